Source: an optimization exercise on an open RTL-to-GDS flow (aim: small area). Production flows keep margins and buffers that such runs may drop. At most, simulation tests tie the RTL to the original design; equivalence was not proved. Runs are listed by start time; runs that overlapped did not see each other's results, and the first one shown may already differ from the original design. Some runs may be left out. An edit can pass the tests and still lose a function that they never use. The RTL of runs 5 and 6 was laid out without a check of its function.

==> flow/design.v <==
package ascon_pkg;
  typedef enum logic [2:0] {
    ST_IDLE,
    ST_LOAD,
    ST_START,
    ST_WAIT,
    ST_GAP,
    ST_UNLOAD,
    ST_RESP
  } state_t;
  localparam logic MODE_ENC = 1'b0;
  localparam logic MODE_DEC = 1'b1;
  localparam int K_DEF = 128;
  localparam int A_L_DEF = 112;
  localparam int TEXT_L_DEF = 128;
  localparam int NONCE_L = 128;
  localparam int TAG_L = 128;
  function automatic int max4(input int a, input int b, input int c, input int d);
    int ab;
    int cd;
    ab = a > b ? a : b;
    cd = c > d ? c : d;
    max4 = ab > cd ? ab : cd;
  endfunction
endpackage
module ascon_serdes #(
  parameter int W = 128,
  parameter int N = 128,
  parameter int IW = 8
) (
  input  logic          clk,
  input  logic          rst,
  input  logic          ld,
  input  logic [W-1:0]  ld_val,
  input  logic          sh,
  output logic          so,
  input  logic          cap,
  input  logic [IW-1:0] idx,
  input  logic          si,
  output logic [W-1:0]  q
);
  logic [N-1:0] piso_q, piso_d;
  logic [W-1:0] sipo_q, sipo_d;
  always_comb begin
    piso_d = ld ? N'(ld_val) << (N - W) : sh ? piso_q << 1 : piso_q;
    sipo_d = ld ? '0 : cap && 32'(idx) < W ? (sipo_q & ~(W'(1) << idx)) | (W'(si) << idx) : sipo_q;
  end
  always_ff @(posedge clk or posedge rst) begin
    if (rst) begin
      piso_q <= '0;
      sipo_q <= '0;
    end else begin
      piso_q <= piso_d;
      sipo_q <= sipo_d;
    end
  end
  assign so = piso_q[N-1];
  assign q = sipo_q;
endmodule
module ascon_ctrl #(
  parameter int K = ascon_pkg::K_DEF,
  parameter int A_L = ascon_pkg::A_L_DEF,
  parameter int TEXT_L = ascon_pkg::TEXT_L_DEF,
  parameter int MAX = ascon_pkg::max4(K, A_L, TEXT_L, ascon_pkg::TAG_L),
  parameter int START_CYC = 5,
  parameter int GAP_CYC = 2,
  parameter int TIMEOUT = 4095
) (
  input  logic               clk,
  input  logic               rst,
  input  logic               req_valid,
  output logic               req_ready,
  input  logic               req_mode,
  input  logic [K-1:0]       req_key,
  input  logic [ascon_pkg::NONCE_L-1:0] req_nonce,
  input  logic [A_L-1:0]     req_ad,
  input  logic [TEXT_L-1:0]  req_text,
  input  logic [ascon_pkg::TAG_L-1:0]   req_tag,
  output logic               core_key_SI,
  output logic               core_nonce_SI,
  output logic               core_ad_SI,
  output logic               core_text_SI,
  output logic               core_tag_SI,
  output logic               core_enc_start,
  output logic               core_dec_start,
  input  logic               core_text_SO,
  input  logic               core_tag_SO,
  input  logic               core_enc_done,
  input  logic               core_dec_done,
  input  logic               core_auth,
  output logic               rsp_valid,
  input  logic               rsp_ready,
  output logic [TEXT_L-1:0]  rsp_text,
  output logic [ascon_pkg::TAG_L-1:0]   rsp_tag,
  output logic               rsp_auth,
  output logic               rsp_err,
  output logic               rsp_mode,
  output logic               busy
);
  localparam int CW = $clog2((MAX > TIMEOUT ? MAX : TIMEOUT) + 1);
  ascon_pkg::state_t state_q, state_d;
  logic [CW-1:0] cnt_q, cnt_d;
  logic mode_q, mode_d, done_seen_q, done_seen_d, auth_q, auth_d, err_q, err_d;
  logic enc_start_q, enc_start_d, dec_start_q, dec_start_d;
  logic [MAX-1:0] key_sr_q, key_sr_d, nonce_sr_q, nonce_sr_d, ad_sr_q, ad_sr_d;
  logic accept, load, unload, done_m;
  assign accept = state_q == ascon_pkg::ST_IDLE && req_valid;
  assign load = state_q == ascon_pkg::ST_LOAD;
  assign unload = state_q == ascon_pkg::ST_UNLOAD;
  assign done_m = mode_q == ascon_pkg::MODE_DEC ? core_dec_done : core_enc_done;
  always_comb begin
    state_d = state_q;
    cnt_d = cnt_q + 1'b1;
    mode_d = mode_q;
    done_seen_d = done_seen_q;
    auth_d = auth_q;
    err_d = err_q;
    case (state_q)
      ascon_pkg::ST_IDLE: if (req_valid) begin
        state_d = ascon_pkg::ST_LOAD;
        cnt_d = '0;
        mode_d = req_mode;
        done_seen_d = 1'b0;
        auth_d = 1'b0;
        err_d = 1'b0;
      end
      ascon_pkg::ST_LOAD: if (cnt_q == CW'(MAX - 1)) begin
        state_d = ascon_pkg::ST_START;
        cnt_d = '0;
      end
      ascon_pkg::ST_START: begin
        if (done_m) begin
          done_seen_d = 1'b1;
          auth_d = mode_q == ascon_pkg::MODE_DEC && core_auth;
        end
        if (cnt_q == CW'(START_CYC - 1)) begin
          state_d = ascon_pkg::ST_WAIT;
          cnt_d = '0;
        end
      end
      ascon_pkg::ST_WAIT: if (done_seen_q || done_m) begin
        state_d = ascon_pkg::ST_GAP;
        cnt_d = '0;
        auth_d = done_m ? mode_q == ascon_pkg::MODE_DEC && core_auth : auth_q;
      end else if (cnt_q == CW'(TIMEOUT - 1)) begin
        state_d = ascon_pkg::ST_RESP;
        err_d = 1'b1;
      end
      ascon_pkg::ST_GAP: if (cnt_q == CW'(GAP_CYC - 1)) begin
        state_d = ascon_pkg::ST_UNLOAD;
        cnt_d = '0;
      end
      ascon_pkg::ST_UNLOAD: if (cnt_q == CW'(MAX - 1)) state_d = ascon_pkg::ST_RESP;
      ascon_pkg::ST_RESP: if (rsp_ready) state_d = ascon_pkg::ST_IDLE;
      default: state_d = ascon_pkg::ST_IDLE;
    endcase
    enc_start_d = state_d == ascon_pkg::ST_START && mode_d == ascon_pkg::MODE_ENC;
    dec_start_d = state_d == ascon_pkg::ST_START && mode_d == ascon_pkg::MODE_DEC;
    key_sr_d = accept ? MAX'(req_key) << (MAX - K) : load ? key_sr_q << 1 : key_sr_q;
    nonce_sr_d = accept ? MAX'(req_nonce) << (MAX - ascon_pkg::NONCE_L) : load ? nonce_sr_q << 1 : nonce_sr_q;
    ad_sr_d = accept ? MAX'(req_ad) << (MAX - A_L) : load ? ad_sr_q << 1 : ad_sr_q;
  end
  always_ff @(posedge clk or posedge rst) begin
    if (rst) begin
      state_q <= ascon_pkg::ST_IDLE;
      cnt_q <= '0;
      mode_q <= 1'b0;
      done_seen_q <= 1'b0;
      auth_q <= 1'b0;
      err_q <= 1'b0;
      enc_start_q <= 1'b0;
      dec_start_q <= 1'b0;
      key_sr_q <= '0;
      nonce_sr_q <= '0;
      ad_sr_q <= '0;
    end else begin
      state_q <= state_d;
      cnt_q <= cnt_d;
      mode_q <= mode_d;
      done_seen_q <= done_seen_d;
      auth_q <= auth_d;
      err_q <= err_d;
      enc_start_q <= enc_start_d;
      dec_start_q <= dec_start_d;
      key_sr_q <= key_sr_d;
      nonce_sr_q <= nonce_sr_d;
      ad_sr_q <= ad_sr_d;
    end
  end
  ascon_serdes #(.W(TEXT_L), .N(MAX), .IW(CW)) u_text (
    .clk(clk), .rst(rst), .ld(accept), .ld_val(req_text), .sh(load), .so(core_text_SI),
    .cap(unload), .idx(cnt_q), .si(core_text_SO), .q(rsp_text)
  );
  ascon_serdes #(.W(ascon_pkg::TAG_L), .N(MAX), .IW(CW)) u_tag (
    .clk(clk), .rst(rst), .ld(accept), .ld_val(req_tag), .sh(load), .so(core_tag_SI),
    .cap(unload), .idx(cnt_q), .si(core_tag_SO), .q(rsp_tag)
  );
  assign core_key_SI = key_sr_q[MAX-1];
  assign core_nonce_SI = nonce_sr_q[MAX-1];
  assign core_ad_SI = ad_sr_q[MAX-1];
  assign core_enc_start = enc_start_q;
  assign core_dec_start = dec_start_q;
  assign req_ready = state_q == ascon_pkg::ST_IDLE;
  assign busy = state_q != ascon_pkg::ST_IDLE;
  assign rsp_valid = state_q == ascon_pkg::ST_RESP;
  assign rsp_auth = auth_q;
  assign rsp_err = err_q;
  assign rsp_mode = mode_q;
endmodule
==> flow/run.sh <==
#!/bin/bash
# synth_recipe.tcl (not shown) runs the flow's synth.tcl, then flattens the netlist and writes it again
# the make line also repeats each setting of config.mk as NAME=value (left out here)
make -C /OpenROAD-flow-scripts/flow DESIGN_CONFIG=/design/flow/config.mk WORK_HOME=/design/flow/orfs CLKGATE_MAP_FILE= SYNTH_SCRIPT=/design/flow/synth_recipe.tcl finish
==> flow/config.mk <==
export PLATFORM = sky130hd
export DESIGN_NAME = ascon_ctrl
export DESIGN_NICKNAME = ascon_ctrl
export VERILOG_FILES = /design/flow/design.v
export SDC_FILE = /design/flow/constraint.sdc
export NUM_CORES = 4
export LEC_CHECK = 0
export CAP_MARGIN = 20
export CORE_AREA = 5 5 325 325
export DIE_AREA = 0 0 330 330
export SLEW_MARGIN = 20
==> flow/constraint.sdc <==
create_clock -name core_clock -period 4.0 [get_ports {clk}]
set_input_delay 0.8000 -clock core_clock [delete_from_list [all_inputs] [get_ports {clk}]]
set_output_delay 0.8000 -clock core_clock [all_outputs]
set_load 0.01 [all_outputs]
==> results of run 1 <==
[cells in the mapped netlist (2+ instances only)]
master / count
mux2i_1: 116
nor2b_1: 12
nor2_1: 658
o311ai_0: 4
nor3_2: 7
a21oi_1: 15
nor4_1: 10
o21ai_0: 104
and3_1: 3
xor2_1: 3
o31ai_1: 2
nor3b_1: 4
clkbuf_1: 354
nand4_1: 12
nor4b_1: 2
inv_1: 8
xnor2_1: 7
ha_1: 4
nor4_2: 5
a31oi_1: 619
buf_2: 23
buf_1: 6
a22o_1: 8
and2_1: 18
or2_2: 2
a221oi_1: 2
o211ai_1: 3
nand2_1: 1551
nand2b_1: 8
nor3_1: 27
buf_6: 3
or4_1: 3
nand3_1: 121
nor4_4: 12
o22ai_1: 15
and4_1: 4
a32o_1: 18
dfrtp_1: 901
or3_1: 2
[kinds of logic after synthesis]
| logic type | share of synthesized area [%] |
|---|---|
| AND/OR/NAND/NOR | 24.9 |
| flip-flops | 55.8 |
| adder cells (fa/ha/maj) | 0.124 |
| buffers and inverters | 3.83 |
| AO/OA/AOI/OAI | 12.2 |
| multiplexers | 2.90 |
| XOR/XNOR | 0.217 |
[layout make-up]
| type | count | area share (%) |
|---|---|---|
| Inverter | 10 | 0.0764 |
| Clock buffer | 141 | 5.39 |
| Clock inverter | 33 | 0.611 |
| Antenna cell | 31 | 0.144 |
| Multi-Input combinational cell | 3395 | 30.2 |
| Sequential cell | 901 | 41.7 |
| Timing Repair Buffer | 995 | 18.7 |
| Tap cell | 1368 | 3.17 |
[state kept, by name, indices dropped and copies added (netlist names), 12 cells and up]
name           count
ad_sr_q          112
cnt_q             12
key_sr_q         128
nonce_sr_q       128
u_tag.piso_q     128
u_tag.sipo_q     128
u_text.piso_q    128
u_text.sipo_q    128
[through the flow]
stage | hold WS (ns) | cell area [um2]
finish | 0.497 | 54000
global route | 0.521 | 54000
CTS | 0.501 | 54000
detailed placement | 0.484 | 50700
global placement | 0.481 | 50700
floorplan | 0.466 | 40400
[cell usage in the layout, fill, tap and decap left out, drive strengths merged, types with 31 or more instances in the layout]
| cell type | instances |
|---|---|
| dfrtp | 901 |
| nand3 | 121 |
| mux2i | 116 |
| a31oi | 619 |
| clkdlybuf4s50 | 900 |
| nand2 | 1551 |
| nor3 | 34 |
| nor2 | 658 |
| clkbuf | 141 |
| o21ai | 104 |
| diode | 31 |
| buf | 95 |
[final timing paths]
| path | endpoint | cells after the start | slack (ns) |
|---|---|---|---|
| max reg2reg | u_tag.sipo_q[101] | 5 | 1.03 |
| max | rsp_valid | 3 | 0.77 |
| max in group asynchronous | u_text.piso_q[77] | 3 | 2.24 |
| min reg2reg | u_text.sipo_q[91] | 1 | 0.50 |
| min in group asynchronous | u_text.sipo_q[41] | 2 | 0.54 |
| min | u_text.sipo_q[91] | 1 | 0.50 |
[metal layers]
metal	track usage (%)	vias up	share of wire, %
met5	0	-	0.054
met4	10.8	14	3.7
met3	8.60	272	8.2
met2	44.6	1151	48
met1	33.6	18400	40
li1	-	17200	-
==> results.json, run 1 <==
{
  "ios": 903,
  "ys_async_sr_fraction_pct": 100,
  "grt_pass1_wl_um": 228000,
  "ctsHtreeMaxLevel": 3,
  "root_buffer": "clkbuf_16",
  "setup_viol": 0,
  "criticalPathCategory": "reg -> out",
  "synth_ff_type": "dfrtp_1",
  "max-clock-path-buffers": 3,
  "dpl.hpwl_um": 108000,
  "place_inst": 6669,
  "regArea_um2": 22500,
  "synth-seq-cells": 901,
  "drt_wl_total_um": 155000,
  "r2r-start": "state_q[0]",
  "hp-class": "reg -> reg",
  "viasPerCell": 5.39,
  "syn_area_um2": 40400,
  "timing.setup.tns_ns": 0,
  "antenna_found_initial": 35,
  "cts_buffers": 99,
  "rows": 117,
  "ant_nets": 0,
  "fmax_ghz": 0.309,
  "postCtsSetupRepairBufs": 0,
  "tritoncts": "done",
  "area_growth_pct": 33.8,
  "critical-path-slowest-cell": "dfrtp_1",
  "worstSetupStartpoint": "state_q[1]",
  "hold_start": "u_text.sipo_q[91]",
  "status": "timing/DRC/antenna clean",
  "core_um2": 102000,
  "fillers": 9513,
  "finish.utilization_pct": 53.1,
  "nets": 6040,
  "post-route-period-util_pct": 80.8,
  "ys_types": 56,
  "post-place-ws_ns": 0.760,
  "maxCapViolations": 0,
  "critPathBufInv": 1,
  "synth_area_leader_cell": "dfrtp_1",
  "grt_max_degree": 229,
  "cts_num_sinks": 901,
  "slew_viol_final": 0,
  "fin_crit_ns": 3.23,
  "syn-instance-count": 4693,
  "portBuffers": 902,
  "setup_ws_ns": 0.768,
  "instances_no_fill": 6874,
  "drc": 0,
  "post_cts_resized": 0,
  "yosys-top-cells-area": "dfrtp_1, nand2_1, a31oi_1",
  "synth_top_area_share_pct": 55.8,
  "drive_above_1_share_pct": 5.30,
  "crit_family": "flip-flops",
  "die-area_um2": 109000,
  "tightest_slew_ns": 1.15,
  "crit_chain": "nor2b_1 -> and2_1 -> clkdlybuf4s50_1",
  "overflow": 0,
  "cts.hold.buffers_added": 0,
  "critPathLaunchType": "register",
  "die_w_um": 330,
  "routabilityCongestion": 0.867,
  "synth.net_count": 5331,
  "crit_arrival_ns": 2.43,
  "first_iter_violations": 3298,
  "worst_clock_skew_ns": 0.0173,
  "slew_headroom_pct": 23.5,
  "start_util_pct": 39.7,
  "dr.pass1.iters": 5,
  "synth_edf_count": 0,
  "synth-warning-count": 2,
  "endpoint_kind": "output port",
  "track_usage_pct": 27.2,
  "grt_pass1_vias": 36000,
  "num_vias": 37000,
  "crit_required_ns": 3.20,
  "clkTransAtPathRegs_ns": 0.06,
  "multi_input_area_um2": 16300,
  "synth-seq-area-share_pct": 55.8,
  "hold_violations": 0,
  "fp.dieH_um": 330,
  "cpPeakStageDelay_ns": 0.76,
  "syn_avg_cell_area_um2": 8.60,
  "routedWlPerCell_um": 22.5,
  "rsz0062_at_grt": "no",
  "crit_fanout": 18,
  "clkLatencyLatePin_ns": 0.67
}
Power of run 1 is not shown: the default activity estimate is doubtful for this run.
==> run 2, diff against run 1 <==
--- a/flow/design.v
+++ b/flow/design.v
@@ -1,12 +1,12 @@
 package ascon_pkg;
   typedef enum logic [2:0] {
-    ST_IDLE,
-    ST_LOAD,
-    ST_START,
-    ST_WAIT,
-    ST_GAP,
-    ST_UNLOAD,
-    ST_RESP
+    ST_IDLE   = 3'd0,
+    ST_LOAD   = 3'd1,
+    ST_START  = 3'd2,
+    ST_WAIT   = 3'd3,
+    ST_GAP    = 3'd6,
+    ST_UNLOAD = 3'd7,
+    ST_RESP   = 3'd4
   } state_t;
   localparam logic MODE_ENC = 1'b0;
   localparam logic MODE_DEC = 1'b1;
@@ -23,39 +23,40 @@
     max4 = ab > cd ? ab : cd;
   endfunction
 endpackage
+module ascon_sr_out #(
+  parameter int W = 128
+) (
+  input  logic         clk,
+  input  logic         ld,
+  input  logic [W-1:0] ld_val,
+  output logic         s0
+);
+  logic [W-1:0] sr_q;
+  always_ff @(posedge clk) begin
+    for (int j = 0; j < W; j++)
+      sr_q[j] <= ~(ld ? ld_val[W-1-j] : (j == W-1 ? 1'b0 : sr_q[(j+1) % W]));
+  end
+  assign s0 = sr_q[0];
+endmodule
 module ascon_serdes #(
-  parameter int W = 128,
-  parameter int N = 128,
-  parameter int IW = 8
+  parameter int W = 128
 ) (
-  input  logic          clk,
-  input  logic          rst,
-  input  logic          ld,
-  input  logic [W-1:0]  ld_val,
-  input  logic          sh,
-  output logic          so,
-  input  logic          cap,
-  input  logic [IW-1:0] idx,
-  input  logic          si,
-  output logic [W-1:0]  q
+  input  logic         clk,
+  input  logic         ld,
+  input  logic [W-1:0] ld_val,
+  input  logic         hold,
+  input  logic         sh,
+  input  logic         si,
+  output logic         so,
+  output logic [W-1:0] q
 );
-  logic [N-1:0] piso_q, piso_d;
-  logic [W-1:0] sipo_q, sipo_d;
-  always_comb begin
-    piso_d = ld ? N'(ld_val) << (N - W) : sh ? piso_q << 1 : piso_q;
-    sipo_d = ld ? '0 : cap && 32'(idx) < W ? (sipo_q & ~(W'(1) << idx)) | (W'(si) << idx) : sipo_q;
-  end
-  always_ff @(posedge clk or posedge rst) begin
-    if (rst) begin
-      piso_q <= '0;
-      sipo_q <= '0;
-    end else begin
-      piso_q <= piso_d;
-      sipo_q <= sipo_d;
-    end
-  end
-  assign so = piso_q[N-1];
-  assign q = sipo_q;
+  logic [W-1:0] sr_q;
+  always_ff @(posedge clk) begin
+    for (int j = 0; j < W; j++)
+      sr_q[j] <= (ld & ld_val[W-1-j]) | (hold & sr_q[j]) | (sh & (j == W-1 ? si : sr_q[(j+1) % W]));
+  end
+  assign so = sr_q[0];
+  assign q = sr_q;
 endmodule
 module ascon_ctrl #(
   parameter int K = ascon_pkg::K_DEF,
@@ -101,12 +102,13 @@
   ascon_pkg::state_t state_q, state_d;
   logic [CW-1:0] cnt_q, cnt_d;
   logic mode_q, mode_d, done_seen_q, done_seen_d, auth_q, auth_d, err_q, err_d;
-  logic enc_start_q, enc_start_d, dec_start_q, dec_start_d;
-  logic [MAX-1:0] key_sr_q, key_sr_d, nonce_sr_q, nonce_sr_d, ad_sr_q, ad_sr_d;
-  logic accept, load, unload, done_m;
-  assign accept = state_q == ascon_pkg::ST_IDLE && req_valid;
+  logic idle, load, unload, resp, shift, done_m, ad_live;
+  logic key_s0, nonce_s0, ad_s0, text_s0, tag_s0;
+  assign idle = state_q == ascon_pkg::ST_IDLE;
   assign load = state_q == ascon_pkg::ST_LOAD;
   assign unload = state_q == ascon_pkg::ST_UNLOAD;
+  assign resp = state_q == ascon_pkg::ST_RESP;
+  assign shift = !idle && !resp;
   assign done_m = mode_q == ascon_pkg::MODE_DEC ? core_dec_done : core_enc_done;
   always_comb begin
     state_d = state_q;
@@ -154,11 +156,6 @@
       ascon_pkg::ST_RESP: if (rsp_ready) state_d = ascon_pkg::ST_IDLE;
       default: state_d = ascon_pkg::ST_IDLE;
     endcase
-    enc_start_d = state_d == ascon_pkg::ST_START && mode_d == ascon_pkg::MODE_ENC;
-    dec_start_d = state_d == ascon_pkg::ST_START && mode_d == ascon_pkg::MODE_DEC;
-    key_sr_d = accept ? MAX'(req_key) << (MAX - K) : load ? key_sr_q << 1 : key_sr_q;
-    nonce_sr_d = accept ? MAX'(req_nonce) << (MAX - ascon_pkg::NONCE_L) : load ? nonce_sr_q << 1 : nonce_sr_q;
-    ad_sr_d = accept ? MAX'(req_ad) << (MAX - A_L) : load ? ad_sr_q << 1 : ad_sr_q;
   end
   always_ff @(posedge clk or posedge rst) begin
     if (rst) begin
@@ -168,11 +165,6 @@
       done_seen_q <= 1'b0;
       auth_q <= 1'b0;
       err_q <= 1'b0;
-      enc_start_q <= 1'b0;
-      dec_start_q <= 1'b0;
-      key_sr_q <= '0;
-      nonce_sr_q <= '0;
-      ad_sr_q <= '0;
     end else begin
       state_q <= state_d;
       cnt_q <= cnt_d;
@@ -180,29 +172,30 @@
       done_seen_q <= done_seen_d;
       auth_q <= auth_d;
       err_q <= err_d;
-      enc_start_q <= enc_start_d;
-      dec_start_q <= dec_start_d;
-      key_sr_q <= key_sr_d;
-      nonce_sr_q <= nonce_sr_d;
-      ad_sr_q <= ad_sr_d;
     end
   end
-  ascon_serdes #(.W(TEXT_L), .N(MAX), .IW(CW)) u_text (
-    .clk(clk), .rst(rst), .ld(accept), .ld_val(req_text), .sh(load), .so(core_text_SI),
-    .cap(unload), .idx(cnt_q), .si(core_text_SO), .q(rsp_text)
+  ascon_sr_out #(.W(K)) u_key (.clk(clk), .ld(idle), .ld_val(req_key), .s0(key_s0));
+  ascon_sr_out #(.W(ascon_pkg::NONCE_L)) u_nonce (.clk(clk), .ld(idle), .ld_val(req_nonce), .s0(nonce_s0));
+  ascon_sr_out #(.W(A_L)) u_ad (.clk(clk), .ld(idle), .ld_val(req_ad), .s0(ad_s0));
+  ascon_serdes #(.W(TEXT_L)) u_text (
+    .clk(clk), .ld(idle), .ld_val(req_text), .hold(resp), .sh(shift), .si(unload & core_text_SO),
+    .so(text_s0), .q(rsp_text)
   );
-  ascon_serdes #(.W(ascon_pkg::TAG_L), .N(MAX), .IW(CW)) u_tag (
-    .clk(clk), .rst(rst), .ld(accept), .ld_val(req_tag), .sh(load), .so(core_tag_SI),
-    .cap(unload), .idx(cnt_q), .si(core_tag_SO), .q(rsp_tag)
+  ascon_serdes #(.W(ascon_pkg::TAG_L)) u_tag (
+    .clk(clk), .ld(idle), .ld_val(req_tag), .hold(resp), .sh(shift), .si(unload & core_tag_SO),
+    .so(tag_s0), .q(rsp_tag)
   );
-  assign core_key_SI = key_sr_q[MAX-1];
-  assign core_nonce_SI = nonce_sr_q[MAX-1];
-  assign core_ad_SI = ad_sr_q[MAX-1];
-  assign core_enc_start = enc_start_q;
-  assign core_dec_start = dec_start_q;
-  assign req_ready = state_q == ascon_pkg::ST_IDLE;
-  assign busy = state_q != ascon_pkg::ST_IDLE;
-  assign rsp_valid = state_q == ascon_pkg::ST_RESP;
+  assign ad_live = cnt_q < CW'(A_L);
+  assign core_key_SI = load & (key_s0 ^ ~cnt_q[0]);
+  assign core_nonce_SI = load & (nonce_s0 ^ ~cnt_q[0]);
+  assign core_ad_SI = load & ad_live & (ad_s0 ^ ~cnt_q[0]);
+  assign core_text_SI = load & text_s0;
+  assign core_tag_SI = load & tag_s0;
+  assign core_enc_start = state_q == ascon_pkg::ST_START && mode_q == ascon_pkg::MODE_ENC;
+  assign core_dec_start = state_q == ascon_pkg::ST_START && mode_q == ascon_pkg::MODE_DEC;
+  assign req_ready = idle;
+  assign busy = !idle;
+  assign rsp_valid = resp;
   assign rsp_auth = auth_q;
   assign rsp_err = err_q;
   assign rsp_mode = mode_q;
==> results.json, run 2 <==
{
  "root_buffer": "clkbuf_16",
  "clkLatencyLatePin_ns": 0.64,
  "dr.pass1.iters": 5,
  "rows": 117,
  "slew_viol_final": 0,
  "ys_async_sr_fraction_pct": 2.95,
  "crit_chain": "or4_4 -> nor2_1 -> nand3_1 -> nor2_1 -> clkdlybuf4s50_1",
  "fin_crit_ns": 3.58,
  "dpl.hpwl_um": 68100,
  "antenna_found_initial": 24,
  "synth.net_count": 2658,
  "endpoint_kind": "output port",
  "cpPeakStageDelay_ns": 0.76,
  "die_w_um": 330,
  "cts_buffers": 76,
  "hold_slack_ns": 0.389,
  "synth_area_leader_cell": "dfxtp_1",
  "syn_avg_cell_area_um2": 11.3,
  "setup_viol": 0,
  "postCtsSetupRepairBufs": 0,
  "start_util_pct": 22.3,
  "cts_num_sinks": 643,
  "hold_violations": 0,
  "grt_pass1_vias": 17900,
  "cpMostUsedCell": "nor2_1",
  "fp.dieH_um": 330,
  "grt_busiest_layer": "met2",
  "synth_top_area_share_pct": 55.0,
  "first_iter_violations": 954,
  "use_met3_pct": 6.75,
  "worstSetupStartpoint": "cnt_q[7]",
  "die-area_um2": 109000,
  "track_usage_pct": 15.0,
  "synth-seq-area-share_pct": 57.1,
  "crit_required_ns": 3.20,
  "grtUsageMet2_pct": 24.5,
  "synth_ff_type": "dfxtp_1",
  "rrSetupSlack_ns": 1.00,
  "r2r-start": "state_q[2]",
  "yosys-top-cells-area": "dfxtp_1, mux2i_1, o21ai_0",
  "ant_nets": 0,
  "use_met1_pct": 17.1,
  "drt_wl_total_um": 87200,
  "ios": 903,
  "synth-warning-count": 4,
  "post-route-period-util_pct": 89.6,
  "synth_most_common_cell": "dfxtp_1",
  "synthTopCellsByCount": "dfxtp_1, mux2i_1, nand2_1",
  "criticalPathCategory": "reg -> out",
  "hp-class": "reg -> reg",
  "fmax_ghz": 0.279,
  "cts.hold.buffers_added": 0,
  "max-clock-path-buffers": 3,
  "crit_arrival_ns": 2.78,
  "worst_clock_skew_ns": 0.0410,
  "ctsHtreeMaxLevel": 3,
  "critPathBufInv": 1,
  "grt_max_degree": 232,
  "tritoncts": "done",
  "overflow": 0,
  "portBuffers": 902,
  "status": "timing/DRC/antenna clean",
  "slew_headroom_pct": 28.9,
  "maxCapViolations": 0,
  "nets": 3519,
  "critPathLaunchType": "register",
  "crit_family": "simple AND/OR/NAND/NOR gates",
  "area_growth_pct": 57.3,
  "layout_commonest_cell": "clkdlybuf4s50_1",
  "hold_start": "u_key.sr_q[109]",
  "syn_area_um2": 22700,
  "routabilityCongestion": 0.863,
  "core_um2": 102000,
  "routedWlPerCell_um": 20.2,
  "drc": 0,
  "clkTransAtPathRegs_ns": 0.06,
  "post_cts_resized": 0,
  "critical-path-slowest-cell": "clkdlybuf4s50_1",
  "syn-instance-count": 2020,
  "rsz0062_at_grt": "no",
  "crit_fanout": 4,
  "layout_common_cells": "clkdlybuf4s50_1, dfxtp_1, mux2i_1",
  "timing.setup.tns_ns": 0,
  "num_vias": 17800,
  "viasPerCell": 4.11,
  "drive_above_1_share_pct": 5.10,
  "ys_types": 45,
  "grt_pass1_wl_um": 120000,
  "tightest_slew_ns": 1.07,
  "synth-seq-cells": 643,
  "synth_edf_count": 0
}
## run 2: worst paths after layout
check,endpoint,cells past startpoint
max in group asynchronous,state_q[2],2
min in group asynchronous,auth_q,2
hold reg to reg,u_key.sr_q[108],1
setup / recovery,core_ad_SI,5
hold / removal,u_key.sr_q[108],1
setup reg to reg,u_text.sr_q[59],5
## run 2: kinds of logic after synthesis
kind of cell,after synthesis,synth area share [%]
XOR/XNOR,13,0.501
multiplexers,624,27.5
AND/OR/NAND/NOR,325,5.82
AO/OA/AOI/OAI,270,6.11
flip-flops,643,57.1
adder cells (fa/ha/maj),4,0.220
buffers and inverters,141,2.80
## run 2: cell type report
type	instances	area, um2
flip-flops and latches	643	13000
inverters	9	33.8
diodes	9	22.5
multi-input cells	1236	9140
well taps	1368	1710
repair buffers	915	9200
clock inverters	25	412
fillers	10300	66000
clock buffers	113	2270
## run 2: routing by layer
metal	up-vias	share of wire, %
met3	166	11
met1	8154	39
met5	-	0.27
met2	679	46
met4	28	3.9
li1	8725	-
## run 2: per-stage QoR
stage	util, %	setup WS [ns]	instances	cell area, um2
finish	35.1	0.416	4318	35800
global route	35.1	0.219	4313	35700
CTS	35.1	0.317	4309	35700
detailed placement	32.5	0.978	4171	33100
global placement	32.5	0.995	4171	33100
floorplan	-	1.79	2020	22700
## run 2: worst register-to-register path, cell delays in order, from the launching register on
cell and delay, ns:
dfrtp_4 0.41, buf_4 0.57, buf_12 0.58, buf_12 0.57, mux2i_1 0.60, o21ai_0 0.10
Power of run 2 is not shown: the default activity estimate is doubtful for this run.
==> run 3, diff against run 2 <==
==> flow/flow/run.sh (new file) <==
#!/bin/bash
set -euo pipefail
cd "$(dirname "$0")/.."
bash standard.sh \
  "BUFFER_PORTS_ARGS=-buffer_cell sky130_fd_sc_hd__buf_1" \
  "CTS_ARGS=-sink_clustering_enable -repair_clock_nets -dont_use_dummy_load -buf_list sky130_fd_sc_hd__clkbuf_8" \
  finish > make_finish.log 2>&1
==> flow/standard.sh (new file) <==
#!/bin/bash
# synth_recipe.tcl (not shown) runs the flow's synth.tcl, then flattens the netlist and writes it again
# the make line also repeats each setting of config.mk as NAME=value (left out here)
make -C /OpenROAD-flow-scripts/flow DESIGN_CONFIG=/design/flow/config.mk WORK_HOME=/design/flow/orfs CLKGATE_MAP_FILE= SYNTH_SCRIPT=/design/flow/synth_recipe.tcl "${@:-finish}"
removed: flow/run.sh
==> results.json, run 3 <==
{
  "layout_common_cells": "buf_1, dfxtp_1, mux2i_1",
  "grt_max_degree": 191,
  "synth-warning-count": 4,
  "routedWlPerCell_um": 19.3,
  "worst_clock_skew_ns": 0.0845,
  "tightest_slew_ns": 1.05,
  "endpoint_kind": "output port",
  "timing.setup.tns_ns": 0,
  "die_w_um": 330,
  "syn_avg_cell_area_um2": 11.3,
  "start_util_pct": 22.3,
  "hp-class": "in -> reg",
  "num_vias": 17800,
  "area_growth_pct": 27.2,
  "fp.dieH_um": 330,
  "max-clock-path-buffers": 3,
  "dpl.hpwl_um": 64400,
  "root_buffer": "clkbuf_8",
  "routabilityCongestion": 0.857,
  "nets": 3551,
  "fmax_ghz": 0.286,
  "grt_pass1_wl_um": 115000,
  "rows": 117,
  "ctsHtreeMaxLevel": 3,
  "fillers": 10900,
  "hold_violations": 0,
  "synth_edf_count": 0,
  "track_usage_pct": 14.2,
  "die-area_um2": 109000,
  "synth_top_area_share_pct": 55.0,
  "ant_nets": 0,
  "postCtsSetupRepairBufs": 0,
  "rsz0062_at_grt": "no",
  "synth-seq-cells": 643,
  "critPathLaunchType": "register",
  "cts_buffers": 108,
  "tritoncts": "done",
  "synth_area_leader_cell": "dfxtp_1",
  "syn-instance-count": 2020,
  "synth.net_count": 2658,
  "drive_above_1_share_pct": 4.64,
  "clkLatencyLatePin_ns": 0.72,
  "clkTransAtPathRegs_ns": 0.06,
  "setup_viol": 0,
  "post-route-period-util_pct": 87.5,
  "criticalPathCategory": "reg -> out",
  "grt_pass1_vias": 17600,
  "dr.pass1.iters": 4,
  "overflow": 0,
  "ys_types": 45,
  "cts_num_sinks": 643,
  "regArea_um2": 13000,
  "timing.rr.end": "u_tag.sr_q[102]",
  "crit_arrival_ns": 2.70,
  "synthTopCellsByCount": "dfxtp_1, mux2i_1, nand2_1",
  "r2r-start": "state_q[2]",
  "crit_required_ns": 3.20,
  "viasPerCell": 4.16,
  "ios": 903,
  "rr_worst_depth": 4,
  "synth-seq-area-share_pct": 57.1,
  "synth_most_common_cell": "dfxtp_1",
  "core_um2": 102000,
  "rrSetupSlack_ns": 1.43,
  "crit_fanout": 14,
  "synth_ff_type": "dfxtp_1",
  "critPathCapture": "core_ad_SI",
  "status": "timing/DRC/antenna clean",
  "yosys-top-cells-area": "dfxtp_1, mux2i_1, o21ai_0",
  "drt_wl_total_um": 82400,
  "portBuffers": 902,
  "maxCapViolations": 0,
  "ys_async_sr_fraction_pct": 2.95,
  "syn_area_um2": 22700,
  "layout_commonest_cell": "buf_1",
  "drc": 0,
  "slew_headroom_pct": 30.0,
  "fin_crit_ns": 3.50,
  "multi_input_area_um2": 9140,
  "first_iter_violations": 773,
  "worstSetupStartpoint": "state_q[2]",
  "antenna_found_initial": 18,
  "post_cts_resized": 0,
  "slew_viol_final": 0,
  "cts.hold.buffers_added": 0
}
## run 3: cell counts after synthesis
No cell type changed its count.
## run 3: worst min path at each step
stage / start / to / slack [ns] / cells after the start
after floorplan: u_ad.sr_q[1] / u_ad.sr_q[0] / 0.39 / 1
final: req_nonce[0] / u_nonce.sr_q[127] / 0.22 / 2
after CTS: req_nonce[0] / u_nonce.sr_q[127] / 0.08 / 2
after global placement: u_nonce.sr_q[69] / u_nonce.sr_q[68] / 0.39 / 1
after global routing: req_nonce[0] / u_nonce.sr_q[127] / 0.11 / 2
after detailed placement: u_nonce.sr_q[79] / u_nonce.sr_q[78] / 0.40 / 1
## run 3: cells by family after synthesis
family | after synthesis | synth area share, %
AO/OA/AOI/OAI | 270 | 6.11
buffers and inverters | 141 | 2.80
AND/OR/NAND/NOR | 325 | 5.82
flip-flops | 643 | 57.1
adder cells (fa/ha/maj) | 4 | 0.220
XOR/XNOR | 13 | 0.501
multiplexers | 624 | 27.5
## run 3: per-stage QoR
stage | cell area [um2] | hold slack, ns | utilization, % | std cells | setup WS, ns
floorplan | 22700 | 0.391 | - | 2020 | 1.79
global placement | 27400 | 0.392 | 26.9 | 4171 | 1.03
detailed placement | 27400 | 0.398 | 26.9 | 4171 | 1.04
CTS | 28900 | 0.0766 | 28.4 | 4279 | 0.236
global route | 28900 | 0.112 | 28.4 | 4279 | 0.147
finish | 28900 | 0.222 | 28.4 | 4281 | 0.501
## run 3: worst max-delay path, cell delays in order, from the launching register on
cell and delay, ns:
dfrtp_4 0.57, inv_1 0.19, nand2_1 0.12, nor2_1 0.52, nand3_1 0.19, nor2_1 0.14
buf_1 0.32
## run 3: final cells by class
type	count	area share (%)
antenna	2	0.0173
inverter	9	0.117
clock buffer	108	5.14
tap	1368	5.92
sequential	643	44.9
multi-input combinational	1236	31.6
timing repair buffer	915	12.3
## run 3: layer usage
metal | GRT usage, % | share of wire, % | up-vias | wire [um]
met2 | 23.1 | 46 | 700 | 37800
met4 | 5.22 | 3.3 | 22 | 2750
met5 | 0 | 0.16 | - | 129
met3 | 5.62 | 9.9 | 141 | 8130
li1 | - | - | 8722 | -
met1 | 17.0 | 41 | 8216 | 33600
Power of run 3 is not shown: the default activity estimate is doubtful for this run.
==> run 4, diff against run 3 <==
==> flow/flow/run.sh (replaced) <==
#!/bin/bash
set -euo pipefail
cd "$(dirname "$0")/.."
bash standard.sh \
  "BUFFER_PORTS_ARGS=-buffer_cell sky130_fd_sc_hd__buf_1" \
  "CTS_ARGS=-sink_clustering_enable -repair_clock_nets -dont_use_dummy_load -buf_list sky130_fd_sc_hd__clkbuf_4" \
  finish > make_finish.log 2>&1
==> results.json, run 4 <==
{
  "status": "timing/DRC/antenna clean",
  "die-area_um2": 109000,
  "synth_area_leader_cell": "dfxtp_1",
  "num_vias": 20900,
  "crit_chain": "inv_1 -> nand2_1 -> nor2_4 -> nand3_1 -> nor2_1 -> buf_1",
  "core_um2": 102000,
  "die_w_um": 330,
  "grt_pass1_vias": 21800,
  "start_util_pct": 22.3,
  "overflow": 0,
  "max-clock-path-buffers": 3,
  "critPathBufInv": 2,
  "timing.setup.tns_ns": 0,
  "crit_required_ns": 3.20,
  "dr.pass1.iters": 6,
  "rrSetupSlack_ns": 1.33,
  "routedWlPerCell_um": 18.7,
  "rsz0062_at_grt": "no",
  "endpoint_kind": "output port",
  "fmax_ghz": 0.286,
  "setup_ws_ns": 0.504,
  "place_inst": 4171,
  "cts_buffers": 174,
  "synth-seq-area-share_pct": 57.1,
  "antenna_found_initial": 22,
  "syn_area_um2": 22700,
  "portBuffers": 902,
  "clkTransAtPathRegs_ns": 0.05,
  "synth_ff_type": "dfxtp_1",
  "post-route-period-util_pct": 87.4,
  "syn-instance-count": 2020,
  "postCtsSetupRepairBufs": 0,
  "synth.net_count": 2658,
  "slew_viol_final": 0,
  "synth_most_common_cell": "dfxtp_1",
  "crit_fanout": 14,
  "setup_viol": 0,
  "ant_nets": 0,
  "routabilityCongestion": 0.857,
  "tightest_slew_ns": 1.07,
  "grt_max_degree": 191,
  "synth-warning-count": 4,
  "instances_no_fill": 4950,
  "dpl.hpwl_um": 64400,
  "hold_violations": 0,
  "synth-seq-cells": 643,
  "grt_pass1_wl_um": 133000,
  "ios": 903,
  "fin_crit_ns": 3.50,
  "criticalPathCategory": "reg -> out",
  "yosys-top-cells-area": "dfxtp_1, mux2i_1, o21ai_0",
  "ys_types": 45,
  "rr_worst_depth": 4,
  "synth_top_area_share_pct": 55.0,
  "ctsHtreeMaxLevel": 4,
  "slew_headroom_pct": 28.8,
  "multi_input_area_um2": 9140,
  "regArea_um2": 13000,
  "worst_clock_skew_ns": 0.117,
  "first_iter_violations": 944,
  "synth_edf_count": 0,
  "cts_num_sinks": 643,
  "r2r-start": "state_q[2]",
  "area_growth_pct": 52.3,
  "tritoncts": "done",
  "post-place-ws_ns": 1.04,
  "cpPeakStageDelay_ns": 0.58,
  "layout_commonest_cell": "buf_1",
  "critPathCapture": "core_ad_SI",
  "dpl_cell_area_um2": 27400,
  "fin_area_um2": 34600,
  "crit_arrival_ns": 2.70,
  "nets": 4200,
  "maxCapViolations": 0,
  "critPathLaunchType": "register",
  "root_buffer": "clkbuf_4",
  "drive_above_1_share_pct": 5.67,
  "cp.depth": 6,
  "drc": 0,
  "crit_family": "simple AND/OR/NAND/NOR gates",
  "drt_wl_total_um": 92300,
  "timing.rr.end": "u_tag.sr_q[125]",
  "worstSetupStartpoint": "state_q[2]",
  "track_usage_pct": 16.1,
  "hp-class": "in -> reg",
  "synthTopCellsByCount": "dfxtp_1, mux2i_1, nand2_1",
  "rows": 117,
  "layout_common_cells": "buf_1, dfxtp_1, mux2i_1",
  "critical-path-slowest-cell": "dfrtp_4",
  "ys_async_sr_fraction_pct": 2.95,
  "fp.dieH_um": 330,
  "syn_avg_cell_area_um2": 11.3,
  "clkLatencyLatePin_ns": 1.02,
  "fillers": 10200,
  "viasPerCell": 4.22
}
run 4: cell counts after synthesis:
No cell type changed its count.
run 4: timing repair:
action / CTS / global route
hold buffers: 583 / 0
gates cloned: 0 / 0
endpoints found under the hold margin: 599 / 0
resized for setup: 1 / 1
endpoints found under the setup margin: 1 / 1
run 4: final cells by class:
| class | instances | share of cell area (%) |
|---|---|---|
| well taps | 1368 | 4.94 |
| flip-flops and latches | 643 | 37.5 |
| diodes | 22 | 0.159 |
| clock buffers | 174 | 3.77 |
| multi-input cells | 1236 | 26.4 |
| repair buffers | 1498 | 27.1 |
| inverters | 9 | 0.0976 |
run 4: metal layers:
layer	GRT usage [%]	up-vias	wire length, um
met5	0	-	38
met3	5.20	215	7350
met4	6.97	6	3530
met1	18.9	9718	37600
met2	26.8	891	43900
li1	-	10100	-
run 4: worst reg2reg max path, stage by stage (launching register included):
cell	delay, ns
dfrtp_4	0.55
buf_4	0.68
buf_4	0.85
mux2i_1	0.34
o21ai_0	0.12
run 4: worst min path at each step:
| stage | startpoint | end | slack (ns) | cells after the start |
|---|---|---|---|---|
| 2_1_floorplan | u_ad.sr_q[1] | u_ad.sr_q[0] | 0.39 | 1 |
| 3_3_place_gp | u_nonce.sr_q[69] | u_nonce.sr_q[68] | 0.39 | 1 |
| 3_5_place_dp | u_nonce.sr_q[79] | u_nonce.sr_q[78] | 0.40 | 1 |
| 4_1_cts | req_tag[117] | u_tag.sr_q[10] | 0.0008 | 3 |
| 5_1_grt | req_nonce[32] | u_nonce.sr_q[95] | 0.007 | 2 |
| 6_report | req_tag[50] | u_tag.sr_q[77] | 0.17 | 3 |
run 4: cells by family (layout without fill, tap and decap cells):
kind of cell             after synthesis  count (layout)  synth area share, %
XOR/XNOR                              13              13                0.501
adder cells (fa/ha/maj)                4               4                0.220
AND/OR/NAND/NOR                      325             325                 5.82
AO/OA/AOI/OAI                        270             270                 6.11
buffers and inverters                141            1681                 2.80
other                                  0              22                    0
multiplexers                         624             624                 27.5
flip-flops                           643             643                 57.1
run 4: stage by stage:
stage	hold WS, ns	utilization, %
floorplan	0.391	-
global placement	0.392	26.9
detailed placement	0.398	26.9
CTS	0.000773	34.0
global route	0.00720	34.0
finish	0.174	34.0
Power of run 4 is not shown: the default activity estimate is doubtful for this run.
==> run 5, diff against run 4 <==
--- a/flow/design.v
+++ b/flow/design.v
@@ -28,13 +28,14 @@
 ) (
   input  logic         clk,
   input  logic         ld,
+  input  logic         sh,
   input  logic [W-1:0] ld_val,
   output logic         s0
 );
   logic [W-1:0] sr_q;
   always_ff @(posedge clk) begin
     for (int j = 0; j < W; j++)
-      sr_q[j] <= ~(ld ? ld_val[W-1-j] : (j == W-1 ? 1'b0 : sr_q[(j+1) % W]));
+      sr_q[j] <= ~((ld & ld_val[W-1-j]) | (sh & (j == W-1 ? 1'b0 : sr_q[(j+1) % W])));
   end
   assign s0 = sr_q[0];
 endmodule
@@ -102,13 +103,12 @@
   ascon_pkg::state_t state_q, state_d;
   logic [CW-1:0] cnt_q, cnt_d;
   logic mode_q, mode_d, done_seen_q, done_seen_d, auth_q, auth_d, err_q, err_d;
-  logic idle, load, unload, resp, shift, done_m, ad_live;
+  logic idle, load, unload, resp, shift, shift_out, done_m, ad_live;
   logic key_s0, nonce_s0, ad_s0, text_s0, tag_s0;
   assign idle = state_q == ascon_pkg::ST_IDLE;
   assign load = state_q == ascon_pkg::ST_LOAD;
   assign unload = state_q == ascon_pkg::ST_UNLOAD;
   assign resp = state_q == ascon_pkg::ST_RESP;
-  assign shift = !idle && !resp;
   assign done_m = mode_q == ascon_pkg::MODE_DEC ? core_dec_done : core_enc_done;
   always_comb begin
     state_d = state_q;
@@ -165,6 +165,8 @@
       done_seen_q <= 1'b0;
       auth_q <= 1'b0;
       err_q <= 1'b0;
+      shift <= 1'b0;
+      shift_out <= 1'b0;
     end else begin
       state_q <= state_d;
       cnt_q <= cnt_d;
@@ -172,11 +174,13 @@
       done_seen_q <= done_seen_d;
       auth_q <= auth_d;
       err_q <= err_d;
+      shift <= state_d != ascon_pkg::ST_IDLE && state_d != ascon_pkg::ST_RESP;
+      shift_out <= state_d != ascon_pkg::ST_IDLE;
     end
   end
-  ascon_sr_out #(.W(K)) u_key (.clk(clk), .ld(idle), .ld_val(req_key), .s0(key_s0));
-  ascon_sr_out #(.W(ascon_pkg::NONCE_L)) u_nonce (.clk(clk), .ld(idle), .ld_val(req_nonce), .s0(nonce_s0));
-  ascon_sr_out #(.W(A_L)) u_ad (.clk(clk), .ld(idle), .ld_val(req_ad), .s0(ad_s0));
+  ascon_sr_out #(.W(K)) u_key (.clk(clk), .ld(idle), .sh(shift_out), .ld_val(req_key), .s0(key_s0));
+  ascon_sr_out #(.W(ascon_pkg::NONCE_L)) u_nonce (.clk(clk), .ld(idle), .sh(shift_out), .ld_val(req_nonce), .s0(nonce_s0));
+  ascon_sr_out #(.W(A_L)) u_ad (.clk(clk), .ld(idle), .sh(shift_out), .ld_val(req_ad), .s0(ad_s0));
   ascon_serdes #(.W(TEXT_L)) u_text (
     .clk(clk), .ld(idle), .ld_val(req_text), .hold(resp), .sh(shift), .si(unload & core_text_SO),
     .so(text_s0), .q(rsp_text)
==> flow/flow/run.sh (replaced) <==
#!/bin/bash
set -euo pipefail
cd "$(dirname "$0")/.."
bash standard.sh \
  "BUFFER_PORTS_ARGS=-buffer_cell sky130_fd_sc_hd__buf_1" \
  "CTS_ARGS=-sink_clustering_enable -repair_clock_nets -dont_use_dummy_load -buf_list sky130_fd_sc_hd__clkbuf_16 -sink_clustering_size 25 -sink_clustering_max_diameter 120" \
  finish > make_finish.log 2>&1
==> results.json, run 5 <==
{
  "clkTransAtPathRegs_ns": 0.10,
  "drt_wl_total_um": 81800,
  "maxCapViolations": 0,
  "drive_above_1_share_pct": 2.80,
  "dpl.hpwl_um": 63000,
  "ys_types": 51,
  "rsz0062_at_grt": "no",
  "criticalPathCategory": "reg -> out",
  "post-route-period-util_pct": 84.2,
  "layout_common_cells": "buf_1, dfxtp_1, a22oi_1",
  "grt_max_degree": 159,
  "ys_async_sr_fraction_pct": 3.26,
  "synth_most_common_cell": "dfxtp_1",
  "setup_viol": 0,
  "synth_top_area_share_pct": 60.2,
  "dr.pass1.iters": 17,
  "cts_num_sinks": 645,
  "drc": 0,
  "crit_fanout": 6,
  "syn_avg_cell_area_um2": 11.4,
  "cts.hold.buffers_added": 0,
  "post_cts_resized": 0,
  "worst_clock_skew_ns": 0.0461,
  "crit_arrival_ns": 2.57,
  "critPathLaunchType": "register",
  "syn-instance-count": 1817,
  "clkLatencyLatePin_ns": 0.62,
  "ios": 903,
  "ctsHtreeMaxLevel": 1,
  "antenna_found_initial": 18,
  "fin_crit_ns": 3.37,
  "rows": 117,
  "synth_ff_type": "dfxtp_1",
  "endpoint_kind": "output port",
  "yosys-top-cells-area": "dfxtp_1, a22oi_1, a222oi_1",
  "status": "timing/DRC/antenna clean",
  "synth-seq-area-share_pct": 62.8,
  "cts_buffers": 31,
  "timing.setup.tns_ns": 0,
  "core_um2": 102000,
  "die_w_um": 330,
  "synth_edf_count": 0,
  "hold_violations": 0,
  "portBuffers": 902,
  "track_usage_pct": 13.5,
  "syn_area_um2": 20700,
  "synth-seq-cells": 645,
  "synth_area_leader_cell": "dfxtp_1",
  "grt_pass1_vias": 17400,
  "tritoncts": "done",
  "die-area_um2": 109000,
  "fillers": 11100,
  "synth-warning-count": 4,
  "slew_headroom_pct": 31.5,
  "tightest_slew_ns": 1.03,
  "crit_required_ns": 3.20,
  "viasPerCell": 4.64,
  "grt_pass1_wl_um": 112000,
  "slew_viol_final": 0,
  "nets": 3243,
  "ant_nets": 0,
  "area_growth_pct": 26.7,
  "max-clock-path-buffers": 3,
  "postCtsSetupRepairBufs": 0,
  "layout_commonest_cell": "buf_1",
  "first_iter_violations": 2480,
  "root_buffer": "clkbuf_16",
  "routedWlPerCell_um": 20.6,
  "fmax_ghz": 0.297,
  "overflow": 0,
  "synthTopCellsByCount": "dfxtp_1, a22oi_1, inv_1",
  "hp-class": "in -> reg",
  "start_util_pct": 20.4,
  "synth.net_count": 2455,
  "fp.dieH_um": 330,
  "routabilityCongestion": 0.923,
  "num_vias": 18400
}
==> run 5: logic make-up (layout without fill, tap and decap cells) <==
family | after synthesis | in the layout | share of synthesized area (%)
XOR/XNOR | 13 | 13 | 0.549
multiplexers | 3 | 3 | 0.157
adder cells (fa/ha/maj) | 4 | 4 | 0.241
flip-flops | 645 | 645 | 62.8
AO/OA/AOI/OAI | 643 | 643 | 26.2
AND/OR/NAND/NOR | 72 | 72 | 1.92
other | 0 | 5 | 0
buffers and inverters | 437 | 1223 | 8.11
==> run 5: final cells by class <==
class	count	area (um2)	share of cell area, %
Tap cell	1368	1710	6.52
Clock buffer	31	776	2.95
Sequential cell	645	13000	49.6
Multi-Input combinational cell	735	6040	23.0
Antenna cell	5	12.5	0.0476
Timing Repair Buffer	930	3710	14.1
Inverter	262	991	3.77
==> run 5: through the flow <==
stage / instance area (um2) / setup slack [ns] / hold slack (ns) / util, % / instances
2_1_floorplan: 20700 / 1.66 / 0.406 / - / 1817
3_3_place_gp: 25500 / 1.26 / 0.412 / 25.0 / 3940
3_5_place_dp: 25500 / 1.25 / 0.416 / 25.0 / 3940
4_1_cts: 26300 / 0.529 / 0.245 / 25.8 / 3971
5_1_grt: 26300 / 0.482 / 0.257 / 25.8 / 3973
6_report: 26300 / 0.632 / 0.308 / 25.8 / 3976
==> run 5: critical path, cell delays in order (launching register included) <==
cell,delay (ns)
dfrtp_1,0.45
or4_4,0.59
nor4_1,0.68
buf_1,0.22
==> run 5: worst paths after layout <==
| path | from | to | slack, ns | cells after the start |
|---|---|---|---|---|
| worst max-delay path | cnt_q[7] | core_ad_SI | 0.63 | 3 |
| worst min-delay path | req_key[0] | u_key.sr_q[127] | 0.31 | 2 |
| worst max register to register | state_q[0] | u_ad.sr_q[0] | 1.25 | 4 |
| worst min register to register | u_ad.sr_q[89] | u_ad.sr_q[88] | 0.38 | 1 |
| max in group asynchronous | rst | shift | 2.98 | 2 |
| min in group asynchronous | rst | cnt_q[6] | 0.38 | 2 |
==> run 5: metal layers <==
layer / part of all wire, % / vias up / global-route usage (%) / wire length, um
met2: 49 / 891 / 23.4 / 39900
met4: 3.9 / 22 / 4.72 / 3220
met3: 9.4 / 133 / 4.22 / 7700
met5: 0.17 / - / 0 / 136
met1: 38 / 8930 / 15.8 / 30900
li1: - / 8469 / - / -
Power of run 5 is not shown: the default activity estimate is doubtful for this run.
==> run 6, diff against run 5 <==
==> flow/flow/run.sh (replaced) <==
#!/bin/bash
set -euo pipefail
cd "$(dirname "$0")/.."
bash standard.sh \
  "BUFFER_PORTS_ARGS=-buffer_cell sky130_fd_sc_hd__buf_1" \
  "CTS_ARGS=-sink_clustering_enable -repair_clock_nets -dont_use_dummy_load -buf_list sky130_fd_sc_hd__clkbuf_8 -sink_clustering_size 16 -sink_clustering_max_diameter 80" \
  finish > make_finish.log 2>&1
==> results.json, run 6 <==
{
  "core_um2": 102000,
  "syn_area_um2": 20700,
  "fp.dieH_um": 330,
  "die_w_um": 330,
  "area_growth_pct": 26.1,
  "root_buffer": "clkbuf_8",
  "overflow": 0,
  "synth.net_count": 2455,
  "ys_async_sr_fraction_pct": 3.26,
  "track_usage_pct": 13.7,
  "maxCapViolations": 0,
  "drt_wl_total_um": 82500,
  "synth_area_leader_cell": "dfxtp_1",
  "tritoncts": "done",
  "syn_avg_cell_area_um2": 11.4,
  "regArea_um2": 13000,
  "yosys-top-cells-area": "dfxtp_1, a22oi_1, a222oi_1",
  "layout_commonest_cell": "buf_1",
  "setup_viol": 0,
  "first_iter_violations": 2412,
  "clkTransAtPathRegs_ns": 0.10,
  "critPathLaunchType": "register",
  "fin_crit_ns": 3.43,
  "die-area_um2": 109000,
  "drive_above_1_share_pct": 3.44,
  "layout_common_cells": "buf_1, dfxtp_1, a22oi_1",
  "ant_nets": 0,
  "synth-seq-cells": 645,
  "cts_num_sinks": 645,
  "synth_top_area_share_pct": 60.2,
  "cts_buffers": 48,
  "crit_required_ns": 3.20,
  "grt_pass1_wl_um": 113000,
  "crit_fanout": 6,
  "hold_violations": 0,
  "max-clock-path-buffers": 3,
  "synth_ff_type": "dfxtp_1",
  "drc": 0,
  "timing.setup.tns_ns": 0,
  "fin_area_um2": 26100,
  "endpoint_kind": "output port",
  "antenna_found_initial": 18,
  "fmax_ghz": 0.291,
  "hp-class": "in -> reg",
  "worst_clock_skew_ns": 0.0772,
  "cts.hold.buffers_added": 0,
  "crit_arrival_ns": 2.63,
  "synth-seq-area-share_pct": 62.8,
  "post_cts_resized": 0,
  "ctsHtreeMaxLevel": 2,
  "tightest_slew_ns": 1.05,
  "fillers": 11100,
  "dpl_cell_area_um2": 25500,
  "viasPerCell": 4.65,
  "ys_types": 51,
  "synth_edf_count": 0,
  "criticalPathCategory": "reg -> out",
  "post-route-period-util_pct": 85.8,
  "synthTopCellsByCount": "dfxtp_1, a22oi_1, inv_1",
  "synth-warning-count": 4,
  "slew_viol_final": 0,
  "dpl.hpwl_um": 63000,
  "dr.pass1.iters": 17,
  "grt_max_degree": 159,
  "clkLatencyLatePin_ns": 0.68,
  "synth_most_common_cell": "dfxtp_1",
  "status": "timing/DRC/antenna clean",
  "rows": 117,
  "syn-instance-count": 1817,
  "portBuffers": 902,
  "postCtsSetupRepairBufs": 0,
  "num_vias": 18600,
  "grt_pass1_vias": 17500,
  "routedWlPerCell_um": 20.7,
  "place_inst": 3940,
  "multi_input_area_um2": 6040,
  "slew_headroom_pct": 30.1,
  "rsz0062_at_grt": "no",
  "ios": 903,
  "start_util_pct": 20.4,
  "instances_no_fill": 3993,
  "nets": 3260,
  "routabilityCongestion": 0.923
}
==> run 6: cell counts after synthesis <==
No cell type changed its count.
==> run 6: routing by layer <==
metal  wire, um  global-route usage [%]
met5        153                       0
met2      40300                    23.5
met1      30500                    15.6
met3       8230                    4.59
met4       3330                    5.87
==> run 6: area by class of cell <==
class | instances | share of cell area (%)
Sequential cell | 645 | 49.8
Inverter | 262 | 3.79
Antenna cell | 5 | 0.0478
Timing Repair Buffer | 930 | 14.2
Tap cell | 1368 | 6.55
Clock buffer | 48 | 2.53
Multi-Input combinational cell | 735 | 23.1
==> run 6: worst max-delay path: stages, from the launching register on <==
cell	delay [ns]
dfrtp_1	0.45
or4_4	0.59
nor4_1	0.69
buf_1	0.22
==> run 6: cells by family (layout without fill, tap and decap cells) <==
group | Yosys count | after routing | share of synthesized area [%]
flops | 645 | 645 | 62.8
compound gates | 643 | 643 | 26.2
buf+inv | 437 | 1240 | 8.11
simple gates | 72 | 72 | 1.92
xor+xnor | 13 | 13 | 0.549
fa+ha+maj | 4 | 4 | 0.241
mux | 3 | 3 | 0.157
other cells | 0 | 5 | 0
==> run 6: metrics by stage <==
stage / hold WS, ns / util (%) / setup WS [ns]
floorplan: 0.406 / - / 1.66
global placement: 0.412 / 25.0 / 1.26
detailed placement: 0.416 / 25.0 / 1.25
CTS: 0.131 / 25.7 / 0.442
global route: 0.164 / 25.7 / 0.411
finish: 0.250 / 25.7 / 0.568
==> run 6: final timing paths <==
check | start | end | slack [ns] | cells past startpoint
max in group asynchronous | rst | shift | 3.00 | 2
max | cnt_q[7] | core_ad_SI | 0.57 | 3
min reg2reg | u_key.sr_q[17] | u_key.sr_q[16] | 0.40 | 1
min in group asynchronous | rst | mode_q | 0.34 | 2
min | req_nonce[0] | u_nonce.sr_q[127] | 0.25 | 2
max reg2reg | state_q[0] | u_ad.sr_q[0] | 1.24 | 4
Power of run 6 is not shown: the default activity estimate is doubtful for this run.
==> run 7, diff against run 6 <==
==> flow/design.v (replaced) <==
package ascon_pkg;
  typedef enum logic [2:0] {
    ST_IDLE   = 3'd0,
    ST_LOAD   = 3'd1,
    ST_START  = 3'd2,
    ST_WAIT   = 3'd3,
    ST_GAP    = 3'd6,
    ST_UNLOAD = 3'd7,
    ST_RESP   = 3'd4
  } state_t;
  localparam logic MODE_ENC = 1'b0;
  localparam logic MODE_DEC = 1'b1;
  localparam int K_DEF = 128;
  localparam int A_L_DEF = 112;
  localparam int TEXT_L_DEF = 128;
  localparam int NONCE_L = 128;
  localparam int TAG_L = 128;
  function automatic int max4(input int a, input int b, input int c, input int d);
    int ab;
    int cd;
    ab = a > b ? a : b;
    cd = c > d ? c : d;
    max4 = ab > cd ? ab : cd;
  endfunction
endpackage
module ascon_sr_out #(
  parameter int W = 128
) (
  input  logic         clk,
  input  logic         ld_n,
  input  logic         sh_n,
  input  logic         top,
  input  logic [W-1:0] ld_val,
  output logic         s0
);
  logic [W-1:0] sr_q;
  always_ff @(posedge clk) begin
    for (int j = 0; j < W; j++)
      sr_q[j] <= ~((ld_n | ld_val[W-1-j]) & (sh_n | (j == W-1 ? top : sr_q[(j+1) % W])));
  end
  assign s0 = sr_q[0];
endmodule
module ascon_serdes #(
  parameter int W = 128
) (
  input  logic         clk,
  input  logic         ld,
  input  logic [W-1:0] ld_val,
  input  logic         hold_n,
  input  logic         sh_n,
  input  logic         si,
  output logic         so,
  output logic [W-1:0] q
);
  logic [W-1:0] sr_q, keep;
  always_comb begin
    for (int j = 0; j < W; j++)
      keep[j] = ~((hold_n | sr_q[j]) & (sh_n | (j == W-1 ? si : sr_q[(j+1) % W])));
  end
  always_ff @(posedge clk) begin
    for (int j = 0; j < W; j++)
      sr_q[j] <= ~((ld & ld_val[W-1-j]) | keep[j]);
  end
  assign so = sr_q[0];
  assign q = sr_q;
endmodule
module ascon_ctrl #(
  parameter int K = ascon_pkg::K_DEF,
  parameter int A_L = ascon_pkg::A_L_DEF,
  parameter int TEXT_L = ascon_pkg::TEXT_L_DEF,
  parameter int MAX = ascon_pkg::max4(K, A_L, TEXT_L, ascon_pkg::TAG_L),
  parameter int START_CYC = 5,
  parameter int GAP_CYC = 2,
  parameter int TIMEOUT = 4095
) (
  input  logic               clk,
  input  logic               rst,
  input  logic               req_valid,
  output logic               req_ready,
  input  logic               req_mode,
  input  logic [K-1:0]       req_key,
  input  logic [ascon_pkg::NONCE_L-1:0] req_nonce,
  input  logic [A_L-1:0]     req_ad,
  input  logic [TEXT_L-1:0]  req_text,
  input  logic [ascon_pkg::TAG_L-1:0]   req_tag,
  output logic               core_key_SI,
  output logic               core_nonce_SI,
  output logic               core_ad_SI,
  output logic               core_text_SI,
  output logic               core_tag_SI,
  output logic               core_enc_start,
  output logic               core_dec_start,
  input  logic               core_text_SO,
  input  logic               core_tag_SO,
  input  logic               core_enc_done,
  input  logic               core_dec_done,
  input  logic               core_auth,
  output logic               rsp_valid,
  input  logic               rsp_ready,
  output logic [TEXT_L-1:0]  rsp_text,
  output logic [ascon_pkg::TAG_L-1:0]   rsp_tag,
  output logic               rsp_auth,
  output logic               rsp_err,
  output logic               rsp_mode,
  output logic               busy
);
  localparam int CW = $clog2((MAX > TIMEOUT ? MAX : TIMEOUT) + 1);
  ascon_pkg::state_t state_q, state_d;
  logic [CW-1:0] cnt_q;
  logic mode_q, seen_q, auth_q, err_q, shift_q, busy_q;
  logic idle, load, start, waiting, gap, unload, resp, done_m, go_gap, timeout, clear;
  logic key_s0, nonce_s0, ad_s0, text_s0, tag_s0;
  assign idle = state_q == ascon_pkg::ST_IDLE;
  assign load = state_q == ascon_pkg::ST_LOAD;
  assign start = state_q == ascon_pkg::ST_START;
  assign waiting = state_q == ascon_pkg::ST_WAIT;
  assign gap = state_q == ascon_pkg::ST_GAP;
  assign unload = state_q == ascon_pkg::ST_UNLOAD;
  assign resp = state_q == ascon_pkg::ST_RESP;
  assign done_m = mode_q == ascon_pkg::MODE_DEC ? core_dec_done : core_enc_done;
  assign go_gap = seen_q || done_m;
  assign timeout = &cnt_q[CW-1:1];
  assign clear = idle || (start && cnt_q[2]) || (waiting && go_gap);
  always_comb begin
    state_d = state_q;
    case (state_q)
      ascon_pkg::ST_IDLE: if (req_valid) state_d = ascon_pkg::ST_LOAD;
      ascon_pkg::ST_LOAD: if (&cnt_q[6:0]) state_d = ascon_pkg::ST_START;
      ascon_pkg::ST_START: if (cnt_q[2]) state_d = ascon_pkg::ST_WAIT;
      ascon_pkg::ST_WAIT: if (go_gap) state_d = ascon_pkg::ST_GAP;
        else if (timeout) state_d = ascon_pkg::ST_RESP;
      ascon_pkg::ST_GAP: if (cnt_q[0]) state_d = ascon_pkg::ST_UNLOAD;
      ascon_pkg::ST_UNLOAD: if (cnt_q[7] && cnt_q[0]) state_d = ascon_pkg::ST_RESP;
      ascon_pkg::ST_RESP: if (rsp_ready) state_d = ascon_pkg::ST_IDLE;
      default: state_d = ascon_pkg::ST_IDLE;
    endcase
  end
  always_ff @(posedge clk or posedge rst) begin
    if (rst) begin
      state_q <= ascon_pkg::ST_IDLE;
      cnt_q <= '0;
      mode_q <= 1'b0;
      seen_q <= 1'b0;
      auth_q <= 1'b0;
      err_q <= 1'b0;
      shift_q <= 1'b0;
      busy_q <= 1'b0;
    end else begin
      state_q <= state_d;
      cnt_q <= clear ? '0 : cnt_q + 1'b1;
      if (idle) mode_q <= req_mode;
      seen_q <= !idle && (seen_q || (start && done_m));
      if (idle) auth_q <= 1'b0;
      else if ((start || waiting) && done_m) auth_q <= mode_q == ascon_pkg::MODE_DEC && core_auth;
      err_q <= !idle && (err_q || (waiting && !go_gap && timeout));
      shift_q <= state_d != ascon_pkg::ST_IDLE && state_d != ascon_pkg::ST_RESP;
      busy_q <= state_d != ascon_pkg::ST_IDLE;
    end
  end
  ascon_sr_out #(.W(K)) u_key (.clk(clk), .ld_n(busy_q), .sh_n(idle), .top(1'b1), .ld_val(req_key), .s0(key_s0));
  ascon_sr_out #(.W(ascon_pkg::NONCE_L)) u_nonce (.clk(clk), .ld_n(busy_q), .sh_n(idle), .top(1'b1), .ld_val(req_nonce), .s0(nonce_s0));
  ascon_sr_out #(.W(A_L)) u_ad (.clk(clk), .ld_n(busy_q), .sh_n(idle), .top(~cnt_q[0]), .ld_val(req_ad), .s0(ad_s0));
  ascon_serdes #(.W(TEXT_L)) u_text (
    .clk(clk), .ld(idle), .ld_val(req_text), .hold_n(!resp), .sh_n(!shift_q), .si(unload & core_text_SO),
    .so(text_s0), .q(rsp_text)
  );
  ascon_serdes #(.W(ascon_pkg::TAG_L)) u_tag (
    .clk(clk), .ld(idle), .ld_val(req_tag), .hold_n(!resp), .sh_n(!shift_q), .si(unload & core_tag_SO),
    .so(tag_s0), .q(rsp_tag)
  );
  assign core_key_SI = load & (key_s0 ^ ~cnt_q[0]);
  assign core_nonce_SI = load & (nonce_s0 ^ ~cnt_q[0]);
  assign core_ad_SI = load & (ad_s0 ^ ~cnt_q[0]);
  assign core_text_SI = load & ~text_s0;
  assign core_tag_SI = load & ~tag_s0;
  assign core_enc_start = start && mode_q == ascon_pkg::MODE_ENC;
  assign core_dec_start = start && mode_q == ascon_pkg::MODE_DEC;
  assign req_ready = !busy_q;
  assign busy = busy_q;
  assign rsp_valid = resp;
  assign rsp_auth = auth_q;
  assign rsp_err = err_q;
  assign rsp_mode = mode_q;
endmodule
==> flow/flow/run.sh (replaced) <==
#!/bin/bash
# The standard layout (standard.sh) with three changes to how it is built:
#  - ports are buffered with the smallest buffer, sky130_fd_sc_hd__buf_1;
#  - the clock tree uses clkbuf_8 on clusters of up to 16 sinks, without dummy loads;
#  - synthesis may not pick the larger drive strengths of the lane gates (o22ai, a21oi), on
#    top of the platform's own don't-use list.
# make's full output goes to make_finish.log here; each ORFS step keeps its own log under orfs/logs.
set -euo pipefail
cd "$(dirname "$0")/.."
DONT_USE="sky130_fd_sc_hd__probe_p_8 sky130_fd_sc_hd__probec_p_8 sky130_fd_sc_hd__lpflow_bleeder_1 sky130_fd_sc_hd__lpflow_clkbufkapwr_1 sky130_fd_sc_hd__lpflow_clkbufkapwr_16 sky130_fd_sc_hd__lpflow_clkbufkapwr_2 sky130_fd_sc_hd__lpflow_clkbufkapwr_4 sky130_fd_sc_hd__lpflow_clkbufkapwr_8 sky130_fd_sc_hd__lpflow_clkinvkapwr_1 sky130_fd_sc_hd__lpflow_clkinvkapwr_16 sky130_fd_sc_hd__lpflow_clkinvkapwr_2 sky130_fd_sc_hd__lpflow_clkinvkapwr_4 sky130_fd_sc_hd__lpflow_clkinvkapwr_8 sky130_fd_sc_hd__lpflow_decapkapwr_12 sky130_fd_sc_hd__lpflow_decapkapwr_3 sky130_fd_sc_hd__lpflow_decapkapwr_4 sky130_fd_sc_hd__lpflow_decapkapwr_6 sky130_fd_sc_hd__lpflow_decapkapwr_8 sky130_fd_sc_hd__lpflow_inputiso0n_1 sky130_fd_sc_hd__lpflow_inputiso0p_1 sky130_fd_sc_hd__lpflow_inputiso1n_1 sky130_fd_sc_hd__lpflow_inputiso1p_1 sky130_fd_sc_hd__lpflow_inputisolatch_1 sky130_fd_sc_hd__lpflow_isobufsrc_1 sky130_fd_sc_hd__lpflow_isobufsrc_16 sky130_fd_sc_hd__lpflow_isobufsrc_2 sky130_fd_sc_hd__lpflow_isobufsrc_4 sky130_fd_sc_hd__lpflow_isobufsrc_8 sky130_fd_sc_hd__lpflow_isobufsrckapwr_16 sky130_fd_sc_hd__lpflow_lsbuf_lh_hl_isowell_tap_1 sky130_fd_sc_hd__lpflow_lsbuf_lh_hl_isowell_tap_2 sky130_fd_sc_hd__lpflow_lsbuf_lh_hl_isowell_tap_4 sky130_fd_sc_hd__lpflow_lsbuf_lh_isowell_4 sky130_fd_sc_hd__lpflow_lsbuf_lh_isowell_tap_1 sky130_fd_sc_hd__lpflow_lsbuf_lh_isowell_tap_2 sky130_fd_sc_hd__lpflow_lsbuf_lh_isowell_tap_4 sky130_fd_sc_hd__o22ai_2 sky130_fd_sc_hd__o22ai_4 sky130_fd_sc_hd__a21oi_2 sky130_fd_sc_hd__a21oi_4"
bash standard.sh \
  "DONT_USE_CELLS=$DONT_USE" \
  "BUFFER_PORTS_ARGS=-buffer_cell sky130_fd_sc_hd__buf_1" \
  "CTS_ARGS=-sink_clustering_enable -repair_clock_nets -dont_use_dummy_load -buf_list sky130_fd_sc_hd__clkbuf_8 -sink_clustering_size 16 -sink_clustering_max_diameter 80" \
  finish > make_finish.log 2>&1
--- a/flow/config.mk
+++ b/flow/config.mk
@@ -5,6 +5,7 @@
 export SDC_FILE = /design/flow/constraint.sdc
 export NUM_CORES = 4
 export LEC_CHECK = 0
+export ABC_AREA = 1
 export CAP_MARGIN = 20
 export CORE_AREA = 5 5 325 325
 export DIE_AREA = 0 0 330 330
==> results.json, run 7 <==
{
  "status": "timing/DRC/antenna clean",
  "ys_async_sr_fraction_pct": 3.26,
  "area_growth_pct": 26.4,
  "portBuffers": 902,
  "critPathLaunchType": "register",
  "setup_viol": 0,
  "synth_top_area_share_pct": 63.1,
  "synth.net_count": 2469,
  "cts.hold.buffers_added": 0,
  "finish.utilization_pct": 24.6,
  "crit_fanout": 9,
  "synth_compound_area_share_pct": 26.4,
  "postCtsSetupRepairBufs": 0,
  "die-area_um2": 109000,
  "synth_edf_count": 0,
  "endpoint_kind": "output port",
  "synthTopCellsByCount": "dfxtp_1, o22ai_1, a21oi_1",
  "viasPerCell": 4.49,
  "clkLatencyLatePin_ns": 0.71,
  "cts_num_sinks": 645,
  "rows": 117,
  "synth-seq-area-share_pct": 65.8,
  "root_buffer": "clkbuf_8",
  "criticalPathCategory": "reg -> out",
  "timing.rr.end": "u_tag.sr_q[27]",
  "synth_ff_type": "dfxtp_1",
  "ys_types": 25,
  "synth_xor_area_share_pct": 0.354,
  "die_w_um": 330,
  "overflow": 0,
  "slew_viol_final": 0,
  "tritoncts": "done",
  "yosys-top-cells-area": "dfxtp_1, o22ai_1, a21oi_1",
  "fillers": 11200,
  "antenna_found_initial": 20,
  "drive_above_1_share_pct": 3.47,
  "rrSetupSlack_ns": 1.73,
  "clkTransAtPathRegs_ns": 0.12,
  "layout_common_cells": "buf_1, dfxtp_1, o22ai_1",
  "dpl.hpwl_um": 64600,
  "cpPeakStageDelay_ns": 0.49,
  "start_util_pct": 19.4,
  "drt_wl_total_um": 83800,
  "nets": 3286,
  "ios": 903,
  "synth-seq-cells": 645,
  "synth_comb_area_leader": "compound AO/OA/AOI/OAI gates",
  "critical-path-slowest-cell": "dfrtp_1",
  "hold_start": "req_tag[33]",
  "fin_crit_ns": 3.24,
  "critPathCapture": "core_key_SI",
  "syn_area_um2": 19800,
  "post_cts_resized": 0,
  "syn_avg_cell_area_um2": 10.8,
  "cts_buffers": 50,
  "synthAdderAreaFrac_pct": 0.0632,
  "tightest_slew_ns": 0.981,
  "crit_arrival_ns": 2.44,
  "ant_nets": 0,
  "first_iter_violations": 1254,
  "worstSetupStartpoint": "state_q[1]",
  "grt_pass1_wl_um": 115000,
  "synth_most_common_cell": "dfxtp_1",
  "slew_headroom_pct": 34.6,
  "rr_worst_depth": 5,
  "drc": 0,
  "yosys.area_share.simple_pct": 2.01,
  "synthMuxAreaShare_pct": 0,
  "dr.pass1.iters": 5,
  "track_usage_pct": 14.0,
  "crit_required_ns": 3.20,
  "grt_max_degree": 138,
  "synth_area_leader_cell": "dfxtp_1",
  "core_um2": 102000,
  "maxCapViolations": 0,
  "post-route-period-util_pct": 80.9,
  "num_vias": 18100,
  "routabilityCongestion": 0.916,
  "hp-class": "in -> reg",
  "worst_clock_skew_ns": 0.110,
  "rsz0062_at_grt": "no",
  "crit_chain": "nor3_1 -> inv_1 -> nor2_1 -> buf_1",
  "r2r-start": "state_q[1]",
  "hold_violations": 0,
  "ctsHtreeMaxLevel": 2,
  "layout_commonest_cell": "buf_1",
  "syn-instance-count": 1834,
  "fp.dieH_um": 330,
  "grt_pass1_vias": 17300,
  "synth-warning-count": 4,
  "routedWlPerCell_um": 20.8,
  "fmax_ghz": 0.309,
  "timing.setup.tns_ns": 0,
  "max-clock-path-buffers": 3
}
## run 7: layer usage
metal / vias up / wire length (um) / track usage (%)
met5: - / 135 / 0
met2: 746 / 40700 / 24.2
met4: 20 / 4120 / 6.26
met1: 8658 / 31100 / 15.6
met3: 135 / 7750 / 5.00
li1: 8523 / - / -
## run 7: through the flow
stage	cell area, um2	std cells	hold WS, ns	setup WS, ns
after floorplan	19800	1834	0.399	2.12
after global placement	24300	3967	0.401	1.37
after detailed placement	24300	3967	0.404	1.39
after CTS	25000	4017	0.138	0.552
after global routing	25000	4019	0.169	0.528
final	25000	4024	0.244	0.762
## run 7: cell families (layout without fill, tap and decap cells)
kind of cell / Yosys count / count (layout)
XOR/XNOR: 8 / 8
AND/OR/NAND/NOR: 94 / 94
other: 0 / 7
flip-flops: 645 / 645
buffers and inverters: 199 / 1014
adder cells (fa/ha/maj): 1 / 1
AO/OA/AOI/OAI: 887 / 887
## run 7: final cells by class
type	instances	area [um2]	share of cell area, %
Antenna cell	7	17.5	0.0701
Clock buffer	50	688	2.75
Inverter	28	128	0.511
Multi-Input combinational cell	990	5700	22.8
Sequential cell	645	13000	52.1
Tap cell	1368	1710	6.85
Timing Repair Buffer	936	3730	14.9
## run 7: how the worst min path moves through the flow
stage,depth (start not counted),endpoint,slack (ns)
after global routing,2,u_text.sr_q[18],0.17
after detailed placement,1,u_key.sr_q[39],0.40
final,2,u_tag.sr_q[94],0.24
after CTS,2,u_tag.sr_q[94],0.14
after floorplan,1,u_ad.sr_q[100],0.40
after global placement,1,u_key.sr_q[101],0.40
## run 7: worst max-delay path, delay by kind of cell, from the launching register on
| family | cells | cell delay [ns] |
|---|---|---|
| buffers and inverters | 2 | 0.65 |
| DFF | 1 | 0.49 |
| and+or+nand+nor | 2 | 0.60 |
Power of run 7 is not shown: the default activity estimate is doubtful for this run.
==> run 8, diff against run 7 <==
--- a/flow/flow/run.sh
+++ b/flow/flow/run.sh
@@ -11,5 +11,5 @@
 bash standard.sh \
   "DONT_USE_CELLS=$DONT_USE" \
   "BUFFER_PORTS_ARGS=-buffer_cell sky130_fd_sc_hd__buf_1" \
-  "CTS_ARGS=-sink_clustering_enable -repair_clock_nets -dont_use_dummy_load -buf_list sky130_fd_sc_hd__clkbuf_8 -sink_clustering_size 16 -sink_clustering_max_diameter 80" \
+  "CTS_ARGS=-sink_clustering_enable -repair_clock_nets -dont_use_dummy_load -buf_list sky130_fd_sc_hd__clkbuf_8 -sink_clustering_size 18 -sink_clustering_max_diameter 70" \
   finish > make_finish.log 2>&1
==> results.json, run 8 <==
{
  "drt_wl_total_um": 83800,
  "dr.pass1.iters": 5,
  "post-route-period-util_pct": 81.1,
  "regArea_um2": 13000,
  "hold_violations": 0,
  "start_util_pct": 19.4,
  "cpMostUsedCell": "inv_1",
  "viasPerCell": 4.51,
  "endpoint_kind": "output port",
  "routabilityCongestion": 0.916,
  "synth_top_area_share_pct": 63.1,
  "crit_required_ns": 3.20,
  "cpPeakStageDelay_ns": 0.49,
  "synth.net_count": 2469,
  "syn_area_um2": 19800,
  "crit_fanout": 7,
  "ctsHtreeMaxLevel": 2,
  "synth-warning-count": 4,
  "yosys-top-cells-area": "dfxtp_1, o22ai_1, a21oi_1",
  "synthTopCellsByCount": "dfxtp_1, o22ai_1, a21oi_1",
  "synth_most_common_cell": "dfxtp_1",
  "clkLatencyLatePin_ns": 0.69,
  "cts.hold.buffers_added": 0,
  "overflow": 0,
  "ant_nets": 0,
  "critical-path-slowest-cell": "dfrtp_1",
  "ys_types": 25,
  "synth_comb_area_leader": "compound AO/OA/AOI/OAI gates",
  "synth-seq-cells": 645,
  "drive_above_1_share_pct": 3.44,
  "tightest_slew_ns": 0.977,
  "criticalPathCategory": "reg -> out",
  "root_buffer": "clkbuf_8",
  "multi_input_area_um2": 5700,
  "nets": 3285,
  "synthAdderAreaFrac_pct": 0.0632,
  "fillers": 11200,
  "first_iter_violations": 1148,
  "synth-seq-area-share_pct": 65.8,
  "synth_xor_area_share_pct": 0.354,
  "maxCapViolations": 0,
  "setup_viol": 0,
  "slew_viol_final": 0,
  "post_cts_resized": 0,
  "slew_headroom_pct": 34.8,
  "layout_commonest_cell": "buf_1",
  "synth_edf_count": 0,
  "track_usage_pct": 14.0,
  "portBuffers": 902,
  "num_vias": 18100,
  "grt_pass1_vias": 17400,
  "cts_buffers": 49,
  "fp.dieH_um": 330,
  "die-area_um2": 109000,
  "tritoncts": "done",
  "finish.utilization_pct": 24.6,
  "routedWlPerCell_um": 20.8,
  "ios": 903,
  "critPathLaunchType": "register",
  "hold_slack_ns": 0.251,
  "timing.setup.tns_ns": 0,
  "crit_family": "buffers and inverters",
  "fmax_ghz": 0.308,
  "cts_num_sinks": 645,
  "clkTransAtPathRegs_ns": 0.12,
  "grt_max_degree": 138,
  "ys_async_sr_fraction_pct": 3.26,
  "crit_chain": "inv_1 -> nor3_1 -> inv_1 -> nor2_1 -> buf_1",
  "rsz0062_at_grt": "no",
  "fin_area_um2": 25000,
  "synthMuxAreaShare_pct": 0,
  "synth_area_leader_cell": "dfxtp_1",
  "max-clock-path-buffers": 3,
  "synth_compound_area_share_pct": 26.4,
  "area_growth_pct": 26.3,
  "synth_ff_type": "dfxtp_1",
  "status": "timing/DRC/antenna clean",
  "layout_common_cells": "buf_1, dfxtp_1, o22ai_1",
  "die_w_um": 330,
  "antenna_found_initial": 19,
  "dpl.hpwl_um": 64600,
  "drc": 0,
  "grt_pass1_wl_um": 115000,
  "critPathBufInv": 3,
  "yosys.area_share.simple_pct": 2.01,
  "core_um2": 102000,
  "hp-class": "in -> reg",
  "syn_avg_cell_area_um2": 10.8,
  "crit_arrival_ns": 2.44,
  "rows": 117,
  "fin_crit_ns": 3.24,
  "syn-instance-count": 1834,
  "dpl_cell_area_um2": 24300,
  "worst_clock_skew_ns": 0.0921,
  "postCtsSetupRepairBufs": 0
}
## run 8: changes by cell type in the layout (fill, tap and decap cells not counted)
cell / delta
clkbuf_8: -1
## run 8: final cells by class
type                            count  area share (%)
Multi-Input combinational cell    990            22.8
Sequential cell                   645            52.1
Tap cell                         1368            6.85
Antenna cell                        7          0.0701
Timing Repair Buffer              936            14.9
Clock buffer                       49            2.70
Inverter                           28           0.511
## run 8: metrics by stage
| stage | instances | worst slack [ns] |
|---|---|---|
| 3_3_place_gp | 3967 | 1.37 |
| 2_1_floorplan | 1834 | 2.12 |
| 5_1_grt | 4018 | 0.533 |
| 4_1_cts | 4016 | 0.542 |
| 3_5_place_dp | 3967 | 1.39 |
| 6_report | 4023 | 0.758 |
## run 8: layer usage
metal	track usage [%]	routed length, um	up-vias
met4	6.87	4350	18
li1	-	-	8534
met2	23.9	40600	750
met1	15.5	31100	8699
met3	4.83	7570	138
met5	0	120	-
## run 8: cells by family after synthesis
family          after synthesis
flops                       645
fa+ha+maj                     1
xor+xnor                      8
simple gates                 94
buf+inv                     199
compound gates              887
## run 8: final timing paths
path                                      from         endpoint  slack (ns)  cells after the start
min in group asynchronous                  rst           seen_q        0.27                      2
max in group asynchronous                  rst           busy_q        3.08                      2
worst min register to register  u_key.sr_q[69]   u_key.sr_q[68]        0.34                      1
worst max-delay path                state_q[0]      core_key_SI        0.76                      5
worst max register to register      state_q[1]    u_tag.sr_q[2]        1.65                      5
worst min-delay path              req_text[85]  u_text.sr_q[42]        0.25                      2
Power of run 8 is not shown: the default activity estimate is doubtful for this run.
==> run 9, diff against run 8 <==
--- a/flow/design.v
+++ b/flow/design.v
@@ -138,24 +138,21 @@
   always_ff @(posedge clk or posedge rst) begin
     if (rst) begin
       state_q <= ascon_pkg::ST_IDLE;
-      cnt_q <= '0;
-      mode_q <= 1'b0;
-      seen_q <= 1'b0;
-      auth_q <= 1'b0;
-      err_q <= 1'b0;
       shift_q <= 1'b0;
       busy_q <= 1'b0;
     end else begin
       state_q <= state_d;
-      cnt_q <= clear ? '0 : cnt_q + 1'b1;
-      if (idle) mode_q <= req_mode;
-      seen_q <= !idle && (seen_q || (start && done_m));
-      if (idle) auth_q <= 1'b0;
-      else if ((start || waiting) && done_m) auth_q <= mode_q == ascon_pkg::MODE_DEC && core_auth;
-      err_q <= !idle && (err_q || (waiting && !go_gap && timeout));
       shift_q <= state_d != ascon_pkg::ST_IDLE && state_d != ascon_pkg::ST_RESP;
       busy_q <= state_d != ascon_pkg::ST_IDLE;
     end
+  end
+  always_ff @(posedge clk) begin
+    cnt_q <= clear ? '0 : cnt_q + 1'b1;
+    if (idle) mode_q <= req_mode;
+    seen_q <= !idle && (seen_q || (start && done_m));
+    if (idle) auth_q <= 1'b0;
+    else if ((start || waiting) && done_m) auth_q <= mode_q == ascon_pkg::MODE_DEC && core_auth;
+    err_q <= !idle && (err_q || (waiting && !go_gap && timeout));
   end
   ascon_sr_out #(.W(K)) u_key (.clk(clk), .ld_n(busy_q), .sh_n(idle), .top(1'b1), .ld_val(req_key), .s0(key_s0));
   ascon_sr_out #(.W(ascon_pkg::NONCE_L)) u_nonce (.clk(clk), .ld_n(busy_q), .sh_n(idle), .top(1'b1), .ld_val(req_nonce), .s0(nonce_s0));
--- a/flow/flow/run.sh
+++ b/flow/flow/run.sh
@@ -11,5 +11,5 @@
 bash standard.sh \
   "DONT_USE_CELLS=$DONT_USE" \
   "BUFFER_PORTS_ARGS=-buffer_cell sky130_fd_sc_hd__buf_1" \
-  "CTS_ARGS=-sink_clustering_enable -repair_clock_nets -dont_use_dummy_load -buf_list sky130_fd_sc_hd__clkbuf_8 -sink_clustering_size 18 -sink_clustering_max_diameter 70" \
+  "CTS_ARGS=-sink_clustering_enable -repair_clock_nets -dont_use_dummy_load -buf_list sky130_fd_sc_hd__clkbuf_8 -sink_clustering_size 16 -sink_clustering_max_diameter 80" \
   finish > make_finish.log 2>&1
==> results.json, run 9 <==
{
  "die_w_um": 330,
  "ant_nets": 0,
  "rsz0062_at_grt": "no",
  "use_met1_pct": 16.1,
  "drt_wl_total_um": 82900,
  "use_met3_pct": 4.93,
  "fillers": 11200,
  "hp-class": "in -> reg",
  "layout_common_cells": "buf_1, dfxtp_1, o22ai_1",
  "ys_async_sr_fraction_pct": 0.775,
  "synth.net_count": 2472,
  "ios": 903,
  "crit_fanout": 7,
  "synth_top_area_share_pct": 64.9,
  "antenna_found_initial": 17,
  "die-area_um2": 109000,
  "synth_ff_type": "dfxtp_1",
  "syn_area_um2": 19700,
  "synth-seq-cells": 645,
  "rows": 117,
  "post-route-period-util_pct": 73.3,
  "core_um2": 102000,
  "synth_most_common_cell": "dfxtp_1",
  "grt_pass1_wl_um": 113000,
  "criticalPathCategory": "reg -> out",
  "nets": 3285,
  "cts_num_sinks": 645,
  "cts_buffers": 51,
  "maxCapViolations": 0,
  "area_growth_pct": 26.4,
  "fmax_ghz": 0.341,
  "fin_crit_ns": 2.93,
  "ys_types": 25,
  "crit_required_ns": 3.20,
  "timing.setup.tns_ns": 0,
  "slew_headroom_pct": 26.1,
  "track_usage_pct": 13.9,
  "dpl.hpwl_um": 62700,
  "synth-seq-area-share_pct": 65.7,
  "max-clock-path-buffers": 3,
  "grt_busiest_layer": "met2",
  "crit_arrival_ns": 2.13,
  "ctsHtreeMaxLevel": 2,
  "endpoint_kind": "output port",
  "hold_violations": 0,
  "drive_above_1_share_pct": 3.21,
  "status": "timing/DRC/antenna clean",
  "root_buffer": "clkbuf_8",
  "layout_commonest_cell": "buf_1",
  "synthTopCellsByCount": "dfxtp_1, o22ai_1, a21oi_1",
  "start_util_pct": 19.4,
  "clkTransAtPathRegs_ns": 0.10,
  "drc": 0,
  "routabilityCongestion": 0.919,
  "clkLatencyLatePin_ns": 0.71,
  "syn-instance-count": 1837,
  "critPathLaunchType": "register",
  "tritoncts": "done",
  "dr.pass1.iters": 6,
  "num_vias": 18100,
  "grt_max_degree": 157,
  "synth_area_leader_cell": "dfxtp_1",
  "overflow": 0,
  "synth_edf_count": 1,
  "yosys-top-cells-area": "dfxtp_1, o22ai_1, a21oi_1",
  "grtUsageMet2_pct": 22.6,
  "slew_viol_final": 0,
  "portBuffers": 902,
  "setup_viol": 0,
  "first_iter_violations": 1328,
  "syn_avg_cell_area_um2": 10.7,
  "fp.dieH_um": 330,
  "grt_pass1_vias": 17400,
  "tightest_slew_ns": 1.11,
  "viasPerCell": 4.50,
  "routedWlPerCell_um": 20.6,
  "worst_clock_skew_ns": 0.102,
  "synth-warning-count": 4
}
==> run 9: metrics by stage <==
step | util [%] | cell area, um2 | std cells | hold slack, ns | setup slack [ns]
floorplan | - | 19700 | 1837 | 0.399 | 2.19
CTS | 24.5 | 24900 | 4016 | 0.112 | 0.867
detailed placement | 23.8 | 24200 | 3964 | 0.405 | 1.69
global placement | 23.8 | 24200 | 3964 | 0.400 | 1.74
finish | 24.5 | 24900 | 4021 | 0.248 | 1.07
global route | 24.5 | 24900 | 4018 | 0.146 | 0.785
==> run 9: path summary, 6_finish.rpt <==
path / startpoint / to / slack [ns] / depth (start not counted)
setup / recovery: state_q[1] / core_text_SI / 1.07 / 6
hold / removal: req_key[0] / u_key.sr_q[127] / 0.25 / 2
setup reg to reg: state_q[2] / u_tag.sr_q[13] / 1.61 / 6
hold reg to reg: u_key.sr_q[29] / u_key.sr_q[28] / 0.34 / 1
max in group asynchronous: rst / shift_q / 3.11 / 3
min in group asynchronous: rst / busy_q / 0.57 / 3
==> run 9: cells by family after synthesis <==
| logic type | Yosys count | share of synthesized area (%) |
|---|---|---|
| xor gates and xnor gates | 6 | 0.267 |
| buffers and inverters | 204 | 5.47 |
| AOI/OAI and AO/OA | 890 | 26.6 |
| DFF | 645 | 65.7 |
| and+or+nand+nor | 91 | 1.92 |
| adders and majority gates | 1 | 0.0635 |
==> run 9: worst max-delay path, cell delays in order, from the launching register on <==
cell,delay [ns]
dfrtp_1,0.44
inv_1,0.11
nand2_1,0.07
nor2_1,0.13
inv_1,0.29
nor2_1,0.23
buf_1,0.17
==> run 9: cell type report <==
class	instances	area [um2]	share of cell area, %
Timing Repair Buffer	929	3690	14.8
Clock buffer	51	702	2.82
Inverter	35	154	0.618
Sequential cell	645	13000	52.0
Multi-Input combinational cell	988	5680	22.8
Tap cell	1368	1710	6.87
Antenna cell	5	12.5	0.0502
==> run 9: layer usage <==
metal | vias up | wire length (um)
met4 | 18 | 4270
met5 | - | 104
li1 | 8525 | -
met1 | 8616 | 31900
met3 | 161 | 7920
met2 | 760 | 38700
==> run 9: what timing repair did <==
item,4_1_cts,5_1_grt
endpoints found under the hold margin,4,0
setup buffers,0,0
hold buffers,1,0
resized for setup,0,0
Power of run 9 is not shown: the default activity estimate is doubtful for this run.
==> run 10, diff against run 9 <==
--- a/flow/config.mk
+++ b/flow/config.mk
@@ -9,4 +9,5 @@
 export CAP_MARGIN = 20
 export CORE_AREA = 5 5 325 325
 export DIE_AREA = 0 0 330 330
+export PLACE_DENSITY = 0.75
 export SLEW_MARGIN = 20
==> results.json, run 10 <==
{
  "max-clock-path-buffers": 3,
  "drive_above_1_share_pct": 3.47,
  "synth_area_leader_cell": "dfxtp_1",
  "ys_async_sr_fraction_pct": 0.775,
  "core_um2": 102000,
  "synthTopCellsByCount": "dfxtp_1, o22ai_1, a21oi_1",
  "synth-seq-area-share_pct": 65.7,
  "postCtsSetupRepairBufs": 0,
  "num_vias": 18500,
  "synth-seq-cells": 645,
  "timing.setup.tns_ns": 0,
  "crit_required_ns": 3.20,
  "dpl_cell_area_um2": 24200,
  "overflow": 0,
  "tritoncts": "done",
  "ant_nets": 0,
  "first_iter_violations": 1285,
  "antenna_found_initial": 27,
  "syn_avg_cell_area_um2": 10.7,
  "rows": 117,
  "worst_clock_skew_ns": 0.0830,
  "post-route-period-util_pct": 70.9,
  "hp-class": "in -> async",
  "grt_pass1_vias": 17300,
  "status": "timing/DRC/antenna clean",
  "root_buffer": "clkbuf_8",
  "nets": 3291,
  "layout_commonest_cell": "buf_1",
  "syn-instance-count": 1837,
  "track_usage_pct": 14.3,
  "hold_slack_ns": 0.0823,
  "slew_headroom_pct": 35.3,
  "fin_crit_ns": 2.84,
  "cts.hold.buffers_added": 0,
  "routabilityCongestion": 0.919,
  "fp.dieH_um": 330,
  "synth_ff_type": "dfxtp_1",
  "synth.net_count": 2472,
  "fin_area_um2": 24900,
  "synth_compound_area_share_pct": 26.6,
  "synth_most_common_cell": "dfxtp_1",
  "multi_input_area_um2": 5680,
  "setup_viol": 0,
  "criticalPathCategory": "reg -> out",
  "cts_num_sinks": 645,
  "area_growth_pct": 26.4,
  "routedWlPerCell_um": 21.2,
  "cts_buffers": 48,
  "ctsHtreeMaxLevel": 2,
  "clkLatencyLatePin_ns": 0.69,
  "synthMuxAreaShare_pct": 0,
  "layout_common_cells": "buf_1, dfxtp_1, o22ai_1",
  "ys_types": 25,
  "critPathBufInv": 2,
  "crit_family": "buffers and inverters",
  "endpoint_kind": "output port",
  "synthAdderAreaFrac_pct": 0.0635,
  "rsz0062_at_grt": "no",
  "synth_xor_area_share_pct": 0.267,
  "post_cts_resized": 0,
  "syn_area_um2": 19700,
  "fmax_ghz": 0.353,
  "die-area_um2": 109000,
  "crit_fanout": 7,
  "critical-path-slowest-cell": "dfrtp_1",
  "fillers": 11000,
  "start_util_pct": 19.4,
  "synth-warning-count": 4,
  "clkTransAtPathRegs_ns": 0.11,
  "cpPeakStageDelay_ns": 0.48,
  "hold_violations": 0,
  "viasPerCell": 4.58,
  "grt_pass1_wl_um": 115000,
  "dpl.hpwl_um": 66900,
  "drt_wl_total_um": 85300,
  "ios": 903,
  "synth_top_area_share_pct": 64.9,
  "synth_edf_count": 1,
  "crit_chain": "inv_2 -> nor3_2 -> buf_1",
  "regArea_um2": 13000,
  "critPathLaunchType": "register",
  "portBuffers": 902,
  "synth_comb_area_leader": "compound AO/OA/AOI/OAI gates",
  "yosys.area_share.simple_pct": 1.92,
  "yosys-top-cells-area": "dfxtp_1, o22ai_1, a21oi_1",
  "drc": 0,
  "die_w_um": 330,
  "tightest_slew_ns": 0.971,
  "maxCapViolations": 0,
  "grt_max_degree": 165,
  "crit_arrival_ns": 2.04,
  "slew_viol_final": 0,
  "dr.pass1.iters": 7
}
[run 10: worst paths after layout]
| check | from | to | slack (ns) | cells past startpoint |
|---|---|---|---|---|
| max reg2reg | state_q[2] | u_ad.sr_q[51] | 1.80 | 5 |
| min in group core_clock | req_text[27] | u_text.sr_q[100] | 0.27 | 2 |
| max in group asynchronous | rst | busy_q | 3.67 | 2 |
| max | state_q[2] | rsp_valid | 1.16 | 3 |
| min reg2reg | u_nonce.sr_q[70] | u_nonce.sr_q[69] | 0.40 | 1 |
| min | rst | state_q[2] | 0.08 | 2 |
[run 10: per-layer routing]
metal,vias up,wire length (um),track usage (%)
met5,-,122,0
met1,8835,32200,16.2
li1,8542,-,-
met4,18,3170,5.30
met3,162,7740,4.96
met2,917,42100,24.8
[run 10: cell type report]
class,count,area share [%]
sequential,645,52.0
multi-input combinational,988,22.8
timing repair buffer,938,15.0
tap,1368,6.87
clock buffer,48,2.65
inverter,35,0.618
antenna,10,0.100
[run 10: cells by family after synthesis]
family	count (synthesis)
flops	645
fa+ha+maj	1
buf+inv	204
compound gates	890
simple gates	91
xor+xnor	6
[run 10: stage by stage]
step	util (%)	setup WS (ns)	cells
floorplan	-	2.19	1837
global placement	23.8	1.67	3974
detailed placement	23.8	1.70	3974
CTS	24.5	0.944	4022
global route	24.5	0.942	4026
finish	24.5	1.16	4032
Power of run 10 is not shown: the default activity estimate is doubtful for this run.
==> run 11, diff against run 10 <==
--- a/flow/config.mk
+++ b/flow/config.mk
@@ -7,7 +7,6 @@
 export LEC_CHECK = 0
 export ABC_AREA = 1
 export CAP_MARGIN = 20
-export CORE_AREA = 5 5 325 325
-export DIE_AREA = 0 0 330 330
-export PLACE_DENSITY = 0.75
+export CORE_AREA = 5 5 265 265
+export DIE_AREA = 0 0 270 270
 export SLEW_MARGIN = 20
==> results.json, run 11 <==
{
  "hp-class": "in -> async",
  "post_cts_resized": 0,
  "synth_edf_count": 1,
  "synth-seq-area-share_pct": 65.7,
  "tritoncts": "done",
  "grt_pass1_vias": 17200,
  "root_buffer": "clkbuf_8",
  "routedWlPerCell_um": 22.6,
  "dpl_cell_area_um2": 23500,
  "dr.pass1.iters": 5,
  "die-area_um2": 72900,
  "yosys-top-cells-area": "dfxtp_1, o22ai_1, a21oi_1",
  "portBuffers": 902,
  "synth-warning-count": 4,
  "synth_ff_type": "dfxtp_1",
  "grt_pass1_wl_um": 113000,
  "crit_required_ns": 3.20,
  "area_growth_pct": 22.7,
  "synth_top_area_share_pct": 64.9,
  "overflow": 0,
  "layout_common_cells": "buf_1, dfxtp_1, o22ai_1",
  "synth-seq-cells": 645,
  "rows": 95,
  "ctsHtreeMaxLevel": 2,
  "viasPerCell": 5.12,
  "die_w_um": 270,
  "cpPeakStageDelay_ns": 0.46,
  "ios": 903,
  "slew_viol_final": 0,
  "post-route-period-util_pct": 78.0,
  "layout_commonest_cell": "buf_1",
  "track_usage_pct": 20.1,
  "nets": 3277,
  "cts.hold.buffers_added": 0,
  "start_util_pct": 29.3,
  "syn_avg_cell_area_um2": 10.7,
  "synth_area_leader_cell": "dfxtp_1",
  "worst_clock_skew_ns": 0.105,
  "syn-instance-count": 1837,
  "hold_violations": 0,
  "synthTopCellsByCount": "dfxtp_1, o22ai_1, a21oi_1",
  "num_vias": 18000,
  "tightest_slew_ns": 0.958,
  "synth.net_count": 2472,
  "criticalPathCategory": "reg -> out",
  "status": "timing/DRC/antenna clean",
  "r2r-start": "state_q[2]",
  "critPathLaunchType": "register",
  "dpl.hpwl_um": 60500,
  "antenna_found_initial": 12,
  "grt_max_degree": 222,
  "cts_num_sinks": 645,
  "ant_nets": 0,
  "cts_buffers": 47,
  "core_um2": 67200,
  "clkTransAtPathRegs_ns": 0.10,
  "ys_async_sr_fraction_pct": 0.775,
  "crit_arrival_ns": 2.32,
  "drt_wl_total_um": 79600,
  "rsz0062_at_grt": "no",
  "syn_area_um2": 19700,
  "first_iter_violations": 1277,
  "max-clock-path-buffers": 3,
  "routabilityCongestion": 0.930,
  "setup_viol": 0,
  "synth_most_common_cell": "dfxtp_1",
  "postCtsSetupRepairBufs": 0,
  "fmax_ghz": 0.321,
  "maxCapViolations": 0,
  "critical-path-slowest-cell": "dfrtp_1",
  "drive_above_1_share_pct": 2.95,
  "slew_headroom_pct": 36.1,
  "fin_crit_ns": 3.12,
  "hold_slack_ns": 0.0745,
  "fp.dieH_um": 270,
  "rrSetupSlack_ns": 1.44,
  "crit_fanout": 7,
  "rr_worst_depth": 6,
  "clkLatencyLatePin_ns": 0.68,
  "fin_area_um2": 24200,
  "ys_types": 25,
  "timing.setup.tns_ns": 0,
  "crit_chain": "inv_1 -> nand2_1 -> nor2_1 -> inv_1 -> nor2_1 -> buf_1",
  "drc": 0,
  "endpoint_kind": "output port",
  "timing.rr.end": "u_tag.sr_q[101]"
}
## run 11: changes by cell type in the layout (fill, tap and decap cells not counted)
cell      previous run  this run
clkbuf_8            48        47
buf_12               6         7
buf_4               30        16
diode_2             10         6
## run 11: worst max-delay path, delay by kind of cell, from the launching register on
kind | cells | cell delay, ns
buf+inv | 3 | 0.59
simple gates | 3 | 0.59
flops | 1 | 0.46
## run 11: stage by stage
stage          utilization (%)  cells  setup slack [ns]
2_1_floorplan                -   1837              2.19
3_3_place_gp              35.0   3466              1.58
3_5_place_dp              35.0   3466              1.60
4_1_cts                   36.0   3513             0.804
5_1_grt                   36.0   3518             0.754
6_report                  36.0   3519             0.880
## run 11: layout make-up
class	instances	area, um2
timing repair buffer	925	3650
sequential	645	13000
tap	873	1090
antenna	6	15.0
inverter	35	154
multi-input combinational	988	5680
clock buffer	47	647
fill	6952	43000
## run 11: metal layers
metal / routed length [um] / vias up / global-route usage, % / part of all wire, %
met3: 9080 / 123 / 9.51 / 11
met1: 30500 / 8611 / 23.4 / 38
li1: - / 8509 / - / -
met5: 61 / - / 0 / 0.077
met2: 37400 / 755 / 33.1 / 47
met4: 2490 / 10 / 6.22 / 3.1
## run 11: cell families after synthesis
kind of cell / Yosys count / synth area share [%]
AOI/OAI and AO/OA: 890 / 26.6
xor gates and xnor gates: 6 / 0.267
adders and majority gates: 1 / 0.0635
buffers and inverters: 204 / 5.47
DFF: 645 / 65.7
and+or+nand+nor: 91 / 1.92
## run 11: worst max-delay path by stage
stage / startpoint / depth (start not counted) / to
4_1_cts: state_q[1] / 6 / core_key_SI
3_3_place_gp: state_q[1] / 6 / core_text_SI
6_report: state_q[1] / 6 / core_text_SI
2_1_floorplan: busy_q / 3 / req_ready
3_5_place_dp: state_q[1] / 6 / core_key_SI
5_1_grt: state_q[1] / 6 / core_text_SI
Power of run 11 is not shown: the default activity estimate is doubtful for this run.
==> run 12, diff against run 11 <==
--- a/flow/config.mk
+++ b/flow/config.mk
@@ -7,6 +7,6 @@
 export LEC_CHECK = 0
 export ABC_AREA = 1
 export CAP_MARGIN = 20
-export CORE_AREA = 5 5 265 265
-export DIE_AREA = 0 0 270 270
+export CORE_AREA = 5 5 210 210
+export DIE_AREA = 0 0 215 215
 export SLEW_MARGIN = 20
==> results.json, run 12 <==
{
  "status": "aborted with a tool error",
  "failing_step": "3_2_place_iop",
  "error_message": "[ERROR PPL-0024] Number of IO pins (903) exceeds maximum number of available positions (772). Increase the die perimeter from 860.00um to 1228.08um.",
  "fp.dieH_um": 215,
  "synthTopCellsByCount": "dfxtp_1, o22ai_1, a21oi_1",
  "synth_ff_type": "dfxtp_1",
  "synth_edf_count": 1,
  "synth_top_area_share_pct": 64.9,
  "rows": 75,
  "synth_most_common_cell": "dfxtp_1",
  "synth_area_leader_cell": "dfxtp_1",
  "start_util_pct": 47.2,
  "syn_area_um2": 19700,
  "syn-instance-count": 1837,
  "synth-seq-cells": 645,
  "synth-warning-count": 4,
  "ys_types": 25,
  "syn_avg_cell_area_um2": 10.7,
  "die_w_um": 215,
  "synth.net_count": 2472,
  "synth-seq-area-share_pct": 65.7,
  "ys_async_sr_fraction_pct": 0.775,
  "yosys-top-cells-area": "dfxtp_1, o22ai_1, a21oi_1"
}
## run 12: kinds of logic after synthesis
kind of cell,share of synthesized area (%)
adders and majority gates,0.0635
and+or+nand+nor,1.92
buffers and inverters,5.47
xor gates and xnor gates,0.267
DFF,65.7
AOI/OAI and AO/OA,26.6
==> run 13, diff against run 12 <==
--- a/flow/config.mk
+++ b/flow/config.mk
@@ -7,6 +7,6 @@
 export LEC_CHECK = 0
 export ABC_AREA = 1
 export CAP_MARGIN = 20
-export CORE_AREA = 5 5 210 210
-export DIE_AREA = 0 0 215 215
+export CORE_AREA = 5 5 235 235
+export DIE_AREA = 0 0 240 240
 export SLEW_MARGIN = 20
==> results.json, run 13 <==
{
  "synth-seq-area-share_pct": 65.7,
  "synth_most_common_cell": "dfxtp_1",
  "synth-warning-count": 4,
  "die_w_um": 240,
  "syn_avg_cell_area_um2": 10.7,
  "syn_area_um2": 19700,
  "error_message": "[ERROR PPL-0024] Number of IO pins (903) exceeds maximum number of available positions (864). Increase the die perimeter from 960.00um to 1228.08um.",
  "synth_ff_type": "dfxtp_1",
  "synth.net_count": 2472,
  "ys_async_sr_fraction_pct": 0.775,
  "start_util_pct": 37.6,
  "synthTopCellsByCount": "dfxtp_1, o22ai_1, a21oi_1",
  "status": "aborted with a tool error",
  "synth-seq-cells": 645,
  "synth_area_leader_cell": "dfxtp_1",
  "rows": 84,
  "fp.dieH_um": 240,
  "synth_edf_count": 1,
  "synth_top_area_share_pct": 64.9,
  "syn-instance-count": 1837,
  "yosys-top-cells-area": "dfxtp_1, o22ai_1, a21oi_1",
  "ys_types": 25,
  "failing_step": "3_2_place_iop"
}
run 13: cell counts after synthesis:
No cell type changed its count.
run 13: cells by family after synthesis:
family	share of synthesized area, %
AOI/OAI and AO/OA	26.6
xor gates and xnor gates	0.267
adders and majority gates	0.0635
buffers and inverters	5.47
DFF	65.7
and+or+nand+nor	1.92
==> run 14, diff against run 13 <==
--- a/flow/config.mk
+++ b/flow/config.mk
@@ -7,6 +7,6 @@
 export LEC_CHECK = 0
 export ABC_AREA = 1
 export CAP_MARGIN = 20
-export CORE_AREA = 5 5 235 235
-export DIE_AREA = 0 0 240 240
+export CORE_AREA = 5 5 251 251
+export DIE_AREA = 0 0 256 256
 export SLEW_MARGIN = 20
==> results.json, run 14 <==
{
  "setup_viol": 0,
  "syn_area_um2": 19700,
  "syn_avg_cell_area_um2": 10.7,
  "area_growth_pct": 22.3,
  "timing.setup.tns_ns": 0,
  "syn-instance-count": 1837,
  "max-clock-path-buffers": 3,
  "tightest_slew_ns": 0.835,
  "clkLatencyLatePin_ns": 0.63,
  "dr.pass1.iters": 6,
  "synth-seq-cells": 645,
  "tritoncts": "done",
  "die_w_um": 256,
  "ys_types": 25,
  "viasPerCell": 5.43,
  "grt_max_degree": 174,
  "clkTransAtPathRegs_ns": 0.10,
  "synth.net_count": 2472,
  "overflow": 0,
  "slew_viol_final": 0,
  "num_vias": 18700,
  "ctsHtreeMaxLevel": 2,
  "rows": 90,
  "fp.dieH_um": 256,
  "drt_wl_total_um": 87600,
  "postCtsSetupRepairBufs": 0,
  "cts_buffers": 50,
  "synth_area_leader_cell": "dfxtp_1",
  "fin_crit_ns": 3.06,
  "crit_fanout": 7,
  "synth-seq-area-share_pct": 65.7,
  "drc": 0,
  "cts_num_sinks": 645,
  "portBuffers": 902,
  "start_util_pct": 32.8,
  "antenna_found_initial": 27,
  "synthTopCellsByCount": "dfxtp_1, o22ai_1, a21oi_1",
  "track_usage_pct": 24.7,
  "slew_headroom_pct": 44.3,
  "critPathLaunchType": "register",
  "synth_edf_count": 1,
  "ios": 903,
  "grt_pass1_wl_um": 122000,
  "nets": 3273,
  "worst_clock_skew_ns": 0.0670,
  "endpoint_kind": "output port",
  "cts.hold.buffers_added": 1,
  "crit_required_ns": 3.20,
  "status": "timing/DRC/antenna clean",
  "hp-class": "in -> reg",
  "root_buffer": "clkbuf_8",
  "r2r-start": "state_q[2]",
  "hold_start": "req_key[0]",
  "maxCapViolations": 0,
  "crit_arrival_ns": 2.26,
  "ant_nets": 0,
  "post_cts_resized": 0,
  "rsz0062_at_grt": "no",
  "synth-warning-count": 4,
  "synth_ff_type": "dfxtp_1",
  "routabilityCongestion": 1.00,
  "layout_common_cells": "buf_1, dfxtp_1, o22ai_1",
  "die-area_um2": 65500,
  "first_iter_violations": 1943,
  "synth_most_common_cell": "dfxtp_1",
  "ys_async_sr_fraction_pct": 0.775,
  "dpl.hpwl_um": 67700,
  "grt_pass1_vias": 18000,
  "hold_violations": 0,
  "layout_commonest_cell": "buf_1",
  "fmax_ghz": 0.326,
  "worstSetupStartpoint": "state_q[1]",
  "synth_top_area_share_pct": 64.9,
  "routedWlPerCell_um": 25.4,
  "yosys-top-cells-area": "dfxtp_1, o22ai_1, a21oi_1",
  "core_um2": 60100,
  "post-route-period-util_pct": 76.6,
  "criticalPathCategory": "reg -> out",
  "drive_above_1_share_pct": 2.77
}
==> run 14: cell counts after synthesis <==
Identical to the previous run, type by type.
==> run 14: layer usage <==
metal	routed length (um)	global-route usage [%]
met1	33900	29.4
met2	41100	40.3
met3	8690	9.35
met4	3900	10.5
met5	71	0
==> run 14: cells by family after synthesis <==
family / synth area share [%]
compound gates: 26.6
xor+xnor: 0.267
fa+ha+maj: 0.0635
buf+inv: 5.47
flops: 65.7
simple gates: 1.92
==> run 14: worst paths after layout <==
check / endpoint / slack, ns / cells after the start
max: core_text_SI / 0.94 / 6
min: u_key.sr_q[127] / 0.28 / 2
max reg2reg: u_tag.sr_q[88] / 1.48 / 6
min reg2reg: u_ad.sr_q[14] / 0.37 / 1
max in group asynchronous: busy_q / 3.19 / 3
min in group asynchronous: shift_q / 0.63 / 3
==> run 14: area by class of cell <==
type | instances | area, um2
fill | 6151 | 36000
sequential | 645 | 13000
multi-input combinational | 988 | 5680
timing repair buffer | 918 | 3580
tap | 782 | 978
clock buffer | 50 | 688
inverter | 35 | 154
antenna | 23 | 57.6
==> run 14: through the flow <==
stage | utilization [%] | hold slack (ns) | worst slack (ns) | instance area, um2 | instances
after global placement | 38.8 | 0.400 | 1.60 | 23300 | 3367
after global routing | 40.0 | 0.242 | 0.754 | 24100 | 3431
after CTS | 40.0 | 0.190 | 0.841 | 24000 | 3418
after floorplan | - | 0.399 | 2.19 | 19700 | 1837
final | 40.1 | 0.282 | 0.936 | 24100 | 3441
after detailed placement | 38.8 | 0.404 | 1.60 | 23300 | 3367
==> run 14: critical path, stage by stage, from the launching register on <==
cell	delay, ns
dfrtp_1	0.46
inv_1	0.10
nand2_1	0.07
nor2_1	0.15
inv_1	0.36
nor2_1	0.22
buf_1	0.26
Power of run 14 is not shown: the default activity estimate is doubtful for this run.
==> run 15, diff against run 14 <==
--- a/flow/flow/run.sh
+++ b/flow/flow/run.sh
@@ -11,5 +11,5 @@
 bash standard.sh \
   "DONT_USE_CELLS=$DONT_USE" \
   "BUFFER_PORTS_ARGS=-buffer_cell sky130_fd_sc_hd__buf_1" \
-  "CTS_ARGS=-sink_clustering_enable -repair_clock_nets -dont_use_dummy_load -buf_list sky130_fd_sc_hd__clkbuf_8 -sink_clustering_size 16 -sink_clustering_max_diameter 80" \
+  "CTS_ARGS=-sink_clustering_enable -repair_clock_nets -dont_use_dummy_load -buf_list sky130_fd_sc_hd__clkbuf_8 -root_buf sky130_fd_sc_hd__clkbuf_8 -sink_clustering_buffer sky130_fd_sc_hd__clkbuf_4 -sink_clustering_size 11 -sink_clustering_max_diameter 45" \
   finish > make_finish.log 2>&1
--- a/flow/config.mk
+++ b/flow/config.mk
@@ -7,6 +7,6 @@
 export LEC_CHECK = 0
 export ABC_AREA = 1
 export CAP_MARGIN = 20
-export CORE_AREA = 5 5 251 251
-export DIE_AREA = 0 0 256 256
+export CORE_AREA = 5 5 265 265
+export DIE_AREA = 0 0 270 270
 export SLEW_MARGIN = 20
==> results.json, run 15 <==
{
  "track_usage_pct": 20.4,
  "post-route-period-util_pct": 76.7,
  "antenna_found_initial": 12,
  "cts.hold.buffers_added": 0,
  "root_buffer": "clkbuf_8",
  "fin_area_um2": 24200,
  "use_met3_pct": 10.1,
  "ios": 903,
  "maxCapViolations": 0,
  "criticalPathCategory": "reg -> out",
  "viasPerCell": 5.10,
  "first_iter_violations": 1156,
  "clkLatencyLatePin_ns": 0.63,
  "start_util_pct": 29.3,
  "slew_viol_final": 0,
  "use_met1_pct": 23.1,
  "dr.pass1.iters": 5,
  "layout_common_cells": "buf_1, dfxtp_1, o22ai_1",
  "rsz0062_at_grt": "no",
  "syn_avg_cell_area_um2": 10.7,
  "grt_busiest_layer": "met2",
  "synth_most_common_cell": "dfxtp_1",
  "area_growth_pct": 22.8,
  "synth-seq-area-share_pct": 65.7,
  "fmax_ghz": 0.326,
  "ys_async_sr_fraction_pct": 0.775,
  "portBuffers": 902,
  "nets": 3309,
  "grtUsageMet2_pct": 33.1,
  "crit_fanout": 7,
  "drive_above_1_share_pct": 4.12,
  "synth_ff_type": "dfxtp_1",
  "die_w_um": 270,
  "critPathLaunchType": "register",
  "dpl.hpwl_um": 60500,
  "ys_types": 25,
  "tritoncts": "done",
  "yosys-top-cells-area": "dfxtp_1, o22ai_1, a21oi_1",
  "synth-seq-cells": 645,
  "synth-warning-count": 4,
  "tightest_slew_ns": 0.983,
  "setup_viol": 0,
  "grt_pass1_wl_um": 114000,
  "synth_area_leader_cell": "dfxtp_1",
  "synth_top_area_share_pct": 64.9,
  "fillers": 6961,
  "hp-class": "in -> async",
  "post_cts_resized": 0,
  "clkTransAtPathRegs_ns": 0.10,
  "max-clock-path-buffers": 3,
  "synth.net_count": 2472,
  "endpoint_kind": "output port",
  "crit_arrival_ns": 2.27,
  "drc": 0,
  "ant_nets": 0,
  "fp.dieH_um": 270,
  "layout_commonest_cell": "buf_1",
  "synth_edf_count": 1,
  "synthTopCellsByCount": "dfxtp_1, o22ai_1, a21oi_1",
  "die-area_um2": 72900,
  "worst_clock_skew_ns": 0.0927,
  "cts_buffers": 79,
  "timing.setup.tns_ns": 0,
  "syn-instance-count": 1837,
  "overflow": 0,
  "postCtsSetupRepairBufs": 0,
  "rrSetupSlack_ns": 1.51,
  "core_um2": 67200,
  "drt_wl_total_um": 80200,
  "cts_num_sinks": 645,
  "fin_crit_ns": 3.07,
  "dpl_cell_area_um2": 23500,
  "rows": 95,
  "syn_area_um2": 19700,
  "crit_required_ns": 3.20,
  "slew_headroom_pct": 34.5,
  "routedWlPerCell_um": 22.6,
  "ctsHtreeMaxLevel": 3,
  "routabilityCongestion": 0.930,
  "num_vias": 18100,
  "hold_violations": 0,
  "grt_max_degree": 222,
  "status": "timing/DRC/antenna clean",
  "grt_pass1_vias": 17600,
  "rr_worst_depth": 6
}
[run 15: cell counts after synthesis]
Identical to the previous run, type by type.
[run 15: area by class of cell]
class | instances | area [um2] | area share (%)
diodes | 8 | 20.0 | 0.0827
clock buffers | 79 | 649 | 2.68
inverters | 35 | 154 | 0.636
multi-input cells | 988 | 5680 | 23.5
flip-flops and latches | 645 | 13000 | 53.5
well taps | 873 | 1090 | 4.51
repair buffers | 925 | 3650 | 15.1
[run 15: per-stage QoR]
| stage | instances | hold slack (ns) | utilization [%] | setup slack (ns) |
|---|---|---|---|---|
| final | 3553 | 0.126 | 36.0 | 0.933 |
| after global routing | 3550 | 0.0843 | 36.0 | 0.795 |
| after CTS | 3545 | 0.0445 | 36.0 | 0.836 |
| after detailed placement | 3466 | 0.404 | 35.0 | 1.60 |
| after global placement | 3466 | 0.399 | 35.0 | 1.58 |
| after floorplan | 1837 | 0.399 | - | 2.19 |
[run 15: metal layers]
metal / wire length [um] / share of wire [%]
met4: 2980 / 3.7
met1: 30500 / 38
met5: 68 / 0.085
met2: 37200 / 46
met3: 9480 / 12
[run 15: cells by family (layout without fill, tap and decap cells)]
group           Yosys count  in the layout  share of synthesized area (%)
buf+inv                 204           1039                           5.47
fa+ha+maj                 1              1                         0.0635
flops                   645            645                           65.7
compound gates          890            890                           26.6
other cells               0              8                              0
simple gates             91             91                           1.92
xor+xnor                  6              6                          0.267
[run 15: worst paths after layout]
check / start / endpoint
setup / recovery: state_q[1] / core_text_SI
hold / removal: rst / shift_q
setup reg to reg: state_q[2] / u_text.sr_q[3]
hold reg to reg: u_nonce.sr_q[74] / u_nonce.sr_q[73]
max in group asynchronous: rst / busy_q
min in group core_clock: req_key[31] / u_key.sr_q[96]
[run 15: critical path: stages (launching register included)]
cell and delay [ns]:
dfrtp_1 0.46, inv_1 0.11, nand2_1 0.07, nor2_1 0.14, inv_1 0.28, nor2_1 0.36
buf_1 0.21
Power of run 15 is not shown: the default activity estimate is doubtful for this run.
==> run 16, diff against run 15 <==
--- a/flow/flow/run.sh
+++ b/flow/flow/run.sh
@@ -11,5 +11,5 @@
 bash standard.sh \
   "DONT_USE_CELLS=$DONT_USE" \
   "BUFFER_PORTS_ARGS=-buffer_cell sky130_fd_sc_hd__buf_1" \
-  "CTS_ARGS=-sink_clustering_enable -repair_clock_nets -dont_use_dummy_load -buf_list sky130_fd_sc_hd__clkbuf_8 -root_buf sky130_fd_sc_hd__clkbuf_8 -sink_clustering_buffer sky130_fd_sc_hd__clkbuf_4 -sink_clustering_size 11 -sink_clustering_max_diameter 45" \
+  "CTS_ARGS=-sink_clustering_enable -repair_clock_nets -dont_use_dummy_load -buf_list sky130_fd_sc_hd__clkbuf_8 -sink_clustering_size 16 -sink_clustering_max_diameter 80" \
   finish > make_finish.log 2>&1
--- a/flow/config.mk
+++ b/flow/config.mk
@@ -6,7 +6,7 @@
 export NUM_CORES = 4
 export LEC_CHECK = 0
 export ABC_AREA = 1
-export CAP_MARGIN = 20
-export CORE_AREA = 5 5 265 265
-export DIE_AREA = 0 0 270 270
-export SLEW_MARGIN = 20
+export CAP_MARGIN = 0
+export CORE_AREA = 5 5 255 255
+export DIE_AREA = 0 0 260 260
+export SLEW_MARGIN = 0
==> results.json, run 16 <==
{
  "endpoint_kind": "output port",
  "setup_viol": 0,
  "hold_violations": 0,
  "crit_chain": "inv_1 -> nand2_1 -> nor2_1 -> inv_1 -> nor2_1 -> buf_1",
  "synth-seq-area-share_pct": 65.7,
  "drt_wl_total_um": 86200,
  "die-area_um2": 67600,
  "portBuffers": 902,
  "hold_start": "req_key[0]",
  "die_w_um": 260,
  "clkTransAtPathRegs_ns": 0.09,
  "viasPerCell": 5.39,
  "max-clock-path-buffers": 3,
  "drc": 0,
  "crit_arrival_ns": 2.31,
  "synth_ff_type": "dfxtp_1",
  "hp-class": "in -> reg",
  "track_usage_pct": 23.4,
  "timing.setup.tns_ns": 0,
  "fillers": 6391,
  "hold_end": "u_key.sr_q[127]",
  "synth_most_common_cell": "dfxtp_1",
  "ant_nets": 0,
  "synth_comb_area_leader": "compound AO/OA/AOI/OAI gates",
  "fmax_ghz": 0.321,
  "root_buffer": "clkbuf_8",
  "rsz0062_at_grt": "no",
  "syn_avg_cell_area_um2": 10.7,
  "crit_fanout": 7,
  "critical-path-slowest-cell": "dfrtp_1",
  "synth.net_count": 2472,
  "r2r-start": "state_q[2]",
  "start_util_pct": 31.9,
  "criticalPathCategory": "reg -> out",
  "yosys-top-cells-area": "dfxtp_1, o22ai_1, a21oi_1",
  "slew_viol_final": 0,
  "crit_family": "buffers and inverters",
  "cts_buffers": 50,
  "rrSetupSlack_ns": 1.52,
  "dr.pass1.iters": 5,
  "critPathLaunchType": "register",
  "synth-warning-count": 4,
  "grt_pass1_vias": 18200,
  "layout_commonest_cell": "buf_1",
  "rows": 91,
  "nets": 3277,
  "synth_xor_area_share_pct": 0.267,
  "antenna_found_initial": 21,
  "fp.dieH_um": 260,
  "synth_edf_count": 1,
  "ys_types": 25,
  "drive_above_1_share_pct": 2.92,
  "overflow": 0,
  "grt_max_degree": 229,
  "ctsHtreeMaxLevel": 2,
  "routedWlPerCell_um": 24.7,
  "num_vias": 18800,
  "synth_area_leader_cell": "dfxtp_1",
  "post-place-ws_ns": 1.45,
  "yosys.area_share.simple_pct": 1.92,
  "cts_num_sinks": 645,
  "timing.rr.end": "u_text.sr_q[120]",
  "ios": 903,
  "postCtsSetupRepairBufs": 0,
  "whs_path_depth": 2,
  "rr_worst_depth": 6,
  "syn_area_um2": 19700,
  "layout_common_cells": "buf_1, dfxtp_1, o22ai_1",
  "status": "timing/DRC/antenna clean",
  "synth_compound_area_share_pct": 26.6,
  "fin_crit_ns": 3.11,
  "area_growth_pct": 22.6,
  "cpPeakStageDelay_ns": 0.45,
  "synth_top_area_share_pct": 64.9,
  "syn-instance-count": 1837,
  "crit_required_ns": 3.20,
  "critPathBufInv": 3,
  "setup_ws_ns": 0.888,
  "tritoncts": "done",
  "synthTopCellsByCount": "dfxtp_1, o22ai_1, a21oi_1",
  "synthAdderAreaFrac_pct": 0.0635,
  "dpl.hpwl_um": 66300,
  "slew_headroom_pct": 20.3,
  "routabilityCongestion": 1.03,
  "core_um2": 61800,
  "synth-seq-cells": 645,
  "tightest_slew_ns": 1.20,
  "post-route-period-util_pct": 77.8,
  "clkLatencyLatePin_ns": 0.62,
  "first_iter_violations": 1897,
  "ys_async_sr_fraction_pct": 0.775,
  "synthMuxAreaShare_pct": 0,
  "grt_pass1_wl_um": 120000,
  "maxCapViolations": 0,
  "worst_clock_skew_ns": 0.0690
}
run 16: how the worst max path moves through the flow:
stage	cells after the start	start	endpoint	slack (ns)
CTS	6	state_q[1]	core_text_SI	0.87
detailed placement	6	state_q[2]	u_text.sr_q[18]	1.45
global placement	6	state_q[1]	core_text_SI	1.52
finish	6	state_q[1]	core_text_SI	0.89
global route	6	state_q[1]	core_text_SI	0.74
floorplan	3	busy_q	req_ready	2.19
run 16: final cells by class:
| class | instances | area (um2) | area share (%) |
|---|---|---|---|
| diodes | 17 | 42.5 | 0.176 |
| clock buffers | 50 | 688 | 2.85 |
| inverters | 35 | 151 | 0.627 |
| multi-input cells | 988 | 5680 | 23.5 |
| flip-flops and latches | 645 | 13000 | 53.6 |
| well taps | 837 | 1050 | 4.33 |
| repair buffers | 922 | 3600 | 14.9 |
run 16: what timing repair did:
item                      in CTS  in global routing
gates resized for setup        0                  0
hold buffers                   1                  0
hold endpoints to repair       5                  0
run 16: stage by stage:
step                cells  utilization [%]  area (um2)  hold slack, ns
global placement     3426             37.9       23400           0.402
detailed placement   3426             37.9       23400           0.404
CTS                  3477             39.0       24100           0.208
finish               3494             39.1       24200           0.291
floorplan            1837                -       19700           0.399
global route         3482             39.0       24100           0.239
run 16: cell families (layout without fill, tap and decap cells):
| family | Yosys count | count (layout) |
|---|---|---|
| adders and majority gates | 1 | 1 |
| buffers and inverters | 204 | 1007 |
| other | 0 | 17 |
| DFF | 645 | 645 |
| AOI/OAI and AO/OA | 890 | 890 |
| and+or+nand+nor | 91 | 91 |
| xor gates and xnor gates | 6 | 6 |
run 16: layer usage:
layer	vias up	routed length, um	GRT usage (%)
li1	8536	-	-
met1	9013	33900	29.4
met2	1043	38900	36.6
met3	211	9580	8.83
met4	16	3660	9.09
met5	-	105	0
Power of run 16 is not shown: the default activity estimate is doubtful for this run.
==> run 17, diff against run 16 <==
--- a/flow/config.mk
+++ b/flow/config.mk
@@ -6,7 +6,7 @@
 export NUM_CORES = 4
 export LEC_CHECK = 0
 export ABC_AREA = 1
-export CAP_MARGIN = 0
+export CAP_MARGIN = 20
 export CORE_AREA = 5 5 255 255
 export DIE_AREA = 0 0 260 260
-export SLEW_MARGIN = 0
+export SLEW_MARGIN = 20
==> results.json, run 17 <==
{
  "root_buffer": "clkbuf_8",
  "hold_violations": 0,
  "crit_fanout": 7,
  "nets": 3277,
  "synthTopCellsByCount": "dfxtp_1, o22ai_1, a21oi_1",
  "hp-class": "in -> reg",
  "synth_compound_area_share_pct": 26.6,
  "ctsHtreeMaxLevel": 2,
  "tightest_slew_ns": 1.20,
  "post-route-period-util_pct": 77.8,
  "synth.net_count": 2472,
  "overflow": 0,
  "hold_start": "req_key[0]",
  "post_cts_resized": 0,
  "timing.setup.tns_ns": 0,
  "critPathLaunchType": "register",
  "synthAdderAreaFrac_pct": 0.0635,
  "die-area_um2": 67600,
  "core_um2": 61800,
  "cts_buffers": 50,
  "drive_above_1_share_pct": 2.92,
  "clkLatencyLatePin_ns": 0.62,
  "die_w_um": 260,
  "rsz0062_at_grt": "no",
  "synth_edf_count": 1,
  "ys_types": 25,
  "drc": 0,
  "r2r-start": "state_q[2]",
  "area_growth_pct": 22.6,
  "routabilityCongestion": 1.03,
  "synth-seq-cells": 645,
  "grt_pass1_vias": 18200,
  "track_usage_pct": 23.4,
  "fin_crit_ns": 3.11,
  "portBuffers": 902,
  "crit_arrival_ns": 2.31,
  "syn-instance-count": 1837,
  "clkTransAtPathRegs_ns": 0.09,
  "routedWlPerCell_um": 24.7,
  "grt_max_degree": 229,
  "maxCapViolations": 0,
  "synth-seq-area-share_pct": 65.7,
  "drt_wl_total_um": 86200,
  "ant_nets": 0,
  "synthMuxAreaShare_pct": 0,
  "fp.dieH_um": 260,
  "setup_viol": 0,
  "slew_viol_final": 0,
  "synth-warning-count": 4,
  "dpl.hpwl_um": 66300,
  "yosys.area_share.simple_pct": 1.92,
  "status": "timing/DRC/antenna clean",
  "cts_num_sinks": 645,
  "max-clock-path-buffers": 3,
  "multi_input_area_um2": 5680,
  "num_vias": 18800,
  "fillers": 6391,
  "crit_required_ns": 3.20,
  "synth_top_area_share_pct": 64.9,
  "yosys-top-cells-area": "dfxtp_1, o22ai_1, a21oi_1",
  "first_iter_violations": 1897,
  "ys_async_sr_fraction_pct": 0.775,
  "syn_area_um2": 19700,
  "layout_commonest_cell": "buf_1",
  "layout_common_cells": "buf_1, dfxtp_1, o22ai_1",
  "dr.pass1.iters": 5,
  "syn_avg_cell_area_um2": 10.7,
  "antenna_found_initial": 21,
  "place_inst": 3426,
  "worst_clock_skew_ns": 0.0690,
  "synth_comb_area_leader": "compound AO/OA/AOI/OAI gates",
  "synth_area_leader_cell": "dfxtp_1",
  "fmax_ghz": 0.321,
  "instances_no_fill": 3494,
  "tritoncts": "done",
  "synth_xor_area_share_pct": 0.267,
  "rows": 91,
  "start_util_pct": 31.9,
  "criticalPathCategory": "reg -> out",
  "regArea_um2": 13000,
  "synth_most_common_cell": "dfxtp_1",
  "endpoint_kind": "output port",
  "ios": 903,
  "viasPerCell": 5.39,
  "grt_pass1_wl_um": 120000,
  "slew_headroom_pct": 20.3,
  "synth_ff_type": "dfxtp_1",
  "hold_slack_ns": 0.291,
  "worstSetupStartpoint": "state_q[1]"
}
## run 17: cell counts in the layout (fill, tap and decap cells not counted)
No cell type changed its count.
## run 17: routing by layer
metal  global-route usage, %  up-vias  part of all wire (%)
li1                        -     8536                     -
met1                    29.4     9013                    39
met2                    36.6     1043                    45
met3                    8.83      211                    11
met4                    9.09       16                   4.2
met5                       0        -                  0.12
## run 17: logic make-up (layout without fill, tap and decap cells)
logic type / Yosys count / count (layout)
flip-flops: 645 / 645
AND/OR/NAND/NOR: 91 / 91
adder cells (fa/ha/maj): 1 / 1
buffers and inverters: 204 / 1007
other: 0 / 17
XOR/XNOR: 6 / 6
AO/OA/AOI/OAI: 890 / 890
## run 17: path summary, 6_finish.rpt
kind / depth (start not counted) / end / slack, ns
worst max register to register: 6 / u_text.sr_q[120] / 1.52
max in group asynchronous: 3 / busy_q / 3.13
worst max-delay path: 6 / core_text_SI / 0.89
worst min register to register: 1 / u_nonce.sr_q[119] / 0.34
worst min-delay path: 2 / u_key.sr_q[127] / 0.29
min in group asynchronous: 3 / busy_q / 0.68
## run 17: per-stage QoR
stage / setup WS (ns) / utilization [%] / area, um2
after floorplan: 2.19 / - / 19700
after global placement: 1.52 / 37.9 / 23400
after global routing: 0.737 / 39.0 / 24100
after CTS: 0.865 / 39.0 / 24100
final: 0.888 / 39.1 / 24200
after detailed placement: 1.45 / 37.9 / 23400
## run 17: what timing repair did
| item | CTS | global route |
|---|---|---|
| hold endpoints to repair | 5 | 0 |
| setup buffers | 0 | 0 |
| hold buffers | 1 | 0 |
## run 17: critical path, stage by stage, from the launching register on
cell	delay [ns]
dfrtp_1	0.45
inv_1	0.10
nand2_1	0.07
nor2_1	0.13
inv_1	0.35
nor2_1	0.39
buf_1	0.21
## run 17: cell type report
class / count / share of cell area [%]
multi-input combinational: 988 / 23.5
timing repair buffer: 922 / 14.9
sequential: 645 / 53.6
antenna: 17 / 0.176
inverter: 35 / 0.627
tap: 837 / 4.33
clock buffer: 50 / 2.85
Power of run 17 is not shown: the default activity estimate is doubtful for this run.
==> run 18, diff against run 17 <==
--- a/flow/flow/run.sh
+++ b/flow/flow/run.sh
@@ -11,5 +11,5 @@
 bash standard.sh \
   "DONT_USE_CELLS=$DONT_USE" \
   "BUFFER_PORTS_ARGS=-buffer_cell sky130_fd_sc_hd__buf_1" \
-  "CTS_ARGS=-sink_clustering_enable -repair_clock_nets -dont_use_dummy_load -buf_list sky130_fd_sc_hd__clkbuf_8 -sink_clustering_size 16 -sink_clustering_max_diameter 80" \
+  "CTS_ARGS=-sink_clustering_enable -repair_clock_nets -dont_use_dummy_load -buf_list sky130_fd_sc_hd__clkbuf_8 -sink_clustering_size 19 -sink_clustering_max_diameter 50" \
   finish > make_finish.log 2>&1
==> results.json, run 18 <==
{
  "status": "timing/DRC/antenna clean",
  "critical-path-slowest-cell": "dfrtp_1",
  "cpPeakStageDelay_ns": 0.45,
  "crit_arrival_ns": 2.25,
  "track_usage_pct": 23.5,
  "ys_async_sr_fraction_pct": 0.775,
  "use_met3_pct": 9.43,
  "fp.dieH_um": 260,
  "cts_num_sinks": 645,
  "start_util_pct": 31.9,
  "fin_crit_ns": 3.05,
  "root_buffer": "clkbuf_8",
  "nets": 3293,
  "portBuffers": 902,
  "crit_chain": "inv_1 -> nand2_1 -> nor2_1 -> inv_1 -> nor2_1 -> buf_1",
  "cts_buffers": 67,
  "fmax_ghz": 0.328,
  "drt_wl_total_um": 86400,
  "synth-seq-cells": 645,
  "post_cts_resized": 0,
  "rows": 91,
  "criticalPathCategory": "reg -> out",
  "synth-seq-area-share_pct": 65.7,
  "dr.pass1.iters": 6,
  "ys_types": 25,
  "postCtsSetupRepairBufs": 0,
  "crit_fanout": 7,
  "yosys-top-cells-area": "dfxtp_1, o22ai_1, a21oi_1",
  "area_growth_pct": 23.7,
  "grt_max_degree": 229,
  "viasPerCell": 5.39,
  "setup_viol": 0,
  "timing.setup.tns_ns": 0,
  "max-clock-path-buffers": 3,
  "tightest_slew_ns": 1.21,
  "routedWlPerCell_um": 24.6,
  "drive_above_1_share_pct": 3.54,
  "antenna_found_initial": 25,
  "synth_most_common_cell": "dfxtp_1",
  "rsz0062_at_grt": "no",
  "ctsHtreeMaxLevel": 3,
  "synth-warning-count": 4,
  "slew_viol_final": 0,
  "layout_commonest_cell": "buf_1",
  "first_iter_violations": 1881,
  "crit_required_ns": 3.20,
  "overflow": 0,
  "syn_avg_cell_area_um2": 10.7,
  "syn-instance-count": 1837,
  "tritoncts": "done",
  "clkLatencyLatePin_ns": 0.61,
  "grtUsageMet2_pct": 36.8,
  "crit_family": "buffers and inverters",
  "hold_violations": 0,
  "synth_top_area_share_pct": 64.9,
  "dpl.hpwl_um": 66300,
  "cts.hold.buffers_added": 0,
  "endpoint_kind": "output port",
  "clkTransAtPathRegs_ns": 0.04,
  "post-route-period-util_pct": 76.3,
  "hold_slack_ns": 0.0862,
  "grt_busiest_layer": "met2",
  "ant_nets": 0,
  "synth_edf_count": 1,
  "critPathBufInv": 3,
  "critPathLaunchType": "register",
  "die_w_um": 260,
  "use_met1_pct": 29.1,
  "num_vias": 18900,
  "ios": 903,
  "synth.net_count": 2472,
  "grt_pass1_vias": 18300,
  "syn_area_um2": 19700,
  "worst_clock_skew_ns": 0.0860,
  "finish.utilization_pct": 39.4,
  "synthTopCellsByCount": "dfxtp_1, o22ai_1, a21oi_1",
  "hp-class": "in -> async",
  "drc": 0,
  "slew_headroom_pct": 19.6,
  "synth_area_leader_cell": "dfxtp_1",
  "maxCapViolations": 0,
  "grt_pass1_wl_um": 120000,
  "layout_common_cells": "buf_1, dfxtp_1, o22ai_1",
  "routabilityCongestion": 1.03,
  "core_um2": 61800,
  "die-area_um2": 67600,
  "synth_ff_type": "dfxtp_1"
}
## run 18: cell families (layout without fill, tap and decap cells)
kind of cell / Yosys count / after routing / share of synthesized area (%)
other cells: 0 / 14 / 0
buf+inv: 204 / 1023 / 5.47
xor+xnor: 6 / 6 / 0.267
simple gates: 91 / 91 / 1.92
flops: 645 / 645 / 65.7
compound gates: 890 / 890 / 26.6
fa+ha+maj: 1 / 1 / 0.0635
## run 18: final cells by class
class,count,area (um2)
tap,837,1050
inverter,35,151
multi-input combinational,988,5680
fill,6359,37400
timing repair buffer,921,3590
clock buffer,67,922
antenna,14,35.0
sequential,645,13000
## run 18: per-layer routing
metal	wire (um)	vias to the layer above	share of wire (%)
met5	144	-	0.17
met4	3570	22	4.1
met3	9430	216	11
met2	39100	1019	45
met1	34100	9086	39
li1	-	8552	-
## run 18: worst register-to-register path: stages, from the launching register on
cell and delay (ns):
dfrtp_1 0.44, inv_2 0.12, nor3_2 0.08, inv_8 0.60, buf_4 0.81, o22ai_1 0.16, a21oi_1 0.17
## run 18: path summary, 6_finish.rpt
kind,start,end,slack (ns),cells past startpoint
worst max register to register,state_q[2],u_text.sr_q[120],1.58,6
worst min-delay path,rst,busy_q,0.09,2
worst max-delay path,state_q[1],core_text_SI,0.95,6
min in group core_clock,req_ad[76],u_ad.sr_q[35],0.31,2
max in group asynchronous,rst,busy_q,3.73,2
worst min register to register,u_key.sr_q[17],u_key.sr_q[16],0.35,1
## run 18: metrics by stage
stage                     worst slack, ns  std cells  area, um2
final                               0.947       3507      24400
after global routing                0.749       3499      24400
after CTS                           0.882       3493      24300
after detailed placement             1.45       3426      23400
after global placement               1.52       3426      23400
after floorplan                      2.19       1837      19700
Power of run 18 is not shown: the default activity estimate is doubtful for this run.
==> run 19, diff against run 18 <==
--- a/flow/flow/run.sh
+++ b/flow/flow/run.sh
@@ -11,5 +11,5 @@
 bash standard.sh \
   "DONT_USE_CELLS=$DONT_USE" \
   "BUFFER_PORTS_ARGS=-buffer_cell sky130_fd_sc_hd__buf_1" \
-  "CTS_ARGS=-sink_clustering_enable -repair_clock_nets -dont_use_dummy_load -buf_list sky130_fd_sc_hd__clkbuf_8 -sink_clustering_size 19 -sink_clustering_max_diameter 50" \
+  "CTS_ARGS=-sink_clustering_enable -repair_clock_nets -dont_use_dummy_load -buf_list sky130_fd_sc_hd__clkbuf_8 -root_buf sky130_fd_sc_hd__clkbuf_8 -sink_clustering_buffer sky130_fd_sc_hd__clkbuf_4 -sink_clustering_size 12 -sink_clustering_max_diameter 35" \
   finish > make_finish.log 2>&1
==> results.json, run 19 <==
{
  "status": "timing/DRC/antenna clean",
  "critPathBufInv": 3,
  "postCtsSetupRepairBufs": 0,
  "grt_pass1_vias": 18600,
  "synth_top_area_share_pct": 64.9,
  "post-route-period-util_pct": 76.0,
  "synth_edf_count": 1,
  "die_w_um": 260,
  "syn_avg_cell_area_um2": 10.7,
  "slew_viol_final": 0,
  "clkLatencyLatePin_ns": 0.69,
  "first_iter_violations": 1761,
  "fmax_ghz": 0.329,
  "timing.setup.tns_ns": 0,
  "fillers": 6382,
  "crit_arrival_ns": 2.24,
  "routabilityCongestion": 1.03,
  "ios": 903,
  "crit_chain": "inv_1 -> nand2_1 -> nor2_1 -> inv_1 -> nor2_1 -> buf_1",
  "setup_viol": 0,
  "critical-path-slowest-cell": "dfrtp_1",
  "nets": 3327,
  "maxCapViolations": 0,
  "rr_worst_depth": 6,
  "fin_crit_ns": 3.04,
  "track_usage_pct": 23.6,
  "area_growth_pct": 23.2,
  "root_buffer": "clkbuf_8",
  "drive_above_1_share_pct": 4.72,
  "hold_violations": 0,
  "worstSetupStartpoint": "state_q[1]",
  "ys_async_sr_fraction_pct": 0.775,
  "ctsHtreeMaxLevel": 3,
  "syn-instance-count": 1837,
  "timing.rr.end": "u_text.sr_q[122]",
  "routedWlPerCell_um": 24.4,
  "tightest_slew_ns": 1.21,
  "antenna_found_initial": 20,
  "synth_ff_type": "dfxtp_1",
  "start_util_pct": 31.9,
  "dpl.hpwl_um": 66300,
  "synthTopCellsByCount": "dfxtp_1, o22ai_1, a21oi_1",
  "drc": 0,
  "num_vias": 19000,
  "clkTransAtPathRegs_ns": 0.08,
  "ant_nets": 0,
  "cts_buffers": 100,
  "crit_fanout": 7,
  "cpPeakStageDelay_ns": 0.45,
  "cp.depth": 6,
  "tritoncts": "done",
  "die-area_um2": 67600,
  "crit_required_ns": 3.20,
  "max-clock-path-buffers": 3,
  "synth_most_common_cell": "dfxtp_1",
  "hp-class": "in -> reg",
  "worst_clock_skew_ns": 0.0908,
  "critPathLaunchType": "register",
  "core_um2": 61800,
  "overflow": 0,
  "synth-seq-area-share_pct": 65.7,
  "cts.hold.buffers_added": 1,
  "yosys-top-cells-area": "dfxtp_1, o22ai_1, a21oi_1",
  "grt_pass1_wl_um": 121000,
  "viasPerCell": 5.38,
  "critPathCapture": "core_text_SI",
  "cts_num_sinks": 645,
  "ys_types": 25,
  "criticalPathCategory": "reg -> out",
  "post_cts_resized": 0,
  "r2r-start": "state_q[2]",
  "layout_commonest_cell": "buf_1",
  "rows": 91,
  "synth.net_count": 2472,
  "rsz0062_at_grt": "no",
  "drt_wl_total_um": 86400,
  "endpoint_kind": "output port",
  "portBuffers": 902,
  "slew_headroom_pct": 19.5,
  "synth-warning-count": 4,
  "layout_common_cells": "buf_1, dfxtp_1, o22ai_1",
  "crit_family": "buffers and inverters",
  "dr.pass1.iters": 6,
  "fp.dieH_um": 260,
  "synth_area_leader_cell": "dfxtp_1",
  "grt_max_degree": 229,
  "syn_area_um2": 19700,
  "rrSetupSlack_ns": 1.56,
  "synth-seq-cells": 645
}
[run 19: cell counts after synthesis]
No cell type changed its count.
[run 19: layout make-up]
cell class	instances	area [um2]	area share [%]
Clock buffer	100	807	3.33
Sequential cell	645	13000	53.4
Tap cell	837	1050	4.31
Antenna cell	13	32.5	0.134
Timing Repair Buffer	922	3600	14.8
Multi-Input combinational cell	988	5680	23.4
Inverter	35	151	0.624
[run 19: worst min path at each step]
| stage | start | to | slack [ns] | cells after the start |
|---|---|---|---|---|
| after floorplan | u_ad.sr_q[101] | u_ad.sr_q[100] | 0.40 | 1 |
| after global placement | u_key.sr_q[90] | u_key.sr_q[89] | 0.40 | 1 |
| after detailed placement | u_nonce.sr_q[114] | u_nonce.sr_q[113] | 0.40 | 1 |
| after CTS | req_key[0] | u_key.sr_q[127] | 0.18 | 2 |
| after global routing | req_ad[76] | u_ad.sr_q[35] | 0.19 | 2 |
| final | req_key[0] | u_key.sr_q[127] | 0.27 | 2 |
[run 19: logic make-up (layout without fill, tap and decap cells)]
logic type      after synthesis  in the layout  synth area share (%)
compound gates              890            890                  26.6
xor+xnor                      6              6                 0.267
fa+ha+maj                     1              1                0.0635
buf+inv                     204           1057                  5.47
flops                       645            645                  65.7
other cells                   0             13                     0
simple gates                 91             91                  1.92
[run 19: stage by stage]
step           cell area (um2)  setup WS [ns]  instances  hold slack [ns]  utilization, %
2_1_floorplan            19700           2.19       1837            0.399               -
5_1_grt                  24300          0.744       3533            0.192            39.2
3_3_place_gp             23400           1.52       3426            0.402            37.9
4_1_cts                  24200          0.857       3527            0.180            39.2
3_5_place_dp             23400           1.45       3426            0.404            37.9
6_report                 24300          0.961       3540            0.269            39.3
[run 19: layer usage]
layer / part of all wire, % / vias to the layer above / GRT usage, %
met3: 11 / 230 / 9.52
met4: 4.1 / 14 / 9.06
li1: - / 8660 / -
met1: 39 / 9074 / 29.1
met2: 45 / 1050 / 37.0
met5: 0.11 / - / 0
Power of run 19 is not shown: the default activity estimate is doubtful for this run.
==> run 20, diff against run 19 <==
--- a/flow/design.v
+++ b/flow/design.v
@@ -107,7 +107,7 @@
   localparam int CW = $clog2((MAX > TIMEOUT ? MAX : TIMEOUT) + 1);
   ascon_pkg::state_t state_q, state_d;
   logic [CW-1:0] cnt_q;
-  logic mode_q, seen_q, auth_q, err_q, shift_q, busy_q;
+  logic mode_q, seen_q, auth_q, err_q, shift_q;
   logic idle, load, start, waiting, gap, unload, resp, done_m, go_gap, timeout, clear;
   logic key_s0, nonce_s0, ad_s0, text_s0, tag_s0;
   assign idle = state_q == ascon_pkg::ST_IDLE;
@@ -139,11 +139,9 @@
     if (rst) begin
       state_q <= ascon_pkg::ST_IDLE;
       shift_q <= 1'b0;
-      busy_q <= 1'b0;
     end else begin
       state_q <= state_d;
       shift_q <= state_d != ascon_pkg::ST_IDLE && state_d != ascon_pkg::ST_RESP;
-      busy_q <= state_d != ascon_pkg::ST_IDLE;
     end
   end
   always_ff @(posedge clk) begin
@@ -154,9 +152,9 @@
     else if ((start || waiting) && done_m) auth_q <= mode_q == ascon_pkg::MODE_DEC && core_auth;
     err_q <= !idle && (err_q || (waiting && !go_gap && timeout));
   end
-  ascon_sr_out #(.W(K)) u_key (.clk(clk), .ld_n(busy_q), .sh_n(idle), .top(1'b1), .ld_val(req_key), .s0(key_s0));
-  ascon_sr_out #(.W(ascon_pkg::NONCE_L)) u_nonce (.clk(clk), .ld_n(busy_q), .sh_n(idle), .top(1'b1), .ld_val(req_nonce), .s0(nonce_s0));
-  ascon_sr_out #(.W(A_L)) u_ad (.clk(clk), .ld_n(busy_q), .sh_n(idle), .top(~cnt_q[0]), .ld_val(req_ad), .s0(ad_s0));
+  ascon_sr_out #(.W(K)) u_key (.clk(clk), .ld_n(shift_q), .sh_n(idle), .top(1'b1), .ld_val(req_key), .s0(key_s0));
+  ascon_sr_out #(.W(ascon_pkg::NONCE_L)) u_nonce (.clk(clk), .ld_n(shift_q), .sh_n(idle), .top(1'b1), .ld_val(req_nonce), .s0(nonce_s0));
+  ascon_sr_out #(.W(A_L)) u_ad (.clk(clk), .ld_n(shift_q), .sh_n(idle), .top(~cnt_q[0]), .ld_val(req_ad), .s0(ad_s0));
   ascon_serdes #(.W(TEXT_L)) u_text (
     .clk(clk), .ld(idle), .ld_val(req_text), .hold_n(!resp), .sh_n(!shift_q), .si(unload & core_text_SO),
     .so(text_s0), .q(rsp_text)
@@ -172,8 +170,8 @@
   assign core_tag_SI = load & ~tag_s0;
   assign core_enc_start = start && mode_q == ascon_pkg::MODE_ENC;
   assign core_dec_start = start && mode_q == ascon_pkg::MODE_DEC;
-  assign req_ready = !busy_q;
-  assign busy = busy_q;
+  assign req_ready = idle;
+  assign busy = !idle;
   assign rsp_valid = resp;
   assign rsp_auth = auth_q;
   assign rsp_err = err_q;
--- a/flow/flow/run.sh
+++ b/flow/flow/run.sh
@@ -11,5 +11,5 @@
 bash standard.sh \
   "DONT_USE_CELLS=$DONT_USE" \
   "BUFFER_PORTS_ARGS=-buffer_cell sky130_fd_sc_hd__buf_1" \
-  "CTS_ARGS=-sink_clustering_enable -repair_clock_nets -dont_use_dummy_load -buf_list sky130_fd_sc_hd__clkbuf_8 -root_buf sky130_fd_sc_hd__clkbuf_8 -sink_clustering_buffer sky130_fd_sc_hd__clkbuf_4 -sink_clustering_size 12 -sink_clustering_max_diameter 35" \
+  "CTS_ARGS=-sink_clustering_enable -repair_clock_nets -dont_use_dummy_load -buf_list sky130_fd_sc_hd__clkbuf_8 -sink_clustering_size 16 -sink_clustering_max_diameter 80" \
   finish > make_finish.log 2>&1
==> results.json, run 20 <==
{
  "overflow": 0,
  "syn_avg_cell_area_um2": 10.8,
  "grt_pass1_wl_um": 119000,
  "grt_pass1_vias": 18100,
  "synth_top_area_share_pct": 64.8,
  "syn-instance-count": 1835,
  "clkLatencyLatePin_ns": 0.64,
  "nets": 3269,
  "setup_viol": 0,
  "critical-path-slowest-cell": "dfrtp_1",
  "tightest_slew_ns": 1.03,
  "slew_headroom_pct": 31.3,
  "drive_above_1_share_pct": 2.89,
  "crit_chain": "nor3_1 -> inv_1 -> nor2_1 -> buf_1",
  "start_util_pct": 31.9,
  "synth_most_common_cell": "dfxtp_1",
  "routabilityCongestion": 0.952,
  "criticalPathCategory": "reg -> out",
  "layout_commonest_cell": "buf_1",
  "antenna_found_initial": 19,
  "ant_nets": 0,
  "worst_clock_skew_ns": 0.0663,
  "routedWlPerCell_um": 24.4,
  "clkTransAtPathRegs_ns": 0.11,
  "crit_arrival_ns": 2.25,
  "die-area_um2": 67600,
  "synthTopCellsByCount": "dfxtp_1, o22ai_1, a21oi_1",
  "status": "timing/DRC/antenna clean",
  "rows": 91,
  "fmax_ghz": 0.328,
  "post-route-period-util_pct": 76.2,
  "endpoint_kind": "output port",
  "drt_wl_total_um": 84800,
  "finish.utilization_pct": 39.0,
  "first_iter_violations": 1670,
  "synth-seq-area-share_pct": 65.5,
  "synth-seq-cells": 644,
  "track_usage_pct": 23.0,
  "die_w_um": 260,
  "hold_slack_ns": 0.287,
  "layout_common_cells": "buf_1, dfxtp_1, o22ai_1",
  "crit_required_ns": 3.20,
  "crit_fanout": 9,
  "dpl.hpwl_um": 65200,
  "portBuffers": 902,
  "fillers": 6380,
  "hp-class": "in -> reg",
  "critPathLaunchType": "register",
  "synth_ff_type": "dfxtp_1",
  "place_inst": 3420,
  "post_cts_resized": 0,
  "timing.rr.end": "u_nonce.sr_q[122]",
  "ctsHtreeMaxLevel": 2,
  "synth_edf_count": 1,
  "area_growth_pct": 22.1,
  "rr_worst_depth": 5,
  "cts_num_sinks": 644,
  "postCtsSetupRepairBufs": 0,
  "yosys-top-cells-area": "dfxtp_1, o22ai_1, a21oi_1",
  "viasPerCell": 5.32,
  "rrSetupSlack_ns": 1.62,
  "synth-warning-count": 4,
  "ys_types": 31,
  "hold_start": "req_nonce[0]",
  "max-clock-path-buffers": 3,
  "cts_buffers": 48,
  "cpPeakStageDelay_ns": 0.51,
  "hold_violations": 0,
  "synth_area_leader_cell": "dfxtp_1",
  "num_vias": 18500,
  "rsz0062_at_grt": "no",
  "ys_async_sr_fraction_pct": 0.621,
  "hold_end": "u_nonce.sr_q[127]",
  "fp.dieH_um": 260,
  "synth.net_count": 2470,
  "ios": 903,
  "instances_no_fill": 3479,
  "tritoncts": "done",
  "core_um2": 61800,
  "whs_path_depth": 2,
  "dr.pass1.iters": 7,
  "root_buffer": "clkbuf_8",
  "timing.setup.tns_ns": 0,
  "grt_max_degree": 235,
  "maxCapViolations": 0,
  "drc": 0,
  "syn_area_um2": 19700,
  "fin_crit_ns": 3.05,
  "r2r-start": "state_q[1]",
  "slew_viol_final": 0
}
## run 20: per-layer routing
layer	wire length [um]	up-vias	GRT usage, %
li1	-	8507	-
met1	32700	8882	27.7
met2	40000	914	38.0
met3	7820	188	7.20
met4	4160	16	10.2
met5	106	-	0
## run 20: cell families (layout without fill, tap and decap cells)
kind of cell             count (synthesis)  count (layout)  share of synthesized area, %
other                                    0              10                             0
AND/OR/NAND/NOR                         95              95                          2.07
XOR/XNOR                                 7               7                         0.311
AO/OA/AOI/OAI                          889             889                          26.5
adder cells (fa/ha/maj)                  1               1                        0.0634
flip-flops                             644             644                          65.5
buffers and inverters                  199             996                          5.54
## run 20: worst max path at each step
stage / from / to / slack, ns / cells after the start
after floorplan: state_q[1] / req_ready / 2.05 / 6
after global placement: state_q[0] / core_text_SI / 1.59 / 5
after detailed placement: state_q[1] / u_nonce.sr_q[122] / 1.57 / 5
after CTS: state_q[2] / core_text_SI / 0.86 / 4
after global routing: state_q[2] / core_tag_SI / 0.84 / 4
final: state_q[2] / core_text_SI / 0.95 / 4
## run 20: stage by stage
| step | instance area (um2) | setup slack (ns) |
|---|---|---|
| 6_report | 24100 | 0.951 |
| 5_1_grt | 24100 | 0.844 |
| 4_1_cts | 24100 | 0.865 |
| 3_5_place_dp | 23400 | 1.57 |
| 3_3_place_gp | 23400 | 1.59 |
| 2_1_floorplan | 19700 | 2.05 |
## run 20: what timing repair did
item,4_1_cts,5_1_grt
endpoints found under the setup margin,0,0
hold endpoints to repair,3,0
hold buffers,1,0
## run 20: worst max-delay path, delay by kind of cell, from the launching register on
kind                   cells  cell delay, ns
and+or+nand+nor            2            0.58
DFF                        1            0.51
buffers and inverters      2            0.53
## run 20: cell type report
type	count	area (um2)	area share (%)
antenna	10	25.0	0.104
clock buffer	48	661	2.74
inverter	27	116	0.483
multi-input combinational	992	5720	23.8
sequential	644	12900	53.7
tap	837	1050	4.35
timing repair buffer	921	3590	14.9
Power of run 20 is not shown: the default activity estimate is doubtful for this run.
==> run 21, diff against run 20 <==
--- a/flow/design.v
+++ b/flow/design.v
@@ -107,7 +107,8 @@
   localparam int CW = $clog2((MAX > TIMEOUT ? MAX : TIMEOUT) + 1);
   ascon_pkg::state_t state_q, state_d;
   logic [CW-1:0] cnt_q;
-  logic mode_q, seen_q, auth_q, err_q, shift_q;
+  logic mode_q, seen_q, auth_q, err_q, shift_q, par_q;
+  logic load_end, start_end, gap_end, unload_end;
   logic idle, load, start, waiting, gap, unload, resp, done_m, go_gap, timeout, clear;
   logic key_s0, nonce_s0, ad_s0, text_s0, tag_s0;
   assign idle = state_q == ascon_pkg::ST_IDLE;
@@ -119,18 +120,22 @@
   assign resp = state_q == ascon_pkg::ST_RESP;
   assign done_m = mode_q == ascon_pkg::MODE_DEC ? core_dec_done : core_enc_done;
   assign go_gap = seen_q || done_m;
-  assign timeout = &cnt_q[CW-1:1];
-  assign clear = idle || (start && cnt_q[2]) || (waiting && go_gap);
+  assign load_end = !cnt_q[0] && cnt_q[4] && !cnt_q[5] && cnt_q[9];
+  assign start_end = cnt_q[5];
+  assign timeout = &cnt_q;
+  assign gap_end = cnt_q[1];
+  assign unload_end = !cnt_q[2] && cnt_q[6] && !cnt_q[7] && cnt_q[11];
+  assign clear = idle || (start && start_end) || (waiting && go_gap);
   always_comb begin
     state_d = state_q;
     case (state_q)
       ascon_pkg::ST_IDLE: if (req_valid) state_d = ascon_pkg::ST_LOAD;
-      ascon_pkg::ST_LOAD: if (&cnt_q[6:0]) state_d = ascon_pkg::ST_START;
-      ascon_pkg::ST_START: if (cnt_q[2]) state_d = ascon_pkg::ST_WAIT;
+      ascon_pkg::ST_LOAD: if (load_end) state_d = ascon_pkg::ST_START;
+      ascon_pkg::ST_START: if (start_end) state_d = ascon_pkg::ST_WAIT;
       ascon_pkg::ST_WAIT: if (go_gap) state_d = ascon_pkg::ST_GAP;
         else if (timeout) state_d = ascon_pkg::ST_RESP;
-      ascon_pkg::ST_GAP: if (cnt_q[0]) state_d = ascon_pkg::ST_UNLOAD;
-      ascon_pkg::ST_UNLOAD: if (cnt_q[7] && cnt_q[0]) state_d = ascon_pkg::ST_RESP;
+      ascon_pkg::ST_GAP: if (gap_end) state_d = ascon_pkg::ST_UNLOAD;
+      ascon_pkg::ST_UNLOAD: if (unload_end) state_d = ascon_pkg::ST_RESP;
       ascon_pkg::ST_RESP: if (rsp_ready) state_d = ascon_pkg::ST_IDLE;
       default: state_d = ascon_pkg::ST_IDLE;
     endcase
@@ -145,7 +150,8 @@
     end
   end
   always_ff @(posedge clk) begin
-    cnt_q <= clear ? '0 : cnt_q + 1'b1;
+    cnt_q <= clear ? '0 : {~cnt_q[CW-2:0], cnt_q[0] ^ cnt_q[1] ^ cnt_q[7] ^ cnt_q[11]};
+    par_q <= !idle && !par_q;
     if (idle) mode_q <= req_mode;
     seen_q <= !idle && (seen_q || (start && done_m));
     if (idle) auth_q <= 1'b0;
@@ -154,7 +160,7 @@
   end
   ascon_sr_out #(.W(K)) u_key (.clk(clk), .ld_n(shift_q), .sh_n(idle), .top(1'b1), .ld_val(req_key), .s0(key_s0));
   ascon_sr_out #(.W(ascon_pkg::NONCE_L)) u_nonce (.clk(clk), .ld_n(shift_q), .sh_n(idle), .top(1'b1), .ld_val(req_nonce), .s0(nonce_s0));
-  ascon_sr_out #(.W(A_L)) u_ad (.clk(clk), .ld_n(shift_q), .sh_n(idle), .top(~cnt_q[0]), .ld_val(req_ad), .s0(ad_s0));
+  ascon_sr_out #(.W(A_L)) u_ad (.clk(clk), .ld_n(shift_q), .sh_n(idle), .top(~par_q), .ld_val(req_ad), .s0(ad_s0));
   ascon_serdes #(.W(TEXT_L)) u_text (
     .clk(clk), .ld(idle), .ld_val(req_text), .hold_n(!resp), .sh_n(!shift_q), .si(unload & core_text_SO),
     .so(text_s0), .q(rsp_text)
@@ -163,9 +169,9 @@
     .clk(clk), .ld(idle), .ld_val(req_tag), .hold_n(!resp), .sh_n(!shift_q), .si(unload & core_tag_SO),
     .so(tag_s0), .q(rsp_tag)
   );
-  assign core_key_SI = load & (key_s0 ^ ~cnt_q[0]);
-  assign core_nonce_SI = load & (nonce_s0 ^ ~cnt_q[0]);
-  assign core_ad_SI = load & (ad_s0 ^ ~cnt_q[0]);
+  assign core_key_SI = load & (key_s0 ^ ~par_q);
+  assign core_nonce_SI = load & (nonce_s0 ^ ~par_q);
+  assign core_ad_SI = load & (ad_s0 ^ ~par_q);
   assign core_text_SI = load & ~text_s0;
   assign core_tag_SI = load & ~tag_s0;
   assign core_enc_start = start && mode_q == ascon_pkg::MODE_ENC;
==> results.json, run 21 <==
{
  "status": "timing/DRC/antenna clean",
  "post-route-period-util_pct": 73.2,
  "first_iter_violations": 1875,
  "postCtsSetupRepairBufs": 0,
  "grtUsageMet2_pct": 39.1,
  "synth_edf_count": 1,
  "grt_busiest_layer": "met2",
  "routabilityCongestion": 0.999,
  "setup_viol": 0,
  "ios": 903,
  "cpPeakStageDelay_ns": 0.42,
  "cts.hold.buffers_added": 1,
  "ys_async_sr_fraction_pct": 0.620,
  "clkLatencyLatePin_ns": 0.65,
  "critical-path-slowest-cell": "dfrtp_1",
  "rrSetupSlack_ns": 1.59,
  "crit_family": "buffers and inverters",
  "finish.utilization_pct": 38.7,
  "place_inst": 3386,
  "slew_headroom_pct": 29.4,
  "viasPerCell": 5.35,
  "synthTopCellsByCount": "dfxtp_1, o22ai_1, a21oi_1",
  "critPathLaunchType": "register",
  "core_um2": 61800,
  "rsz0062_at_grt": "no",
  "use_met3_pct": 7.15,
  "dr.pass1.iters": 5,
  "instances_no_fill": 3450,
  "routedWlPerCell_um": 25.5,
  "area_growth_pct": 22.9,
  "dpl.hpwl_um": 68200,
  "hold_slack_ns": 0.305,
  "synth-seq-area-share_pct": 66.4,
  "max-clock-path-buffers": 3,
  "synth_ff_type": "dfxtp_1",
  "drt_wl_total_um": 88000,
  "fin_crit_ns": 2.93,
  "syn-instance-count": 1805,
  "fp.dieH_um": 260,
  "overflow": 0,
  "slew_viol_final": 0,
  "synth-seq-cells": 645,
  "layout_commonest_cell": "buf_1",
  "num_vias": 18500,
  "synth_most_common_cell": "dfxtp_1",
  "crit_required_ns": 3.20,
  "crit_chain": "inv_1 -> nand2_1 -> nor2_1 -> inv_1 -> nor2_1 -> buf_1",
  "rows": 91,
  "die_w_um": 260,
  "criticalPathCategory": "reg -> out",
  "synth_area_leader_cell": "dfxtp_1",
  "portBuffers": 902,
  "tritoncts": "done",
  "hold_violations": 0,
  "synth_top_area_share_pct": 65.8,
  "endpoint_kind": "output port",
  "timing.setup.tns_ns": 0,
  "start_util_pct": 31.5,
  "clkTransAtPathRegs_ns": 0.10,
  "yosys-top-cells-area": "dfxtp_1, o22ai_1, a21oi_1",
  "cts_num_sinks": 645,
  "ctsHtreeMaxLevel": 2,
  "grt_pass1_wl_um": 121000,
  "post_cts_resized": 0,
  "grt_pass1_vias": 17900,
  "drive_above_1_share_pct": 2.62,
  "grt_max_degree": 234,
  "nets": 3234,
  "layout_common_cells": "buf_1, dfxtp_1, o22ai_1",
  "use_met1_pct": 28.2,
  "crit_arrival_ns": 2.13,
  "root_buffer": "clkbuf_8",
  "synth.net_count": 2440,
  "drc": 0,
  "cts_buffers": 47,
  "fmax_ghz": 0.342,
  "antenna_found_initial": 21,
  "syn_avg_cell_area_um2": 10.8,
  "maxCapViolations": 0,
  "track_usage_pct": 23.9,
  "crit_fanout": 5,
  "die-area_um2": 67600,
  "syn_area_um2": 19500,
  "tightest_slew_ns": 1.06,
  "ys_types": 25,
  "synth-warning-count": 4,
  "critPathBufInv": 3,
  "ant_nets": 0,
  "hp-class": "in -> reg",
  "worst_clock_skew_ns": 0.0603
}
[run 21: cell count changes after synthesis, moves of 2 or more]
cell	previous run	this run
clkbuf_1	42	45
xor2_1	6	3
buf_2	91	96
nor3b_1	2	0
buf_6	22	5
nand3_1	11	5
buf_4	15	23
nand2_1	35	29
nor2_1	37	41
inv_1	25	16
[run 21: cell type report]
type                    count  area, um2
fillers                  6370      37900
flip-flops and latches    645      12900
multi-input cells         971       5590
repair buffers            916       3590
well taps                 837       1050
clock buffers              47        647
inverters                  18       82.6
diodes                     16       40.0
[run 21: layer usage]
metal	wire, um	vias to the layer above
met5	43	-
met4	5720	8
met3	8180	199
met2	41000	961
met1	33000	8890
li1	-	8405
[run 21: path summary, 6_finish.rpt]
path	start	end	cells after the start
worst max register to register	state_q[0]	u_tag.sr_q[34]	6
worst min-delay path	req_nonce[0]	u_nonce.sr_q[127]	2
max in group asynchronous	rst	state_q[2]	3
min in group asynchronous	rst	shift_q	3
worst max-delay path	state_q[1]	core_ad_SI	6
worst min register to register	u_nonce.sr_q[3]	u_nonce.sr_q[2]	1
[run 21: stage by stage]
stage               worst slack (ns)  instance area (um2)
finish                          1.07                23900
global route                   0.922                23900
CTS                             1.02                23900
detailed placement              1.71                23300
global placement                1.78                23300
floorplan                       2.04                19500
[run 21: logic make-up after synthesis]
| family | Yosys count | share of synthesized area [%] |
|---|---|---|
| AOI/OAI and AO/OA | 886 | 26.8 |
| DFF | 645 | 66.4 |
| buffers and inverters | 189 | 4.89 |
| and+or+nand+nor | 80 | 1.65 |
| xor gates and xnor gates | 4 | 0.180 |
| adders and majority gates | 1 | 0.0642 |
Power of run 21 is not shown: the default activity estimate is doubtful for this run.

==> separate check: timing with driven ports <==
How much do the figures lean on ideal ports? The routed layouts below were timed once more, with nothing changed but the port constraints. Step 1 assumes that a clkbuf_16 drives the clock port and a buf_2 every other input. Step 2 times the ports against the registers' clock, not the clock port: input delays grow and output delays shrink by t, the midpoint of the rising clock arrivals with the driver on. a / b / c = ideal / step 1 / step 2; a / b = the first two.
| run | shift t [ns] | setup slack, ns | clock arrival spread, ns |
|---|---|---|---|
| run 1 | 0.736 | 0.768 / 0.691 / 0.705 | 0.023 / 0.023 |
| run 2 | 0.690 | 0.416 / 0.353 / 0.999 | 0.049 / 0.049 |
| run 3 | 0.732 | 0.501 / 0.445 / 1.177 | 0.090 / 0.090 |
| run 4 | 1.018 | 0.504 / 0.445 / 1.327 | 0.126 / 0.126 |
| run 5 | 0.657 | 0.632 / 0.575 / 1.232 | 0.049 / 0.049 |
| run 6 | 0.697 | 0.568 / 0.515 / 1.212 | 0.078 / 0.078 |
| run 7 | 0.707 | 0.762 / 0.712 / 1.418 | 0.112 / 0.111 |
| run 8 | 0.701 | 0.758 / 0.706 / 1.407 | 0.096 / 0.097 |
| run 9 | 0.713 | 1.067 / 1.014 / 1.614 | 0.103 / 0.103 |
| run 10 | 0.703 | 1.164 / 1.107 / 1.654 | 0.083 / 0.083 |
| run 11 | 0.684 | 0.880 / 0.821 / 1.442 | 0.105 / 0.106 |
| run 14 | 0.661 | 0.936 / 0.883 / 1.480 | 0.094 / 0.095 |
| run 15 | 0.664 | 0.933 / 0.872 / 1.512 | 0.141 / 0.141 |
| run 16 | 0.652 | 0.888 / 0.834 / 1.486 | 0.128 / 0.128 |
| run 17 | 0.652 | 0.888 / 0.834 / 1.486 | 0.128 / 0.128 |
| run 18 | 0.641 | 0.947 / 0.894 / 1.536 | 0.135 / 0.135 |
| run 19 | 0.670 | 0.961 / 0.908 / 1.563 | 0.138 / 0.138 |
| run 20 | 0.655 | 0.951 / 0.900 / 1.555 | 0.090 / 0.090 |
| run 21 | 0.665 | 1.074 / 1.020 / 1.587 | 0.071 / 0.071 |
After both steps every run listed still meets setup and hold. For run 1, which loses most, drivers alone change the setup slack by -0.077 ns; drivers and shift together by -0.063 ns.
